From an optimization exercise on the open Yosys and OpenROAD flow, aimed at small area, a short achievable clock period and few clock cycles; shortcuts taken in it are not production practice.
At most, simulation tests tie the RTL to the original design; equivalence was not proved.
Order is by start time. A run may have started before the one above it ended, and the first run may already hold edits.
The series may have gaps, and a smaller design here may also do less where the tests do not look.
No functional check of the RTL was part of runs 2, 3, 5 and 6.

$ cat flow/design.v
`default_nettype none
package dcache_pkg;
    localparam int WORD_W      = 32;
    localparam int SETS        = 8;
    localparam int WAYS        = 2;
    localparam int BLOCK_WORDS = 2;
    localparam int IDX_W       = 3;
    localparam int TAG_W       = 26;
    localparam int FLUSH_STEPS = 32;
    typedef logic [WORD_W-1:0] word_t;
    typedef struct packed {
        logic [TAG_W-1:0] tag;
        logic [IDX_W-1:0] idx;
        logic             blkoff;
        logic [1:0]       bytoff;
    } dcache_addr_t;
    typedef union packed {
        word_t        raw;
        dcache_addr_t f;
    } dcache_addr_u;
    typedef enum logic [2:0] {
        IDLE,
        WB0,
        WB1,
        FILL0,
        FILL1,
        FLUSH,
        FLUSHED
    } dcache_state_t;
endpackage
`default_nettype wire
`timescale 1ns/1ps
`default_nettype none
import dcache_pkg::*;
module dcache_frames (
    input  logic                           CLK,
    input  logic                           nRST,
    input  logic [WORD_W-1:0]              lookup,
    input  logic                           lookup_en,
    input  logic                           wr_en,
    input  logic [WORD_W-1:0]              wr_data,
    input  logic                           fill_en,
    input  logic                           fill_word,
    input  logic [WORD_W-1:0]              fill_data,
    input  logic                           fill_dirty,
    input  logic                           clean_en,
    input  logic [$clog2(FLUSH_STEPS)-1:0] flush_sel,
    input  logic                           flush_clean,
    output logic                           hit,
    output logic [WORD_W-1:0] rd_data,
    output logic                           victim_dirty,
    output logic [TAG_W-1:0]               victim_tag,
    output logic [BLOCK_WORDS-1:0][WORD_W-1:0] victim_data,
    output logic                           flush_dirty,
    output logic [TAG_W-1:0]               flush_tag,
    output logic [WORD_W-1:0] flush_word
);
    logic [SETS-1:0][WAYS-1:0] valid;
    logic [SETS-1:0][WAYS-1:0] dirty;
    logic [SETS-1:0]           lru;
    logic [TAG_W-1:0] tags [SETS][WAYS];
    dcache_pkg::word_t            data [SETS][WAYS][BLOCK_WORDS];
    dcache_pkg::dcache_addr_u     lookup_a;
    logic [IDX_W-1:0] idx;
    logic [WAYS-1:0]  way_hit;
    logic             hit_way;
    logic             victim;
    logic [IDX_W-1:0] fsel_idx;
    logic             fsel_way;
    logic             fsel_word;
    assign lookup_a = dcache_pkg::dcache_addr_u'(lookup);
    assign idx      = lookup_a.f.idx;
    always_comb begin
        for (int w = 0; w < WAYS; w++) begin
            way_hit[w] = valid[idx][w] && (tags[idx][w] == lookup_a.f.tag);
        end
    end
    assign hit_way = way_hit[1];
    assign victim  = lru[idx];
    assign hit     = lookup_en && (|way_hit);
    assign rd_data = data[idx][hit_way][lookup_a.f.blkoff];
    assign victim_dirty   = valid[idx][victim] && dirty[idx][victim];
    assign victim_tag     = tags[idx][victim];
    assign victim_data[0] = data[idx][victim][0];
    assign victim_data[1] = data[idx][victim][1];
    assign fsel_way  = flush_sel[IDX_W+1];
    assign fsel_idx  = flush_sel[IDX_W:1];
    assign fsel_word = flush_sel[0];
    assign flush_dirty = valid[fsel_idx][fsel_way] && dirty[fsel_idx][fsel_way];
    assign flush_tag   = tags[fsel_idx][fsel_way];
    assign flush_word  = data[fsel_idx][fsel_way][fsel_word];
    always_ff @(posedge CLK, negedge nRST) begin
        if (!nRST) begin
            valid <= '0;
            dirty <= '0;
            lru   <= '0;
        end else begin
            if (hit) begin
                lru[idx] <= ~hit_way;
            end
            if (wr_en) begin
                dirty[idx][hit_way] <= 1'b1;
            end
            if (fill_en) begin
                if (fill_word) begin
                    valid[idx][victim] <= 1'b1;
                    dirty[idx][victim] <= fill_dirty;
                    lru[idx]           <= ~victim;
                end else begin
                    valid[idx][victim] <= 1'b0;
                end
            end
            if (clean_en) begin
                dirty[idx][victim] <= 1'b0;
            end
            if (flush_clean && fsel_word) begin
                dirty[fsel_idx][fsel_way] <= 1'b0;
            end
        end
    end
    always_ff @(posedge CLK) begin
        if (wr_en) begin
            data[idx][hit_way][lookup_a.f.blkoff] <= wr_data;
        end
        if (fill_en) begin
            tags[idx][victim]                <= lookup_a.f.tag;
            data[idx][victim][fill_word] <= fill_data;
        end
    end
endmodule
`default_nettype wire
`timescale 1ns/1ps
`default_nettype none
import dcache_pkg::*;
module dcache_ctrl (
    input  logic         CLK,
    input  logic         nRST,
    input  logic         dmem_ren,
    input  logic         dmem_wen,
    input  logic [WORD_W-1:0]              dmem_addr,
    input  logic [WORD_W-1:0]              dmem_store,
    input  logic         halt,
    output logic [WORD_W-1:0] dmem_load,
    output logic         dhit,
    output logic         flushed,
    output logic         mem_ren,
    output logic         mem_wen,
    output logic [WORD_W-1:0] mem_addr,
    output logic [WORD_W-1:0] mem_store,
    input  logic [WORD_W-1:0]              mem_load,
    input  logic         mem_wait,
    output logic [WORD_W-1:0]              fif_lookup,
    output logic                           fif_lookup_en,
    output logic                           fif_wr_en,
    output logic [WORD_W-1:0] fif_wr_data,
    output logic                           fif_fill_en,
    output logic                           fif_fill_word,
    output logic [WORD_W-1:0] fif_fill_data,
    output logic                           fif_fill_dirty,
    output logic                           fif_clean_en,
    output logic [$clog2(FLUSH_STEPS)-1:0] fif_flush_sel,
    output logic                           fif_flush_clean,
    input  logic                           fif_hit,
    input  logic [WORD_W-1:0]              fif_rd_data,
    input  logic                           fif_victim_dirty,
    input  logic [TAG_W-1:0]               fif_victim_tag,
    input  logic [BLOCK_WORDS-1:0][WORD_W-1:0] fif_victim_data,
    input  logic                           fif_flush_dirty,
    input  logic [TAG_W-1:0]               fif_flush_tag,
    input  logic [WORD_W-1:0]              fif_flush_word
);
    dcache_pkg::dcache_state_t state;
    dcache_pkg::dcache_state_t next_state;
    logic [$clog2(FLUSH_STEPS)-1:0] flush_cnt;
    logic                           flush_step;
    logic                           flush_last;
    logic         req;
    dcache_pkg::dcache_addr_u req_a;
    dcache_pkg::dcache_addr_u mem_a;
    assign req   = dmem_ren || dmem_wen;
    assign req_a = dcache_pkg::dcache_addr_u'(dmem_addr);
    assign fif_lookup     = req_a.raw;
    assign fif_lookup_en  = (state == IDLE) && req;
    assign fif_wr_data    = dmem_store;
    assign fif_fill_data  = mem_load;
    assign fif_fill_dirty = dmem_wen;
    assign fif_flush_sel  = flush_cnt;
    assign dmem_load = fif_rd_data;
    assign flush_step = (state == FLUSH) && (!fif_flush_dirty || !mem_wait);
    assign flush_last = &flush_cnt;
    always_ff @(posedge CLK, negedge nRST) begin
        if (!nRST) begin
            state     <= IDLE;
            flush_cnt <= '0;
        end else begin
            state <= next_state;
            if (flush_step && !flush_last) begin
                flush_cnt <= flush_cnt + 1'b1;
            end
        end
    end
    always_comb begin
        next_state = state;
        case (state)
            IDLE: begin
                if (req) begin
                    if (!fif_hit) begin
                        next_state = fif_victim_dirty ? WB0 : FILL0;
                    end
                end else if (halt) begin
                    next_state = FLUSH;
                end
            end
            WB0: begin
                if (!mem_wait) begin
                    next_state = WB1;
                end
            end
            WB1: begin
                if (!mem_wait) begin
                    next_state = FILL0;
                end
            end
            FILL0: begin
                if (!mem_wait) begin
                    next_state = FILL1;
                end
            end
            FILL1: begin
                if (!mem_wait) begin
                    next_state = IDLE;
                end
            end
            FLUSH: begin
                if (flush_step && flush_last) begin
                    next_state = FLUSHED;
                end
            end
            FLUSHED: begin
                next_state = FLUSHED;
            end
            default: begin
                next_state = IDLE;
            end
        endcase
    end
    always_comb begin
        mem_a           = '0;
        mem_ren         = 1'b0;
        mem_wen         = 1'b0;
        mem_store       = '0;
        dhit            = 1'b0;
        flushed         = 1'b0;
        fif_wr_en       = 1'b0;
        fif_fill_en     = 1'b0;
        fif_fill_word   = 1'b0;
        fif_clean_en    = 1'b0;
        fif_flush_clean = 1'b0;
        case (state)
            IDLE: begin
                dhit      = fif_hit;
                fif_wr_en = fif_hit && dmem_wen;
            end
            WB0, WB1: begin
                mem_wen      = 1'b1;
                mem_a.f.tag  = fif_victim_tag;
                mem_a.f.idx  = req_a.f.idx;
                mem_a.f.blkoff = (state == WB1);
                mem_store    = fif_victim_data[state == WB1];
                fif_clean_en = (state == WB1) && !mem_wait;
            end
            FILL0, FILL1: begin
                mem_ren        = 1'b1;
                mem_a.f.tag    = req_a.f.tag;
                mem_a.f.idx    = req_a.f.idx;
                mem_a.f.blkoff = (state == FILL1);
                fif_fill_en    = !mem_wait;
                fif_fill_word  = (state == FILL1);
            end
            FLUSH: begin
                mem_wen         = fif_flush_dirty;
                mem_a.f.tag     = fif_flush_tag;
                mem_a.f.idx     = flush_cnt[IDX_W:1];
                mem_a.f.blkoff  = flush_cnt[0];
                mem_store       = fif_flush_word;
                fif_flush_clean = fif_flush_dirty && !mem_wait;
            end
            FLUSHED: begin
                flushed = 1'b1;
            end
            default: begin
                flushed = 1'b0;
            end
        endcase
        mem_addr = mem_a.raw;
    end
endmodule
`default_nettype wire
`timescale 1ns/1ps
`default_nettype none
import dcache_pkg::*;
module dcache (
    input  logic  CLK,
    input  logic  nRST,
    input  logic  dmem_ren,
    input  logic  dmem_wen,
    input  logic [WORD_W-1:0] dmem_addr,
    input  logic [WORD_W-1:0] dmem_store,
    input  logic  halt,
    output logic [WORD_W-1:0] dmem_load,
    output logic  dhit,
    output logic  flushed,
    output logic  mem_ren,
    output logic  mem_wen,
    output logic [WORD_W-1:0] mem_addr,
    output logic [WORD_W-1:0] mem_store,
    input  logic [WORD_W-1:0] mem_load,
    input  logic  mem_wait
);
    logic [WORD_W-1:0]              fif_lookup;
    logic                           fif_lookup_en;
    logic                           fif_wr_en;
    logic [WORD_W-1:0]              fif_wr_data;
    logic                           fif_fill_en;
    logic                           fif_fill_word;
    logic [WORD_W-1:0]              fif_fill_data;
    logic                           fif_fill_dirty;
    logic                           fif_clean_en;
    logic [$clog2(FLUSH_STEPS)-1:0] fif_flush_sel;
    logic                           fif_flush_clean;
    logic                           fif_hit;
    logic [WORD_W-1:0]              fif_rd_data;
    logic                           fif_victim_dirty;
    logic [TAG_W-1:0]               fif_victim_tag;
    logic [BLOCK_WORDS-1:0][WORD_W-1:0] fif_victim_data;
    logic                           fif_flush_dirty;
    logic [TAG_W-1:0]               fif_flush_tag;
    logic [WORD_W-1:0]              fif_flush_word;
    dcache_frames u_frames (
        .CLK          (CLK),
        .nRST         (nRST),
        .lookup       (fif_lookup),
        .lookup_en    (fif_lookup_en),
        .wr_en        (fif_wr_en),
        .wr_data      (fif_wr_data),
        .fill_en      (fif_fill_en),
        .fill_word    (fif_fill_word),
        .fill_data    (fif_fill_data),
        .fill_dirty   (fif_fill_dirty),
        .clean_en     (fif_clean_en),
        .flush_sel    (fif_flush_sel),
        .flush_clean  (fif_flush_clean),
        .hit          (fif_hit),
        .rd_data      (fif_rd_data),
        .victim_dirty (fif_victim_dirty),
        .victim_tag   (fif_victim_tag),
        .victim_data  (fif_victim_data),
        .flush_dirty  (fif_flush_dirty),
        .flush_tag    (fif_flush_tag),
        .flush_word   (fif_flush_word)
    );
    dcache_ctrl u_ctrl (
        .CLK        (CLK),
        .nRST       (nRST),
        .dmem_ren   (dmem_ren),
        .dmem_wen   (dmem_wen),
        .dmem_addr  (dmem_addr),
        .dmem_store (dmem_store),
        .halt       (halt),
        .dmem_load  (dmem_load),
        .dhit       (dhit),
        .flushed    (flushed),
        .mem_ren    (mem_ren),
        .mem_wen    (mem_wen),
        .mem_addr   (mem_addr),
        .mem_store  (mem_store),
        .mem_load   (mem_load),
        .mem_wait   (mem_wait),
        .fif_lookup       (fif_lookup),
        .fif_lookup_en    (fif_lookup_en),
        .fif_wr_en        (fif_wr_en),
        .fif_wr_data      (fif_wr_data),
        .fif_fill_en      (fif_fill_en),
        .fif_fill_word    (fif_fill_word),
        .fif_fill_data    (fif_fill_data),
        .fif_fill_dirty   (fif_fill_dirty),
        .fif_clean_en     (fif_clean_en),
        .fif_flush_sel    (fif_flush_sel),
        .fif_flush_clean  (fif_flush_clean),
        .fif_hit          (fif_hit),
        .fif_rd_data      (fif_rd_data),
        .fif_victim_dirty (fif_victim_dirty),
        .fif_victim_tag   (fif_victim_tag),
        .fif_victim_data  (fif_victim_data),
        .fif_flush_dirty  (fif_flush_dirty),
        .fif_flush_tag    (fif_flush_tag),
        .fif_flush_word   (fif_flush_word)
    );
endmodule
`default_nettype wire
$ cat flow/run.sh
#!/bin/bash
# synth_recipe.tcl (not shown) runs the flow's synth.tcl, then flattens the netlist and writes it again
# the make line also repeats each setting of config.mk as NAME=value (left out here)
make -C /OpenROAD-flow-scripts/flow DESIGN_CONFIG=/design/flow/config.mk WORK_HOME=/design/flow/orfs CLKGATE_MAP_FILE= SYNTH_SCRIPT=/design/flow/synth_recipe.tcl finish
$ cat flow/config.mk
export PLATFORM = sky130hd
export DESIGN_NAME = dcache
export DESIGN_NICKNAME = dcache
export VERILOG_FILES = /design/flow/design.v
export SDC_FILE = /design/flow/constraint.sdc
export NUM_CORES = 4
export LEC_CHECK = 0
export CAP_MARGIN = 20
export CORE_MARGIN = 2
export CORE_UTILIZATION = 40
export SETUP_SLACK_MARGIN = 0.3
export SLEW_MARGIN = 20
$ cat flow/constraint.sdc
create_clock -name core_clock -period 8.0 [get_ports {CLK}]
set_input_delay 1.6000 -clock core_clock [delete_from_list [all_inputs] [get_ports {CLK}]]
set_output_delay 1.6000 -clock core_clock [all_outputs]
set_load 0.01 [all_outputs]
==> results by group, run 1 <==
Outcome
  – Status: no timing/DRC/antenna violations

STA
  – Final Cycle Share: between 90% and 100%
  – Measured slew at the worst slew-check pin: 1.224 ns
  – RSZ-0062 raised after global routing: yes
  – Max Clk Rate: about 130 MHz
  – Final Hold Viols: 0
  – Final setup viols: 0
  – Clock Skews: approximately 0.054 ns
  – Final worst path period need: between 7 and 8 ns
  – Setup TNS: 0 ns
  – Slew margin rel.: between 10% and 20%
  – Final Max Tran Viols: 0

Route
  – Wirelength per Cell: about 37 um
  – Via total after detailed routing: 56980
  – Post-Route WL: roughly 310000 um
  – Initial DRC count: just over 9000
  – Post-route ant nets: 0
  – DR pass1 iterations: 9
  – DRC: 0
  – DR vias/cell: slightly below 7

Critical path
  – Crit end category: output port
  – Worst-path fanout max: 19
  – Data arrival time of the worst path: a little over 6 ns
  – Startpoint Class: input pin
  – Worst Setup Path Type: in -> out
  – Critical Path RT: around 6.4 ns

Global route
  – Layer with the highest usage: met2
  – Pin count of the biggest net entering global routing: approximately 130
  – Met2 usage: a little under half
  – Met3 usage: ~6.7%
  – Number of global-route vias before repair: ~56000
  – Met1 Usage GRT: a little under two fifths
  – Initial antenna violation count: 13
  – GR Overflow Total: 0
  – Gr usage total: around 29%
  – First-pass GRT wire length: around 430000 um

Cells and area
  – P&R area growth vs syn: 15.93%
  – Post-layout util: between 40% and 50%
  – Proportion of layout cells with a drive suffix above 1: 26.94%
  – NumNets Final: approximately 5500

Clock tree
  – CTS max path bufs: 3
  – TritonCTS Buffers: 163
  – CTS tree: done
  – Post-CTS Hold Fix Bufs: 0
  – Clk latency of the worst-skew pair: a little over 0.8 ns
  – Clk slew on worst S/H paths: ~0.06 ns
  – H-tree level count: 4
  – Root buf cell: clkbuf_16
  – Clk sinks: approximately 1500

Floorplanning
  – Die Ht: 450.1 um
  – Core area: about 200000 um2
  – Ports: 202
  – Row count: roughly 160
  – Initial core utilization: approximately 40%
  – Die Area: around 200000 um2
  – Die span in x: roughly 450 um

Logic synthesis
  – Number of synthesized flops with an enable pin: approximately 1400
  – Share of the synthesized area in the top cell type: between 50% and 60%
  – Synth warn: 2
  – Sequential cell area fraction in the yosys report: roughly 56%
  – Syn Area/Cell: between 15 and 20 um2
  – Post-synthesis cell area: 79600 um2
  – Ys async rst share: ~3.2%
  – Area contributors post-synth: edfxtp_1 (54%), mux4_2 (20%), mux2i_1 (6.2%)
  – Mapped Cells: 5140
  – Top FF cell, synth: edfxtp_1
  – Post-synth top cells: edfxtp_1 (1440), mux4_2 (721), mux2i_1 (496), nand2_1 (406), nor2_1 (229)
  – Count leader, synth: edfxtp_1
  – Synth cell types: 69
  – Biggest area consumer among synthesized cells: edfxtp_1
  – Yosys reg bits: between 1000 and 1500

Job
  – Max-cap viol count: 0

Min path
  – HP Class: reg -> reg

Placed design
  – IO Port Bufs: slightly below 200
  – DP Wirelength: between 150000 and 200000 um
  – Gp weighted congestion: 0.9224
## critical path, stage by stage
cell and delay [ns]:
buf_16 0.20, buf_12 0.18, mux4_2 0.54, mux2i_4 0.21, xnor2_2 0.13, nor4_4 0.40
buf_4 0.18, nand4_1 0.10, and4bb_4 0.46, buf_4 0.20, buf_12 0.15, buf_4 0.26
mux4_2 0.33, a22oi_1 0.21, nand3_1 0.28, clkdlybuf4s50_1 0.58
## metrics by stage
| step | area (um2) | instances | setup slack (ns) | hold WS (ns) |
|---|---|---|---|---|
| global placement | 86530 | 7871 | -0.3692 | 0.4754 |
| finish | 92280 | 8185 | 0.3447 | 0.5010 |
| detailed placement | 86530 | 7871 | -0.3978 | 0.4806 |
| CTS | 92060 | 8173 | 0.3113 | 0.4968 |
| global route | 92280 | 8184 | 0.2530 | 0.5202 |
| floorplan | 79600 | 5141 | 1.072 | 0.4554 |
## layer usage
metal	part of all wire (%)	up-vias
met5	0.018	-
met4	6.4	8
met3	12	1025
met2	46	4588
met1	36	29254
li1	-	22105
## flip-flops by register name (all words and copies together), names as in the netlist, named ones only
name / count
u_frames.tags: 416
u_frames.lru: 8
u_frames.data: 1024
u_ctrl.flush_cnt: 5
u_ctrl.state: 3
u_frames.dirty: 16
## final cells by class
class | count | area [um2]
antenna | 3 | 7.507
clock buffer | 186 | 4197
clock inverter | 113 | 1191
fill | 16771 | 105300
inverter | 19 | 88.84
multi-input combinational | 3202 | 33710
sequential | 1488 | 44460
tap | 2640 | 3303
timing repair buffer | 534 | 5323
## cell families (layout without fill, tap and decap cells)
family,after synthesis,count (layout),share of synthesized area [%]
other cells,1,5,0.004711
flops,1488,1488,55.83
fa+ha+maj,19,19,0.2987
xor+xnor,53,53,0.5832
simple gates,871,871,4.739
buf+inv,451,852,2.510
mux,1286,1286,27.61
compound gates,971,971,8.417
## final timing paths
kind                            startpoint                    end  slack (ns)  depth (start not counted)
max in group asynchronous             nRST    u_ctrl.flush_cnt[0]        6.54                          2
hold reg to reg            u_frames.lru[5]        u_frames.lru[5]        0.50                          1
setup / recovery              dmem_addr[4]          dmem_load[24]        0.34                         16
hold / removal             u_frames.lru[5]        u_frames.lru[5]        0.50                          1
setup reg to reg           u_ctrl.state[2]  u_frames.data[15][25]        2.67                         10
min in group asynchronous             nRST     u_frames.dirty[14]        0.91                          2
## cells in the final DEF (no fill, tap or decap), drive strengths merged, types with 19 or more instances in the layout
cell type	count
edfxtp	1440
mux4	721
mux2i	496
nand2	406
buf	341
nor2	229
clkbuf	186
clkdlybuf4s50	185
o21ai	160
a21oi	154
o22ai	141
a22oi	139
clkinv	77
a221oi	72
mux2	69
nand3	68
a211oi	50
a22o	48
dfrtp	48
nor3	45
o221ai	43
xnor2	39
a31oi	34
and3	32
inv	24
o311ai	20
ha	19
## timing repair
action	CTS	global route
pin swaps	4	6
endpoints found under the hold margin	0	0
cloned	1	0
resized for setup	17	23
setup buffers	2	4
setup endpoints to repair	32	29
Testbench counts, summed over its fixed seeds: cycles 56,425.
Power of run 1 is not shown: the default activity estimate is doubtful for this run.
==> run 2, diff against run 1 <==
==> flow/design.v (replaced) <==
`default_nettype none
package dcache_pkg;
    localparam int WORD_W      = 32;
    localparam int SETS        = 8;
    localparam int WAYS        = 2;
    localparam int BLOCK_WORDS = 2;
    localparam int IDX_W       = 3;
    localparam int TAG_W       = 26;
    localparam int FLUSH_STEPS = 32;
    typedef logic [WORD_W-1:0] word_t;
    typedef struct packed {
        logic [TAG_W-1:0] tag;
        logic [IDX_W-1:0] idx;
        logic             blkoff;
        logic [1:0]       bytoff;
    } dcache_addr_t;
    typedef union packed {
        word_t        raw;
        dcache_addr_t f;
    } dcache_addr_u;
    typedef enum logic [2:0] {
        IDLE,
        WB0,
        WB1,
        FILL0,
        FILL1,
        FLUSH,
        FLUSHED
    } dcache_state_t;
endpackage
`default_nettype wire
`timescale 1ns/1ps
`default_nettype none
import dcache_pkg::*;
module dcache (
    input  logic  CLK,
    input  logic  nRST,
    input  logic  dmem_ren,
    input  logic  dmem_wen,
    input  logic [WORD_W-1:0] dmem_addr,
    input  logic [WORD_W-1:0] dmem_store,
    input  logic  halt,
    output logic [WORD_W-1:0] dmem_load,
    output logic  dhit,
    output logic  flushed,
    output logic  mem_ren,
    output logic  mem_wen,
    output logic [WORD_W-1:0] mem_addr,
    output logic [WORD_W-1:0] mem_store,
    input  logic [WORD_W-1:0] mem_load,
    input  logic  mem_wait
);
    localparam int LINES = SETS * WAYS;
    typedef enum logic [2:0] {
        S_IDLE,
        S_WB,
        S_FILL,
        S_FLUSH,
        S_DONE
    } st_t;
    st_t  state;
    logic second;       
    logic [LINES-1:0] valid;
    logic [LINES-1:0] dirty;
    logic [SETS-1:0]  lru;      
    logic [TAG_W-1:0]  tags [LINES];
    logic [WORD_W-1:0] data [LINES][BLOCK_WORDS];
    logic             req;
    logic [TAG_W-1:0] rtag;
    logic [IDX_W-1:0] ridx;
    logic             rblk;
    assign req  = dmem_ren | dmem_wen;
    assign rtag = dmem_addr[31:6];
    assign ridx = dmem_addr[5:3];
    assign rblk = dmem_addr[2];
    logic [3:0] fline;
    logic       any_dirty;
    always_comb begin
        fline = '0;
        for (int l = LINES - 1; l >= 0; l--) begin
            if (dirty[l]) fline = 4'(l);
        end
    end
    assign any_dirty = |dirty;
    logic flushing;
    assign flushing = (state == S_FLUSH);
    logic [IDX_W-1:0] sidx;
    assign sidx = flushing ? fline[3:1] : ridx;
    logic [TAG_W-1:0] t0, t1;
    assign t0 = tags[{sidx, 1'b0}];
    assign t1 = tags[{sidx, 1'b1}];
    logic [1:0] way_hit;
    logic       hit;
    assign way_hit[0] = valid[{ridx, 1'b0}] && (t0 == rtag);
    assign way_hit[1] = valid[{ridx, 1'b1}] && (t1 == rtag);
    assign hit        = |way_hit;
    logic victim;
    logic vdirty;
    assign victim = lru[ridx];
    assign vdirty = dirty[{ridx, victim}];
    logic sway;
    assign sway = flushing ? fline[0] : (way_hit[1] | (~way_hit[0] & victim));
    logic wsel;
    always_comb begin
        case (state)
            S_IDLE:  wsel = rblk ^ ~vdirty;
            S_WB:    wsel = rblk ^ second;
            S_FILL:  wsel = rblk ^ ~second;
            default: wsel = second;
        endcase
    end
    logic [WORD_W-1:0] d0, d1, rd;
    logic              rsel;
    assign rsel = (state == S_IDLE) ? rblk : wsel;
    assign d0   = data[{sidx, 1'b0}][rsel];
    assign d1   = data[{sidx, 1'b1}][rsel];
    assign rd   = sway ? d1 : d0;
    logic miss_idle;
    logic do_wb, do_fill, do_flush;
    assign miss_idle = (state == S_IDLE) && req && !hit;
    assign do_wb     = (miss_idle && vdirty) || (state == S_WB);
    assign do_fill   = (miss_idle && !vdirty) || (state == S_FILL);
    assign do_flush  = flushing && any_dirty;
    logic fill_last;
    assign fill_last = (state == S_FILL) && second && !mem_wait;
    assign mem_wen   = do_wb || do_flush;
    assign mem_ren   = do_fill;
    assign mem_store = rd;
    always_comb begin
        if (do_fill) begin
            mem_addr = {rtag, ridx, wsel, 2'b00};
        end else begin
            mem_addr = {(sway ? t1 : t0), sidx, wsel, 2'b00};
        end
    end
    assign dhit      = ((state == S_IDLE) && hit) || fill_last;
    assign dmem_load = (state == S_FILL) ? mem_load : rd;
    assign flushed   = (state == S_DONE) || (flushing && !any_dirty);
    logic              hit_wr;
    logic              fill_wr;
    logic [WORD_W-1:0] din;
    assign hit_wr  = (state == S_IDLE) && req && hit && dmem_wen;
    assign fill_wr = do_fill && !mem_wait;
    assign din     = (dmem_wen && (hit_wr || fill_last)) ? dmem_store : mem_load;
    always_ff @(posedge CLK) begin
        for (int l = 0; l < LINES; l++) begin
            for (int b = 0; b < BLOCK_WORDS; b++) begin
                if ((hit_wr && l == {ridx, way_hit[1]} && b == rblk) ||
                    (fill_wr && l == {ridx, victim} && b == wsel)) begin
                    data[l][b] <= din;
                end
            end
            if (fill_last && l == {ridx, victim}) begin
                tags[l] <= rtag;
            end
        end
    end
    always_ff @(posedge CLK, negedge nRST) begin
        if (!nRST) begin
            state  <= S_IDLE;
            second <= 1'b0;
            valid  <= '0;
            dirty  <= '0;
            lru    <= '0;
        end else begin
            case (state)
                S_IDLE: begin
                    if (req) begin
                        if (hit) begin
                            lru[ridx] <= ~way_hit[1];
                            if (dmem_wen) dirty[{ridx, way_hit[1]}] <= 1'b1;
                        end else begin
                            state  <= vdirty ? S_WB : S_FILL;
                            second <= !mem_wait;
                        end
                    end else if (halt) begin
                        state <= S_FLUSH;
                    end
                end
                S_WB: begin
                    if (!mem_wait) begin
                        second <= !second;
                        if (second) state <= S_FILL;
                    end
                end
                S_FILL: begin
                    if (!mem_wait) begin
                        second <= !second;
                        if (second) begin
                            state                  <= S_IDLE;
                            valid[{ridx, victim}]  <= 1'b1;
                            dirty[{ridx, victim}]  <= dmem_wen;
                            lru[ridx]              <= ~victim;
                        end
                    end
                end
                S_FLUSH: begin
                    if (!any_dirty) begin
                        state <= S_DONE;
                    end else if (!mem_wait) begin
                        second <= !second;
                        if (second) dirty[fline] <= 1'b0;
                    end
                end
                default: begin
                    state <= S_DONE;
                end
            endcase
        end
    end
endmodule
`default_nettype wire
--- a/flow/config.mk
+++ b/flow/config.mk
@@ -5,8 +5,9 @@
 export SDC_FILE = /design/flow/constraint.sdc
 export NUM_CORES = 4
 export LEC_CHECK = 0
+export ABC_CLOCK_PERIOD_IN_PS = 4500
 export CAP_MARGIN = 20
 export CORE_MARGIN = 2
 export CORE_UTILIZATION = 40
-export SETUP_SLACK_MARGIN = 0.3
+export SETUP_SLACK_MARGIN = 3.0
 export SLEW_MARGIN = 20
==> run 2 against run 1 <==
Compared with the run above: the layout now fails its checks (setup timing); critical path depth is 9 higher; cell count is 17% lower; clock-buffer cell count is 2 lower; worst setup slack worse by 0.35 ns; synthesized cell count is 25% lower; utilization is 5.3 points higher; wire length is 32% lower; synthesized area is 25% lower; first-iteration DRC count is 43% lower; hold slack worse by 0.049 ns; global-route usage is 2.7 points lower; via count is 27% lower; critical path type unchanged; critical endpoint is now dmem_load[1].
==> results by group, run 2 <==
Logic synthesis
  – Number of synthesized flops with an enable pin: 1440 (unchanged)
  – Synth warn: 3 (+1)
  – Syn Area/Cell: 15.56 um2 (+0.45%)
  – Synth cell types: 91 (+32%)
  – Top FF cell, synth: edfxtp_1
  – Count leader, synth: edfxtp_1
  – Post-synth top cells: edfxtp_1 (1440), nand2_1 (258), a22oi_1 (212), a21oi_1 (190), clkbuf_1 (167)
  – Sequential cell area fraction in the yosys report: 73.79% (+18 points)
  – Post-synthesis cell area: 60100 um2 (-25%)
  – Mapped Cells: 3863 (-25%)
  – Area contributors post-synth: edfxtp_1 (72%), mux2i_1 (2.8%), a22oi_1 (2.6%)
  – Ys async rst share: 2.965% (-0.26 points)
  – Share of the synthesized area in the top cell type: 71.96% (+18 points)
  – Biggest area consumer among synthesized cells: edfxtp_1
  – Yosys reg bits: 1484 (-0.27%)

Critical path
  – Worst r2r src: dirty[2]
  – R2R depth: 26 (+16)
  – Crit path buffers/inverters: 13 (+6)
  – R2r endpoint: data[6][3]
  – Data arrival time of the worst path: 6.41 ns (+0.35 ns)
  – Reg-to-reg setup timing slack: 2.02 ns (-0.65 ns)
  – Worst Setup Path Type: in -> out
  – Worst-path fanout max: 7 (-12)
  – Critical Path RT: 6.40 ns (about the same)
  – Startpoint Class: input pin
  – Slowest CP cell: nor4_4
  – Critical path's largest stage delay: 0.38 ns (-0.20 ns)
  – Crit path max-delay family: buffers and inverters
  – Most numerous cell on the critical path: buf_6
  – Crit end category: output port

STA
  – Clock Skews: 0.02771 ns (-0.02582 ns)
  – Setup TNS: -0.008877 ns (-0.008877 ns)
  – Measured slew at the worst slew-check pin: 1.175 ns (-0.04842 ns)
  – Slew margin rel.: 21.48% (+3.1 points)
  – Setup WS post-layout: -0.008877 ns (-0.3536 ns)
  – RSZ-0062 raised after global routing: yes
  – Final worst path period need: 8.009 ns (+0.3536 ns)
  – Final setup viols: 1 (+1)
  – Final Cycle Share: 100.1% (+4.4 points)
  – Final Max Tran Viols: 0 (unchanged)
  – Final Hold Viols: 0 (unchanged)
  – Max Clk Rate: 124.9 MHz (-4.4%)

Global route
  – Number of global-route vias before repair: 39734 (-29%)
  – Pin count of the biggest net entering global routing: 50 (-62%)
  – GR Overflow Total: 0 (unchanged)
  – First-pass GRT wire length: 292600 um (-31%)
  – Initial antenna violation count: 3 (-10)
  – Gr usage total: 26.80% (-2.7 points)

Placed design
  – Gp weighted congestion: 0.9260 (+0.39%)
  – IO Port Bufs: 197 (unchanged)
  – DP Wirelength: 120800 um (-35%)
  – Place WS: -0.8512 ns (-0.4534 ns)

Clock tree
  – Clk sinks: 1484 (-0.27%)
  – TritonCTS Buffers: 151 (-7.4%)
  – CTS tree: done
  – H-tree level count: 4 (unchanged)
  – Post-CTS Hold Fix Bufs: 0 (unchanged)
  – Root buf cell: clkbuf_16
  – Clk slew on worst S/H paths: 0.06 ns (about the same)
  – Clk latency of the worst-skew pair: 0.81 ns (-0.02 ns)
  – CTS max path bufs: 3 (unchanged)

Route
  – Initial DRC count: 5251 (-43%)
  – Post-route ant nets: 0 (unchanged)
  – Post-Route WL: 209500 um (-32%)
  – DR pass1 iterations: 8 (-1)
  – DR vias/cell: 6.129 (-12%)
  – Via total after detailed routing: 41539 (-27%)
  – Wirelength per Cell: 30.91 um (-17%)
  – DRC: 0 (unchanged)

Floorplanning
  – Ports: 202 (unchanged)
  – Core area: 149400 um2 (-24%)
  – Initial core utilization: 40.22% (-0.059 points)
  – Die Ht: 391.6 um (-13%)
  – Die span in x: 391.6 um (-13%)
  – Die Area: 153400 um2 (-24%)
  – Row count: 142 (-13%)

Job
  – Max-cap viol count: 0 (unchanged)

Cells and area
  – Top reg by flops: data
  – Most frequent cells in the layout: edfxtp_1 (1440), buf_4 (448), nand2_1 (248), a22oi_1 (209), buf_6 (161)
  – Max reg flops: 1024 (unchanged)
  – Most common cell after layout, fill and taps aside: edfxtp_1
  – NumNets Final: 4754 (-14%)
  – P&R area growth vs syn: 29.27%
  – Top Registers: data: 1024 flops, tags: 416 flops
  – Proportion of layout cells with a drive suffix above 1: 28.24% (+1.3 points)

Outcome
  – Status: failed layout checks
  – Reasons for failing layout checks: setup timing

Min path
  – WHS Path Cells: 1 (unchanged)
  – Min-delay src: valid[10]
  – Min-Delay Endpoint: valid[10]
  – HP Class: reg -> reg
## run 2: metrics by stage
step | util, % | instance area, um2 | instances | hold slack [ns]
finish | 51.99 | 77680 | 6778 | 0.4519
global route | 51.99 | 77680 | 6776 | 0.4718
CTS | 51.13 | 76400 | 6697 | 0.4550
detailed placement | 46.55 | 69560 | 6327 | 0.4401
global placement | 46.55 | 69560 | 6327 | 0.4329
floorplan | - | 61230 | 3864 | 0.4226
## run 2: how the worst max path moves through the flow
stage | startpoint | endpoint | slack, ns | depth (start not counted)
final | dmem_addr[4] | dmem_load[1] | -0.009 | 25
after global routing | dirty[12] | dmem_load[1] | -0.08 | 27
after CTS | dirty[6] | dmem_load[8] | 0.02 | 23
after detailed placement | dmem_addr[3] | dmem_load[8] | -0.85 | 20
after global placement | dmem_addr[5] | dmem_load[8] | -0.82 | 20
after floorplan | dmem_addr[3] | dmem_load[13] | 1.27 | 16
## run 2: metal layers
metal / GRT usage, % / up-vias / wire, um
li1: - / 17231 / -
met1: 36.31 / 21308 / 81870
met2: 43.35 / 2579 / 99060
met3: 4.520 / 421 / 20360
met4: 10.08 / 0 / 8252
met5: 0 / - / 0
## run 2: logic make-up (layout without fill, tap and decap cells)
logic type / count (synthesis) / in the layout / share of synthesized area [%]
muxes: 277 / 277 / 5.070
buffers and inverters: 285 / 1180 / 2.090
and+or+nand+nor: 708 / 708 / 5.742
DFF: 1484 / 1484 / 73.79
xor gates and xnor gates: 37 / 37 / 0.5392
other: 1 / 5 / 0.006240
adders and majority gates: 15 / 15 / 0.3123
AOI/OAI and AO/OA: 1056 / 1056 / 12.45
## run 2: what timing repair did
item / 4_1_cts / 5_1_grt
endpoints found under the setup margin: 2172 / 2170
pin swaps: 51 / 54
setup buffers: 92 / 75
gates resized for setup: 620 / 175
cloned: 3 / 2
## run 2: worst register-to-register path: stages (launching register included)
cell       delay [ns]
dfrtp_2          0.45
or4_4            0.58
a2111oi_4        0.38
buf_4            0.19
nor2_4           0.08
inv_4            0.13
buf_6            0.14
buf_12           0.14
nor2_4           0.04
buf_6            0.13
buf_6            0.11
a221o_1          0.39
xnor2_2          0.16
buf_4            0.16
nor4_4           0.28
buf_6            0.18
nand4bb_4        0.13
or2_4            0.26
inv_4            0.07
buf_4            0.11
buf_8            0.10
buf_6            0.13
ha_1             0.40
nand4b_1         0.16
buf_4            0.20
a21oi_4          0.17
buf_12           0.33
## run 2: layout make-up
type / instances / area, um2
Timing Repair Buffer: 859 / 8885
Inverter: 46 / 190.2
Sequential cell: 1484 / 44360
Fill cell: 12205 / 71740
Clock inverter: 91 / 988.4
Antenna cell: 3 / 7.507
Clock buffer: 184 / 3924
Multi-Input combinational cell: 2095 / 16810
Tap cell: 2016 / 2522
Power of run 2 is not shown: the default activity estimate is doubtful for this run.
==> run 3, diff against run 2 <==
==> flow/design.v (replaced) <==
`default_nettype none
package dcache_pkg;
    localparam int WORD_W      = 32;
    localparam int SETS        = 8;
    localparam int WAYS        = 2;
    localparam int BLOCK_WORDS = 2;
    localparam int IDX_W       = 3;
    localparam int TAG_W       = 26;
    localparam int FLUSH_STEPS = 32;
    typedef logic [WORD_W-1:0] word_t;
    typedef struct packed {
        logic [TAG_W-1:0] tag;
        logic [IDX_W-1:0] idx;
        logic             blkoff;
        logic [1:0]       bytoff;
    } dcache_addr_t;
    typedef union packed {
        word_t        raw;
        dcache_addr_t f;
    } dcache_addr_u;
    typedef enum logic [2:0] {
        IDLE,
        WB0,
        WB1,
        FILL0,
        FILL1,
        FLUSH,
        FLUSHED
    } dcache_state_t;
endpackage
`default_nettype wire
`timescale 1ns/1ps
`default_nettype none
import dcache_pkg::*;
module dcache (
    input  logic  CLK,
    input  logic  nRST,
    input  logic  dmem_ren,
    input  logic  dmem_wen,
    input  logic [WORD_W-1:0] dmem_addr,
    input  logic [WORD_W-1:0] dmem_store,
    input  logic  halt,
    output logic [WORD_W-1:0] dmem_load,
    output logic  dhit,
    output logic  flushed,
    output logic  mem_ren,
    output logic  mem_wen,
    output logic [WORD_W-1:0] mem_addr,
    output logic [WORD_W-1:0] mem_store,
    input  logic [WORD_W-1:0] mem_load,
    input  logic  mem_wait
);
    localparam int LINES = SETS * WAYS;
    logic st_idle, st_hit, st_wb1, st_wb2, st_f1, st_f2;
    logic st_fsel, st_fwb, st_done;
    logic fsecond;      
    logic ren_q;        
    logic wen_q;        
    logic [LINES-1:0]  valid;
    logic [LINES-1:0]  dirty;
    logic [SETS-1:0]   lru;      
    logic [TAG_W-1:0]  tags [LINES];
    logic [WORD_W-1:0] data [LINES][BLOCK_WORDS];
    logic              hway;     
    logic              vway;     
    logic [SETS-1:0]   rsel_q;   
    logic              blk_q;    
    logic              wr_q;     
    logic [WORD_W-1:0] ldw;      
    logic [WORD_W-1:0] stw;      
    logic [3:0]        fline;    
    logic [WORD_W-1:0] maddr;    
    logic             req;
    logic [TAG_W-1:0] rtag;
    logic [IDX_W-1:0] ridx;
    logic             rblk;
    assign req  = dmem_ren | dmem_wen;
    assign rtag = dmem_addr[31:6];
    assign ridx = dmem_addr[5:3];
    assign rblk = dmem_addr[2];
    logic [LINES-1:0] eq;
    always_comb begin
        for (int l = 0; l < LINES; l++) begin
            eq[l] = valid[l] && (tags[l] == rtag);
        end
    end
    logic [1:0] way_hit;
    logic       hit;
    assign way_hit[0] = eq[{ridx, 1'b0}];
    assign way_hit[1] = eq[{ridx, 1'b1}];
    assign hit        = |way_hit;
    logic victim;
    logic vdirty;
    assign victim = lru[ridx];
    assign vdirty = victim ? dirty[{ridx, 1'b1}] : dirty[{ridx, 1'b0}];
    logic [3:0] pe_line;
    logic       any_dirty;
    always_comb begin
        pe_line = '0;
        for (int l = LINES - 1; l >= 0; l--) begin
            if (dirty[l]) pe_line = 4'(l);
        end
    end
    assign any_dirty = |dirty;
    logic [IDX_W-1:0] sidx;
    logic             sway;
    logic             rsel;
    assign sidx = st_fsel ? pe_line[3:1] : (st_fwb ? fline[3:1] : ridx);
    assign sway = st_fsel ? pe_line[0] : (st_fwb ? fline[0] : (st_idle ? victim : vway));
    assign rsel = st_fsel ? 1'b0 : (st_fwb ? 1'b1 : (st_idle ? rblk : ~blk_q));
    logic [WORD_W-1:0] d0, d1;
    logic [TAG_W-1:0]  t0, t1, wtag;
    assign d0   = data[{sidx, 1'b0}][rsel];
    assign d1   = data[{sidx, 1'b1}][rsel];
    assign t0   = tags[{sidx, 1'b0}];
    assign t1   = tags[{sidx, 1'b1}];
    assign wtag = sway ? t1 : t0;
    logic xfer_done;
    assign xfer_done = !mem_wait && (st_wb1 || st_wb2 || st_f1 || st_f2 || st_fwb);
    logic load_st;
    assign load_st = st_idle || st_fsel || (!mem_wait && (st_wb1 || (st_fwb && !fsecond)));
    always_ff @(posedge CLK) begin
        if (st_idle) begin
            ldw <= way_hit[1] ? d1 : d0;
        end else if (st_f2) begin
            ldw <= mem_load;
        end
        if (load_st) begin
            stw <= sway ? d1 : d0;
        end
    end
    always_ff @(posedge CLK) begin
        if (st_idle) begin
            if (vdirty) maddr <= {wtag, ridx, rblk, 2'b00};
            else        maddr <= {rtag, ridx, ~rblk, 2'b00};
        end else if (st_fsel) begin
            maddr <= {wtag, pe_line[3:1], 1'b0, 2'b00};
        end else if (xfer_done) begin
            if (st_wb2) maddr <= {rtag, ridx, ~blk_q, 2'b00};
            else        maddr[2] <= ~maddr[2];
        end
    end
    assign dhit      = st_hit;
    assign dmem_load = ldw;
    assign flushed   = st_done;
    assign mem_wen   = wen_q;
    assign mem_ren   = ren_q;
    assign mem_store = stw;
    assign mem_addr  = maddr;
    logic              fill;
    logic              fword;
    logic [WORD_W-1:0] din [BLOCK_WORDS];
    assign fill   = st_f1 || st_f2;
    assign fword  = blk_q ^ st_f1;
    assign din[0] = (wr_q && !blk_q) ? dmem_store : mem_load;
    assign din[1] = (wr_q &&  blk_q) ? dmem_store : mem_load;
    always_ff @(posedge CLK) begin
        for (int l = 0; l < LINES; l++) begin
            for (int b = 0; b < BLOCK_WORDS; b++) begin
                if ((st_hit && wr_q && rsel_q[l / 2] && hway == l[0] && blk_q == b[0]) ||
                    (fill && !mem_wait && rsel_q[l / 2] && vway == l[0] && fword == b[0])) begin
                    data[l][b] <= din[b];
                end
            end
            if (st_f2 && !mem_wait && rsel_q[l / 2] && vway == l[0]) begin
                tags[l] <= rtag;
            end
        end
    end
    always_ff @(posedge CLK) begin
        if (st_idle) begin
            hway <= way_hit[1];
            vway <= victim;
            for (int s = 0; s < SETS; s++) begin
                rsel_q[s] <= (ridx == s);
            end
            blk_q <= rblk;
            wr_q  <= dmem_wen;
        end else if (st_f2) begin
            hway <= vway;
        end
        if (st_fsel) begin
            fline <= pe_line;
        end
    end
    always_ff @(posedge CLK, negedge nRST) begin
        if (!nRST) begin
            st_idle <= 1'b1;
            st_hit  <= 1'b0;
            st_wb1  <= 1'b0;
            st_wb2  <= 1'b0;
            st_f1   <= 1'b0;
            st_f2   <= 1'b0;
            st_fsel <= 1'b0;
            st_fwb  <= 1'b0;
            st_done <= 1'b0;
            fsecond <= 1'b0;
            ren_q   <= 1'b0;
            wen_q   <= 1'b0;
            valid   <= '0;
            dirty   <= '0;
            lru     <= '0;
        end else begin
            if (st_idle) begin
                ren_q   <= req && !hit && !vdirty;
                wen_q   <= req && !hit && vdirty;
                st_idle <= !req && !halt;
                st_hit  <= req && hit;
                st_wb1  <= req && !hit && vdirty;
                st_f1   <= req && !hit && !vdirty;
                st_fsel <= !req && halt;
            end
            if (st_hit) begin
                lru[ridx] <= ~hway;
                if (wr_q) dirty[{ridx, hway}] <= 1'b1;
                st_hit  <= 1'b0;
                st_idle <= 1'b1;
            end
            if (!mem_wait) begin
                if (st_wb1) begin
                    st_wb1 <= 1'b0;
                    st_wb2 <= 1'b1;
                end
                if (st_wb2) begin
                    st_wb2 <= 1'b0;
                    st_f1  <= 1'b1;
                    wen_q  <= 1'b0;
                    ren_q  <= 1'b1;
                end
                if (st_f1) begin
                    st_f1 <= 1'b0;
                    st_f2 <= 1'b1;
                end
                if (st_f2) begin
                    st_f2               <= 1'b0;
                    ren_q               <= 1'b0;
                    st_hit              <= 1'b1;
                    valid[{ridx, vway}] <= 1'b1;
                    dirty[{ridx, vway}] <= wr_q;
                    lru[ridx]           <= ~vway;
                end
                if (st_fwb) begin
                    fsecond <= !fsecond;
                    if (fsecond) begin
                        dirty[fline] <= 1'b0;
                        wen_q        <= 1'b0;
                        st_fwb       <= 1'b0;
                        st_fsel      <= 1'b1;
                    end
                end
            end
            if (st_fsel) begin
                fsecond <= 1'b0;
                st_fsel <= 1'b0;
                if (any_dirty) begin
                    st_fwb <= 1'b1;
                    wen_q  <= 1'b1;
                end else begin
                    st_done <= 1'b1;
                end
            end
        end
    end
endmodule
`default_nettype wire
==> flow/config.mk (replaced) <==
export PLATFORM = sky130hd
export DESIGN_NAME = dcache
export DESIGN_NICKNAME = dcache
export VERILOG_FILES = /design/flow/design.v
export SDC_FILE = /design/flow/constraint.sdc
export NUM_CORES = 4
export LEC_CHECK = 0
export CAP_MARGIN = 20
export CORE_MARGIN = 2
export CORE_UTILIZATION = 40
export SETUP_SLACK_MARGIN = 4.6
export SLEW_MARGIN = 20
==> run 3 against run 2 <==
Compared with the run above: the run now finishes clean; global-route usage rose by 4.4 points; via count up 19%; wire length rose by 33%; first-iteration DRC count up 55%; flip-flop and latch count rose by 118; clock-buffer cell count rose by 28.
==> results by group, run 3 <==
STA
  – Final Max Tran Viols: 0 (unchanged)
  – RSZ-0062 raised after global routing: yes
  – Max Clk Rate: 273.6 MHz (+120%)
  – Final worst path period need: 3.655 ns (-4.354 ns)
  – Clock Skews: 0.03908 ns (+0.01137 ns)
  – Slew margin rel.: 39.29% (+18 points)
  – Final Cycle Share: 45.69% (-54 points)
  – Hold Slack: 0.4590 ns (+0.007048 ns)
  – Setup TNS: 0 ns (+0.008877 ns)
  – Final Hold Viols: 0 (unchanged)
  – Final setup viols: 0 (-1)
  – Measured slew at the worst slew-check pin: 0.9036 ns (-0.2716 ns)

Critical path
  – Startpoint Class: input pin
  – Critical Path RT: 8.59 ns (+2.19 ns)
  – Crit end category: register
  – Worst-path fanout max: 6 (-1)
  – Worst Setup Path Type: in -> reg
  – Data arrival time of the worst path: 4.24 ns (-2.17 ns)

Route
  – Via total after detailed routing: 49355 (+19%)
  – Initial DRC count: 8116 (+55%)
  – Post-route ant nets: 0 (unchanged)
  – DRC: 0 (unchanged)
  – DR pass1 iterations: 9 (+1)
  – Wirelength per Cell: 36.53 um (+18%)
  – Post-Route WL: 278200 um (+33%)
  – DR vias/cell: 6.481 (+5.8%)

Floorplanning
  – Ports: 202 (unchanged)
  – Core area: 169100 um2 (+13%)
  – Row count: 151 (+6.3%)
  – Die Area: 173200 um2 (+13%)
  – Initial core utilization: 40.19% (about the same)
  – Die span in x: 416.2 um (+6.3%)
  – Die Ht: 416.2 um (+6.3%)

Global route
  – Met3 usage: 8.201% (+3.7 points)
  – Number of global-route vias before repair: 46679 (+17%)
  – Initial antenna violation count: 7 (+4)
  – Met1 Usage GRT: 39.48% (+3.2 points)
  – Gr usage total: 31.15% (+4.4 points)
  – First-pass GRT wire length: 376300 um (+29%)
  – GR Overflow Total: 0 (unchanged)
  – Met2 usage: 47.76% (+4.4 points)
  – Layer with the highest usage: met2
  – Pin count of the biggest net entering global routing: 54 (+8.0%)

Logic synthesis
  – Biggest area consumer among synthesized cells: edfxtp_1
  – Sequential cell area fraction in the yosys report: 70.39% (-3.4 points)
  – Post-synth top cells: edfxtp_1 (1549), nand2_1 (372), xnor2_1 (266), nor2_1 (196), a21oi_1 (193)
  – Share of the synthesized area in the top cell type: 68.44% (-3.5 points)
  – Synth cell types: 100 (+9.9%)
  – Mapped Cells: 4621 (+20%)
  – Synth warn: 4 (+1)
  – Top FF cell, synth: edfxtp_1
  – Syn Area/Cell: 14.71 um2 (-5.5%)
  – Count leader, synth: edfxtp_1
  – Post-synthesis cell area: 67960 um2 (+13%)
  – Yosys reg bits: 1602 (+8.0%)
  – Ys async rst share: 3.246% (+0.28 points)
  – Number of synthesized flops with an enable pin: 1549 (+7.6%)
  – Area contributors post-synth: edfxtp_1 (68%), xnor2_1 (3.4%), nand2_1 (2.1%)

Placed design
  – Gp weighted congestion: 0.9209 (-0.55%)
  – DP Wirelength: 153600 um (+27%)
  – IO Port Bufs: 197 (unchanged)

Clock tree
  – Post-CTS Hold Fix Bufs: 0 (unchanged)
  – Clk latency of the worst-skew pair: 0.85 ns (+0.04 ns)
  – H-tree level count: 4 (unchanged)
  – TritonCTS Buffers: 168 (+11%)
  – Clk slew on worst S/H paths: 0.06 ns (about the same)
  – CTS max path bufs: 3 (unchanged)
  – Root buf cell: clkbuf_16
  – Clk sinks: 1602 (+8.0%)
  – CTS tree: done

Cells and area
  – Area of the multi-input gates: 22300 um2 (+33%)
  – Number of fillers in the final layout: 13847 (+13%)
  – Flip-flop and latch area: 47860 um2 (+7.9%)
  – NumNets Final: 5393 (+13%)
  – P&R area growth vs syn: 28.37%
  – Most common cell after layout, fill and taps aside: edfxtp_1
  – Most frequent cells in the layout: edfxtp_1 (1549), nand2_1 (344), buf_4 (310), xnor2_1 (256), clkbuf_16 (180)
  – Top Registers: data: 1024 flops, tags: 416 flops
  – Max reg flops: 1024 (unchanged)
  – Proportion of layout cells with a drive suffix above 1: 25.79% (-2.4 points)
  – Top reg by flops: data
  – # diodes: 0 (-3)

Min path
  – HP Class: reg -> reg

Outcome
  – Status: no timing/DRC/antenna violations

Job
  – Max-cap viol count: 0 (unchanged)
==> run 3: layout make-up <==
| class | count | share of cell area, % |
|---|---|---|
| multi-input combinational | 2728 | 25.57 |
| inverter | 24 | 0.1406 |
| clock inverter | 84 | 1.014 |
| clock buffer | 212 | 5.081 |
| timing repair buffer | 747 | 10.16 |
| tap | 2218 | 3.181 |
| sequential | 1602 | 54.86 |
==> run 3: timing repair <==
item | CTS | global route
gates resized for setup | 788 | 204
setup buffers | 254 | 74
pin swaps | 162 | 138
gates cloned | 51 | 9
endpoints found under the setup margin | 1147 | 917
==> run 3: cell families after synthesis <==
family | synth area share, %
DFF | 70.39
AOI/OAI and AO/OA | 11.19
and+or+nand+nor | 7.011
xor gates and xnor gates | 5.477
buffers and inverters | 1.957
muxes | 3.607
adders and majority gates | 0.3682
other | 0.005518
==> run 3: critical path, stage by stage <==
cell,delay (ns)
buf_12,0.10
buf_12,0.13
xor2_4,0.19
nor4_2,0.28
nand4_1,0.28
nor4_4,0.39
a31oi_2,0.11
o211ai_4,0.22
buf_12,0.22
buf_12,0.15
buf_16,0.14
mux2i_1,0.09
mux2_2,0.27
==> run 3: final timing paths <==
path                       slack [ns]         to  cells past startpoint           from
max                              4.34    ldw[24]                     13  dmem_addr[29]
min                              0.46   valid[5]                      1       valid[5]
max reg2reg                      4.39  maddr[18]                     13      dirty[12]
min reg2reg                      0.46   valid[5]                      1       valid[5]
max in group asynchronous        6.57   dirty[2]                      2           nRST
min in group asynchronous        0.91    st_fsel                      2           nRST
==> run 3: metrics by stage <==
step                instance area, um2  utilization [%]  std cells  worst slack [ns]
CTS                              85410            50.51       7532             4.369
detailed placement               73350            43.38       6931             1.684
global route                     87240            51.59       7615             4.327
floorplan                        68760                -       4622             4.039
global placement                 73340            43.37       6931             1.679
finish                           87240            51.59       7615             4.345
==> run 3: metal layers <==
metal / part of all wire, % / up-vias
met5: 0.033 / -
met3: 13 / 949
met4: 7.5 / 8
met2: 45 / 3911
li1: - / 19514
met1: 35 / 24973
Power of run 3 is not shown: the default activity estimate is doubtful for this run.
==> run 4, diff against run 3 <==
--- a/flow/design.v
+++ b/flow/design.v
@@ -54,8 +54,6 @@
     logic st_idle, st_hit, st_wb1, st_wb2, st_f1, st_f2;
     logic st_fsel, st_fwb, st_done;
     logic fsecond;      
-    logic ren_q;        
-    logic wen_q;        
     logic [LINES-1:0]  valid;
     logic [LINES-1:0]  dirty;
     logic [SETS-1:0]   lru;      
@@ -63,11 +61,10 @@
     logic [WORD_W-1:0] data [LINES][BLOCK_WORDS];
     logic              hway;     
     logic              vway;     
-    logic [SETS-1:0]   rsel_q;   
-    logic              blk_q;    
-    logic              wr_q;     
     logic [WORD_W-1:0] ldw;      
     logic [WORD_W-1:0] stw;      
+    logic              ren_q;    
+    logic              wen_q;    
     logic [3:0]        fline;    
     logic [WORD_W-1:0] maddr;    
     logic             req;
@@ -92,7 +89,7 @@
     logic victim;
     logic vdirty;
     assign victim = lru[ridx];
-    assign vdirty = victim ? dirty[{ridx, 1'b1}] : dirty[{ridx, 1'b0}];
+    assign vdirty = dirty[{ridx, victim}];
     logic [3:0] pe_line;
     logic       any_dirty;
     always_comb begin
@@ -107,14 +104,10 @@
     logic             rsel;
     assign sidx = st_fsel ? pe_line[3:1] : (st_fwb ? fline[3:1] : ridx);
     assign sway = st_fsel ? pe_line[0] : (st_fwb ? fline[0] : (st_idle ? victim : vway));
-    assign rsel = st_fsel ? 1'b0 : (st_fwb ? 1'b1 : (st_idle ? rblk : ~blk_q));
+    assign rsel = st_fsel ? 1'b0 : (st_fwb ? 1'b1 : (rblk ^ st_wb1));
     logic [WORD_W-1:0] d0, d1;
-    logic [TAG_W-1:0]  t0, t1, wtag;
-    assign d0   = data[{sidx, 1'b0}][rsel];
-    assign d1   = data[{sidx, 1'b1}][rsel];
-    assign t0   = tags[{sidx, 1'b0}];
-    assign t1   = tags[{sidx, 1'b1}];
-    assign wtag = sway ? t1 : t0;
+    assign d0 = data[{sidx, 1'b0}][rsel];
+    assign d1 = data[{sidx, 1'b1}][rsel];
     logic xfer_done;
     assign xfer_done = !mem_wait && (st_wb1 || st_wb2 || st_f1 || st_f2 || st_fwb);
     logic load_st;
@@ -122,8 +115,6 @@
     always_ff @(posedge CLK) begin
         if (st_idle) begin
             ldw <= way_hit[1] ? d1 : d0;
-        end else if (st_f2) begin
-            ldw <= mem_load;
         end
         if (load_st) begin
             stw <= sway ? d1 : d0;
@@ -131,38 +122,40 @@
     end
     always_ff @(posedge CLK) begin
         if (st_idle) begin
-            if (vdirty) maddr <= {wtag, ridx, rblk, 2'b00};
+            if (vdirty) maddr <= {tags[{sidx, sway}], ridx, rblk, 2'b00};
             else        maddr <= {rtag, ridx, ~rblk, 2'b00};
         end else if (st_fsel) begin
-            maddr <= {wtag, pe_line[3:1], 1'b0, 2'b00};
+            maddr <= {tags[{sidx, sway}], pe_line[3:1], 1'b0, 2'b00};
         end else if (xfer_done) begin
-            if (st_wb2) maddr <= {rtag, ridx, ~blk_q, 2'b00};
+            if (st_wb2) maddr <= {rtag, ridx, ~rblk, 2'b00};
             else        maddr[2] <= ~maddr[2];
         end
     end
-    assign dhit      = st_hit;
-    assign dmem_load = ldw;
+    assign dhit      = st_hit || (st_f2 && !mem_wait);
+    assign dmem_load = st_f2 ? mem_load : ldw;
     assign flushed   = st_done;
     assign mem_wen   = wen_q;
     assign mem_ren   = ren_q;
     assign mem_store = stw;
     assign mem_addr  = maddr;
-    logic              fill;
+    logic              hit_wr;
+    logic              fill_wr;
     logic              fword;
     logic [WORD_W-1:0] din [BLOCK_WORDS];
-    assign fill   = st_f1 || st_f2;
-    assign fword  = blk_q ^ st_f1;
-    assign din[0] = (wr_q && !blk_q) ? dmem_store : mem_load;
-    assign din[1] = (wr_q &&  blk_q) ? dmem_store : mem_load;
+    assign hit_wr  = st_hit && dmem_wen;
+    assign fill_wr = (st_f1 || st_f2) && !mem_wait;
+    assign fword   = rblk ^ st_f1;
+    assign din[0]  = (dmem_wen && !rblk) ? dmem_store : mem_load;
+    assign din[1]  = (dmem_wen &&  rblk) ? dmem_store : mem_load;
     always_ff @(posedge CLK) begin
         for (int l = 0; l < LINES; l++) begin
             for (int b = 0; b < BLOCK_WORDS; b++) begin
-                if ((st_hit && wr_q && rsel_q[l / 2] && hway == l[0] && blk_q == b[0]) ||
-                    (fill && !mem_wait && rsel_q[l / 2] && vway == l[0] && fword == b[0])) begin
+                if ((hit_wr && l == {ridx, hway} && b == rblk) ||
+                    (fill_wr && l == {ridx, vway} && b == fword)) begin
                     data[l][b] <= din[b];
                 end
             end
-            if (st_f2 && !mem_wait && rsel_q[l / 2] && vway == l[0]) begin
+            if (st_f2 && !mem_wait && l == {ridx, vway}) begin
                 tags[l] <= rtag;
             end
         end
@@ -171,13 +164,6 @@
         if (st_idle) begin
             hway <= way_hit[1];
             vway <= victim;
-            for (int s = 0; s < SETS; s++) begin
-                rsel_q[s] <= (ridx == s);
-            end
-            blk_q <= rblk;
-            wr_q  <= dmem_wen;
-        end else if (st_f2) begin
-            hway <= vway;
         end
         if (st_fsel) begin
             fline <= pe_line;
@@ -212,7 +198,7 @@
             end
             if (st_hit) begin
                 lru[ridx] <= ~hway;
-                if (wr_q) dirty[{ridx, hway}] <= 1'b1;
+                if (dmem_wen) dirty[{ridx, hway}] <= 1'b1;
                 st_hit  <= 1'b0;
                 st_idle <= 1'b1;
             end
@@ -234,9 +220,9 @@
                 if (st_f2) begin
                     st_f2               <= 1'b0;
                     ren_q               <= 1'b0;
-                    st_hit              <= 1'b1;
+                    st_idle             <= 1'b1;
                     valid[{ridx, vway}] <= 1'b1;
-                    dirty[{ridx, vway}] <= wr_q;
+                    dirty[{ridx, vway}] <= dmem_wen;
                     lru[ridx]           <= ~vway;
                 end
                 if (st_fwb) begin
@@ -253,8 +239,8 @@
                 fsecond <= 1'b0;
                 st_fsel <= 1'b0;
                 if (any_dirty) begin
-                    st_fwb <= 1'b1;
-                    wen_q  <= 1'b1;
+                    st_fwb  <= 1'b1;
+                    wen_q   <= 1'b1;
                 end else begin
                     st_done <= 1'b1;
                 end
--- a/flow/config.mk
+++ b/flow/config.mk
@@ -8,5 +8,5 @@
 export CAP_MARGIN = 20
 export CORE_MARGIN = 2
 export CORE_UTILIZATION = 40
-export SETUP_SLACK_MARGIN = 4.6
+export SETUP_SLACK_MARGIN = 4.4
 export SLEW_MARGIN = 20
==> run 4 against run 3 <==
Compared with the run above: clock skew increased by 0.033 ns; non-clock buffer count decreased by 191; clock-buffer cell count decreased by 1; worst setup slack got worse by 0.16 ns; critical path type unchanged; synthesized cell count decreased by 8.5%; die area decreased by 2.9%.
==> results by group, run 4 <==
Global route
  – First-pass GRT wire length: 320700 um (-15%)
  – Met2 usage: 42.95% (-4.8 points)
  – Gr usage total: 26.79% (-4.4 points)
  – Pin count of the biggest net entering global routing: 64 (+19%)
  – Number of global-route vias before repair: 41414 (-11%)
  – Met1 Usage GRT: 35.36% (-4.1 points)
  – Layer with the highest usage: met2
  – Met3 usage: 5.360% (-2.8 points)
  – Initial antenna violation count: 9 (+2)
  – GR Overflow Total: 0 (unchanged)

Critical path
  – Startpoint Class: input pin
  – Slowest CP cell: mux4_2
  – Reg-to-reg setup timing slack: 4.31 ns (-0.08 ns)
  – Worst-path fanout max: 8 (+2)
  – Crit end category: register
  – Critical Path RT: 8.53 ns (-0.06 ns)
  – Cells along the critical path: buf_12 -> mux4_2 -> mux2i_4 -> buf_6 -> nand3_2 -> o2111ai_4 -> nand2_8 -> buf_4 -> buf_16 -> a221o_1 -> a21oi_2 -> o211ai_1 -> a22o_1
  – Data arrival time of the worst path: 4.34 ns (+0.10 ns)
  – Worst Setup Path Type: in -> reg
  – R2R depth: 11 (-2)
  – Critical path's largest stage delay: 0.53 ns (+0.14 ns)
  – Crit path launch: dmem_addr[3]
  – R2r endpoint: maddr[10]
  – Worst r2r src: dirty[14]

Floorplanning
  – Ports: 202 (unchanged)
  – Initial core utilization: 40.12% (-0.075 points)
  – Die span in x: 410.1 um (-1.5%)
  – Row count: 149 (-1.3%)
  – Core area: 164400 um2 (-2.8%)
  – Die Ht: 410.1 um (-1.5%)
  – Die Area: 168200 um2 (-2.9%)

Clock tree
  – H-tree level count: 4 (unchanged)
  – Root buf cell: clkbuf_16
  – TritonCTS Buffers: 167 (-0.60%)
  – CTS max path bufs: 3 (unchanged)
  – Clk sinks: 1592 (-0.62%)
  – Clk slew on worst S/H paths: 0.06 ns (about the same)
  – Clk latency of the worst-skew pair: 0.82 ns (-0.03 ns)
  – CTS tree: done

Logic synthesis
  – Post-synthesis cell area: 65960 um2 (-2.9%)
  – Top FF cell, synth: edfxtp_1
  – Combinational family with the most area after synthesis: compound AO/OA/AOI/OAI gates
  – Post-synthesis adder-cell area fraction: 0.3225% (-0.046 points)
  – Count leader, synth: edfxtp_1
  – Yosys reg bits: 1592 (-0.62%)
  – Simple-gate share of the synthesized area: 5.770% (-1.2 points)
  – Syn Area/Cell: 15.61 um2 (+6.1%)
  – Xor and xnor area share after synthesis: 5.669% (+0.19 points)
  – Biggest area consumer among synthesized cells: edfxtp_1
  – Mux cell area share after synthesis: 3.213% (-0.39 points)
  – Number of synthesized flops with an enable pin: 1539 (-0.65%)
  – Area contributors post-synth: edfxtp_1 (70%), xor2_1 (4.0%), a222oi_1 (2.6%)
  – Sequential cell area fraction in the yosys report: 72.06% (+1.7 points)
  – Synth cell types: 87 (-13%)
  – Post-synth top cells: edfxtp_1 (1539), xor2_1 (302), a22oi_1 (226), nor2_1 (207), nand2_1 (190)
  – Synth warn: 4 (unchanged)
  – Compound-Gate Fraction of Synth Area: 10.98% (-0.21 points)
  – Mapped Cells: 4226 (-8.5%)
  – Ys async rst share: 3.266% (+0.020 points)
  – Share of the synthesized area in the top cell type: 70.06% (+1.6 points)

Route
  – DRC: 0 (unchanged)
  – Wirelength per Cell: 33.35 um (-8.7%)
  – Initial DRC count: 6816 (-16%)
  – Via total after detailed routing: 43672 (-12%)
  – DR pass1 iterations: 9 (unchanged)
  – Post-Route WL: 233800 um (-16%)
  – Post-route ant nets: 0 (unchanged)
  – DR vias/cell: 6.228 (-3.9%)

Cells and area
  – Most frequent cells in the layout: edfxtp_1 (1539), xor2_1 (298), buf_4 (233), a22oi_1 (219), nand2_1 (186)
  – Post-layout util: 49.41% (-2.2 points)
  – Most common cell after layout, fill and taps aside: edfxtp_1
  – P&R area growth vs syn: 23.16%
  – Proportion of layout cells with a drive suffix above 1: 23.08% (-2.7 points)
  – Top reg by flops: data
  – Flip-flop and latch area: 47540 um2 (-0.66%)
  – Top Registers: data: 1024 flops, tags: 416 flops
  – Area of the multi-input gates: 19000 um2 (-15%)
  – Number of fillers in the final layout: 13776 (-0.51%)
  – Max reg flops: 1024 (unchanged)
  – NumNets Final: 4801 (-11%)
  – Design Area, Final: 81240 um2 (-6.9%)

STA
  – Final Cycle Share: 47.63% (+1.9 points)
  – Final Hold Viols: 0 (unchanged)
  – Measured slew at the worst slew-check pin: 1.125 ns (+0.2211 ns)
  – RSZ-0062 raised after global routing: yes
  – Slew margin rel.: 25.02% (-14 points)
  – Setup WS post-layout: 4.190 ns (-0.1554 ns)
  – Final setup viols: 0 (unchanged)
  – Max Clk Rate: 262.4 MHz (-4.1%)
  – Final worst path period need: 3.810 ns (+0.1554 ns)
  – Clock Skews: 0.07210 ns (+0.03302 ns)
  – Setup TNS: 0 ns (unchanged)
  – Final Max Tran Viols: 0 (unchanged)

Placed design
  – IO Port Bufs: 197 (unchanged)
  – Placed Area: 71140 um2 (-3.0%)
  – Gp weighted congestion: 0.9425 (+2.3%)
  – DP Wirelength: 132700 um (-14%)
  – Place WS: 1.713 ns (+0.02895 ns)

Job
  – Max-cap viol count: 0 (unchanged)

Min path
  – Min-delay src: valid[4]
  – HP Class: reg -> reg
  – Min-Delay Endpoint: valid[4]
  – WHS Path Cells: 1 (unchanged)

Outcome
  – Status: no timing/DRC/antenna violations
-- run 4: repair_timing --
item / CTS / global route
endpoints found under the setup margin: 1537 / 351
setup buffers: 131 / 62
cloned: 31 / 11
pin swaps: 83 / 76
hold buffers: 0 / 0
gates resized for setup: 751 / 112
-- run 4: cell families (layout without fill, tap and decap cells) --
family	Yosys count	in the layout
DFF	1592	1592
AOI/OAI and AO/OA	924	926
xor gates and xnor gates	427	427
buffers and inverters	305	883
adders and majority gates	17	17
other	1	7
and+or+nand+nor	775	786
muxes	185	185
-- run 4: layer usage --
layer / wire (um) / vias up
met5: 41 / -
met4: 11360 / 6
met3: 23930 / 466
met2: 110000 / 2730
met1: 88520 / 22482
li1: - / 17988
-- run 4: per-stage QoR --
stage               hold WS (ns)  std cells
detailed placement        0.4648       6466
floorplan                 0.4203       4227
CTS                       0.4777       6933
global route              0.4985       7010
global placement          0.4595       6464
finish                    0.4772       7012
-- run 4: worst max path at each step --
stage                              end  slack (ns)  cells after the start
final                        maddr[13]        4.19                     13
after floorplan               maddr[7]        3.80                     10
after detailed placement     maddr[14]        1.71                     10
after global placement       maddr[14]        1.75                     10
after CTS                 dmem_load[0]        4.13                      4
after global routing         maddr[14]        4.15                     13
-- run 4: critical path: cells and delay by family --
family                 cells  cell delay, ns
buffers and inverters      4            0.56
and+or+nand+nor            2            0.22
AOI/OAI and AO/OA          5            1.16
muxes                      2            0.78
-- run 4: final cells by class --
cell class	instances	share of cell area, %
Inverter	22	0.1140
Clock inverter	94	1.278
Antenna cell	5	0.01540
Multi-Input combinational cell	2343	23.38
Tap cell	2189	3.371
Sequential cell	1592	58.52
Clock buffer	211	5.424
Timing Repair Buffer	556	7.895
Testbench counts for the RTL of run 4, summed over its fixed seeds: cycles 60,986.
Power of run 4 is not shown: the default activity estimate is doubtful for this run.
==> run 5, diff against run 4 <==
--- a/flow/design.v
+++ b/flow/design.v
@@ -54,6 +54,8 @@
     logic st_idle, st_hit, st_wb1, st_wb2, st_f1, st_f2;
     logic st_fsel, st_fwb, st_done;
     logic fsecond;      
+    logic ren_q;        
+    logic wen_q;        
     logic [LINES-1:0]  valid;
     logic [LINES-1:0]  dirty;
     logic [SETS-1:0]   lru;      
@@ -61,10 +63,11 @@
     logic [WORD_W-1:0] data [LINES][BLOCK_WORDS];
     logic              hway;     
     logic              vway;     
+    logic [SETS-1:0]   rsel_q;   
+    logic              blk_q;    
+    logic              wr_q;     
     logic [WORD_W-1:0] ldw;      
     logic [WORD_W-1:0] stw;      
-    logic              ren_q;    
-    logic              wen_q;    
     logic [3:0]        fline;    
     logic [WORD_W-1:0] maddr;    
     logic             req;
@@ -86,35 +89,53 @@
     assign way_hit[0] = eq[{ridx, 1'b0}];
     assign way_hit[1] = eq[{ridx, 1'b1}];
     assign hit        = |way_hit;
+    logic [SETS-1:0] vdset;
+    always_comb begin
+        for (int s = 0; s < SETS; s++) begin
+            vdset[s] = lru[s] ? dirty[2 * s + 1] : dirty[2 * s];
+        end
+    end
     logic victim;
     logic vdirty;
     assign victim = lru[ridx];
-    assign vdirty = dirty[{ridx, victim}];
-    logic [3:0] pe_line;
-    logic       any_dirty;
+    assign vdirty = vdset[ridx];
+    logic [LINES-1:0] fdirty;
+    logic [3:0]       pe_next;
+    logic [3:0]       pe_line;
+    logic             any_dirty;
     always_comb begin
-        pe_line = '0;
+        fdirty = dirty;
+        if (st_fwb && fsecond && !mem_wait) fdirty[fline] = 1'b0;
+        pe_next = '0;
         for (int l = LINES - 1; l >= 0; l--) begin
-            if (dirty[l]) pe_line = 4'(l);
-        end
-    end
-    assign any_dirty = |dirty;
+            if (fdirty[l]) pe_next = 4'(l);
+        end
+    end
+    always_ff @(posedge CLK) begin
+        pe_line   <= pe_next;
+        any_dirty <= |fdirty;
+    end
     logic [IDX_W-1:0] sidx;
     logic             sway;
     logic             rsel;
     assign sidx = st_fsel ? pe_line[3:1] : (st_fwb ? fline[3:1] : ridx);
     assign sway = st_fsel ? pe_line[0] : (st_fwb ? fline[0] : (st_idle ? victim : vway));
-    assign rsel = st_fsel ? 1'b0 : (st_fwb ? 1'b1 : (rblk ^ st_wb1));
+    assign rsel = st_fsel ? 1'b0 : (st_fwb ? 1'b1 : (st_idle ? rblk : ~blk_q));
     logic [WORD_W-1:0] d0, d1;
-    assign d0 = data[{sidx, 1'b0}][rsel];
-    assign d1 = data[{sidx, 1'b1}][rsel];
+    logic [TAG_W-1:0]  t0, t1, wtag;
+    assign d0   = data[{sidx, 1'b0}][rsel];
+    assign d1   = data[{sidx, 1'b1}][rsel];
+    assign t0   = tags[{sidx, 1'b0}];
+    assign t1   = tags[{sidx, 1'b1}];
+    assign wtag = sway ? t1 : t0;
     logic xfer_done;
     assign xfer_done = !mem_wait && (st_wb1 || st_wb2 || st_f1 || st_f2 || st_fwb);
     logic load_st;
     assign load_st = st_idle || st_fsel || (!mem_wait && (st_wb1 || (st_fwb && !fsecond)));
     always_ff @(posedge CLK) begin
         if (st_idle) begin
-            ldw <= way_hit[1] ? d1 : d0;
+            ldw <= ({WORD_W{way_hit[0]}} & d0) |
+                   ({WORD_W{way_hit[1]}} & d1);
         end
         if (load_st) begin
             stw <= sway ? d1 : d0;
@@ -122,12 +143,12 @@
     end
     always_ff @(posedge CLK) begin
         if (st_idle) begin
-            if (vdirty) maddr <= {tags[{sidx, sway}], ridx, rblk, 2'b00};
+            if (vdirty) maddr <= {wtag, ridx, rblk, 2'b00};
             else        maddr <= {rtag, ridx, ~rblk, 2'b00};
         end else if (st_fsel) begin
-            maddr <= {tags[{sidx, sway}], pe_line[3:1], 1'b0, 2'b00};
+            maddr <= {wtag, pe_line[3:1], 1'b0, 2'b00};
         end else if (xfer_done) begin
-            if (st_wb2) maddr <= {rtag, ridx, ~rblk, 2'b00};
+            if (st_wb2) maddr <= {rtag, ridx, ~blk_q, 2'b00};
             else        maddr[2] <= ~maddr[2];
         end
     end
@@ -138,24 +159,22 @@
     assign mem_ren   = ren_q;
     assign mem_store = stw;
     assign mem_addr  = maddr;
-    logic              hit_wr;
-    logic              fill_wr;
+    logic              fill;
     logic              fword;
     logic [WORD_W-1:0] din [BLOCK_WORDS];
-    assign hit_wr  = st_hit && dmem_wen;
-    assign fill_wr = (st_f1 || st_f2) && !mem_wait;
-    assign fword   = rblk ^ st_f1;
-    assign din[0]  = (dmem_wen && !rblk) ? dmem_store : mem_load;
-    assign din[1]  = (dmem_wen &&  rblk) ? dmem_store : mem_load;
+    assign fill   = st_f1 || st_f2;
+    assign fword  = blk_q ^ st_f1;
+    assign din[0] = (wr_q && !blk_q) ? dmem_store : mem_load;
+    assign din[1] = (wr_q &&  blk_q) ? dmem_store : mem_load;
     always_ff @(posedge CLK) begin
         for (int l = 0; l < LINES; l++) begin
             for (int b = 0; b < BLOCK_WORDS; b++) begin
-                if ((hit_wr && l == {ridx, hway} && b == rblk) ||
-                    (fill_wr && l == {ridx, vway} && b == fword)) begin
+                if ((st_hit && wr_q && rsel_q[l / 2] && hway == l[0] && blk_q == b[0]) ||
+                    (fill && !mem_wait && rsel_q[l / 2] && vway == l[0] && fword == b[0])) begin
                     data[l][b] <= din[b];
                 end
             end
-            if (st_f2 && !mem_wait && l == {ridx, vway}) begin
+            if (st_f2 && !mem_wait && rsel_q[l / 2] && vway == l[0]) begin
                 tags[l] <= rtag;
             end
         end
@@ -164,6 +183,11 @@
         if (st_idle) begin
             hway <= way_hit[1];
             vway <= victim;
+            for (int s = 0; s < SETS; s++) begin
+                rsel_q[s] <= (ridx == s);
+            end
+            blk_q <= rblk;
+            wr_q  <= dmem_wen;
         end
         if (st_fsel) begin
             fline <= pe_line;
@@ -198,7 +222,7 @@
             end
             if (st_hit) begin
                 lru[ridx] <= ~hway;
-                if (dmem_wen) dirty[{ridx, hway}] <= 1'b1;
+                if (wr_q) dirty[{ridx, hway}] <= 1'b1;
                 st_hit  <= 1'b0;
                 st_idle <= 1'b1;
             end
@@ -222,7 +246,7 @@
                     ren_q               <= 1'b0;
                     st_idle             <= 1'b1;
                     valid[{ridx, vway}] <= 1'b1;
-                    dirty[{ridx, vway}] <= dmem_wen;
+                    dirty[{ridx, vway}] <= wr_q;
                     lru[ridx]           <= ~vway;
                 end
                 if (st_fwb) begin
@@ -239,8 +263,8 @@
                 fsecond <= 1'b0;
                 st_fsel <= 1'b0;
                 if (any_dirty) begin
-                    st_fwb  <= 1'b1;
-                    wen_q   <= 1'b1;
+                    st_fwb <= 1'b1;
+                    wen_q  <= 1'b1;
                 end else begin
                     st_done <= 1'b1;
                 end
==> run 5 against run 4 <==
Compared with the run above: global-route usage grew 0.35 points; synthesized area grew 1.2%; via count grew 1.1%; largest cell class unchanged; still clean on timing, DRC and antenna; die area grew 1.2%; critical path depth shrank 7; non-clock buffer count shrank 82; final area shrank 1.2%; first-iteration DRC count shrank 2.2%; wire length grew 3.4%; clock skew shrank 0.014 ns.
==> results by group, run 5 <==
STA
  – Final worst path period need: 3.858 ns (+0.04721 ns)
  – Final Max Tran Viols: 0 (unchanged)
  – Final setup viols: 0 (unchanged)
  – Final Hold Viols: 0 (unchanged)
  – Max Clk Rate: 259.2 MHz (-1.2%)
  – Clock Skews: 0.05845 ns (-0.01365 ns)
  – Setup WS post-layout: 4.142 ns (-0.04721 ns)
  – Final Cycle Share: 48.22% (+0.59 points)
  – RSZ-0062 raised after global routing: yes
  – Slew margin rel.: 16.15% (-8.9 points)
  – Measured slew at the worst slew-check pin: 1.252 ns (+0.1274 ns)
  – Setup TNS: 0 ns (unchanged)
  – Hold Slack: 0.4293 ns (-0.04792 ns)

Global route
  – Layer with the highest usage: met2
  – Gr usage total: 27.14% (+0.35 points)
  – Pin count of the biggest net entering global routing: 65 (+1.6%)
  – GR Overflow Total: 0 (unchanged)
  – Initial antenna violation count: 6 (-3)
  – First-pass GRT wire length: 325100 um (+1.4%)
  – Met1 Usage GRT: 37.63% (+2.3 points)
  – Met3 usage: 5.663% (+0.30 points)
  – Met2 usage: 41.56% (-1.4 points)
  – Number of global-route vias before repair: 41402 (-0.029%)

Outcome
  – Status: no timing/DRC/antenna violations

Job
  – Max-cap viol count: 0 (unchanged)

Cells and area
  – Top Registers: data: 1024 flops, tags: 416 flops
  – Most frequent cells in the layout: edfxtp_1 (1549), a22oi_1 (318), xor2_1 (246), nand2_1 (243), buf_4 (183)
  – Max reg flops: 1024 (unchanged)
  – P&R area growth vs syn: 20.23%
  – Most common cell after layout, fill and taps aside: edfxtp_1
  – Top reg by flops: data
  – NumNets Final: 4809 (+0.17%)
  – Proportion of layout cells with a drive suffix above 1: 20.19% (-2.9 points)

Route
  – Post-route ant nets: 0 (unchanged)
  – Wirelength per Cell: 34.46 um (+3.3%)
  – Via total after detailed routing: 44147 (+1.1%)
  – Post-Route WL: 241800 um (+3.4%)
  – DR pass1 iterations: 9 (unchanged)
  – DRC: 0 (unchanged)
  – Initial DRC count: 6663 (-2.2%)
  – DR vias/cell: 6.291 (+1.0%)

Logic synthesis
  – Number of synthesized flops with an enable pin: 1549 (+0.65%)
  – Ys async rst share: 3.236% (-0.030 points)
  – Compound-Gate Fraction of Synth Area: 10.85% (-0.13 points)
  – Post-synth top cells: edfxtp_1 (1549), a22oi_1 (341), nand2_1 (248), xor2_1 (246), xnor2_1 (178)
  – Synth warn: 4 (unchanged)
  – Simple-gate share of the synthesized area: 6.208% (+0.44 points)
  – Count leader, synth: edfxtp_1
  – Post-synthesis adder-cell area fraction: 0.3747% (+0.052 points)
  – Mapped Cells: 4294 (+1.6%)
  – Synth cell types: 84 (-3.4%)
  – Yosys reg bits: 1607 (+0.94%)
  – Share of the synthesized area in the top cell type: 69.66% (-0.40 points)
  – Post-synthesis cell area: 66780 um2 (+1.2%)
  – Combinational family with the most area after synthesis: compound AO/OA/AOI/OAI gates
  – Area contributors post-synth: edfxtp_1 (70%), a22oi_1 (3.8%), xor2_1 (3.2%)
  – Xor and xnor area share after synthesis: 5.561% (-0.11 points)
  – Biggest area consumer among synthesized cells: edfxtp_1
  – Mux cell area share after synthesis: 3.193% (-0.020 points)
  – Syn Area/Cell: 15.55 um2 (-0.37%)
  – Top FF cell, synth: edfxtp_1
  – Sequential cell area fraction in the yosys report: 71.79% (-0.28 points)

Floorplanning
  – Ports: 202 (unchanged)
  – Core area: 165400 um2 (+0.57%)
  – Die Ht: 412.6 um (+0.61%)
  – Initial core utilization: 40.38% (+0.26 points)
  – Die Area: 170200 um2 (+1.2%)
  – Die span in x: 412.6 um (+0.61%)
  – Row count: 149 (unchanged)

Critical path
  – Crit path launch: mem_wait
  – Cells along the critical path: buf_8 -> buf_12 -> nor2b_4 -> nor2_4 -> inv_4 -> buf_6
  – Critical path's largest stage delay: 0.16 ns (-0.37 ns)
  – Critical Path RT: 6.40 ns (-2.13 ns)
  – Crit end category: output port
  – Crit path buffers/inverters: 4 (unchanged)
  – Crit path max-delay family: buffers and inverters
  – Slowest CP cell: nor2b_4
  – Data arrival time of the worst path: 2.26 ns (-2.08 ns)
  – Worst r2r src: st_f2
  – Worst-path fanout max: 4 (-4)
  – Worst Setup Path Type: in -> out
  – Startpoint Class: input pin

Clock tree
  – Clk sinks: 1607 (+0.94%)
  – Post-CTS Hold Fix Bufs: 0 (unchanged)
  – CTS max path bufs: 3 (unchanged)
  – TritonCTS Buffers: 165 (-1.2%)
  – CTS tree: done
  – H-tree level count: 4 (unchanged)
  – Root buf cell: clkbuf_16
  – Clk latency of the worst-skew pair: 0.83 ns (about the same)
  – Clk slew on worst S/H paths: 0.06 ns (about the same)

Placed design
  – DP Wirelength: 133800 um (+0.84%)
  – Place WS: 2.134 ns (+0.4211 ns)
  – Gp weighted congestion: 0.9173 (-2.7%)
  – IO Port Bufs: 197 (unchanged)

Min path
  – Min-delay src: any_dirty
  – HP Class: reg -> reg
## run 5: changes by cell type after synthesis, sizes merged, moves of 56 or more
cell,delta
xor2,-56
o21ai,+68
nand2,+58
a222oi,-110
a22oi,+115
nor2,-93
## run 5: area by class of cell
class / instances / area [um2]
Multi-Input combinational cell: 2413 / 19090
Clock inverter: 88 / 785.8
Fill cell: 13931 / 85080
Timing Repair Buffer: 474 / 5184
Antenna cell: 3 / 7.507
Sequential cell: 1607 / 47950
Tap cell: 2189 / 2739
Clock buffer: 217 / 4429
Inverter: 26 / 107.6
## run 5: final timing paths
kind | end | slack [ns] | depth (start not counted)
min in group asynchronous | dirty[10] | 0.91 | 2
worst min-delay path | st_done | 0.43 | 1
worst max register to register | data[0][19] | 4.44 | 10
worst max-delay path | dhit | 4.14 | 6
worst min register to register | st_done | 0.43 | 1
max in group asynchronous | st_f2 | 6.55 | 2
## run 5: stage by stage
| stage | cell area, um2 | utilization (%) | instances |
|---|---|---|---|
| after global routing | 80280 | 48.55 | 7016 |
| final | 80290 | 48.55 | 7017 |
| after CTS | 79400 | 48.02 | 6962 |
| after detailed placement | 71900 | 43.48 | 6541 |
| after global placement | 71900 | 43.48 | 6541 |
| after floorplan | 67910 | - | 4295 |
## run 5: cells by family after synthesis
group | count (synthesis)
buf+inv | 289
other cells | 1
simple gates | 801
xor+xnor | 424
fa+ha+maj | 20
compound gates | 974
mux | 178
flops | 1607
## run 5: what timing repair did
action                      CTS  global route
gates resized for setup     580            91
hold endpoints to repair      0             0
setup endpoints to repair  1140           649
setup buffers                99            37
gates cloned                 17            15
pin swaps                    22            33
## run 5: layer usage
| layer | wire length (um) | vias to the layer above |
|---|---|---|
| li1 | - | 17979 |
| met1 | 93890 | 22772 |
| met2 | 108600 | 2922 |
| met3 | 28310 | 468 |
| met4 | 10990 | 6 |
| met5 | 36 | - |
Power of run 5 is not shown: the default activity estimate is doubtful for this run.
==> run 6, diff against run 5 <==
--- a/flow/design.v
+++ b/flow/design.v
@@ -153,7 +153,7 @@
         end
     end
     assign dhit      = st_hit || (st_f2 && !mem_wait);
-    assign dmem_load = st_f2 ? mem_load : ldw;
+    assign dmem_load = ldw | ({WORD_W{st_f2}} & mem_load);
     assign flushed   = st_done;
     assign mem_wen   = wen_q;
     assign mem_ren   = ren_q;
--- a/flow/config.mk
+++ b/flow/config.mk
@@ -8,5 +8,5 @@
 export CAP_MARGIN = 20
 export CORE_MARGIN = 2
 export CORE_UTILIZATION = 40
-export SETUP_SLACK_MARGIN = 4.4
+export SETUP_SLACK_MARGIN = 4.1
 export SLEW_MARGIN = 20
==> run 6 against run 5 <==
Compared with the run above: still clean on timing, DRC and antenna; register-to-register slack worse by 0.23 ns; cell count is 0.66% higher; final area is 1.2% lower; worst setup slack worse by 0.15 ns; synthesized cell count is 1.5% higher; utilization is 1.0 points lower; first-iteration DRC count is 10% higher; sequential share of layout area is 0.73 points higher; die area is 0.33% higher.
==> results by group, run 6 <==
Logic synthesis
  – Top FF cell, synth: edfxtp_1
  – Syn Area/Cell: 15.37 um2 (-1.2%)
  – Compound-Gate Fraction of Synth Area: 10.89% (+0.042 points)
  – Simple-gate share of the synthesized area: 6.532% (+0.32 points)
  – Post-synth top cells: edfxtp_1 (1549), nand2_1 (301), a22oi_1 (256), xnor2_1 (227), xor2_1 (198)
  – Synth cell types: 81 (-3.6%)
  – Number of synthesized flops with an enable pin: 1549 (unchanged)
  – Mux cell area share after synthesis: 3.169% (-0.024 points)
  – Sequential cell area fraction in the yosys report: 71.55% (-0.24 points)
  – Mapped Cells: 4360 (+1.5%)
  – Biggest area consumer among synthesized cells: edfxtp_1
  – Post-synthesis adder-cell area fraction: 0.3735% (-0.0013 points)
  – Post-synthesis cell area: 67000 um2 (+0.34%)
  – Synth warn: 4 (unchanged)
  – Combinational family with the most area after synthesis: compound AO/OA/AOI/OAI gates
  – Count leader, synth: edfxtp_1
  – Yosys reg bits: 1607 (unchanged)
  – Share of the synthesized area in the top cell type: 69.43% (-0.23 points)
  – Area contributors post-synth: edfxtp_1 (69%), xnor2_1 (3.0%), a22oi_1 (2.9%)
  – Ys async rst share: 3.236% (unchanged)
  – Xor and xnor area share after synthesis: 5.556% (about the same)

Route
  – DR vias/cell: 6.332 (+0.64%)
  – DRC: 0 (unchanged)
  – DR pass1 iterations: 6 (-3)
  – Via total after detailed routing: 44721 (+1.3%)
  – Post-Route WL: 241000 um (-0.32%)
  – Wirelength per Cell: 34.13 um (-0.97%)
  – Post-route ant nets: 0 (unchanged)
  – Initial DRC count: 7337 (+10%)

STA
  – RSZ-0062 raised after global routing: yes
  – Max Clk Rate: 249.2 MHz (-3.9%)
  – Final Hold Viols: 0 (unchanged)
  – Slew margin rel.: 14.22% (-1.9 points)
  – Final setup viols: 0 (unchanged)
  – Final Max Tran Viols: 0 (unchanged)
  – Setup TNS: 0 ns (unchanged)
  – Hold Slack: 0.4385 ns (+0.009189 ns)
  – Measured slew at the worst slew-check pin: 1.281 ns (+0.02877 ns)
  – Final worst path period need: 4.012 ns (+0.1548 ns)
  – Final Cycle Share: 50.16% (+1.9 points)
  – Clock Skews: 0.05326 ns (-0.005190 ns)

Global route
  – Number of global-route vias before repair: 41725 (+0.78%)
  – Gr usage total: 27.31% (+0.17 points)
  – First-pass GRT wire length: 327400 um (+0.73%)
  – Met1 Usage GRT: 38.58% (+0.95 points)
  – Layer with the highest usage: met2
  – Initial antenna violation count: 7 (+1)
  – Pin count of the biggest net entering global routing: 69 (+6.2%)
  – Met3 usage: 6.213% (+0.55 points)
  – GR Overflow Total: 0 (unchanged)
  – Met2 usage: 41.30% (-0.25 points)

Cells and area
  – Top Registers: data: 1024 flops, tags: 416 flops
  – Proportion of layout cells with a drive suffix above 1: 17.37% (-2.8 points)
  – Top reg by flops: data
  – NumNets Final: 4835 (+0.54%)
  – Number of fillers in the final layout: 14218 (+2.1%)
  – Most common cell after layout, fill and taps aside: edfxtp_1
  – Most frequent cells in the layout: edfxtp_1 (1549), nand2_1 (297), a22oi_1 (256), xnor2_1 (227), xor2_1 (197)
  – Max reg flops: 1024 (unchanged)
  – P&R area growth vs syn: 18.39%

Floorplanning
  – Initial core utilization: 40.16% (-0.23 points)
  – Ports: 202 (unchanged)
  – Core area: 166800 um2 (+0.90%)
  – Die Ht: 413.3 um (+0.17%)
  – Row count: 150 (+0.67%)
  – Die Area: 170800 um2 (+0.33%)
  – Die span in x: 413.3 um (+0.17%)

Critical path
  – Crit end category: register
  – Data arrival time of the worst path: 4.57 ns (+2.31 ns)
  – Reg-to-reg setup timing slack: 4.21 ns (-0.23 ns)
  – Startpoint Class: input pin
  – Worst-path fanout max: 14 (+10)
  – Worst Setup Path Type: in -> reg
  – R2R depth: 11 (+1)
  – Critical Path RT: 8.56 ns (+2.16 ns)
  – Worst r2r src: st_fsel
  – R2r endpoint: maddr[6]

Outcome
  – Status: no timing/DRC/antenna violations

Clock tree
  – CTS tree: done
  – Root buf cell: clkbuf_16
  – H-tree level count: 4 (unchanged)
  – Post-CTS Hold Fix Bufs: 0 (unchanged)
  – CTS max path bufs: 3 (unchanged)
  – Clk slew on worst S/H paths: 0.06 ns (about the same)
  – Clk latency of the worst-skew pair: 0.84 ns (about the same)
  – Clk sinks: 1607 (unchanged)
  – TritonCTS Buffers: 167 (+1.2%)

Placed design
  – Gp weighted congestion: 0.9409 (+2.6%)
  – DP Wirelength: 137100 um (+2.5%)
  – IO Port Bufs: 197 (unchanged)

Job
  – Max-cap viol count: 0 (unchanged)

Min path
  – Min-delay src: pe_line[0]
  – HP Class: reg -> reg
  – WHS Path Cells: 0 (-1)
  – Min-Delay Endpoint: fline[0]
==> run 6: critical path, stage by stage <==
cell	delay, ns
clkdlybuf4s15_2	0.29
mux2i_4	0.13
buf_12	0.19
a21oi_4	0.14
buf_12	0.18
buf_4	0.30
nor2_1	0.09
buf_4	0.23
a21oi_1	0.15
o21ai_0	0.10
a222oi_1	0.67
o22ai_1	0.14
mux2_2	0.33
==> run 6: cell families (layout without fill, tap and decap cells) <==
group / count (synthesis) / in the layout
flip-flops: 1607 / 1607
AO/OA/AOI/OAI: 971 / 973
AND/OR/NAND/NOR: 873 / 876
XOR/XNOR: 425 / 425
buffers and inverters: 288 / 776
multiplexers: 175 / 175
adder cells (fa/ha/maj): 20 / 20
other: 1 / 7
==> run 6: worst max-delay path by stage <==
| stage | startpoint | to | slack, ns | cells past startpoint |
|---|---|---|---|---|
| 2_1_floorplan | mem_wait | data[13][0] | 3.59 | 6 |
| 3_3_place_gp | dmem_addr[18] | ldw[3] | 1.96 | 10 |
| 3_5_place_dp | dmem_addr[5] | stw[21] | 1.94 | 10 |
| 4_1_cts | mem_wait | dhit | 3.77 | 7 |
| 5_1_grt | mem_wait | dhit | 4.07 | 7 |
| 6_report | dmem_addr[3] | maddr[14] | 3.99 | 13 |
==> run 6: what timing repair did <==
action                     4_1_cts  5_1_grt
resized for setup              282       59
cloned                          11        7
setup buffers                   61       24
setup endpoints to repair      919      125
pin swaps                       18       17
==> run 6: per-stage QoR <==
stage	instances	worst slack, ns	utilization, %	area (um2)
6_report	7063	3.988	47.54	79320
5_1_grt	7059	4.068	47.53	79310
4_1_cts	7027	3.774	47.20	78760
3_5_place_dp	6645	1.943	43.18	72040
3_3_place_gp	6645	1.959	43.17	72030
2_1_floorplan	4361	3.589	-	67040
==> run 6: layout make-up <==
cell class | count | area, um2 | area share (%)
Antenna cell | 5 | 12.51 | 0.01577
Clock buffer | 208 | 4446 | 5.605
Clock inverter | 102 | 1079 | 1.360
Inverter | 20 | 86.33 | 0.1088
Multi-Input combinational cell | 2471 | 18560 | 23.40
Sequential cell | 1607 | 47950 | 60.45
Tap cell | 2204 | 2758 | 3.477
Timing Repair Buffer | 446 | 4429 | 5.584
==> run 6: per-layer routing <==
metal	vias to the layer above	part of all wire, %
met4	2	3.9
met3	479	12
met5	-	0.0054
met2	3124	45
li1	18095	-
met1	23021	39
Power of run 6 is not shown: the default activity estimate is doubtful for this run.
==> run 7, diff against run 6 <==
--- a/flow/design.v
+++ b/flow/design.v
@@ -105,7 +105,7 @@
     logic             any_dirty;
     always_comb begin
         fdirty = dirty;
-        if (st_fwb && fsecond && !mem_wait) fdirty[fline] = 1'b0;
+        if (st_fwb) fdirty[fline] = 1'b0;
         pe_next = '0;
         for (int l = LINES - 1; l >= 0; l--) begin
             if (fdirty[l]) pe_next = 4'(l);
@@ -115,12 +115,14 @@
         pe_line   <= pe_next;
         any_dirty <= |fdirty;
     end
+    logic fnext;
+    assign fnext = st_fsel || (st_fwb && fsecond);
     logic [IDX_W-1:0] sidx;
     logic             sway;
     logic             rsel;
-    assign sidx = st_fsel ? pe_line[3:1] : (st_fwb ? fline[3:1] : ridx);
-    assign sway = st_fsel ? pe_line[0] : (st_fwb ? fline[0] : (st_idle ? victim : vway));
-    assign rsel = st_fsel ? 1'b0 : (st_fwb ? 1'b1 : (st_idle ? rblk : ~blk_q));
+    assign sidx = fnext ? pe_line[3:1] : (st_fwb ? fline[3:1] : ridx);
+    assign sway = fnext ? pe_line[0] : (st_fwb ? fline[0] : (st_idle ? victim : vway));
+    assign rsel = fnext ? 1'b0 : (st_fwb ? 1'b1 : (st_idle ? rblk : ~blk_q));
     logic [WORD_W-1:0] d0, d1;
     logic [TAG_W-1:0]  t0, t1, wtag;
     assign d0   = data[{sidx, 1'b0}][rsel];
@@ -131,7 +133,7 @@
     logic xfer_done;
     assign xfer_done = !mem_wait && (st_wb1 || st_wb2 || st_f1 || st_f2 || st_fwb);
     logic load_st;
-    assign load_st = st_idle || st_fsel || (!mem_wait && (st_wb1 || (st_fwb && !fsecond)));
+    assign load_st = st_idle || st_fsel || (!mem_wait && (st_wb1 || st_fwb));
     always_ff @(posedge CLK) begin
         if (st_idle) begin
             ldw <= ({WORD_W{way_hit[0]}} & d0) |
@@ -145,7 +147,7 @@
         if (st_idle) begin
             if (vdirty) maddr <= {wtag, ridx, rblk, 2'b00};
             else        maddr <= {rtag, ridx, ~rblk, 2'b00};
-        end else if (st_fsel) begin
+        end else if (st_fsel || (st_fwb && fsecond && !mem_wait)) begin
             maddr <= {wtag, pe_line[3:1], 1'b0, 2'b00};
         end else if (xfer_done) begin
             if (st_wb2) maddr <= {rtag, ridx, ~blk_q, 2'b00};
@@ -189,7 +191,7 @@
             blk_q <= rblk;
             wr_q  <= dmem_wen;
         end
-        if (st_fsel) begin
+        if (fnext && (st_fsel || !mem_wait)) begin
             fline <= pe_line;
         end
     end
@@ -253,9 +255,11 @@
                     fsecond <= !fsecond;
                     if (fsecond) begin
                         dirty[fline] <= 1'b0;
-                        wen_q        <= 1'b0;
-                        st_fwb       <= 1'b0;
-                        st_fsel      <= 1'b1;
+                        if (!any_dirty) begin
+                            wen_q   <= 1'b0;
+                            st_fwb  <= 1'b0;
+                            st_done <= 1'b1;
+                        end
                     end
                 end
             end
--- a/flow/config.mk
+++ b/flow/config.mk
@@ -8,5 +8,5 @@
 export CAP_MARGIN = 20
 export CORE_MARGIN = 2
 export CORE_UTILIZATION = 40
-export SETUP_SLACK_MARGIN = 4.1
+export SETUP_SLACK_MARGIN = 4.4
 export SLEW_MARGIN = 20
==> run 7 against run 6 <==
Compared with the run above: still clean on timing, DRC and antenna; critical path depth down 7; clock-buffer cell count did not move; register-to-register slack improved by 0.30 ns; hold slack gained 0.013 ns; sequential share of layout area fell by 1.6 points; synthesized cell count up 1.3%; non-clock buffer count is 106 higher; critical path type is now in -> out.
==> results by group, run 7 <==
Outcome
  – Status: no timing/DRC/antenna violations

STA
  – Setup WS post-layout: 4.150 ns (+0.1620 ns)
  – Setup TNS: 0 ns (unchanged)
  – Final Hold Viols: 0 (unchanged)
  – Final worst path period need: 3.850 ns (-0.1620 ns)
  – Final Max Tran Viols: 0 (unchanged)
  – Slew margin rel.: 31.48% (+17 points)
  – Final Cycle Share: 48.13% (-2.0 points)
  – RSZ-0062 raised after global routing: yes
  – Clock Skews: 0.08782 ns (+0.03456 ns)
  – Max Clk Rate: 259.7 MHz (+4.2%)
  – Measured slew at the worst slew-check pin: 1.028 ns (-0.2531 ns)
  – Final setup viols: 0 (unchanged)

Floorplanning
  – Die Ht: 412.4 um (-0.22%)
  – Initial core utilization: 40.34% (+0.18 points)
  – Die span in x: 412.4 um (-0.22%)
  – Ports: 202 (unchanged)
  – Row count: 149 (-0.67%)
  – Die Area: 170000 um2 (-0.43%)
  – Core area: 165400 um2 (-0.89%)

Global route
  – First-pass GRT wire length: 347200 um (+6.0%)
  – Gr usage total: 29.31% (+2.0 points)
  – GR Overflow Total: 0 (unchanged)
  – Initial antenna violation count: 9 (+2)
  – Pin count of the biggest net entering global routing: 53 (-23%)
  – Number of global-route vias before repair: 43279 (+3.7%)

Min path
  – HP Class: reg -> reg

Clock tree
  – Root buf cell: clkbuf_16
  – Clk latency of the worst-skew pair: 0.84 ns (about the same)
  – Clk sinks: 1607 (unchanged)
  – Clk slew on worst S/H paths: 0.06 ns (about the same)
  – TritonCTS Buffers: 167 (unchanged)
  – Post-CTS Hold Fix Bufs: 0 (unchanged)
  – CTS tree: done
  – H-tree level count: 4 (unchanged)
  – CTS max path bufs: 3 (unchanged)

Cells and area
  – Most frequent cells in the layout: edfxtp_1 (1549), a22oi_1 (363), nand2_1 (299), xor2_1 (270), buf_4 (213)
  – Proportion of layout cells with a drive suffix above 1: 20.01% (+2.6 points)
  – Top Registers: data: 1024 flops, tags: 416 flops
  – Design Area, Final: 81420 um2 (+2.7%)
  – Flip-flop and latch area: 47950 um2 (about the same)
  – NumNets Final: 4982 (+3.0%)
  – Max reg flops: 1024 (unchanged)
  – Area of the multi-input gates: 18970 um2 (+2.2%)
  – P&R area growth vs syn: 22.06%
  – Top reg by flops: data
  – Most common cell after layout, fill and taps aside: edfxtp_1
  – Number of fillers in the final layout: 13760 (-3.2%)

Placed design
  – Placed Area: 72100 um2 (about the same)
  – DP Wirelength: 135600 um (-1.1%)
  – Place WS: 1.884 ns (-0.05906 ns)
  – IO Port Bufs: 197 (unchanged)
  – Gp weighted congestion: 0.9099 (-3.3%)

Logic synthesis
  – Sequential cell area fraction in the yosys report: 71.86% (+0.31 points)
  – Biggest area consumer among synthesized cells: edfxtp_1
  – Ys async rst share: 3.236% (unchanged)
  – Synth warn: 4 (unchanged)
  – Share of the synthesized area in the top cell type: 69.73% (+0.30 points)
  – Mapped Cells: 4418 (+1.3%)
  – Post-synthesis cell area: 66710 um2 (-0.44%)
  – Top FF cell, synth: edfxtp_1
  – Syn Area/Cell: 15.10 um2 (-1.7%)
  – Post-synth top cells: edfxtp_1 (1549), a22oi_1 (370), nand2_1 (303), xor2_1 (271), xnor2_1 (153)
  – Number of synthesized flops with an enable pin: 1549 (unchanged)
  – Yosys reg bits: 1607 (unchanged)
  – Count leader, synth: edfxtp_1
  – Area contributors post-synth: edfxtp_1 (70%), a22oi_1 (4.2%), xor2_1 (3.6%)
  – Synth cell types: 83 (+2.5%)

Critical path
  – Worst Setup Path Type: in -> out
  – Crit end category: output port
  – Critical Path RT: 6.40 ns (-2.16 ns)
  – Data arrival time of the worst path: 2.25 ns (-2.32 ns)
  – Worst-path fanout max: 5 (-9)
  – Startpoint Class: input pin

Route
  – Initial DRC count: 7641 (+4.1%)
  – DRC: 0 (unchanged)
  – Post-Route WL: 256000 um (+6.2%)
  – Via total after detailed routing: 46230 (+3.4%)
  – DR vias/cell: 6.428 (+1.5%)
  – Wirelength per Cell: 35.59 um (+4.3%)
  – Post-route ant nets: 0 (unchanged)
  – DR pass1 iterations: 6 (unchanged)

Job
  – Max-cap viol count: 0 (unchanged)
-- run 7: cell count changes after synthesis, sizes merged, moves of 50 or more --
cell    change
xnor2      -74
mux2       -50
xor2       +73
o22ai      +58
a222oi     -58
a22oi     +114
-- run 7: per-stage QoR --
| step | cells | hold slack (ns) | util (%) |
|---|---|---|---|
| 4_1_cts | 7127 | 0.4506 | 48.55 |
| 2_1_floorplan | 4419 | 0.4203 | - |
| 3_5_place_dp | 6664 | 0.4374 | 43.60 |
| 6_report | 7192 | 0.4519 | 49.24 |
| 3_3_place_gp | 6664 | 0.4343 | 43.60 |
| 5_1_grt | 7189 | 0.4691 | 49.23 |
-- run 7: final timing paths --
| path | from | to | slack, ns | depth (start not counted) |
|---|---|---|---|---|
| worst max-delay path | mem_wait | dhit | 4.15 | 6 |
| worst min-delay path | valid[13] | valid[13] | 0.45 | 1 |
| worst max register to register | vway | data[10][28] | 4.51 | 6 |
| worst min register to register | valid[13] | valid[13] | 0.45 | 1 |
| max in group asynchronous | nRST | st_fwb | 6.49 | 2 |
| min in group asynchronous | nRST | valid[14] | 0.93 | 2 |
-- run 7: repair_timing --
item | in CTS | in global routing
cloned | 31 | 4
setup buffers | 125 | 56
endpoints found under the setup margin | 1176 | 302
pin swaps | 77 | 37
gates resized for setup | 573 | 129
-- run 7: layout make-up --
class,instances,area share [%]
Timing Repair Buffer,552,7.814
Antenna cell,5,0.01537
Sequential cell,1607,58.89
Clock inverter,99,1.099
Tap cell,2189,3.364
Inverter,19,0.1045
Multi-Input combinational cell,2513,23.30
Clock buffer,208,5.411
-- run 7: kinds of logic (layout without fill, tap and decap cells) --
logic type               count (synthesis)  count (layout)  share of synthesized area, %
multiplexers                           129             129                         2.144
adder cells (fa/ha/maj)                 20              20                        0.3751
AO/OA/AOI/OAI                         1040            1041                         11.27
XOR/XNOR                               424             424                         5.567
AND/OR/NAND/NOR                        895             897                         6.786
other                                    1               7                      0.005622
buffers and inverters                  302             878                         1.990
flip-flops                            1607            1607                         71.86
-- run 7: metal layers --
metal  global-route usage, %  vias up  routed length [um]
met5                       0        -                  61
met4                   11.89       10               12360
met3                   6.828      649               31560
met2                   45.22     3523              115700
met1                   40.00    23625               96270
li1                        -    18423                   -
-- run 7: worst max-delay path: stages --
cell and delay (ns):
buf_16 0.12, nor2b_4 0.14, buf_12 0.12, nor2_4 0.04
inv_4 0.09, buf_6 0.13
Testbench counts for the RTL of run 7, summed over its fixed seeds: cycles 60,673.
Power of run 7 is not shown: the default activity estimate is doubtful for this run.
==> run 8, diff against run 7 <==
--- a/flow/config.mk
+++ b/flow/config.mk
@@ -8,5 +8,7 @@
 export CAP_MARGIN = 20
 export CORE_MARGIN = 2
 export CORE_UTILIZATION = 40
-export SETUP_SLACK_MARGIN = 4.4
+export CTS_CLUSTER_DIAMETER = 100
+export CTS_CLUSTER_SIZE = 20
+export SETUP_SLACK_MARGIN = 4.5
 export SLEW_MARGIN = 20
==> run 8 against run 7 <==
Compared with the run above: largest cell class unchanged; clock-buffer cell count fell by 101; non-clock buffer count rose by 168; utilization rose by 0.43 points; hold slack improved by 0.0088 ns; synthesized area did not move; via count rose by 1.5%; cell count fell by 0.22%; clock skew fell by 0.010 ns; maximum frequency rose by 0.75%; final area rose by 0.88%; synthesized cell count did not move.
==> results by group, run 8 <==
Outcome
  – Status: no timing/DRC/antenna violations

Floorplanning
  – Die Area: 170000 um2 (unchanged)
  – Initial core utilization: 40.34% (unchanged)
  – Core area: 165400 um2 (unchanged)
  – Ports: 202 (unchanged)
  – Die Ht: 412.4 um (unchanged)
  – Row count: 149 (unchanged)
  – Die span in x: 412.4 um (unchanged)

Logic synthesis
  – Ys async rst share: 3.236% (unchanged)
  – Biggest area consumer among synthesized cells: edfxtp_1
  – Number of synthesized flops with an enable pin: 1549 (unchanged)
  – Area contributors post-synth: edfxtp_1 (70%), a22oi_1 (4.2%), xor2_1 (3.6%)
  – Sequential cell area fraction in the yosys report: 71.86% (unchanged)
  – Top FF cell, synth: edfxtp_1
  – Yosys reg bits: 1607 (unchanged)
  – Mapped Cells: 4418 (unchanged)
  – Synth warn: 4 (unchanged)
  – Count leader, synth: edfxtp_1
  – Post-synth top cells: edfxtp_1 (1549), a22oi_1 (370), nand2_1 (303), xor2_1 (271), xnor2_1 (153)
  – Synth cell types: 83 (unchanged)
  – Share of the synthesized area in the top cell type: 69.73% (unchanged)
  – Syn Area/Cell: 15.10 um2 (unchanged)
  – Post-synthesis cell area: 66710 um2 (unchanged)

Clock tree
  – Clk sinks: 1607 (unchanged)
  – CTS max path bufs: 3 (unchanged)
  – H-tree level count: 3 (-1)
  – CTS tree: done
  – Root buf cell: clkbuf_16
  – TritonCTS Buffers: 91 (-46%)
  – Clk latency of the worst-skew pair: 0.79 ns (-0.05 ns)
  – Clk slew on worst S/H paths: 0.08 ns (+0.02 ns)
  – Post-CTS Hold Fix Bufs: 0 (unchanged)

STA
  – Final Max Tran Viols: 0 (unchanged)
  – RSZ-0062 raised after global routing: yes
  – Setup WS post-layout: 4.178 ns (+0.02852 ns)
  – Final worst path period need: 3.822 ns (-0.02852 ns)
  – Measured slew at the worst slew-check pin: 0.9656 ns (-0.06216 ns)
  – Final Cycle Share: 47.77% (-0.36 points)
  – Final setup viols: 0 (unchanged)
  – Clock Skews: 0.07786 ns (-0.009954 ns)
  – Final Hold Viols: 0 (unchanged)
  – Setup TNS: 0 ns (unchanged)
  – Slew margin rel.: 35.63% (+4.1 points)
  – Max Clk Rate: 261.6 MHz (+0.75%)

Critical path
  – Crit end category: output port
  – Worst Setup Path Type: in -> out
  – Worst-path fanout max: 2 (-3)
  – Data arrival time of the worst path: 2.22 ns (-0.03 ns)
  – Startpoint Class: input pin
  – Critical Path RT: 6.40 ns (about the same)

Cells and area
  – Top reg by flops: data
  – Top Registers: data: 1024 flops, tags: 416 flops
  – NumNets Final: 5077 (+1.9%)
  – P&R area growth vs syn: 23.13%
  – Most frequent cells in the layout: edfxtp_1 (1549), a22oi_1 (303), nand2_1 (296), buf_4 (282), xor2_1 (269)
  – Proportion of layout cells with a drive suffix above 1: 24.12% (+4.1 points)
  – Most common cell after layout, fill and taps aside: edfxtp_1
  – Max reg flops: 1024 (unchanged)

Min path
  – HP Class: reg -> reg

Placed design
  – DP Wirelength: 135400 um (-0.15%)
  – Gp weighted congestion: 0.9434 (+3.7%)
  – IO Port Bufs: 197 (unchanged)
  – Place WS: 1.878 ns (-0.006430 ns)

Route
  – Wirelength per Cell: 37.66 um (+5.8%)
  – Post-Route WL: 270300 um (+5.6%)
  – DR vias/cell: 6.538 (+1.7%)
  – DRC: 0 (unchanged)
  – Via total after detailed routing: 46915 (+1.5%)
  – DR pass1 iterations: 6 (unchanged)
  – Initial DRC count: 8057 (+5.4%)
  – Post-route ant nets: 0 (unchanged)

Job
  – Max-cap viol count: 0 (unchanged)

Global route
  – Initial antenna violation count: 8 (-1)
  – GR Overflow Total: 0 (unchanged)
  – First-pass GRT wire length: 358400 um (+3.2%)
  – Pin count of the biggest net entering global routing: 53 (unchanged)
  – Number of global-route vias before repair: 42920 (-0.83%)
  – Gr usage total: 30.53% (+1.2 points)
[run 8: kinds of logic (layout without fill, tap and decap cells)]
logic type      Yosys count  after routing  share of synthesized area [%]
flops                  1607           1607                          71.86
compound gates         1040           1041                          11.27
fa+ha+maj                20             20                         0.3751
mux                     129            129                          2.144
xor+xnor                424            424                          5.567
simple gates            895            900                          6.786
other cells               1             10                       0.005622
buf+inv                 302            856                          1.990
[run 8: repair_timing]
action                     in CTS  in global routing
pin swaps                     175                170
resized for setup             803                206
setup buffers                 243                 77
setup endpoints to repair    1216                351
gates cloned                   58                 10
[run 8: per-stage QoR]
| step | instances | hold WS, ns | utilization, % | instance area [um2] |
|---|---|---|---|---|
| 2_1_floorplan | 4419 | 0.4203 | - | 68190 |
| 3_3_place_gp | 6663 | 0.4372 | 43.67 | 72210 |
| 3_5_place_dp | 6663 | 0.4426 | 43.67 | 72220 |
| 4_1_cts | 7081 | 0.4621 | 48.50 | 80210 |
| 5_1_grt | 7168 | 0.4900 | 49.66 | 82120 |
| 6_report | 7176 | 0.4607 | 49.67 | 82140 |
[run 8: worst paths after layout]
check / start / to / depth (start not counted) / slack [ns]
worst max-delay path: mem_wait / dhit / 6 / 4.18
worst min-delay path: valid[5] / valid[5] / 1 / 0.46
worst max register to register: st_fwb / stw[20] / 16 / 4.45
worst min register to register: valid[5] / valid[5] / 1 / 0.46
max in group asynchronous: nRST / st_fwb / 2 / 6.45
min in group asynchronous: nRST / lru[0] / 2 / 0.98
[run 8: cell type report]
type | instances | area [um2]
diodes | 8 | 20.02
clock inverters | 10 | 175.2
clock buffers | 107 | 2359
multi-input cells | 2516 | 19930
inverters | 19 | 85.08
repair buffers | 720 | 8884
well taps | 2189 | 2739
fillers | 13656 | 83220
flip-flops and latches | 1607 | 47950
[run 8: layer usage]
metal	routed length, um	vias up	track usage, %	share of wire (%)
met5	239	-	0.6783	0.088
met4	14790	12	14.21	5.5
met3	35400	682	6.816	13
met2	121200	3780	46.97	45
met1	98680	23926	41.15	37
li1	-	18515	-	-
[run 8: critical path, stage by stage]
cell and delay [ns]:
buf_16 0.11, nor2b_4 0.13, buf_12 0.12, nor2_4 0.04, inv_4 0.08, buf_6 0.12
Power of run 8 is not shown: the default activity estimate is doubtful for this run.
==> run 9, diff against run 8 <==
--- a/flow/design.v
+++ b/flow/design.v
@@ -54,6 +54,7 @@
     logic st_idle, st_hit, st_wb1, st_wb2, st_f1, st_f2;
     logic st_fsel, st_fwb, st_done;
     logic fsecond;      
+    logic fwd;          
     logic ren_q;        
     logic wen_q;        
     logic [LINES-1:0]  valid;
@@ -154,8 +155,8 @@
             else        maddr[2] <= ~maddr[2];
         end
     end
-    assign dhit      = st_hit || (st_f2 && !mem_wait);
-    assign dmem_load = ldw | ({WORD_W{st_f2}} & mem_load);
+    assign dhit      = st_hit || (fwd && !mem_wait);
+    assign dmem_load = ldw | ({WORD_W{fwd}} & mem_load);
     assign flushed   = st_done;
     assign mem_wen   = wen_q;
     assign mem_ren   = ren_q;
@@ -194,6 +195,7 @@
         if (fnext && (st_fsel || !mem_wait)) begin
             fline <= pe_line;
         end
+        fwd <= st_f2 ? mem_wait : (st_f1 && !mem_wait);
     end
     always_ff @(posedge CLK, negedge nRST) begin
         if (!nRST) begin
--- a/flow/config.mk
+++ b/flow/config.mk
@@ -8,7 +8,5 @@
 export CAP_MARGIN = 20
 export CORE_MARGIN = 2
 export CORE_UTILIZATION = 40
-export CTS_CLUSTER_DIAMETER = 100
-export CTS_CLUSTER_SIZE = 20
-export SETUP_SLACK_MARGIN = 4.5
+export SETUP_SLACK_MARGIN = 4.4
 export SLEW_MARGIN = 20
==> run 9 against run 8 <==
Compared with the run above: register-to-register slack worse by 0.10 ns; utilization is 1.3 points lower; sequential share of layout area is 0.88 points higher; still clean; critical path depth is 1 lower; maximum frequency is 0.14% lower; wire length is 5.6% lower; highest routed layer unchanged; worst setup slack worse by 0.0054 ns; synthesized cell count is 2.2% higher.
==> results by group, run 9 <==
Outcome
  – Status: no timing/DRC/antenna violations

Logic synthesis
  – Mapped Cells: 4516 (+2.2%)
  – Share of the synthesized area in the top cell type: 68.94% (-0.79 points)
  – Sequential cell area fraction in the yosys report: 71.08% (-0.79 points)
  – Area contributors post-synth: edfxtp_1 (69%), a22oi_1 (3.6%), xor2_1 (3.1%)
  – Top FF cell, synth: edfxtp_1
  – Xor and xnor area share after synthesis: 5.517% (-0.050 points)
  – Biggest area consumer among synthesized cells: edfxtp_1
  – Post-synth top cells: edfxtp_1 (1549), nand2_1 (366), a22oi_1 (326), xor2_1 (236), xnor2_1 (189)
  – Synth warn: 4 (unchanged)
  – Mux cell area share after synthesis: 2.203% (+0.059 points)
  – Combinational family with the most area after synthesis: compound AO/OA/AOI/OAI gates
  – Post-synthesis cell area: 67470 um2 (+1.1%)
  – Syn Area/Cell: 14.94 um2 (-1.0%)
  – Yosys reg bits: 1608 (+0.062%)
  – Post-synthesis adder-cell area fraction: 0.3709% (-0.0043 points)
  – Simple-gate share of the synthesized area: 8.055% (+1.3 points)
  – Compound-Gate Fraction of Synth Area: 10.66% (-0.61 points)
  – Count leader, synth: edfxtp_1
  – Synth cell types: 87 (+4.8%)
  – Ys async rst share: 3.234% (about the same)
  – Number of synthesized flops with an enable pin: 1549 (unchanged)

Clock tree
  – Clk slew on worst S/H paths: 0.05 ns (-0.03 ns)
  – Clk sinks: 1608 (+0.062%)
  – Root buf cell: clkbuf_16
  – H-tree level count: 4 (+1)
  – Post-CTS Hold Fix Bufs: 0 (unchanged)
  – CTS tree: done
  – TritonCTS Buffers: 169 (+86%)
  – Clk latency of the worst-skew pair: 0.83 ns (+0.04 ns)
  – CTS max path bufs: 3 (unchanged)

Cells and area
  – Most frequent cells in the layout: edfxtp_1 (1549), nand2_1 (362), a22oi_1 (312), xor2_1 (235), buf_4 (205)
  – P&R area growth vs syn: 19.99%
  – Top Registers: data: 1024 flops, tags: 416 flops
  – NumNets Final: 5032 (-0.89%)
  – Number of fillers in the final layout: 14233 (+4.2%)
  – Top reg by flops: data
  – Max reg flops: 1024 (unchanged)
  – Most common cell after layout, fill and taps aside: edfxtp_1
  – Proportion of layout cells with a drive suffix above 1: 18.75% (-5.4 points)

STA
  – RSZ-0062 raised after global routing: yes
  – Final worst path period need: 3.827 ns (+0.005440 ns)
  – Final Max Tran Viols: 0 (unchanged)
  – Final Hold Viols: 0 (unchanged)
  – Max Clk Rate: 261.3 MHz (-0.14%)
  – Measured slew at the worst slew-check pin: 0.9799 ns (+0.01433 ns)
  – Final Cycle Share: 47.84% (+0.068 points)
  – Slew margin rel.: 34.67% (-0.96 points)
  – Setup TNS: 0 ns (unchanged)
  – Final setup viols: 0 (unchanged)
  – Clock Skews: 0.04628 ns (-0.03158 ns)

Critical path
  – Worst Setup Path Type: in -> out
  – Crit end category: output port
  – Data arrival time of the worst path: 2.23 ns (about the same)
  – Startpoint Class: input pin
  – Critical Path RT: 6.40 ns (about the same)
  – Worst-path fanout max: 2 (unchanged)

Global route
  – Initial antenna violation count: 8 (unchanged)
  – Pin count of the biggest net entering global routing: 66 (+25%)
  – GR Overflow Total: 0 (unchanged)
  – First-pass GRT wire length: 347000 um (-3.2%)
  – Number of global-route vias before repair: 43824 (+2.1%)
  – Gr usage total: 28.43% (-2.1 points)

Floorplanning
  – Initial core utilization: 40.30% (about the same)
  – Row count: 150 (+0.67%)
  – Die span in x: 414.7 um (+0.57%)
  – Ports: 202 (unchanged)
  – Core area: 167400 um2 (+1.2%)
  – Die Area: 172000 um2 (+1.1%)
  – Die Ht: 414.7 um (+0.57%)

Route
  – DRC: 0 (unchanged)
  – Initial DRC count: 7915 (-1.8%)
  – Post-Route WL: 255100 um (-5.6%)
  – Wirelength per Cell: 35.14 um (-6.7%)
  – Via total after detailed routing: 46867 (-0.10%)
  – DR pass1 iterations: 6 (unchanged)
  – DR vias/cell: 6.457 (-1.2%)
  – Post-route ant nets: 0 (unchanged)

Placed design
  – DP Wirelength: 139800 um (+3.3%)
  – Gp weighted congestion: 0.9049 (-4.1%)
  – IO Port Bufs: 197 (unchanged)

Job
  – Max-cap viol count: 0 (unchanged)

Min path
  – HP Class: reg -> reg
-- run 9: kinds of logic after synthesis --
group	Yosys count
compound gates	941
fa+ha+maj	20
simple gates	1071
buf+inv	319
other cells	1
xor+xnor	425
flops	1608
mux	131
-- run 9: metal layers --
| metal | up-vias | track usage (%) | routed length [um] |
|---|---|---|---|
| li1 | 18731 | - | - |
| met1 | 24007 | 39.71 | 97130 |
| met2 | 3568 | 43.13 | 113700 |
| met3 | 559 | 6.182 | 32360 |
| met4 | 2 | 11.63 | 11810 |
| met5 | - | 0 | 12 |
-- run 9: layout make-up --
| type | instances | area, um2 | share of cell area, % |
|---|---|---|---|
| multi-input cells | 2598 | 19430 | 24.01 |
| well taps | 2204 | 2758 | 3.406 |
| repair buffers | 508 | 5336 | 6.591 |
| clock buffers | 229 | 4528 | 5.593 |
| diodes | 3 | 7.507 | 0.009273 |
| clock inverters | 83 | 814.5 | 1.006 |
| flip-flops and latches | 1608 | 47970 | 59.25 |
| inverters | 25 | 108.9 | 0.1345 |
-- run 9: per-stage QoR --
stage | utilization [%] | setup slack, ns | instances | cell area (um2) | hold slack, ns
global placement | 43.44 | 2.001 | 6787 | 72730 | 0.4336
global route | 48.36 | 4.153 | 7255 | 80950 | 0.4638
detailed placement | 43.45 | 1.991 | 6788 | 72740 | 0.4423
finish | 48.36 | 4.173 | 7258 | 80960 | 0.4524
floorplan | - | 3.969 | 4517 | 68470 | 0.4198
CTS | 47.70 | 4.168 | 7198 | 79850 | 0.4512
-- run 9: critical path, stage by stage --
cell	delay, ns
buf_8	0.08
buf_12	0.09
clkinvlp_4	0.09
a21o_4	0.24
buf_6	0.13
-- run 9: what timing repair did --
action                                  CTS  global route
cloned                                   14            10
setup buffers                            84            47
gates resized for setup                 514           133
pin swaps                                36            41
endpoints found under the hold margin     0             0
endpoints found under the setup margin  886           633
-- run 9: final timing paths --
| check | from | endpoint | slack (ns) | depth (start not counted) |
|---|---|---|---|---|
| min in group asynchronous | nRST | valid[3] | 0.93 | 2 |
| worst max register to register | st_fwb | maddr[21] | 4.35 | 11 |
| max in group asynchronous | nRST | st_fwb | 6.52 | 2 |
| worst min-delay path | valid[1] | valid[1] | 0.45 | 1 |
| worst max-delay path | mem_wait | dhit | 4.17 | 5 |
| worst min register to register | valid[1] | valid[1] | 0.45 | 1 |
Testbench counts for the RTL of run 9, summed over its fixed seeds: cycles 60,673.
Power of run 9 is not shown: the default activity estimate is doubtful for this run.
==> run 10, diff against run 9 <==
--- a/flow/config.mk
+++ b/flow/config.mk
@@ -8,5 +8,8 @@
 export CAP_MARGIN = 20
 export CORE_MARGIN = 2
 export CORE_UTILIZATION = 40
-export SETUP_SLACK_MARGIN = 4.4
+export CTS_CLUSTER_DIAMETER = 100
+export CTS_CLUSTER_SIZE = 20
+export PLACE_DENSITY = 0.7
+export SETUP_SLACK_MARGIN = 4.5
 export SLEW_MARGIN = 20
==> run 10 against run 9 <==
Compared with the run above: still clean on timing, DRC and antenna; wire length increased by 1.4%; first-iteration DRC count increased by 8.9%; maximum frequency increased by 0.31%; die area unchanged; register-to-register slack improved by 0.03 ns; clock-buffer cell count decreased by 112; global-route usage decreased by 0.12 points; synthesized cell count unchanged; worst setup slack improved by 0.012 ns; clock skew increased by 0.040 ns; cell count decreased by 0.81%; hold slack improved by 0.011 ns.
==> results by group, run 10 <==
Logic synthesis
  – Post-synth top cells: edfxtp_1 (1549), nand2_1 (366), a22oi_1 (326), xor2_1 (236), xnor2_1 (189)
  – Number of synthesized flops with an enable pin: 1549 (unchanged)
  – Synth cell types: 87 (unchanged)
  – Area contributors post-synth: edfxtp_1 (69%), a22oi_1 (3.6%), xor2_1 (3.1%)
  – Top FF cell, synth: edfxtp_1
  – Post-synthesis cell area: 67470 um2 (unchanged)
  – Syn Area/Cell: 14.94 um2 (unchanged)
  – Yosys reg bits: 1608 (unchanged)
  – Sequential cell area fraction in the yosys report: 71.08% (unchanged)
  – Share of the synthesized area in the top cell type: 68.94% (unchanged)
  – Mapped Cells: 4516 (unchanged)
  – Biggest area consumer among synthesized cells: edfxtp_1
  – Ys async rst share: 3.234% (unchanged)
  – Count leader, synth: edfxtp_1
  – Synth warn: 4 (unchanged)

Clock tree
  – Clk sinks: 1608 (unchanged)
  – Clk latency of the worst-skew pair: 0.80 ns (-0.03 ns)
  – Post-CTS Hold Fix Bufs: 0 (unchanged)
  – CTS max path bufs: 3 (unchanged)
  – Root buf cell: clkbuf_16
  – TritonCTS Buffers: 91 (-46%)
  – H-tree level count: 3 (-1)
  – CTS tree: done
  – Clk slew on worst S/H paths: 0.10 ns (+0.05 ns)

Cells and area
  – Top Registers: data: 1024 flops, tags: 416 flops
  – NumNets Final: 5076 (+0.87%)
  – Post-layout util: 48.36% (about the same)
  – Max reg flops: 1024 (unchanged)
  – Number of fillers in the final layout: 13803 (-3.0%)
  – Most common cell after layout, fill and taps aside: edfxtp_1
  – Design Area, Final: 80960 um2 (about the same)
  – Top reg by flops: data
  – Most frequent cells in the layout: edfxtp_1 (1549), nand2_1 (352), a22oi_1 (284), buf_4 (240), xor2_1 (234)
  – P&R area growth vs syn: 19.98% (about the same)
  – Proportion of layout cells with a drive suffix above 1: 21.01% (+2.3 points)

Route
  – DR vias/cell: 6.687 (+3.6%)
  – Initial DRC count: 8617 (+8.9%)
  – Wirelength per Cell: 35.91 um (+2.2%)
  – DR pass1 iterations: 8 (+2)
  – DRC: 0 (unchanged)
  – Via total after detailed routing: 48137 (+2.7%)
  – Post-route ant nets: 0 (unchanged)
  – Post-Route WL: 258500 um (+1.4%)

Critical path
  – Critical path's largest stage delay: 0.24 ns (about the same)
  – Crit path launch: mem_wait
  – Worst r2r src: fline[1]
  – R2R depth: 13 (+2)
  – R2r endpoint: stw[15]
  – Worst-path fanout max: 2 (unchanged)
  – Startpoint Class: input pin
  – Crit end category: output port
  – Crit path max-delay family: buffers and inverters
  – Reg-to-reg setup timing slack: 4.38 ns (+0.03 ns)
  – Slowest CP cell: a21o_4
  – Levels on crit path: 5 (unchanged)
  – Data arrival time of the worst path: 2.22 ns (about the same)
  – Critical Path Sink: dhit
  – Critical Path RT: 6.40 ns (about the same)
  – Worst Setup Path Type: in -> out
  – Crit path buffers/inverters: 4 (unchanged)
  – Cells along the critical path: buf_8 -> buf_12 -> clkinvlp_4 -> a21o_4 -> buf_6

Placed design
  – Placed Area: 72520 um2 (-0.29%)
  – DP Wirelength: 134100 um (-4.1%)
  – Gp weighted congestion: 0.9269 (+2.4%)
  – IO Port Bufs: 197 (unchanged)

Floorplanning
  – Die Area: 172000 um2 (unchanged)
  – Ports: 202 (unchanged)
  – Core area: 167400 um2 (unchanged)
  – Die Ht: 414.7 um (unchanged)
  – Initial core utilization: 40.30% (unchanged)
  – Row count: 150 (unchanged)
  – Die span in x: 414.7 um (unchanged)

STA
  – Final setup viols: 0 (unchanged)
  – Final Cycle Share: 47.69% (-0.15 points)
  – Max Clk Rate: 262.1 MHz (+0.31%)
  – RSZ-0062 raised after global routing: yes
  – Measured slew at the worst slew-check pin: 0.9835 ns (+0.003578 ns)
  – Slew margin rel.: 34.43% (-0.24 points)
  – Clock Skews: 0.08611 ns (+0.03982 ns)
  – Final Hold Viols: 0 (unchanged)
  – Final worst path period need: 3.816 ns (-0.01181 ns)
  – Setup TNS: 0 ns (unchanged)
  – Final Max Tran Viols: 0 (unchanged)

Global route
  – First-pass GRT wire length: 347000 um (about the same)
  – Initial antenna violation count: 13 (+5)
  – GR Overflow Total: 0 (unchanged)
  – Number of global-route vias before repair: 45029 (+2.7%)
  – Pin count of the biggest net entering global routing: 53 (-20%)
  – Gr usage total: 28.30% (-0.12 points)

Outcome
  – Status: no timing/DRC/antenna violations

Min path
  – HP Class: reg -> reg

Job
  – Max-cap viol count: 0 (unchanged)
-- run 10: area by class of cell --
class                   count  area, um2  share of cell area [%]
well taps                2204       2758                   3.406
diodes                      8      20.02                 0.02473
repair buffers            624       7373                   9.108
flip-flops and latches   1608      47970                   59.26
multi-input cells        2604      20130                   24.87
clock buffers             117       2385                   2.946
clock inverters             9      207.7                  0.2566
inverters                  25      106.4                  0.1314
-- run 10: worst min path at each step --
stage / start / depth (start not counted) / end / slack [ns]
floorplan: valid[1] / 1 / valid[1] / 0.42
global placement: valid[5] / 1 / valid[5] / 0.44
detailed placement: valid[12] / 1 / valid[12] / 0.44
CTS: valid[12] / 1 / valid[12] / 0.46
global route: valid[12] / 1 / valid[12] / 0.49
finish: valid[12] / 1 / valid[12] / 0.46
-- run 10: worst register-to-register path, delay by kind of cell, from the launching register on --
family | cells | cell delay [ns]
buffers and inverters | 5 | 0.94
AND/OR/NAND/NOR | 3 | 1.40
flip-flops | 1 | 0.49
AO/OA/AOI/OAI | 5 | 0.69
-- run 10: kinds of logic after synthesis --
logic type	share of synthesized area [%]
other	0.005558
adder cells (fa/ha/maj)	0.3709
buffers and inverters	2.118
XOR/XNOR	5.517
flip-flops	71.08
AO/OA/AOI/OAI	10.66
AND/OR/NAND/NOR	8.055
multiplexers	2.203
-- run 10: per-layer routing --
metal	share of wire, %	wire length (um)	GRT usage [%]
met1	34	86720	36.89
met2	43	111800	42.61
met4	7.2	18630	15.78
met3	16	41180	7.938
met5	0.086	223	0.7502
-- run 10: per-stage QoR --
| step | std cells | hold WS, ns | setup WS (ns) |
|---|---|---|---|
| 2_1_floorplan | 4517 | 0.4198 | 3.969 |
| 3_3_place_gp | 6744 | 0.4364 | 2.016 |
| 3_5_place_dp | 6745 | 0.4430 | 2.041 |
| 4_1_cts | 7106 | 0.4602 | 4.182 |
| 5_1_grt | 7193 | 0.4929 | 4.173 |
| 6_report | 7199 | 0.4638 | 4.184 |
-- run 10: repair_timing --
action | CTS | global route
resized for setup | 666 | 163
pin swaps | 96 | 110
setup endpoints to repair | 1454 | 426
cloned | 42 | 15
setup buffers | 193 | 70
Power of run 10 is not shown: the default activity estimate is doubtful for this run.
==> run 11, diff against run 10 <==
==> flow/config.mk (replaced) <==
export PLATFORM = sky130hd
export DESIGN_NAME = dcache
export DESIGN_NICKNAME = dcache
export VERILOG_FILES = /design/flow/design.v
export SDC_FILE = /design/flow/constraint.sdc
export NUM_CORES = 4
export LEC_CHECK = 0
export CAP_MARGIN = 20
export CORE_MARGIN = 2
export CORE_UTILIZATION = 60
export SETUP_SLACK_MARGIN = 4.4
export SLEW_MARGIN = 20
==> run 11 against run 10 <==
Compared with the run above: still clean; wire length fell by 4.2%; flip-flop and latch count did not move; clock skew fell by 0.065 ns; critical path type is now in -> reg.
==> results by group, run 11 <==
STA
  – Final worst path period need: 3.767 ns (-0.04841 ns)
  – Final Cycle Share: 47.09% (-0.61 points)
  – Setup TNS: 0 ns (unchanged)
  – RSZ-0062 raised after global routing: yes
  – Clock Skews: 0.02120 ns (-0.06491 ns)
  – Final Hold Viols: 0 (unchanged)
  – Measured slew at the worst slew-check pin: 0.9898 ns (+0.006286 ns)
  – Final setup viols: 0 (unchanged)
  – Slew margin rel.: 34.01% (-0.42 points)
  – Max Clk Rate: 265.5 MHz (+1.3%)
  – Setup WS post-layout: 4.233 ns (+0.04841 ns)
  – Final Max Tran Viols: 0 (unchanged)

Cells and area
  – Proportion of layout cells with a drive suffix above 1: 19.16% (-1.9 points)
  – Most frequent cells in the layout: edfxtp_1 (1549), nand2_1 (362), a22oi_1 (310), xor2_1 (236), buf_4 (192)
  – Top reg by flops: data
  – P&R area growth vs syn: 19.28%
  – Top Registers: data: 1024 flops, tags: 416 flops
  – Most common cell after layout, fill and taps aside: edfxtp_1
  – Number of fillers in the final layout: 7433 (-46%)
  – NumNets Final: 5033 (-0.85%)
  – Max reg flops: 1024 (unchanged)

Global route
  – Initial antenna violation count: 9 (-4)
  – Pin count of the biggest net entering global routing: 59 (+11%)
  – First-pass GRT wire length: 338400 um (-2.5%)
  – GR Overflow Total: 0 (unchanged)
  – Number of global-route vias before repair: 43775 (-2.8%)
  – Gr usage total: 42.15% (+14 points)

Logic synthesis
  – Sequential cell area fraction in the yosys report: 71.08% (unchanged)
  – Syn Area/Cell: 14.94 um2 (unchanged)
  – Synth warn: 4 (unchanged)
  – Biggest area consumer among synthesized cells: edfxtp_1
  – Top FF cell, synth: edfxtp_1
  – Count leader, synth: edfxtp_1
  – Yosys reg bits: 1608 (unchanged)
  – Post-synth top cells: edfxtp_1 (1549), nand2_1 (366), a22oi_1 (326), xor2_1 (236), xnor2_1 (189)
  – Ys async rst share: 3.234% (unchanged)
  – Number of synthesized flops with an enable pin: 1549 (unchanged)
  – Area contributors post-synth: edfxtp_1 (69%), a22oi_1 (3.6%), xor2_1 (3.1%)
  – Share of the synthesized area in the top cell type: 68.94% (unchanged)
  – Post-synthesis cell area: 67470 um2 (unchanged)
  – Mapped Cells: 4516 (unchanged)
  – Synth cell types: 87 (unchanged)

Route
  – DR pass1 iterations: 7 (-1)
  – DR vias/cell: 7.199 (+7.7%)
  – Wirelength per Cell: 37.88 um (+5.5%)
  – Initial DRC count: 8129 (-5.7%)
  – Post-Route WL: 247700 um (-4.2%)
  – Via total after detailed routing: 47065 (-2.2%)
  – Post-route ant nets: 0 (unchanged)
  – DRC: 0 (unchanged)

Critical path
  – Data arrival time of the worst path: 4.27 ns (+2.05 ns)
  – Critical path's largest stage delay: 0.41 ns (+0.17 ns)
  – Most numerous cell on the critical path: buf_12
  – Critical Path RT: 8.51 ns (+2.11 ns)
  – Crit end category: register
  – Slowest CP cell: or3_4
  – Crit path max-delay family: compound AO/OA/AOI/OAI gates
  – Worst Setup Path Type: in -> reg
  – Startpoint Class: input pin
  – Worst-path fanout max: 50 (+48)
  – Crit path buffers/inverters: 3 (-1)
  – Cells along the critical path: buf_6 -> or3_4 -> o2111a_4 -> buf_12 -> nand2_8 -> nor3_4 -> buf_12 -> a22oi_2 -> nand4_1 -> o32a_1 -> mux2_2

Placed design
  – IO Port Bufs: 197 (unchanged)
  – DP Wirelength: 135100 um (+0.72%)
  – Place WS: 1.745 ns (-0.2964 ns)
  – Gp weighted congestion: 0.9676 (+4.4%)

Clock tree
  – CTS max path bufs: 3 (unchanged)
  – Root buf cell: clkbuf_16
  – Clk sinks: 1608 (unchanged)
  – Clk latency of the worst-skew pair: 0.79 ns (about the same)
  – Post-CTS Hold Fix Bufs: 0 (unchanged)
  – TritonCTS Buffers: 163 (+79%)
  – Clk slew on worst S/H paths: 0.06 ns (-0.04 ns)
  – CTS tree: done
  – H-tree level count: 4 (+1)

Floorplanning
  – Ports: 202 (unchanged)
  – Die Ht: 339.3 um (-18%)
  – Core area: 112000 um2 (-33%)
  – Initial core utilization: 60.22% (+20 points)
  – Die Area: 115200 um2 (-33%)
  – Row count: 123 (-18%)
  – Die span in x: 339.3 um (-18%)

Job
  – Max-cap viol count: 0 (unchanged)

Min path
  – HP Class: reg -> reg

Outcome
  – Status: no timing/DRC/antenna violations
==> run 11: cell counts after synthesis <==
No cell type changed its count.
==> run 11: worst reg2reg max path, cell delays in order, from the launching register on <==
cell      delay [ns]
dfrtp_2         0.51
or4b_4          0.66
o2111a_4        0.31
buf_12          0.18
nand2_8         0.10
nor3_4          0.05
buf_12          0.18
a22oi_2         0.55
nand4_1         0.14
o32a_1          0.35
mux2_2          0.36
==> run 11: cells by family (layout without fill, tap and decap cells) <==
| logic type | count (synthesis) | in the layout | share of synthesized area [%] |
|---|---|---|---|
| flip-flops | 1608 | 1608 | 71.08 |
| AND/OR/NAND/NOR | 1071 | 1073 | 8.055 |
| AO/OA/AOI/OAI | 941 | 942 | 10.66 |
| XOR/XNOR | 425 | 425 | 5.517 |
| buffers and inverters | 319 | 835 | 2.118 |
| multiplexers | 131 | 131 | 2.203 |
| adder cells (fa/ha/maj) | 20 | 20 | 0.3709 |
| other | 1 | 4 | 0.005558 |
==> run 11: path summary, 6_finish.rpt <==
path	endpoint	cells after the start	slack [ns]	startpoint
setup / recovery	stw[6]	11	4.23	dmem_addr[3]
setup reg to reg	stw[6]	10	4.35	st_fsel
min in group asynchronous	dirty[7]	2	0.96	nRST
hold reg to reg	valid[3]	1	0.46	valid[3]
max in group asynchronous	st_fsel	2	6.50	nRST
hold / removal	valid[3]	1	0.46	valid[3]
==> run 11: per-stage QoR <==
stage	std cells	util, %	hold WS [ns]	cell area (um2)
4_1_cts	6465	70.60	0.4620	79090
5_1_grt	6536	71.83	0.4777	80480
6_report	6538	71.84	0.4635	80480
2_1_floorplan	4517	-	0.4198	68470
3_5_place_dp	6079	64.05	0.4403	71760
3_3_place_gp	6077	64.02	0.4364	71730
==> run 11: layer usage <==
layer  share of wire [%]  GRT usage [%]
met1                  37          60.55
met2                  43          60.36
met3                  16          13.84
met4                 4.1          15.78
met5               0.018              0
==> run 11: final cells by class <==
type / count / area [um2] / area share [%]
Multi-Input combinational cell: 2593 / 19490 / 24.22
Timing Repair Buffer: 520 / 5837 / 7.252
Clock inverter: 83 / 854.6 / 1.062
Inverter: 25 / 108.9 / 0.1353
Clock buffer: 207 / 4339 / 5.391
Antenna cell: 2 / 5.005 / 0.006218
Sequential cell: 1608 / 47970 / 59.60
Tap cell: 1500 / 1877 / 2.332
==> run 11: what timing repair did <==
action,in CTS,in global routing
resized for setup,540,165
endpoints found under the hold margin,0,0
cloned,22,6
pin swaps,41,52
setup buffers,74,65
endpoints found under the setup margin,1116,593
Power of run 11 is not shown: the default activity estimate is doubtful for this run.
==> run 12, diff against run 11 <==
--- a/flow/config.mk
+++ b/flow/config.mk
@@ -8,5 +8,6 @@
 export CAP_MARGIN = 20
 export CORE_MARGIN = 2
 export CORE_UTILIZATION = 60
-export SETUP_SLACK_MARGIN = 4.4
+export PLACE_DENSITY = 0.7
+export SETUP_SLACK_MARGIN = 4.5
 export SLEW_MARGIN = 20
==> run 12 against run 11 <==
Compared with the run above: cell count increased by 2.0%; maximum frequency increased by 1.3%; sequential share of layout area decreased by 1.8 points; non-clock buffer count increased by 121; die area unchanged; via count increased by 5.3%; first-iteration DRC count increased by 21%; flip-flop and latch count unchanged; hold slack got worse by 0.0021 ns; clock-buffer cell count decreased by 4; critical path type is now in -> out; synthesized cell count unchanged.
==> results by group, run 12 <==
Floorplanning
  – Initial core utilization: 60.22% (unchanged)
  – Ports: 202 (unchanged)
  – Die Ht: 339.3 um (unchanged)
  – Die span in x: 339.3 um (unchanged)
  – Row count: 123 (unchanged)
  – Die Area: 115200 um2 (unchanged)
  – Core area: 112000 um2 (unchanged)

Cells and area
  – Most frequent cells in the layout: edfxtp_1 (1549), nand2_1 (351), a22oi_1 (284), buf_4 (235), xor2_1 (232)
  – Flip-flop and latch area: 47970 um2 (about the same)
  – Top reg by flops: data
  – Proportion of layout cells with a drive suffix above 1: 23.26% (+4.1 points)
  – Max reg flops: 1024 (unchanged)
  – Most common cell after layout, fill and taps aside: edfxtp_1
  – NumNets Final: 5157 (+2.5%)
  – P&R area growth vs syn: 23.10%
  – Top Registers: data: 1024 flops, tags: 416 flops
  – Number of fillers in the final layout: 6880 (-7.4%)
  – Area of the multi-input gates: 20240 um2 (+3.8%)

Route
  – Via total after detailed routing: 49578 (+5.3%)
  – DR pass1 iterations: 7 (unchanged)
  – Wirelength per Cell: 39.42 um (+4.1%)
  – DR vias/cell: 7.431 (+3.2%)
  – DRC: 0 (unchanged)
  – Post-route ant nets: 0 (unchanged)
  – Post-Route WL: 263000 um (+6.2%)
  – Initial DRC count: 9822 (+21%)

Global route
  – Pin count of the biggest net entering global routing: 54 (-8.5%)
  – Initial antenna violation count: 16 (+7)
  – Number of global-route vias before repair: 45356 (+3.6%)
  – Gr usage total: 43.74% (+1.6 points)
  – GR Overflow Total: 0 (unchanged)
  – First-pass GRT wire length: 349900 um (+3.4%)

STA
  – Final Max Tran Viols: 0 (unchanged)
  – Hold Slack: 0.4613 ns (-0.002134 ns)
  – Final setup viols: 0 (unchanged)
  – Final Cycle Share: 46.49% (-0.60 points)
  – Clock Skews: 0.04405 ns (+0.02285 ns)
  – Max Clk Rate: 268.9 MHz (+1.3%)
  – Measured slew at the worst slew-check pin: 1.003 ns (+0.01274 ns)
  – RSZ-0062 raised after global routing: yes
  – Setup TNS: 0 ns (unchanged)
  – Final Hold Viols: 0 (unchanged)
  – Slew margin rel.: 33.16% (-0.85 points)
  – Final worst path period need: 3.720 ns (-0.04764 ns)

Logic synthesis
  – Top FF cell, synth: edfxtp_1
  – Biggest area consumer among synthesized cells: edfxtp_1
  – Share of the synthesized area in the top cell type: 68.94% (unchanged)
  – Sequential cell area fraction in the yosys report: 71.08% (unchanged)
  – Area contributors post-synth: edfxtp_1 (69%), a22oi_1 (3.6%), xor2_1 (3.1%)
  – Synth cell types: 87 (unchanged)
  – Number of synthesized flops with an enable pin: 1549 (unchanged)
  – Post-synthesis cell area: 67470 um2 (unchanged)
  – Synth warn: 4 (unchanged)
  – Ys async rst share: 3.234% (unchanged)
  – Post-synth top cells: edfxtp_1 (1549), nand2_1 (366), a22oi_1 (326), xor2_1 (236), xnor2_1 (189)
  – Mapped Cells: 4516 (unchanged)
  – Syn Area/Cell: 14.94 um2 (unchanged)
  – Count leader, synth: edfxtp_1
  – Yosys reg bits: 1608 (unchanged)

Clock tree
  – TritonCTS Buffers: 162 (-0.61%)
  – Root buf cell: clkbuf_16
  – CTS tree: done
  – Clk latency of the worst-skew pair: 0.82 ns (+0.03 ns)
  – Clk slew on worst S/H paths: 0.05 ns (about the same)
  – CTS max path bufs: 3 (unchanged)
  – Post-CTS Hold Fix Bufs: 0 (unchanged)
  – Clk sinks: 1608 (unchanged)
  – H-tree level count: 4 (unchanged)

Placed design
  – Gp weighted congestion: 0.9803 (+1.3%)
  – IO Port Bufs: 197 (unchanged)
  – DP Wirelength: 132500 um (-1.9%)

Critical path
  – Data arrival time of the worst path: 2.12 ns (-2.15 ns)
  – Worst Setup Path Type: in -> out
  – Startpoint Class: input pin
  – Crit end category: output port
  – Critical Path RT: 6.40 ns (-2.11 ns)
  – Worst-path fanout max: 2 (-96%)

Min path
  – HP Class: reg -> reg

Outcome
  – Status: no timing/DRC/antenna violations

Job
  – Max-cap viol count: 0 (unchanged)
==> run 12: final cells by class <==
class	instances	share of cell area (%)
sequential	1608	57.75
multi-input combinational	2597	24.37
timing repair buffer	641	9.272
clock buffer	203	5.143
tap	1500	2.260
clock inverter	90	1.039
inverter	25	0.1371
antenna	8	0.02410
==> run 12: metal layers <==
metal	share of wire [%]	GRT usage, %	vias to the layer above
met2	42	61.38	5169
met4	6.4	21.90	20
li1	-	-	18960
met5	0.075	0	-
met3	18	16.95	1094
met1	33	59.87	24335
==> run 12: critical path: stages <==
cell and delay (ns):
buf_8 0.08, buf_12 0.09, clkinvlp_4 0.07, a21o_1 0.15
buf_2 0.13
==> run 12: final timing paths <==
kind,from,to,slack (ns),cells after the start
max,mem_wait,dhit,4.28,5
min,valid[9],valid[9],0.46,1
max reg2reg,pe_line[1],maddr[21],4.38,11
min reg2reg,valid[9],valid[9],0.46,1
max in group asynchronous,nRST,fsecond,6.51,2
min in group asynchronous,nRST,dirty[7],0.94,2
==> run 12: logic make-up after synthesis <==
family	count (synthesis)	share of synthesized area, %
AOI/OAI and AO/OA	941	10.66
xor gates and xnor gates	425	5.517
adders and majority gates	20	0.3709
buffers and inverters	319	2.118
DFF	1608	71.08
muxes	131	2.203
other	1	0.005558
and+or+nand+nor	1071	8.055
==> run 12: timing repair <==
action	in CTS	in global routing
gates cloned	36	15
resized for setup	654	229
pin swaps	69	156
hold endpoints to repair	0	0
setup buffers	170	93
setup endpoints to repair	1455	795
==> run 12: per-stage QoR <==
step           area, um2  utilization, %  std cells  worst slack, ns
6_report           83060           74.14       6672            4.281
5_1_grt            83040           74.12       6664            4.258
4_1_cts            80840           72.15       6556            4.296
3_5_place_dp       71790           64.07       6057            2.149
3_3_place_gp       71760           64.05       6056            2.153
2_1_floorplan      68890               -       4517            3.969
Power of run 12 is not shown: the default activity estimate is doubtful for this run.

[port drivers added, routing unchanged]
Ports are ideal in the flow. The routed layouts listed here were re-timed in OpenROAD.
Step 1: set_driving_cell puts a clkbuf_16 on CLK and a buf_2 on each other input, an assumption about the parent block.
Step 2 also shifts input and output timing later by t, the mid clock arrival at the registers, as if the neighbouring blocks saw the same clock.
Slacks: ideal ports / drivers / drivers and shift; pairs: ideal ports / drivers.
run | t (ns) | slack for setup (ns) | worst register clock-pin slew, ns | cell pins on the clock port's net
run 1 | 0.895 | 0.345 / 0.257 / 0.257 | 0.07 / 0.07 | 1
run 2 | 0.871 | -0.009 / -0.049 / -0.038 | 0.07 / 0.07 | 1
run 3 | 0.914 | 4.345 / 4.242 / 3.328 | 0.07 / 0.07 | 1
run 4 | 0.874 | 4.190 / 4.147 / 3.308 | 0.07 / 0.07 | 1
run 5 | 0.883 | 4.142 / 4.102 / 3.382 | 0.07 / 0.07 | 1
run 6 | 0.904 | 3.988 / 4.041 / 3.137 | 0.07 / 0.07 | 1
run 7 | 0.894 | 4.150 / 4.089 / 3.467 | 0.06 / 0.06 | 1
run 8 | 0.832 | 4.178 / 4.115 / 3.438 | 0.10 / 0.10 | 1
run 9 | 0.900 | 4.173 / 4.104 / 3.461 | 0.06 / 0.06 | 1
run 10 | 0.828 | 4.184 / 4.066 / 3.454 | 0.10 / 0.10 | 1
run 11 | 0.859 | 4.233 / 4.176 / 3.402 | 0.07 / 0.07 | 1
run 12 | 0.876 | 4.280 / 4.227 / 3.479 | 0.07 / 0.07 | 1
The setup slack of run 3, which loses most, moves by -0.103 ns with the drivers and by -1.017 ns with both steps.
